This is an optimization exercise on Yosys and OpenROAD, whose aim is small area, not a production implementation. Function was checked by simulation only, so behaviour that the tests miss may differ from the original. The runs stand in the order in which they began. Some may have run side by side, so a run need not build on the results above it, and the first need not be the original design. Not every run is shown, and edits may drop behaviour that the tests do not exercise. Power is estimated from default activity; no workload was simulated.

### design/flow/design.v
package b58enc_pkg;
    localparam int MAX_BYTES_DEF   = 32;
    localparam int DIGIT_SLOTS_DEF = 44;
    localparam int RADIX   = 58;
    localparam int BYTE_W  = 8;
    localparam int DIGIT_W = 6;
    localparam int CHAR_W  = 7;
    localparam logic [RADIX*8-1:0] ALPHABET =
        "123456789ABCDEFGHJKLMNPQRSTUVWXYZabcdefghijkmnopqrstuvwxyz";
    function automatic logic [CHAR_W-1:0] b58_char(input logic [DIGIT_W-1:0] d);
        logic [7:0] c;
        c = ALPHABET[(RADIX - 1 - d) * 8 +: 8];
        b58_char = c[CHAR_W-1:0];
    endfunction
endpackage
module b58enc_divmod (
    input  logic [b58enc_pkg::DIGIT_W-1:0] i_digit,
    input  logic                           i_carry,
    output logic [b58enc_pkg::DIGIT_W-1:0] o_digit,
    output logic                           o_carry
);
    logic [b58enc_pkg::DIGIT_W:0] t;
    always_comb begin
        t       = {i_digit, i_carry};
        o_carry = (t >= 7'(b58enc_pkg::RADIX));
        o_digit = o_carry ? b58enc_pkg::DIGIT_W'(t - 7'(b58enc_pkg::RADIX))
                          : b58enc_pkg::DIGIT_W'(t);
    end
endmodule
module b58enc_ram #(
    parameter int WIDTH = b58enc_pkg::DIGIT_W,
    parameter int DEPTH = b58enc_pkg::DIGIT_SLOTS_DEF
) (
    input  logic             i_clk,
    input  logic [WIDTH-1:0] i_wdata,
    output logic [WIDTH-1:0] o_rdata
);
    logic [WIDTH*DEPTH-1:0] r_sr;
    always_ff @(posedge i_clk) begin
        r_sr <= {r_sr[WIDTH*(DEPTH-1)-1:0], i_wdata};
    end
    assign o_rdata = r_sr[WIDTH*DEPTH-1 -: WIDTH];
endmodule
module base58_encoder_unit (
    input  logic                          i_clk,
    input  logic                          i_rst_n,
    input  logic                          i_in_valid,
    output logic                          o_in_ready,
    input  logic [b58enc_pkg::BYTE_W-1:0] i_in_data_byte,
    input  logic                          i_in_last_byte,
    output logic                          o_out_valid,
    input  logic                          i_out_ready,
    output logic [b58enc_pkg::CHAR_W-1:0] o_out_char,
    output logic                          o_out_last_char,
    output logic                          o_out_overflow
);
    localparam int N  = b58enc_pkg::DIGIT_SLOTS_DEF;
    localparam int DW = b58enc_pkg::DIGIT_W;
    localparam int CW = 6;
    typedef enum logic [1:0] {
        S_IN, S_SCAN, S_OUT
    } t_state;
    t_state          r_state;
    logic [CW-1:0]   r_pos;      
    logic [2:0]      r_bit;      
    logic            r_run;      
    logic            r_carry;
    logic [CW-1:0]   r_cnt;      
    logic [CW-1:0]   r_zp;       
    logic            r_inzp;     
    logic            r_ovf;
    logic            r_out_valid;
    logic [DW-1:0]   r_out_digit;
    logic [DW-1:0]   ring_out;
    logic [DW-1:0]   ring_in;
    logic [DW-1:0]   fold_in;
    logic [DW-1:0]   fold_out;
    logic            fold_cin;
    logic            fold_cout;
    logic            pos_first;
    logic            pos_last;
    logic [CW-1:0]   pos_inc;
    logic            drop;
    logic            byte_zero;
    logic            skip;
    logic            fold_en;
    logic            in_ready;
    logic            out_free;
    b58enc_ram #(
        .WIDTH (DW),
        .DEPTH (N)
    ) u_digits (
        .i_clk   (i_clk),
        .i_wdata (ring_in),
        .o_rdata (ring_out)
    );
    b58enc_divmod u_fold (
        .i_digit (fold_in),
        .i_carry (fold_cin),
        .o_digit (fold_out),
        .o_carry (fold_cout)
    );
    always_comb begin
        pos_first = (r_pos == '0);
        pos_last  = (r_pos == CW'(N - 1));
        pos_inc   = r_pos + CW'(1);
        drop      = r_cnt[5];                        
        byte_zero = (i_in_data_byte == '0);
        skip      = drop || (r_inzp && byte_zero);
        fold_en   = (r_state == S_IN) && i_in_valid && !skip && (r_run || pos_first);
        fold_in   = (r_inzp && (r_bit == '0)) ? '0 : ring_out;
        fold_cin  = pos_first ? i_in_data_byte[~r_bit] : r_carry;
        ring_in   = fold_en ? fold_out : ring_out;
        in_ready  = (r_state == S_IN) && pos_last && (skip || (r_run && (r_bit == 3'd7)));
        out_free  = !r_out_valid || i_out_ready;
    end
    assign o_in_ready      = in_ready;
    assign o_out_valid     = r_out_valid;
    assign o_out_char      = b58enc_pkg::b58_char(r_out_digit);
    assign o_out_last_char = (r_cnt == '0);
    assign o_out_overflow  = r_ovf;
    always_ff @(posedge i_clk) begin
        r_carry <= fold_cout;
        if (!i_rst_n) begin
            r_state     <= S_IN;
            r_pos       <= '0;
            r_bit       <= '0;
            r_run       <= 1'b0;
            r_cnt       <= '0;
            r_zp        <= '0;
            r_inzp      <= 1'b1;
            r_ovf       <= 1'b0;
            r_out_valid <= 1'b0;
        end else begin
            r_pos <= pos_last ? '0 : pos_inc;
            r_run <= fold_en && !pos_last;
            if (fold_en && pos_last) begin
                r_bit <= r_bit + 3'd1;
            end
            if (i_out_ready) begin
                r_out_valid <= 1'b0;
            end
            unique case (r_state)
                S_IN: begin
                    if (in_ready && i_in_valid) begin
                        if (drop) begin
                            r_ovf <= 1'b1;
                        end else begin
                            r_cnt <= r_cnt + CW'(1);
                            if (r_inzp && byte_zero) begin
                                r_zp <= r_zp + CW'(1);
                            end else begin
                                r_inzp <= 1'b0;
                            end
                        end
                        if (i_in_last_byte) begin
                            r_state <= S_SCAN;
                        end
                    end
                end
                S_SCAN: begin
                    r_zp <= r_zp + CW'(1);
                    if (!r_inzp && (ring_out != '0)) begin
                        r_cnt <= r_zp + CW'(1);
                    end
                    if (pos_last) begin
                        r_state <= S_OUT;
                    end
                end
                S_OUT: begin
                    if (r_cnt == '0) begin
                        if (out_free) begin
                            r_zp    <= '0;
                            r_inzp  <= 1'b1;
                            r_ovf   <= 1'b0;
                            r_state <= S_IN;
                        end
                    end else if (out_free && (pos_inc == r_cnt)) begin
                        r_out_valid <= 1'b1;
                        r_out_digit <= r_inzp ? '0 : ring_out;
                        r_cnt       <= r_cnt - CW'(1);
                    end
                end
                default: begin
                    r_state <= S_IN;
                end
            endcase
        end
    end
endmodule
### design/flow/run.sh
#!/bin/bash
# synth_recipe.tcl (not shown) runs the flow's synth.tcl, then flattens the netlist and writes it again
# the make line also repeats each setting of config.mk as NAME=value (left out here)
make -C /OpenROAD-flow-scripts/flow DESIGN_CONFIG=/design/flow/config.mk WORK_HOME=/design/flow/orfs CLKGATE_MAP_FILE= SYNTH_SCRIPT=/design/flow/synth_recipe.tcl finish
### design/flow/config.mk
export PLATFORM = sky130hd
export DESIGN_NAME = base58_encoder_unit
export DESIGN_NICKNAME = base58_encoder_unit
export VERILOG_FILES = /design/flow/design.v
export SDC_FILE = /design/flow/constraint.sdc
export NUM_CORES = 4
export LEC_CHECK = 0
export CAP_MARGIN = 20
export CORE_MARGIN = 2
export CORE_UTILIZATION = 40
export SLEW_MARGIN = 20
### design/flow/constraint.sdc
create_clock -name core_clock -period 12.0 [get_ports {i_clk}]
set_input_delay 2.4000 -clock core_clock [delete_from_list [all_inputs] [get_ports {i_clk}]]
set_output_delay 2.4000 -clock core_clock [all_outputs]
set_load 0.01 [all_outputs]
==> qor.yml, run 1 <==
run_status:
  status: "complete, no violations"
worst_setup_path:
  crit_chain: "clkdlybuf4s50_1, nor4_2, a31oi_1, a211oi_1, clkdlybuf4s50_1"
  crit_type: "in2out"
  worstPathArrival_ns: 4.58
  crit_slowest_cell: "clkdlybuf4s50_1"
  worst_path_most_repeated_cell: "clkdlybuf4s50_1"
  crit_path_max_incr_delay_ns: 0.64
  r2r_cells: 12
  r2r-end: "u_digits.r_sr[4]"
  cp-end-kind: "primary output"
  regToRegStartpoint: "r_bit[1]"
  crit_fanout: 3
  cp-start-kind: "input port"
  required_ns: 9.60
  r2r_setup_slack_ns: 9.43
floorplan:
  die_h_um: 146.9
  start_util_pct: 40.63
  die_x_um: 146.9
  ioPinCount: 24
  core-area_um2: 20100
  die-area_um2: 21580
  rows: 52
sta:
  slew_headroom_pct: 50.89
  maxSlewViolCount: 0
  setup_tns_ns: 0
  fin_hold_ws_ns: 0.3213
  finalSetupViolations: 0
  skew_ns: 0.006815
  layout_min_cycle_time_ns: 6.984
  max_freq_mhz: 143.2
  fin_crit_sh_pct: 58.20
  rsz0062_at_grt: "false"
  timing.final.hold_violations: 0
  worst_slew_pin_slew_ns: 0.7317
  fin_ws_ns: 5.016
route:
  vias: 4452
  dr.pass1.iters: 5
  ant_nets: 0
  drt_wl_total_um: 12490
  drtIter0Drc: 257
  drc: 0
  vias_per_cell: 4.618
  wl_per_cell_um: 12.96
cts:
  post-cts-setup-buffer-count: 0
  path_clk_slew_ns: 0.06
  clock-sinks: 298
  cts_resized: 0
  cts_buffers: 27
  cts-root-buf: "clkbuf_16"
  cts_tree: "built"
  clock_path_buffers: 3
  postCtsHoldBufs: 0
  insertion_delay_ns: 0.53
  cts_max_level: 1
synthesis:
  synth_seq_cells: 298
  synth_area_um2: 8168
  synth_top_area_share_pct: 71.57
  async_flop_share_pct: 0
  synth.area.top_cells: "dfxtp_1, ha_1, edfxtp_1, nor2_1, xnor2_1"
  yosysWarnings: 3
  synthCells: 643
  syn_nets: 671
  synth_edf_count: 6
  synth_flop_cell: "dfxtp_1"
  synth_cell_types: 64
  ys_seq_area_share_pct: 73.77
  synth_top_cell_by_area: "dfxtp_1"
  synth.avg_cell_area_um2: 12.70
min_path:
  min_to: "u_digits.r_sr[126]"
  hold_class: "reg2reg"
  worstHoldStart: "u_digits.r_sr[120]"
  hold_depth: 0
power:
  pwr_density_cell_nw_per_um2: 197.9
  vdd_drop_max_mv: 0.1235
  cellLeakagePower_nw: 3.702
grt:
  grt_use_met2_pct: 18.19
  grt_use_met3_pct: 2.764
  grt_overflow: 0
  grt.total_usage_pct: 12.08
  grt_pass1_wl_um: 21840
  grt_pass1_vias: 4388
  antenna_found_initial: 0
  grt_max_degree: 19
  grtUsageMet1_pct: 17.05
  grt_most_used_layer: "met2"
cells_and_area:
  antenna_cells: 0
  layout_commonest_cell: "dfxtp_1"
  final_cell_mix: "dfxtp_1, nor2_1, nand2_1, o21ai_0, a21oi_1"
  fillers: 1716
  areaGrowthSynthToFinish_pct: 17.40
  final_net_count: 703
  layout-drive-gt1-share_pct: 8.790
  multi_input_area_um2: 1984
  ff_latch_area_um2: 6026
placed_design:
  dp_hpwl_um: 7548
  gp_congestion: 0.8644
  io_buffers: 23
  place_ws_ns: 5.076
job:
  cap_violations: 0
synthesized netlist by cell type, drive strengths merged, types with 4 or more instances:
cell type / n
and2: 5
dfxtp: 292
nand2: 31
o21ai: 30
inv: 22
a21oi: 28
a211oi: 5
o22ai: 7
a31oi: 7
clkbuf: 13
xnor2: 17
and3: 7
nand3: 15
buf: 7
o211ai: 5
mux2i: 4
and2b: 5
ha: 15
xor2: 9
nor3: 6
nor2: 44
edfxtp: 6
or3: 5
routing by layer:
| layer | vias up | part of all wire (%) |
|---|---|---|
| met5 | - | 0 |
| met4 | 0 | 2.6 |
| met3 | 22 | 5.3 |
| met2 | 105 | 43 |
| met1 | 2077 | 49 |
| li1 | 2248 | - |
report_power, final:
| group | internal, mW | switching, mW | leakage [nW] |
|---|---|---|---|
| Clock | 0.502 | 0.348 | 0.459 |
| Sequential | 1.02 | 0.00800 | 2.42 |
| Combinational | 0.00871 | 0.00992 | 0.821 |
area by class of cell:
type                       count  area share, %
clock buffer                  35          8.090
inverter                      24         0.9395
timing repair buffer          23          2.401
tap                          270          3.523
multi-input combinational    301          20.69
clock inverter                13          1.514
sequential                   298          62.84
sequential cells by signal (all words and copies together) (netlist names):
name           cells
u_digits.r_sr    264
r_cnt              6
r_out_digit        6
r_pos              6
r_zp               6
r_bit              3
r_state            2
r_carry            1
r_inzp             1
r_out_valid        1
r_ovf              1
r_run              1
worst max path at each step:
stage / end / cells past startpoint / from
floorplan: o_in_ready / 3 / i_in_data_byte[5]
global placement: o_in_ready / 5 / i_in_data_byte[5]
detailed placement: o_in_ready / 5 / i_in_data_byte[5]
CTS: o_in_ready / 5 / i_in_data_byte[5]
global route: o_in_ready / 5 / i_in_data_byte[5]
finish: o_in_ready / 5 / i_in_data_byte[5]
worst max-delay path: cells and delay by family:
family                 cells  cell delay (ns)
AO/OA/AOI/OAI              2             0.73
buffers and inverters      2             1.08
AND/OR/NAND/NOR            1             0.37
metrics by stage:
stage / util, % / total power [mW] / instances / area [um2]
after floorplan: - / 1.057 / 643 / 8168
after global placement: 43.02 / 1.068 / 916 / 8648
after detailed placement: 43.05 / 1.068 / 916 / 8655
after CTS: 47.63 / 1.924 / 964 / 9575
after global routing: 47.70 / 1.971 / 964 / 9589
final: 47.70 / 1.897 / 964 / 9589
cells by family (layout without fill, tap and decap cells):
family / count (synthesis) / count (layout) / synth area share [%]
buffers and inverters: 44 / 95 / 2.175
xor gates and xnor gates: 27 / 27 / 3.064
DFF: 298 / 298 / 73.77
and+or+nand+nor: 136 / 136 / 8.180
muxes: 8 / 8 / 1.317
AOI/OAI and AO/OA: 115 / 115 / 9.191
adders and majority gates: 15 / 15 / 2.298
==> run 2, diff against run 1 <==
--- a/design/flow/config.mk
+++ b/design/flow/config.mk
@@ -7,5 +7,8 @@
 export LEC_CHECK = 0
 export CAP_MARGIN = 20
 export CORE_MARGIN = 2
-export CORE_UTILIZATION = 40
+export CORE_UTILIZATION = 65
+export CTS_BUF_LIST = sky130_fd_sc_hd__clkbuf_8
+export CTS_CLUSTER_DIAMETER = 50
+export CTS_CLUSTER_SIZE = 16
 export SLEW_MARGIN = 20
==> run 2 against run 1 <==
Still clean on timing, DRC and antenna. Area after synthesis is the same. Total power fell by 20%. Count of clock-buffer cells in the layout fell by 12. Routed wire length down 4.0%. Setup slack improved by 0.17 ns. First-iteration DRC count rose by 42%. Register-to-register slack lost 0.16 ns. Clock power shrank 44%. Cell area down 7.1%. Via count is the same. Critical path depth unchanged. Core utilization rose by 26 points.
==> qor.yml, run 2 <==
run_status:
  status: "complete, no violations"
synthesis:
  synthCells: 643
  synth_top_cell_by_area: "dfxtp_1"
  synth.avg_cell_area_um2: 12.70
  synth_flop_cell: "dfxtp_1"
  synth_edf_count: 6
  synth_top_area_share_pct: 71.57
  synth_area_um2: 8168
  async_flop_share_pct: 0
  yosysMostFrequentCell: "dfxtp_1"
  synth_cell_types: 64
  yosysWarnings: 3
  synth.area.top_cells: "dfxtp_1, ha_1, edfxtp_1, nor2_1, xnor2_1"
  ys_seq_area_share_pct: 73.77
  ys_top_cells_by_count: "dfxtp_1, nor2_1, nand2_1"
  synth_seq_cells: 298
  syn_nets: 671
worst_setup_path:
  crit_fanout: 3
  r2r_setup_slack_ns: 9.27
  required_ns: 9.60
  crit_family: "buffers and inverters"
  crit_path_max_incr_delay_ns: 0.62
  r2r_cells: 7
  worst_path_most_repeated_cell: "clkdlybuf4s50_1"
  crit_chain: "clkdlybuf4s50_1, nor4_2, a31oi_1, a211oi_1, clkdlybuf4s50_1"
  path_buf_inv: 2
  worstPathArrival_ns: 4.41
  crit_slowest_cell: "clkdlybuf4s50_1"
  r2r-end: "r_out_digit[1]"
  cp-end-kind: "primary output"
  regToRegStartpoint: "r_pos[0]"
  cp-start-kind: "input port"
  crit_type: "in2out"
floorplan:
  core-area_um2: 12160
  die_x_um: 116.1
  rows: 40
  start_util_pct: 67.16
  die-area_um2: 13480
  ioPinCount: 24
  die_h_um: 116.1
grt:
  grt_pass1_vias: 4249
  grt_overflow: 0
  grt_max_degree: 19
  grt.total_usage_pct: 18.93
  antenna_found_initial: 0
  grt_pass1_wl_um: 20460
cts:
  clock_path_buffers: 3
  clock-sinks: 298
  postCtsHoldBufs: 0
  cts_max_level: 1
  post-cts-setup-buffer-count: 0
  cts_resized: 0
  insertion_delay_ns: 0.50
  path_clk_slew_ns: 0.09
  cts_buffers: 23
  cts_tree: "built"
  cts-root-buf: "clkbuf_8"
cells_and_area:
  layout-drive-gt1-share_pct: 5.769
  layout_commonest_cell: "dfxtp_1"
  antenna_cells: 0
  areaGrowthSynthToFinish_pct: 9.069
  largest_reg_flops: 264
  final_net_count: 699
  final_area_um2: 8909
  finalNonFillerCells: 844
  fin_util_pct: 73.25
  final_cell_mix: "dfxtp_1, nor2_1, nand2_1, o21ai_0, a21oi_1"
  largest_register: "u_digits.r_sr"
placed_design:
  place_ws_ns: 5.188
  io_buffers: 23
  dpl.cell_count: 814
  dp_hpwl_um: 7753
  place_area_um2: 8521
  gp_congestion: 0.8598
route:
  wl_per_cell_um: 14.20
  vias_per_cell: 5.275
  dr.pass1.iters: 4
  vias: 4452
  drtIter0Drc: 364
  drc: 0
  drt_wl_total_um: 11990
  ant_nets: 0
sta:
  rsz0062_at_grt: "false"
  fin_crit_sh_pct: 56.77
  max_freq_mhz: 146.8
  worst_slew_pin_slew_ns: 1.057
  slew_headroom_pct: 28.88
  maxSlewViolCount: 0
  finalSetupViolations: 0
  fin_hold_ws_ns: 0.3230
  setup_tns_ns: 0
  fin_ws_ns: 5.188
  timing.final.hold_violations: 0
  skew_ns: 0.01789
  layout_min_cycle_time_ns: 6.812
power:
  vdd_drop_max_mv: 0.1297
  finalPower_mw: 1.520
  cellLeakagePower_nw: 3.450
  pwr_density_cell_nw_per_um2: 170.7
job:
  cap_violations: 0
min_path:
  hold_class: "reg2reg"
  min_to: "u_digits.r_sr[222]"
  hold_depth: 0
  worstHoldStart: "u_digits.r_sr[216]"
run 2: cell counts after synthesis:
No cell type changed its count.
run 2: worst max-delay path by stage:
stage / startpoint / to / depth (start not counted)
2_1_floorplan: i_in_data_byte[5] / o_in_ready / 3
3_3_place_gp: i_in_data_byte[5] / o_in_ready / 5
3_5_place_dp: i_in_data_byte[5] / o_in_ready / 5
4_1_cts: i_in_data_byte[5] / o_in_ready / 5
5_1_grt: i_in_data_byte[5] / o_in_ready / 5
6_report: i_in_data_byte[5] / o_in_ready / 5
run 2: layout make-up:
type                    instances  area, um2
clock buffers                  23      316.6
clock inverters                 7      63.81
fillers                       823       3253
inverters                      24      90.09
multi-input cells             301       1972
flip-flops and latches        298       6026
well taps                     168      210.2
repair buffers                 23      230.2
run 2: cells by family after synthesis:
logic type | Yosys count | synth area share (%)
mux | 8 | 1.317
simple gates | 136 | 8.180
fa+ha+maj | 15 | 2.298
compound gates | 115 | 9.191
flops | 298 | 73.77
xor+xnor | 27 | 3.064
buf+inv | 44 | 2.175
run 2: metal layers:
metal	part of all wire [%]	wire, um	up-vias	global-route usage, %
met3	5.2	627	23	3.840
met4	2.2	264	0	5.317
met2	44	5228	113	28.97
li1	-	-	2217	-
met5	0	0	-	0
met1	49	5868	2099	27.78
run 2: power breakdown:
part           switching [mW]  internal (mW)
sequential            0.00860           1.02
combinational         0.00969        0.00852
clock                   0.275          0.200
total                   0.293           1.23
==> run 3, diff against run 2 <==
--- a/design/flow/config.mk
+++ b/design/flow/config.mk
@@ -8,7 +8,7 @@
 export CAP_MARGIN = 20
 export CORE_MARGIN = 2
 export CORE_UTILIZATION = 65
-export CTS_BUF_LIST = sky130_fd_sc_hd__clkbuf_8
-export CTS_CLUSTER_DIAMETER = 50
-export CTS_CLUSTER_SIZE = 16
+export CTS_BUF_LIST = sky130_fd_sc_hd__clkbuf_16
+export CTS_CLUSTER_DIAMETER = 60
+export CTS_CLUSTER_SIZE = 25
 export SLEW_MARGIN = 20
==> run 3 against run 2 <==
Total power rose by 6.4%. Combinational power rose by 3%. Still clean on timing, DRC and antenna. Synthesized cell count did not move. Largest cell class unchanged. Sequential cell count did not move. Via count rose by 0.70%. Critical path type unchanged. Setup slack got worse by 0.0017 ns. Area after synthesis did not move. Core utilization rose by 1.0 points.
==> qor.yml, run 3 <==
sta:
  fin_hold_ws_ns: 0.3165
  skew_ns: 0.02300
  fin_ws_ns: 5.186
  layout_min_cycle_time_ns: 6.814
  timing.final.hold_violations: 0
  rsz0062_at_grt: "false"
  slew_headroom_pct: 30.92
  max_freq_mhz: 146.8
  worst_slew_pin_slew_ns: 1.027
  maxSlewViolCount: 0
  finalSetupViolations: 0
  fin_crit_sh_pct: 56.78
  setup_tns_ns: 0
placed_design:
  gp_congestion: 0.8598
  dp_hpwl_um: 7753
  place_ws_ns: 5.188
  dpl.cell_count: 814
  io_buffers: 23
run_status:
  status: "complete, no violations"
synthesis:
  synth_seq_cells: 298
  synthCells: 643
  yosysMostFrequentCell: "dfxtp_1"
  synth_cell_types: 64
  synth_flop_cell: "dfxtp_1"
  synth_top_area_share_pct: 71.57
  yosysWarnings: 3
  synth_top_cell_by_area: "dfxtp_1"
  async_flop_share_pct: 0
  synth.avg_cell_area_um2: 12.70
  synth_area_um2: 8168
  synth.area.top_cells: "dfxtp_1, ha_1, edfxtp_1, nor2_1, xnor2_1"
  ys_seq_area_share_pct: 73.77
  syn_nets: 671
  synth_edf_count: 6
  ys_top_cells_by_count: "dfxtp_1, nor2_1, nand2_1"
cells_and_area:
  layout_commonest_cell: "dfxtp_1"
  fin_util_pct: 74.27
  areaGrowthSynthToFinish_pct: 10.59
  largest_register: "u_digits.r_sr"
  antenna_cells: 0
  layout-drive-gt1-share_pct: 5.082
  largest_reg_flops: 264
  finalNonFillerCells: 837
  final_cell_mix: "dfxtp_1, nor2_1, nand2_1, o21ai_0, a21oi_1"
  final_net_count: 693
cts:
  cts_tree: "built"
  cts_resized: 0
  postCtsHoldBufs: 0
  clock_path_buffers: 3
  cts_max_level: 1
  clock-sinks: 298
  post-cts-setup-buffer-count: 0
  insertion_delay_ns: 0.48
  cts_buffers: 17
  path_clk_slew_ns: 0.09
  cts-root-buf: "clkbuf_16"
worst_setup_path:
  path_depth: 5
  r2r-end: "r_out_digit[5]"
  required_ns: 9.60
  worstPathArrival_ns: 4.41
  regToRegStartpoint: "r_pos[0]"
  cp-start-kind: "input port"
  path_buf_inv: 2
  crit_chain: "clkdlybuf4s50_1, nor4_2, a31oi_1, a211oi_1, clkdlybuf4s50_1"
  crit_path_max_incr_delay_ns: 0.61
  r2r_setup_slack_ns: 9.29
  crit_fanout: 3
  critPathCapture: "o_in_ready"
  startpoint: "i_in_data_byte[5]"
  r2r_cells: 7
  crit_type: "in2out"
  worst_path_most_repeated_cell: "clkdlybuf4s50_1"
  crit_slowest_cell: "clkdlybuf4s50_1"
  cp-end-kind: "primary output"
  crit_family: "buffers and inverters"
route:
  wl_per_cell_um: 15.25
  drt_wl_total_um: 12770
  vias_per_cell: 5.356
  dr.pass1.iters: 4
  vias: 4483
  drtIter0Drc: 319
  drc: 0
  ant_nets: 0
grt:
  grt.total_usage_pct: 20.06
  antenna_found_initial: 0
  grt_pass1_vias: 4363
  grt_overflow: 0
  grt_pass1_wl_um: 21490
  grt_max_degree: 27
floorplan:
  die-area_um2: 13480
  die_x_um: 116.1
  die_h_um: 116.1
  rows: 40
  core-area_um2: 12160
  start_util_pct: 67.16
  ioPinCount: 24
min_path:
  hold_class: "reg2reg"
  hold_depth: 0
power:
  cellLeakagePower_nw: 3.488
  vdd_drop_max_mv: 0.1698
  pwr_density_cell_nw_per_um2: 179.1
job:
  cap_violations: 0
## run 3: worst min path at each step
stage | from | to | slack [ns]
detailed placement | u_digits.r_sr[18] | u_digits.r_sr[24] | 0.31
global placement | u_digits.r_sr[2] | u_digits.r_sr[8] | 0.31
CTS | u_digits.r_sr[40] | u_digits.r_sr[46] | 0.32
global route | u_digits.r_sr[40] | u_digits.r_sr[46] | 0.33
floorplan | u_digits.r_sr[94] | u_digits.r_sr[100] | 0.31
finish | u_digits.r_sr[40] | u_digits.r_sr[46] | 0.32
## run 3: cell families after synthesis
kind of cell             after synthesis  synth area share (%)
flip-flops                           298                 73.77
multiplexers                           8                 1.317
XOR/XNOR                              27                 3.064
AND/OR/NAND/NOR                      136                 8.180
AO/OA/AOI/OAI                        115                 9.191
adder cells (fa/ha/maj)               15                 2.298
buffers and inverters                 44                 2.175
## run 3: power by group
part | leakage (nW) | internal, mW | switching, mW
sequential | 2.42 | 1.02 | 0.00962
clock | 0.244 | 0.267 | 0.303
combinational | 0.821 | 0.00867 | 0.0100
total | 3.49 | 1.29 | 0.323
## run 3: routing by layer
| metal | track usage, % | vias to the layer above | wire [um] |
|---|---|---|---|
| met1 | 28.45 | 2109 | 6036 |
| met2 | 32.28 | 134 | 5807 |
| li1 | - | 2216 | - |
| met3 | 3.477 | 24 | 621 |
| met5 | 0 | - | 0 |
| met4 | 5.635 | 0 | 300 |
## run 3: final cells by class
cell class,count,area (um2)
Multi-Input combinational cell,301,1978
Timing Repair Buffer,23,230.2
Clock inverter,6,72.57
Tap cell,168,210.2
Fill cell,791,3129
Inverter,24,90.09
Sequential cell,298,6026
Clock buffer,17,425.4
## run 3: metrics by stage
stage	cell area, um2	power (mW)
2_1_floorplan	8168	1.057
3_3_place_gp	8521	1.067
3_5_place_dp	8521	1.069
4_1_cts	9019	1.632
5_1_grt	9032	1.668
6_report	9032	1.617
==> run 4, diff against run 3 <==
--- a/design/flow/config.mk
+++ b/design/flow/config.mk
@@ -8,7 +8,7 @@
 export CAP_MARGIN = 20
 export CORE_MARGIN = 2
 export CORE_UTILIZATION = 65
-export CTS_BUF_LIST = sky130_fd_sc_hd__clkbuf_16
-export CTS_CLUSTER_DIAMETER = 60
-export CTS_CLUSTER_SIZE = 25
+export CTS_BUF_LIST = sky130_fd_sc_hd__clkbuf_4
+export CTS_CLUSTER_DIAMETER = 40
+export CTS_CLUSTER_SIZE = 10
 export SLEW_MARGIN = 20
==> run 4 against run 3 <==
Still clean on timing, DRC and antenna. Routed wire length fell by 4.3%. Sequential power barely moved. Count of clock-buffer cells in the layout rose by 24. Final cell count rose by 3.1%. Clock power fell by 18%. Largest cell class unchanged. Sequential cell count did not move. Critical endpoint unchanged. Cell area fell by 1.4%. Critical path type unchanged. Via count rose by 1.4%. Total power fell by 6.3%.
==> qor.yml, run 4 <==
job:
  cap_violations: 0
min_path:
  worstHoldStart: "u_digits.r_sr[2]"
  min_to: "u_digits.r_sr[8]"
  hold_class: "reg2reg"
  hold_depth: 0
synthesis:
  synth_seq_cells: 298
  synth.avg_cell_area_um2: 12.70
  synth_cell_types: 64
  synthCells: 643
  synth_top_cell_by_area: "dfxtp_1"
  synth_area_um2: 8168
  syn_nets: 671
  yosysMostFrequentCell: "dfxtp_1"
  ys_seq_area_share_pct: 73.77
  synth_flop_cell: "dfxtp_1"
  synth.area.top_cells: "dfxtp_1, ha_1, edfxtp_1, nor2_1, xnor2_1"
  ys_top_cells_by_count: "dfxtp_1, nor2_1, nand2_1"
  async_flop_share_pct: 0
  synth_top_area_share_pct: 71.57
  yosysWarnings: 3
  synth_edf_count: 6
floorplan:
  die-area_um2: 13480
  core-area_um2: 12160
  die_h_um: 116.1
  die_x_um: 116.1
  rows: 40
  ioPinCount: 24
  start_util_pct: 67.16
grt:
  grt_pass1_vias: 4359
  grt_max_degree: 19
  grt_pass1_wl_um: 20870
  grt.total_usage_pct: 19.72
  antenna_found_initial: 0
  grt_overflow: 0
placed_design:
  gp_congestion: 0.8598
  io_buffers: 23
  dpl.cell_count: 814
  place_ws_ns: 5.188
  dp_hpwl_um: 7753
sta:
  maxSlewViolCount: 0
  worst_slew_pin_slew_ns: 1.022
  fin_crit_sh_pct: 56.70
  setup_tns_ns: 0
  slew_headroom_pct: 31.22
  rsz0062_at_grt: "false"
  max_freq_mhz: 147.0
  timing.final.hold_violations: 0
  layout_min_cycle_time_ns: 6.804
  skew_ns: 0.05149
  finalSetupViolations: 0
  fin_ws_ns: 5.196
worst_setup_path:
  crit_fanout: 3
  cp-start-kind: "input port"
  worstPathArrival_ns: 4.40
  r2r_cells: 7
  r2r_setup_slack_ns: 9.29
  crit_type: "in2out"
  cp-end-kind: "primary output"
  r2r-end: "r_out_digit[0]"
  regToRegStartpoint: "r_pos[0]"
  required_ns: 9.60
cts:
  post-cts-setup-buffer-count: 0
  cts-root-buf: "clkbuf_4"
  insertion_delay_ns: 0.63
  clock_path_buffers: 3
  clock-sinks: 298
  postCtsHoldBufs: 0
  cts_tree: "built"
  path_clk_slew_ns: 0.09
  cts_max_level: 2
  cts_resized: 0
  cts_buffers: 37
cells_and_area:
  ff_latch_area_um2: 6026
  fillers: 840
  layout_commonest_cell: "dfxtp_1"
  largest_reg_flops: 264
  areaGrowthSynthToFinish_pct: 9.053
  multi_input_area_um2: 1972
  final_net_count: 714
  largest_register: "u_digits.r_sr"
  finalNonFillerCells: 863
  final_cell_mix: "dfxtp_1, nor2_1, clkbuf_4, nand2_1"
  layout-drive-gt1-share_pct: 8.646
run_status:
  status: "complete, no violations"
power:
  pwr_density_cell_nw_per_um2: 170.1
  vdd_drop_max_mv: 0.1261
  cellLeakagePower_nw: 3.462
route:
  vias_per_cell: 5.267
  wl_per_cell_um: 14.15
  ant_nets: 0
  drtIter0Drc: 334
  drt_wl_total_um: 12210
  dr.pass1.iters: 5
  vias: 4545
  drc: 0
-- run 4: cell counts after synthesis --
No cell type changed its count.
-- run 4: report_power, final --
group	internal (mW)	switching, mW
registers	1.02	0.00870
logic	0.00896	0.00982
clock network	0.184	0.285
-- run 4: cell families (layout without fill, tap and decap cells) --
group	Yosys count	count (layout)	synth area share, %
xor gates and xnor gates	27	27	3.064
muxes	8	8	1.317
DFF	298	298	73.77
other	0	1	0
and+or+nand+nor	136	136	8.180
AOI/OAI and AO/OA	115	115	9.191
buffers and inverters	44	95	2.175
adders and majority gates	15	15	2.298
-- run 4: metrics by stage --
step / instance area, um2 / utilization [%] / hold WS [ns] / power [mW]
global placement: 8521 / 70.06 / 0.3112 / 1.067
floorplan: 8168 / - / 0.3096 / 1.057
CTS: 8890 / 73.10 / 0.3067 / 1.537
detailed placement: 8521 / 70.06 / 0.3121 / 1.069
finish: 8907 / 73.24 / 0.2979 / 1.515
global route: 8905 / 73.22 / 0.3123 / 1.582
-- run 4: worst max path at each step --
stage,from,cells after the start,slack (ns),to
after global placement,i_in_data_byte[5],5,5.20,o_in_ready
after CTS,i_in_data_byte[5],5,5.19,o_in_ready
after global routing,i_in_data_byte[5],5,5.02,o_in_ready
after detailed placement,i_in_data_byte[5],5,5.19,o_in_ready
final,i_in_data_byte[5],5,5.20,o_in_ready
after floorplan,i_in_data_byte[5],3,6.35,o_in_ready
-- run 4: cell type report --
| cell class | count | area share (%) |
|---|---|---|
| sequential | 298 | 67.65 |
| multi-input combinational | 301 | 22.14 |
| clock buffer | 41 | 3.456 |
| timing repair buffer | 24 | 2.669 |
| tap | 168 | 2.360 |
| inverter | 24 | 1.011 |
| clock inverter | 6 | 0.6883 |
| antenna | 1 | 0.02809 |
-- run 4: metal layers --
layer  GRT usage [%]  share of wire, %
met5               0                 0
met4           8.571               2.4
met3           4.930               5.9
met2           29.32                44
met1           27.79                48
-- run 4: worst max-delay path, cell delays in order --
cell and delay, ns:
clkdlybuf4s50_1 0.44, nor4_2 0.39, a31oi_1 0.21, a211oi_1 0.35, clkdlybuf4s50_1 0.61
==> run 5, diff against run 4 <==
--- a/design/flow/config.mk
+++ b/design/flow/config.mk
@@ -8,7 +8,7 @@
 export CAP_MARGIN = 20
 export CORE_MARGIN = 2
 export CORE_UTILIZATION = 65
-export CTS_BUF_LIST = sky130_fd_sc_hd__clkbuf_4
-export CTS_CLUSTER_DIAMETER = 40
-export CTS_CLUSTER_SIZE = 10
+export CTS_BUF_LIST = sky130_fd_sc_hd__clkbuf_8
+export CTS_CLUSTER_DIAMETER = 60
+export CTS_CLUSTER_SIZE = 22
 export SLEW_MARGIN = 20
==> run 5 against run 4 <==
Still clean. Core utilization is 0.47 points lower. Setup slack worse by 0.046 ns. Non-clock buffer count down 1. Clock skew down 0.016 ns. Sequential cell count did not move. Total power decreased by 2.3%. Die area unchanged. Synthesized cell count did not move. Critical path type unchanged.
==> qor.yml, run 5 <==
run_status:
  status: "complete, no violations"
cts:
  cts_buffers: 18
  clock-sinks: 298
  cts_resized: 0
  clock_path_buffers: 3
  insertion_delay_ns: 0.52
  path_clk_slew_ns: 0.12
  cts_max_level: 1
  postCtsHoldBufs: 0
  cts-root-buf: "clkbuf_8"
  cts_tree: "built"
  post-cts-setup-buffer-count: 0
route:
  dr.pass1.iters: 5
  drc: 0
  vias_per_cell: 5.323
  wl_per_cell_um: 14.44
  drtIter0Drc: 365
  ant_nets: 0
  drt_wl_total_um: 12100
  vias: 4461
job:
  cap_violations: 0
cells_and_area:
  largest_register: "u_digits.r_sr"
  layout-drive-gt1-share_pct: 5.373
  multi_input_area_um2: 1978
  largest_reg_flops: 264
  antenna_cells: 0
  ff_latch_area_um2: 6026
  final_area_um2: 8850
  areaGrowthSynthToFinish_pct: 8.349
  finalNonFillerCells: 838
  final_net_count: 694
  fillers: 831
  layout_commonest_cell: "dfxtp_1"
  final_cell_mix: "dfxtp_1, nor2_1, nand2_1, o21ai_0, a21oi_1"
synthesis:
  synth_top_area_share_pct: 71.57
  yosysMostFrequentCell: "dfxtp_1"
  synth_cell_types: 64
  async_flop_share_pct: 0
  synth_flop_cell: "dfxtp_1"
  synth_seq_cells: 298
  ys_seq_area_share_pct: 73.77
  yosysWarnings: 3
  ys_top_cells_by_count: "dfxtp_1, nor2_1, nand2_1"
  synth_top_cell_by_area: "dfxtp_1"
  syn_nets: 671
  synth_edf_count: 6
  synth_area_um2: 8168
  synth.area.top_cells: "dfxtp_1, ha_1, edfxtp_1, nor2_1, xnor2_1"
  synth.avg_cell_area_um2: 12.70
  synthCells: 643
sta:
  timing.final.hold_violations: 0
  maxSlewViolCount: 0
  rsz0062_at_grt: "false"
  worst_slew_pin_slew_ns: 1.042
  max_freq_mhz: 146.0
  finalSetupViolations: 0
  setup_tns_ns: 0
  slew_headroom_pct: 29.92
  layout_min_cycle_time_ns: 6.850
  fin_crit_sh_pct: 57.08
  skew_ns: 0.03540
worst_setup_path:
  r2r-end: "r_out_digit[0]"
  crit_type: "in2out"
  cp-start-kind: "input port"
  startpoint: "i_in_data_byte[5]"
  crit_fanout: 3
  critPathCapture: "o_in_ready"
  cp-end-kind: "primary output"
  worstPathArrival_ns: 4.45
  required_ns: 9.60
  regToRegStartpoint: "r_pos[0]"
  r2r_setup_slack_ns: 9.27
  r2r_cells: 7
floorplan:
  start_util_pct: 67.16
  ioPinCount: 24
  die_x_um: 116.1
  die_h_um: 116.1
  core-area_um2: 12160
  rows: 40
  die-area_um2: 13480
grt:
  grt.total_usage_pct: 19.11
  grt_use_met3_pct: 3.581
  grt_use_met2_pct: 29.32
  grt_pass1_vias: 4214
  grtUsageMet1_pct: 28.21
  antenna_found_initial: 0
  grt_most_used_layer: "met2"
  grt_overflow: 0
  grt_pass1_wl_um: 20580
  grt_max_degree: 24
power:
  vdd_drop_max_mv: 0.1140
  finalPower_mw: 1.480
  cellLeakagePower_nw: 3.410
  pwr_density_cell_nw_per_um2: 167.3
placed_design:
  io_buffers: 23
  dpl.cell_count: 814
  gp_congestion: 0.8598
  place_area_um2: 8521
  dp_hpwl_um: 7753
min_path:
  hold_class: "reg2reg"
[run 5: cell count changes in the layout (fill, tap and decap cells not counted), sizes merged]
cell      delta
diode        -1
buf          -1
clkinvlp     -2
bufinv       -1
clkbuf      -21
inv          +1
[run 5: worst max-delay path, cell delays in order]
cell	delay [ns]
clkdlybuf4s50_1	0.44
nor4_2	0.39
a31oi_1	0.22
a211oi_1	0.38
clkdlybuf4s50_1	0.62
[run 5: through the flow]
step | setup WS (ns) | hold WS [ns] | util (%)
floorplan | 6.352 | 0.3096 | -
global placement | 5.203 | 0.3112 | 70.06
detailed placement | 5.188 | 0.3121 | 70.06
CTS | 5.192 | 0.3267 | 72.65
global route | 4.998 | 0.3330 | 72.77
finish | 5.150 | 0.3290 | 72.77
[run 5: logic make-up (layout without fill, tap and decap cells)]
kind of cell	Yosys count	after routing	share of synthesized area, %
AND/OR/NAND/NOR	136	136	8.180
AO/OA/AOI/OAI	115	115	9.191
adder cells (fa/ha/maj)	15	15	2.298
buffers and inverters	44	71	2.175
flip-flops	298	298	73.77
XOR/XNOR	27	27	3.064
multiplexers	8	8	1.317
[run 5: cell type report]
type | instances | share of cell area (%)
clock buffers | 20 | 3.110
clock inverters | 4 | 0.4524
inverters | 24 | 1.018
multi-input cells | 301 | 22.35
flip-flops and latches | 298 | 68.09
well taps | 168 | 2.375
repair buffers | 23 | 2.601
[run 5: power breakdown]
group / switching [mW] / internal (mW) / total (mW)
sequential: 0.00868 / 1.02 / 1.03
combinational: 0.00980 / 0.00867 / 0.0185
clock: 0.276 / 0.158 / 0.434
[run 5: worst min path at each step]
stage	start	to	slack (ns)	depth (start not counted)
after CTS	u_digits.r_sr[23]	u_digits.r_sr[29]	0.33	0
after floorplan	u_digits.r_sr[94]	u_digits.r_sr[100]	0.31	0
after global routing	u_digits.r_sr[23]	u_digits.r_sr[29]	0.33	0
after global placement	u_digits.r_sr[2]	u_digits.r_sr[8]	0.31	0
after detailed placement	u_digits.r_sr[18]	u_digits.r_sr[24]	0.31	0
final	u_digits.r_sr[47]	u_digits.r_sr[53]	0.33	0
[run 5: per-layer routing]
layer / vias up / share of wire [%]
met2: 113 / 44
li1: 2210 / -
met1: 2112 / 49
met4: 0 / 2.3
met5: - / 0
met3: 26 / 4.7
==> run 6, diff against run 5 <==
--- a/design/flow/design.v
+++ b/design/flow/design.v
@@ -5,12 +5,27 @@
     localparam int BYTE_W  = 8;
     localparam int DIGIT_W = 6;
     localparam int CHAR_W  = 7;
+    localparam int CNT_W   = 6;
     localparam logic [RADIX*8-1:0] ALPHABET =
         "123456789ABCDEFGHJKLMNPQRSTUVWXYZabcdefghijkmnopqrstuvwxyz";
     function automatic logic [CHAR_W-1:0] b58_char(input logic [DIGIT_W-1:0] d);
         logic [7:0] c;
         c = ALPHABET[(RADIX - 1 - d) * 8 +: 8];
         b58_char = c[CHAR_W-1:0];
+    endfunction
+    function automatic logic [CNT_W-1:0] cnt_next(input logic [CNT_W-1:0] s);
+        cnt_next = {s[4:0], ~(s[5] ^ s[4])};
+    endfunction
+    function automatic logic [CNT_W-1:0] cnt_prev(input logic [CNT_W-1:0] s);
+        cnt_prev = {~(s[0] ^ s[5]), s[5:1]};
+    endfunction
+    function automatic logic [CNT_W-1:0] cnt_at(input int k);
+        logic [CNT_W-1:0] s;
+        s = '0;
+        for (int i = 0; i < k; i++) begin
+            s = cnt_next(s);
+        end
+        cnt_at = s;
     endfunction
 endpackage
 module b58enc_divmod (
@@ -56,7 +71,10 @@
 );
     localparam int N  = b58enc_pkg::DIGIT_SLOTS_DEF;
     localparam int DW = b58enc_pkg::DIGIT_W;
-    localparam int CW = 6;
+    localparam int CW = b58enc_pkg::CNT_W;
+    localparam logic [CW-1:0] C_ZERO = b58enc_pkg::cnt_at(0);
+    localparam logic [CW-1:0] C_LAST = b58enc_pkg::cnt_at(N - 1);
+    localparam logic [CW-1:0] C_FULL = b58enc_pkg::cnt_at(b58enc_pkg::MAX_BYTES_DEF);
     typedef enum logic [1:0] {
         S_IN, S_SCAN, S_OUT
     } t_state;
@@ -80,9 +98,8 @@
     logic            pos_first;
     logic            pos_last;
     logic [CW-1:0]   pos_inc;
+    logic [CW-1:0]   zp_inc;
     logic            drop;
-    logic            byte_zero;
-    logic            skip;
     logic            fold_en;
     logic            in_ready;
     logic            out_free;
@@ -101,38 +118,37 @@
         .o_carry (fold_cout)
     );
     always_comb begin
-        pos_first = (r_pos == '0);
-        pos_last  = (r_pos == CW'(N - 1));
-        pos_inc   = r_pos + CW'(1);
-        drop      = r_cnt[5];                        
-        byte_zero = (i_in_data_byte == '0);
-        skip      = drop || (r_inzp && byte_zero);
-        fold_en   = (r_state == S_IN) && i_in_valid && !skip && (r_run || pos_first);
+        pos_first = (r_pos == C_ZERO);
+        pos_last  = (r_pos == C_LAST);
+        pos_inc   = b58enc_pkg::cnt_next(r_pos);
+        zp_inc    = b58enc_pkg::cnt_next(r_zp);
+        drop      = (r_cnt == C_FULL);
+        fold_en   = (r_state == S_IN) && i_in_valid && !drop && (r_run || pos_first);
         fold_in   = (r_inzp && (r_bit == '0)) ? '0 : ring_out;
         fold_cin  = pos_first ? i_in_data_byte[~r_bit] : r_carry;
         ring_in   = fold_en ? fold_out : ring_out;
-        in_ready  = (r_state == S_IN) && pos_last && (skip || (r_run && (r_bit == 3'd7)));
+        in_ready  = (r_state == S_IN) && pos_last && (drop || (r_run && (r_bit == 3'd7)));
         out_free  = !r_out_valid || i_out_ready;
     end
     assign o_in_ready      = in_ready;
     assign o_out_valid     = r_out_valid;
     assign o_out_char      = b58enc_pkg::b58_char(r_out_digit);
-    assign o_out_last_char = (r_cnt == '0);
+    assign o_out_last_char = (r_cnt == C_ZERO);
     assign o_out_overflow  = r_ovf;
     always_ff @(posedge i_clk) begin
         r_carry <= fold_cout;
         if (!i_rst_n) begin
             r_state     <= S_IN;
-            r_pos       <= '0;
+            r_pos       <= C_ZERO;
             r_bit       <= '0;
             r_run       <= 1'b0;
-            r_cnt       <= '0;
-            r_zp        <= '0;
+            r_cnt       <= C_ZERO;
+            r_zp        <= C_ZERO;
             r_inzp      <= 1'b1;
             r_ovf       <= 1'b0;
             r_out_valid <= 1'b0;
         end else begin
-            r_pos <= pos_last ? '0 : pos_inc;
+            r_pos <= pos_last ? C_ZERO : pos_inc;
             r_run <= fold_en && !pos_last;
             if (fold_en && pos_last) begin
                 r_bit <= r_bit + 3'd1;
@@ -146,9 +162,9 @@
                         if (drop) begin
                             r_ovf <= 1'b1;
                         end else begin
-                            r_cnt <= r_cnt + CW'(1);
-                            if (r_inzp && byte_zero) begin
-                                r_zp <= r_zp + CW'(1);
+                            r_cnt <= b58enc_pkg::cnt_next(r_cnt);
+                            if (r_inzp && (i_in_data_byte == '0)) begin
+                                r_zp <= zp_inc;
                             end else begin
                                 r_inzp <= 1'b0;
                             end
@@ -159,26 +175,26 @@
                     end
                 end
                 S_SCAN: begin
-                    r_zp <= r_zp + CW'(1);
-                    if (!r_inzp && (ring_out != '0)) begin
-                        r_cnt <= r_zp + CW'(1);
+                    r_zp <= zp_inc;
+                    if (ring_out != '0) begin
+                        r_cnt <= zp_inc;
                     end
                     if (pos_last) begin
                         r_state <= S_OUT;
                     end
                 end
                 S_OUT: begin
-                    if (r_cnt == '0) begin
+                    if (r_cnt == C_ZERO) begin
                         if (out_free) begin
-                            r_zp    <= '0;
+                            r_zp    <= C_ZERO;
                             r_inzp  <= 1'b1;
                             r_ovf   <= 1'b0;
                             r_state <= S_IN;
                         end
                     end else if (out_free && (pos_inc == r_cnt)) begin
                         r_out_valid <= 1'b1;
-                        r_out_digit <= r_inzp ? '0 : ring_out;
-                        r_cnt       <= r_cnt - CW'(1);
+                        r_out_digit <= ring_out;
+                        r_cnt       <= b58enc_pkg::cnt_prev(r_cnt);
                     end
                 end
                 default: begin
==> design/flow/flow/run.sh (new file) <==
#!/bin/bash
# Own layout flow: the standard synthesis, then its combinational logic re-mapped for
# area (flip-flops untouched), then the standard ORFS flow from floorplan to finish with
# small port buffers and no dummy clock loads. Each tool's output goes to a log here.
set -euo pipefail
W=$(pwd)
R=$W/orfs/results/$FLOW_PLATFORM/base58_encoder_unit/base
L=$W/orfs/logs/$FLOW_PLATFORM/base58_encoder_unit/base

bash standard.sh synth > "$W/log_1_standard_synth.log" 2>&1

cp "$R/1_2_yosys.v" "$W/standard_1_2_yosys.v"
export REMAP_LIB=$FLOW_HOME/platforms/$FLOW_PLATFORM/lib/sky130_fd_sc_hd__tt_025C_1v80.lib
export REMAP_DIR=$W/flow
export REMAP_IN=$W/standard_1_2_yosys.v
export REMAP_OUT=$W/remapped_1_2_yosys.v
REMAP_DONT_USE=""
for c in $(grep -oE -- "-dont_use [A-Za-z0-9_]+" "$L/1_2_yosys.log" | awk '{print $2}' | sort -u); do
  REMAP_DONT_USE="$REMAP_DONT_USE -dont_use $c"
done
export REMAP_DONT_USE
yosys -c "$W/flow/remap.tcl" > "$W/log_2_remap.log" 2>&1

if yosys -c "$W/flow/equiv.tcl" > "$W/log_2_equiv.log" 2>&1; then
  cp "$REMAP_OUT" "$R/1_2_yosys.v"
fi
rm -f "$R/1_synth.odb" "$R/1_synth.sdc"
touch "$R/1_2_yosys.v"

CTS="-sink_clustering_enable -repair_clock_nets -dont_use_dummy_load"
CTS="$CTS -buf_list ${OWN_CTS_BUF:-sky130_fd_sc_hd__clkbuf_8}"
CTS="$CTS -sink_clustering_size ${OWN_CTS_SIZE:-18} -sink_clustering_max_diameter ${OWN_CTS_DIAM:-50}"
bash standard.sh "CTS_ARGS=$CTS" "BUFFER_PORTS_ARGS=-buffer_cell sky130_fd_sc_hd__buf_1" finish \
  > "$W/log_3_standard_finish.log" 2>&1
==> design/flow/flow/equiv.tcl (new file) <==
# Proves the re-mapped netlist equivalent to the standard one (same flip-flops by name).
foreach {tag f} [list gold $::env(REMAP_IN) gate $::env(REMAP_OUT)] {
  yosys read_liberty -ignore_miss_func $::env(REMAP_LIB)
  yosys read_verilog -overwrite $::env(REMAP_DIR)/ff_models.v
  yosys read_verilog $f
  yosys hierarchy -top $::env(FLOW_TOP)
  yosys flatten
  yosys rename -hide w:_*
  yosys rename $::env(FLOW_TOP) $tag
  yosys design -stash $tag
}
yosys design -copy-from gold -as gold gold
yosys design -copy-from gate -as gate gate
yosys proc
yosys opt_clean
yosys equiv_make gold gate eq
yosys hierarchy -top eq
yosys equiv_simple -seq 2
yosys equiv_induct
yosys equiv_status -assert
==> design/flow/flow/ff_models.v (new file) <==
module sky130_fd_sc_hd__dfxtp_1(input CLK, input D, output reg Q);
  always @(posedge CLK) Q <= D;
endmodule
module sky130_fd_sc_hd__edfxtp_1(input CLK, input D, input DE, output reg Q);
  always @(posedge CLK) if (DE) Q <= D;
endmodule
==> design/flow/flow/ff_stubs.v (new file) <==
(* blackbox *)
module sky130_fd_sc_hd__dfxtp_1(CLK, D, Q);
  input CLK;
  input D;
  output Q;
endmodule
(* blackbox *)
module sky130_fd_sc_hd__edfxtp_1(CLK, D, DE, Q);
  input CLK;
  input D;
  input DE;
  output Q;
endmodule
==> design/flow/flow/remap.abc (new file) <==
strash
&get -n
&deepsyn -T 20
&put
dch -f
amap
==> design/flow/flow/remap.tcl (new file) <==
# Re-map the combinational logic of the standard synthesis for area; the flip-flops are kept
# as they are (same cells, same instance names), read as black boxes.
yosys read_liberty -ignore_miss_func $::env(REMAP_LIB)
yosys read_verilog -overwrite $::env(REMAP_DIR)/ff_stubs.v
yosys read_verilog $::env(REMAP_IN)
yosys hierarchy -top $::env(FLOW_TOP)
yosys flatten
yosys techmap
yosys opt -purge
yosys abc -liberty $::env(REMAP_LIB) {*}$::env(REMAP_DONT_USE) -script $::env(REMAP_DIR)/remap.abc
yosys opt_clean -purge
yosys hilomap -singleton -hicell sky130_fd_sc_hd__conb_1 HI -locell sky130_fd_sc_hd__conb_1 LO
yosys splitnets
yosys opt_clean -purge
yosys read_liberty -lib -overwrite -ignore_miss_func $::env(REMAP_LIB)
yosys check -assert -mapped
yosys tee -o $::env(REMAP_OUT).stat stat -liberty $::env(REMAP_LIB)
yosys write_verilog -noattr -nohex -nodec $::env(REMAP_OUT)
==> design/flow/standard.sh (new file) <==
#!/bin/bash
# synth_recipe.tcl (not shown) runs the flow's synth.tcl, then flattens the netlist and writes it again
# the make line also repeats each setting of config.mk as NAME=value (left out here)
make -C /OpenROAD-flow-scripts/flow DESIGN_CONFIG=/design/flow/config.mk WORK_HOME=/design/flow/orfs CLKGATE_MAP_FILE= SYNTH_SCRIPT=/design/flow/synth_recipe.tcl "${@:-finish}"
--- a/design/flow/config.mk
+++ b/design/flow/config.mk
@@ -8,7 +8,4 @@
 export CAP_MARGIN = 20
 export CORE_MARGIN = 2
 export CORE_UTILIZATION = 65
-export CTS_BUF_LIST = sky130_fd_sc_hd__clkbuf_8
-export CTS_CLUSTER_DIAMETER = 60
-export CTS_CLUSTER_SIZE = 22
 export SLEW_MARGIN = 20
removed: design/flow/run.sh
==> run 6 against run 5 <==
Maximum frequency up 23%. Area after synthesis down 13%. Still clean. Synthesized cell count down 20%. Die area down 13%. Combinational power down 9.7%. Clock power down 6.0%. Sequential share of layout area up 11 points. Critical path depth up 9. Routed wire length down 21%. Register-to-register slack worse by 0.05 ns.
==> qor.yml, run 6 <==
cells_and_area:
  finalNonFillerCells: 696
  areaGrowthSynthToFinish_pct: 7.554
  largest_register: "u_digits.r_sr"
  fillers: 753
  final_cell_mix: "dfxtp_1, clkinv_1, nor2_1, buf_1, clkbuf_8"
  final_area_um2: 7642
  layout_commonest_cell: "dfxtp_1"
  multi_input_area_um2: 910.9
  final_net_count: 571
  antenna_cells: 0
  largest_reg_flops: 264
  layout-drive-gt1-share_pct: 3.597
  ff_latch_area_um2: 6026
cts:
  postCtsHoldBufs: 0
  clock_path_buffers: 3
  cts_resized: 0
  post-cts-setup-buffer-count: 0
  cts_max_level: 1
  path_clk_slew_ns: 0.10
  insertion_delay_ns: 0.49
  cts-root-buf: "clkbuf_8"
  cts_tree: "built"
  cts_buffers: 20
  clock-sinks: 298
sta:
  rsz0062_at_grt: "false"
  worst_slew_pin_slew_ns: 0.7949
  fin_hold_ws_ns: 0.3054
  slew_headroom_pct: 46.60
  timing.final.hold_violations: 0
  fin_crit_sh_pct: 46.52
  max_freq_mhz: 179.1
  maxSlewViolCount: 0
  finalSetupViolations: 0
  setup_tns_ns: 0
  skew_ns: 0.02159
  layout_min_cycle_time_ns: 5.583
power:
  power_switching_uw: 289.5
  p_int_mw: 1.225
  vdd_drop_max_mv: 0.1515
  power_frac_seq_pct: 71.9
  cellLeakagePower_nw: 2.978
  switching_share_pct: 19.11
  pwr_density_cell_nw_per_um2: 198.2
  clockPowerShare_pct: 27.0
  combPwrFrac_pct: 1.1
worst_setup_path:
  required_ns: 9.60
  crit_fanout: 5
  crit_slowest_cell: "or3_1"
  crit_chain: "clkinv_1, nor2_1, clkinv_1, a21oi_1, or3_1, nand2_1, nand2_1, o21ai_0, or3_1, o21ai_0, nor2b_1, o21ai_0, o22ai_1, buf_1"
  crit_path_max_incr_delay_ns: 0.43
  worst_path_most_repeated_cell: "o21ai_0"
  worstPathArrival_ns: 3.18
  cp-end-kind: "primary output"
  cp-start-kind: "flip-flop"
  crit_type: "reg2out"
floorplan:
  rows: 38
  die_x_um: 108.6
  die-area_um2: 11780
  ioPinCount: 24
  die_h_um: 108.6
  start_util_pct: 66.13
  core-area_um2: 10750
route:
  drc: 0
  vias: 3554
  ant_nets: 0
  drtIter0Drc: 272
  vias_per_cell: 5.106
  drt_wl_total_um: 9556
  wl_per_cell_um: 13.73
  dr.pass1.iters: 5
job:
  cap_violations: 0
synthesis:
  yosysWarnings: 3
  synthCells: 513
  syn_nets: 526
  synth_area_um2: 7106
  synth.avg_cell_area_um2: 13.85
grt:
  grt_pass1_vias: 3453
  grt_pass1_wl_um: 16310
  grt.total_usage_pct: 17.45
  grt_overflow: 0
  grt_max_degree: 19
  antenna_found_initial: 0
placed_design:
  dpl.cell_count: 676
  io_buffers: 23
  dp_hpwl_um: 6089
  gp_congestion: 0.8165
  place_area_um2: 7367
run_status:
  status: "complete, no violations"
min_path:
  hold_class: "reg2reg"
[run 6: changes by cell type in the layout (fill, tap and decap cells not counted), moves of 15 or more]
cell             delta
buf_1              +23
inv_1              -23
clkdlybuf4s50_1    -23
clkinv_1           +43
a21oi_1            -19
ha_1               -15
xnor2_1            -16
[run 6: power groups by stage]
stage          logic [mW]  registers, mW  clock network [mW]
4_1_cts            0.0166           1.09               0.426
5_1_grt            0.0190           1.10               0.460
6_report           0.0167           1.09               0.408
3_3_place_gp       0.0162           1.11                   0
3_5_place_dp       0.0165           1.11                   0
2_1_floorplan      0.0115           1.10                   0
[run 6: per-stage QoR]
step | total power [mW] | util [%] | worst slack (ns)
final | 1.515 | 71.12 | 6.417
after global routing | 1.577 | 71.12 | 6.077
after CTS | 1.534 | 71.12 | 6.567
after detailed placement | 1.129 | 68.56 | 7.134
after global placement | 1.127 | 68.56 | 7.483
after floorplan | 1.114 | - | 7.650
[run 6: area by class of cell]
class / count / area share (%)
Clock buffer: 20 / 3.602
Timing Repair Buffer: 23 / 1.130
Multi-Input combinational cell: 170 / 11.92
Sequential cell: 298 / 78.85
Tap cell: 140 / 2.292
Inverter: 45 / 2.210
[run 6: critical path, delay by kind of cell (launching register included)]
kind / cells / cell delay [ns]
AOI/OAI and AO/OA: 5 / 0.71
buffers and inverters: 3 / 0.48
DFF: 1 / 0.39
and+or+nand+nor: 6 / 1.10
[run 6: path summary, 6_finish.rpt]
path / start / endpoint / slack [ns] / depth (start not counted)
hold reg to reg: u_digits.r_sr[91] / u_digits.r_sr[97] / 0.31 / 0
setup / recovery: r_out_digit[5] / o_out_char[3] / 6.42 / 14
hold / removal: u_digits.r_sr[91] / u_digits.r_sr[97] / 0.31 / 0
setup reg to reg: r_cnt[3] / r_cnt[2] / 9.22 / 10
[run 6: per-layer routing]
metal  routed length [um]  GRT usage [%]  vias up
met3                  476          4.099       23
li1                     -              -     1777
met2                 4071          26.47      101
met1                 4828          25.30     1653
met5                    0              0        -
met4                  178          4.945        0
==> run 7, diff against run 6 <==
--- a/design/flow/flow/run.sh
+++ b/design/flow/flow/run.sh
@@ -28,7 +28,7 @@
 touch "$R/1_2_yosys.v"
 
 CTS="-sink_clustering_enable -repair_clock_nets -dont_use_dummy_load"
-CTS="$CTS -buf_list ${OWN_CTS_BUF:-sky130_fd_sc_hd__clkbuf_8}"
-CTS="$CTS -sink_clustering_size ${OWN_CTS_SIZE:-18} -sink_clustering_max_diameter ${OWN_CTS_DIAM:-50}"
+CTS="$CTS -buf_list ${OWN_CTS_BUF:-sky130_fd_sc_hd__clkbuf_16}"
+CTS="$CTS -sink_clustering_size ${OWN_CTS_SIZE:-36} -sink_clustering_max_diameter ${OWN_CTS_DIAM:-60}"
 bash standard.sh "CTS_ARGS=$CTS" "BUFFER_PORTS_ARGS=-buffer_cell sky130_fd_sc_hd__buf_1" finish \
   > "$W/log_3_standard_finish.log" 2>&1
==> run 7 against run 6 <==
Total power increased by 4.1%. Via count decreased by 0.62%. Still clean. Register-to-register slack got worse by 0.03 ns. Highest routed layer unchanged. Die area unchanged. Critical path type unchanged. Maximum frequency increased by 1.2%. Area after synthesis unchanged. Non-clock buffer count unchanged.
==> qor.yml, run 7 <==
synthesis:
  yosysWarnings: 3
  synth_area_um2: 7106
  syn_nets: 526
  synth.avg_cell_area_um2: 13.85
  synthCells: 513
floorplan:
  die-area_um2: 11780
  core-area_um2: 10750
  start_util_pct: 66.13
  die_x_um: 108.6
  die_h_um: 108.6
  rows: 38
  ioPinCount: 24
grt:
  grt_pass1_wl_um: 16150
  grt_overflow: 0
  grt.total_usage_pct: 17.31
  antenna_found_initial: 0
  grt_pass1_vias: 3416
  grt_max_degree: 37
cts:
  cts_resized: 0
  cts_max_level: 1
  clock-sinks: 298
  insertion_delay_ns: 0.49
  cts_tree: "built"
  clock_path_buffers: 3
  path_clk_slew_ns: 0.12
  post-cts-setup-buffer-count: 0
  cts-root-buf: "clkbuf_16"
  cts_buffers: 14
  postCtsHoldBufs: 0
route:
  drt_wl_total_um: 9599
  wl_met3_um: 377
  ant_nets: 0
  drt-met1-wl_um: 4780
  vias: 3532
  drc: 0
  vias_per_cell: 5.119
  wl_met2_um: 4210
  highest_layer: "met4"
  drtIter0Drc: 319
  dr.pass1.iters: 6
  wl_per_cell_um: 13.91
sta:
  timing.final.hold_violations: 0
  worst_slew_pin_slew_ns: 0.8418
  rsz0062_at_grt: "false"
  max_freq_mhz: 181.3
  maxSlewViolCount: 0
  slew_headroom_pct: 43.45
  setup_tns_ns: 0
  finalSetupViolations: 0
  skew_ns: 0.06887
  layout_min_cycle_time_ns: 5.516
  fin_crit_sh_pct: 45.96
worst_setup_path:
  cp-end-kind: "primary output"
  required_ns: 9.60
  crit_type: "reg2out"
  regToRegStartpoint: "r_cnt[3]"
  r2r_setup_slack_ns: 9.19
  r2r-end: "r_cnt[2]"
  worstPathArrival_ns: 3.12
  crit_fanout: 5
  cp-start-kind: "flip-flop"
  r2r_cells: 10
cells_and_area:
  areaGrowthSynthToFinish_pct: 8.611
  fin_util_pct: 71.82
  antenna_cells: 0
  layout_commonest_cell: "dfxtp_1"
  final_net_count: 565
  finalNonFillerCells: 690
  largest_register: "u_digits.r_sr"
  largest_reg_flops: 264
  final_cell_mix: "dfxtp_1, clkinv_1, nor2_1, buf_1, nor3_1"
  layout-drive-gt1-share_pct: 2.545
  fillers: 747
min_path:
  worstHoldStart: "u_digits.r_sr[95]"
  min_to: "u_digits.r_sr[101]"
  hold_class: "reg2reg"
  hold_depth: 0
power:
  power_frac_seq_pct: 69.1
  vdd_drop_max_mv: 0.1570
  switching_share_pct: 18.55
  pwr_density_cell_nw_per_um2: 204.4
  power_switching_uw: 292.6
  cellLeakagePower_nw: 3.007
  clockPowerShare_pct: 29.8
  p_int_mw: 1.285
  finalPower_mw: 1.578
  combPwrFrac_pct: 1.1
placed_design:
  dpl.cell_count: 676
  io_buffers: 23
  gp_congestion: 0.8165
  dp_hpwl_um: 6089
run_status:
  status: "complete, no violations"
job:
  cap_violations: 0
run 7: changes by cell type in the layout (fill, tap and decap cells not counted), sizes merged:
cell | previous run | this run
clkbuf | 20 | 14
run 7: through the flow:
stage	instance area [um2]	hold slack, ns	setup WS (ns)
6_report	7717	0.2451	6.484
5_1_grt	7717	0.2424	6.144
4_1_cts	7717	0.2413	6.602
3_5_place_dp	7367	0.3121	7.134
3_3_place_gp	7367	0.3108	7.483
2_1_floorplan	7106	0.3096	7.650
run 7: area by class of cell:
class	instances	area, um2	area share (%)
timing repair buffer	23	86.33	1.119
clock buffer	14	350.3	4.540
multi-input combinational	170	910.9	11.80
tap	140	175.2	2.270
inverter	45	168.9	2.189
sequential	298	6026	78.08
run 7: how the worst max path moves through the flow:
stage / to / cells past startpoint / from / slack, ns
detailed placement: o_out_char[3] / 14 / r_out_digit[5] / 7.13
finish: o_out_char[3] / 14 / r_out_digit[5] / 6.48
CTS: o_out_char[3] / 14 / r_out_digit[5] / 6.60
floorplan: o_out_char[3] / 12 / r_out_digit[5] / 7.65
global placement: o_out_char[3] / 14 / r_out_digit[5] / 7.48
global route: o_out_char[3] / 13 / r_out_digit[5] / 6.14
run 7: power groups by stage:
| stage | Combinational [mW] | Clock, mW | Sequential [mW] |
|---|---|---|---|
| finish | 0.0167 | 0.471 | 1.09 |
| global route | 0.0190 | 0.519 | 1.10 |
| CTS | 0.0166 | 0.486 | 1.09 |
| detailed placement | 0.0165 | 0 | 1.11 |
| global placement | 0.0162 | 0 | 1.11 |
| floorplan | 0.0115 | 0 | 1.10 |
run 7: critical path: stages, from the launching register on:
cell,delay [ns]
edfxtp_1,0.40
clkinv_1,0.14
nor2_1,0.22
clkinv_1,0.18
a21oi_1,0.19
or3_1,0.15
nand2_1,0.07
nand2_1,0.10
o21ai_0,0.14
or3_1,0.43
o21ai_0,0.15
nor2b_1,0.11
o21ai_0,0.11
o22ai_1,0.11
buf_1,0.14
run 7: routing by layer:
metal  vias to the layer above  GRT usage, %
met3                        24         3.074
met1                      1669         25.11
met5                         -             0
met4                         0         4.762
li1                       1769             -
met2                        70         27.05
==> run 8, diff against run 7 <==
--- a/design/flow/design.v
+++ b/design/flow/design.v
@@ -13,19 +13,20 @@
         c = ALPHABET[(RADIX - 1 - d) * 8 +: 8];
         b58_char = c[CHAR_W-1:0];
     endfunction
+    localparam logic [CNT_W-1:0] CNT_START  = 6'b011010;
+    localparam logic [CNT_W-1:0] POS_FIRST_M = 6'b011110;    
+    localparam logic [CNT_W-1:0] POS_FIRST_V = 6'b011010;
+    localparam logic [CNT_W-1:0] POS_LAST_M  = 6'b100111;    
+    localparam logic [CNT_W-1:0] POS_LAST_V  = 6'b100110;
+    localparam logic [CNT_W-1:0] CNT_FULL_M  = 6'b111100;    
+    localparam logic [CNT_W-1:0] CNT_FULL_V  = 6'b000000;
+    localparam logic [CNT_W-1:0] CNT_ZERO_M  = 6'b011110;    
+    localparam logic [CNT_W-1:0] CNT_ZERO_V  = 6'b011010;
     function automatic logic [CNT_W-1:0] cnt_next(input logic [CNT_W-1:0] s);
-        cnt_next = {s[4:0], ~(s[5] ^ s[4])};
+        cnt_next = {s[4:0], s[5] ^ s[0]};
     endfunction
     function automatic logic [CNT_W-1:0] cnt_prev(input logic [CNT_W-1:0] s);
-        cnt_prev = {~(s[0] ^ s[5]), s[5:1]};
-    endfunction
-    function automatic logic [CNT_W-1:0] cnt_at(input int k);
-        logic [CNT_W-1:0] s;
-        s = '0;
-        for (int i = 0; i < k; i++) begin
-            s = cnt_next(s);
-        end
-        cnt_at = s;
+        cnt_prev = {s[0] ^ s[1], s[5:1]};
     endfunction
 endpackage
 module b58enc_divmod (
@@ -72,9 +73,7 @@
     localparam int N  = b58enc_pkg::DIGIT_SLOTS_DEF;
     localparam int DW = b58enc_pkg::DIGIT_W;
     localparam int CW = b58enc_pkg::CNT_W;
-    localparam logic [CW-1:0] C_ZERO = b58enc_pkg::cnt_at(0);
-    localparam logic [CW-1:0] C_LAST = b58enc_pkg::cnt_at(N - 1);
-    localparam logic [CW-1:0] C_FULL = b58enc_pkg::cnt_at(b58enc_pkg::MAX_BYTES_DEF);
+    localparam logic [CW-1:0] C_ZERO = b58enc_pkg::CNT_START;
     typedef enum logic [1:0] {
         S_IN, S_SCAN, S_OUT
     } t_state;
@@ -88,7 +87,6 @@
     logic            r_inzp;     
     logic            r_ovf;
     logic            r_out_valid;
-    logic [DW-1:0]   r_out_digit;
     logic [DW-1:0]   ring_out;
     logic [DW-1:0]   ring_in;
     logic [DW-1:0]   fold_in;
@@ -100,6 +98,7 @@
     logic [CW-1:0]   pos_inc;
     logic [CW-1:0]   zp_inc;
     logic            drop;
+    logic            cnt_zero;
     logic            fold_en;
     logic            in_ready;
     logic            out_free;
@@ -118,11 +117,12 @@
         .o_carry (fold_cout)
     );
     always_comb begin
-        pos_first = (r_pos == C_ZERO);
-        pos_last  = (r_pos == C_LAST);
+        pos_first = ((r_pos & b58enc_pkg::POS_FIRST_M) == b58enc_pkg::POS_FIRST_V);
+        pos_last  = ((r_pos & b58enc_pkg::POS_LAST_M) == b58enc_pkg::POS_LAST_V);
         pos_inc   = b58enc_pkg::cnt_next(r_pos);
         zp_inc    = b58enc_pkg::cnt_next(r_zp);
-        drop      = (r_cnt == C_FULL);
+        drop      = ((r_cnt & b58enc_pkg::CNT_FULL_M) == b58enc_pkg::CNT_FULL_V);
+        cnt_zero  = ((r_cnt & b58enc_pkg::CNT_ZERO_M) == b58enc_pkg::CNT_ZERO_V);
         fold_en   = (r_state == S_IN) && i_in_valid && !drop && (r_run || pos_first);
         fold_in   = (r_inzp && (r_bit == '0)) ? '0 : ring_out;
         fold_cin  = pos_first ? i_in_data_byte[~r_bit] : r_carry;
@@ -132,16 +132,16 @@
     end
     assign o_in_ready      = in_ready;
     assign o_out_valid     = r_out_valid;
-    assign o_out_char      = b58enc_pkg::b58_char(r_out_digit);
-    assign o_out_last_char = (r_cnt == C_ZERO);
+    assign o_out_char      = b58enc_pkg::b58_char(r_zp);
+    assign o_out_last_char = cnt_zero;
     assign o_out_overflow  = r_ovf;
     always_ff @(posedge i_clk) begin
         r_carry <= fold_cout;
+        r_run   <= fold_en && !pos_last;
         if (!i_rst_n) begin
             r_state     <= S_IN;
             r_pos       <= C_ZERO;
             r_bit       <= '0;
-            r_run       <= 1'b0;
             r_cnt       <= C_ZERO;
             r_zp        <= C_ZERO;
             r_inzp      <= 1'b1;
@@ -149,7 +149,6 @@
             r_out_valid <= 1'b0;
         end else begin
             r_pos <= pos_last ? C_ZERO : pos_inc;
-            r_run <= fold_en && !pos_last;
             if (fold_en && pos_last) begin
                 r_bit <= r_bit + 3'd1;
             end
@@ -184,7 +183,7 @@
                     end
                 end
                 S_OUT: begin
-                    if (r_cnt == C_ZERO) begin
+                    if (cnt_zero) begin
                         if (out_free) begin
                             r_zp    <= C_ZERO;
                             r_inzp  <= 1'b1;
@@ -193,7 +192,7 @@
                         end
                     end else if (out_free && (pos_inc == r_cnt)) begin
                         r_out_valid <= 1'b1;
-                        r_out_digit <= ring_out;
+                        r_zp        <= ring_out;
                         r_cnt       <= b58enc_pkg::cnt_prev(r_cnt);
                     end
                 end
--- a/design/flow/flow/run.sh
+++ b/design/flow/flow/run.sh
@@ -28,7 +28,7 @@
 touch "$R/1_2_yosys.v"
 
 CTS="-sink_clustering_enable -repair_clock_nets -dont_use_dummy_load"
-CTS="$CTS -buf_list ${OWN_CTS_BUF:-sky130_fd_sc_hd__clkbuf_16}"
-CTS="$CTS -sink_clustering_size ${OWN_CTS_SIZE:-36} -sink_clustering_max_diameter ${OWN_CTS_DIAM:-60}"
+CTS="$CTS -buf_list ${OWN_CTS_BUF:-sky130_fd_sc_hd__clkbuf_8}"
+CTS="$CTS -sink_clustering_size ${OWN_CTS_SIZE:-18} -sink_clustering_max_diameter ${OWN_CTS_DIAM:-50}"
 bash standard.sh "CTS_ARGS=$CTS" "BUFFER_PORTS_ARGS=-buffer_cell sky130_fd_sc_hd__buf_1" finish \
   > "$W/log_3_standard_finish.log" 2>&1
==> run 8 against run 7 <==
Maximum frequency fell by 6.0%. Cell area fell by 2.8%. Clock skew rose by 0.015 ns. Largest power group unchanged.
==> qor.yml, run 8 <==
cells_and_area:
  antenna_cells: 0
  largest_reg_flops: 264
  layout_commonest_cell: "dfxtp_1"
  areaGrowthSynthToFinish_pct: 7.631
  layout-drive-gt1-share_pct: 3.610
  final_area_um2: 7500
  largest_register: "u_digits.r_sr"
  final_net_count: 569
  final_cell_mix: "dfxtp_1, nor2_1, clkinv_1, buf_1, clkbuf_8"
route:
  vias: 3591
  vias_per_cell: 5.204
  drc: 0
  wl_met2_um: 5503
  drtIter0Drc: 166
  dr.pass1.iters: 4
  drt_wl_total_um: 11570
  wl_met3_um: 624
  drt-met1-wl_um: 5181
  wl_per_cell_um: 16.77
  highest_layer: "met4"
  ant_nets: 0
worst_setup_path:
  required_ns: 9.60
  worst_path_most_repeated_cell: "nor2_1"
  r2r_cells: 12
  critPathCapture: "o_out_char[3]"
  crit_slowest_cell: "dfxtp_1"
  path_buf_inv: 3
  startpoint: "r_zp[3]"
  crit_family: "simple AND/OR/NAND/NOR gates"
  r2r-end: "r_cnt[5]"
  regToRegStartpoint: "r_state[1]"
  worstPathArrival_ns: 3.47
  cp-end-kind: "primary output"
  r2r_setup_slack_ns: 8.33
  crit_fanout: 9
  crit_chain: "clkinv_1, nor2_1, nand2_1, o21a_1, nor2_1, a21oi_1, nand3_1, o21ai_0, o21ai_0, nor3b_1, a31o_1, nor2b_1, nor2_1, clkinv_1, o2111ai_1, buf_1"
  path_depth: 16
  crit_type: "reg2out"
  cp-start-kind: "flip-flop"
  crit_path_max_incr_delay_ns: 0.47
placed_design:
  io_buffers: 23
  gp_congestion: 0.8230
  dp_hpwl_um: 6913
  place_area_um2: 7224
run_status:
  status: "complete, no violations"
sta:
  timing.final.hold_violations: 0
  rsz0062_at_grt: "false"
  maxSlewViolCount: 0
  fin_crit_sh_pct: 48.88
  max_freq_mhz: 170.5
  slew_headroom_pct: 49.24
  finalSetupViolations: 0
  skew_ns: 0.08373
  worst_slew_pin_slew_ns: 0.7556
  layout_min_cycle_time_ns: 5.865
  setup_tns_ns: 0
power:
  power_frac_seq_pct: 71.4
  switching_share_pct: 20.16
  combPwrFrac_pct: 1.6
  cellLeakagePower_nw: 2.909
  p_int_mw: 1.222
  vdd_drop_max_mv: 0.1569
  pwr_density_cell_nw_per_um2: 204.1
  clockPowerShare_pct: 27.0
  power_switching_uw: 308.7
grt:
  grt_max_degree: 19
  antenna_found_initial: 0
  grt_pass1_vias: 3683
  grt_pass1_wl_um: 18700
  grt.total_usage_pct: 21.09
  grt_overflow: 0
cts:
  cts_buffers: 20
  postCtsHoldBufs: 0
  insertion_delay_ns: 0.53
  cts_resized: 0
  clock-sinks: 292
  path_clk_slew_ns: 0.10
  cts_tree: "built"
  post-cts-setup-buffer-count: 0
  clock_path_buffers: 3
  cts-root-buf: "clkbuf_8"
  cts_max_level: 1
floorplan:
  die-area_um2: 11560
  die_x_um: 107.5
  die_h_um: 107.5
  rows: 37
  core-area_um2: 10370
  start_util_pct: 67.19
  ioPinCount: 24
synthesis:
  synthCells: 511
  synth_area_um2: 6968
  synth.avg_cell_area_um2: 13.64
  yosysWarnings: 3
  syn_nets: 524
min_path:
  worstHoldStart: "u_digits.r_sr[248]"
  hold_class: "reg2reg"
job:
  cap_violations: 0
run 8: changes by cell type in the layout (fill, tap and decap cells not counted), sizes merged, moves of 4 or more:
cell / before / now
o221ai: 7 / 1
nor2: 36 / 43
a211oi: 3 / 12
edfxtp: 6 / 0
clkinv: 45 / 41
nor3: 19 / 11
a22oi: 6 / 0
clkbuf: 14 / 20
run 8: how the worst min path moves through the flow:
stage	cells past startpoint	to	slack (ns)
floorplan	0	u_digits.r_sr[100]	0.31
global placement	0	u_digits.r_sr[258]	0.31
detailed placement	0	u_digits.r_sr[170]	0.31
CTS	0	u_digits.r_sr[92]	0.30
global route	0	u_digits.r_sr[254]	0.29
finish	0	u_digits.r_sr[254]	0.29
run 8: per-layer routing:
metal | GRT usage [%] | up-vias
li1 | - | 1779
met1 | 28.68 | 1680
met2 | 33.47 | 109
met3 | 4.661 | 23
met4 | 7.692 | 0
met5 | 0 | -
run 8: power groups by stage:
stage / Combinational, mW / Clock (mW) / Sequential [mW]
after floorplan: 0.0151 / 0 / 1.10
after global routing: 0.0269 / 0.457 / 1.10
after detailed placement: 0.0228 / 0 / 1.11
final: 0.0239 / 0.414 / 1.09
after global placement: 0.0225 / 0 / 1.11
after CTS: 0.0235 / 0.427 / 1.10
run 8: final cells by class:
type	count	area (um2)
clock buffers	20	275.3
fillers	627	2870
inverters	41	153.9
multi-input cells	178	968.4
flip-flops and latches	292	5846
well taps	136	170.2
repair buffers	23	86.33
run 8: worst register-to-register path, delay by kind of cell, from the launching register on:
kind | cells | cell delay [ns]
buf+inv | 2 | 0.39
flops | 1 | 0.42
compound gates | 3 | 0.69
simple gates | 7 | 2.02
run 8: per-stage QoR:
stage | util, % | hold slack [ns] | std cells | power [mW] | setup WS (ns)
3_5_place_dp | 69.67 | 0.3121 | 670 | 1.135 | 6.580
5_1_grt | 72.32 | 0.2945 | 690 | 1.586 | 5.821
4_1_cts | 72.32 | 0.2992 | 690 | 1.546 | 6.160
2_1_floorplan | - | 0.3096 | 511 | 1.114 | 7.118
3_3_place_gp | 69.67 | 0.3111 | 670 | 1.132 | 6.752
6_report | 72.32 | 0.2874 | 690 | 1.531 | 6.135
==> run 9, diff against run 8 <==
--- a/design/flow/design.v
+++ b/design/flow/design.v
@@ -1,6 +1,7 @@
 package b58enc_pkg;
     localparam int MAX_BYTES_DEF   = 32;
     localparam int DIGIT_SLOTS_DEF = 44;
+    localparam int RING_SLOTS      = DIGIT_SLOTS_DEF - 1;
     localparam int RADIX   = 58;
     localparam int BYTE_W  = 8;
     localparam int DIGIT_W = 6;
@@ -13,20 +14,23 @@
         c = ALPHABET[(RADIX - 1 - d) * 8 +: 8];
         b58_char = c[CHAR_W-1:0];
     endfunction
-    localparam logic [CNT_W-1:0] CNT_START  = 6'b011010;
-    localparam logic [CNT_W-1:0] POS_FIRST_M = 6'b011110;    
-    localparam logic [CNT_W-1:0] POS_FIRST_V = 6'b011010;
-    localparam logic [CNT_W-1:0] POS_LAST_M  = 6'b100111;    
-    localparam logic [CNT_W-1:0] POS_LAST_V  = 6'b100110;
-    localparam logic [CNT_W-1:0] CNT_FULL_M  = 6'b111100;    
-    localparam logic [CNT_W-1:0] CNT_FULL_V  = 6'b000000;
-    localparam logic [CNT_W-1:0] CNT_ZERO_M  = 6'b011110;    
-    localparam logic [CNT_W-1:0] CNT_ZERO_V  = 6'b011010;
+    localparam logic [CNT_W-1:0] CNT_START   = 6'b000000;
+    localparam logic [CNT_W-1:0] CNT_44      = 6'b100100;    
+    localparam logic [CNT_W-1:0] POS_FIRST_M = 6'b010111;    
+    localparam logic [CNT_W-1:0] POS_FIRST_V = 6'b000000;
+    localparam logic [CNT_W-1:0] POS_LAST_M  = 6'b011110;    
+    localparam logic [CNT_W-1:0] POS_LAST_V  = 6'b001000;
+    localparam logic [CNT_W-1:0] CNT_FULL_M  = 6'b101111;    
+    localparam logic [CNT_W-1:0] CNT_FULL_V  = 6'b101000;
+    localparam logic [CNT_W-1:0] CNT_ZERO_M  = 6'b010111;    
+    localparam logic [CNT_W-1:0] CNT_ZERO_V  = 6'b000000;
+    localparam logic [CNT_W-1:0] CNT_TOP_M   = 6'b111001;    
+    localparam logic [CNT_W-1:0] CNT_TOP_V   = 6'b100000;
     function automatic logic [CNT_W-1:0] cnt_next(input logic [CNT_W-1:0] s);
-        cnt_next = {s[4:0], s[5] ^ s[0]};
+        cnt_next = {s[4:0], ~(s[5] ^ s[4])};
     endfunction
     function automatic logic [CNT_W-1:0] cnt_prev(input logic [CNT_W-1:0] s);
-        cnt_prev = {s[0] ^ s[1], s[5:1]};
+        cnt_prev = {~(s[0] ^ s[5]), s[5:1]};
     endfunction
 endpackage
 module b58enc_divmod (
@@ -70,7 +74,7 @@
     output logic                          o_out_last_char,
     output logic                          o_out_overflow
 );
-    localparam int N  = b58enc_pkg::DIGIT_SLOTS_DEF;
+    localparam int N  = b58enc_pkg::RING_SLOTS;
     localparam int DW = b58enc_pkg::DIGIT_W;
     localparam int CW = b58enc_pkg::CNT_W;
     localparam logic [CW-1:0] C_ZERO = b58enc_pkg::CNT_START;
@@ -84,6 +88,7 @@
     logic            r_carry;
     logic [CW-1:0]   r_cnt;      
     logic [CW-1:0]   r_zp;       
+    logic            r_top;      
     logic            r_inzp;     
     logic            r_ovf;
     logic            r_out_valid;
@@ -99,6 +104,7 @@
     logic [CW-1:0]   zp_inc;
     logic            drop;
     logic            cnt_zero;
+    logic            cnt_top;
     logic            fold_en;
     logic            in_ready;
     logic            out_free;
@@ -123,6 +129,7 @@
         zp_inc    = b58enc_pkg::cnt_next(r_zp);
         drop      = ((r_cnt & b58enc_pkg::CNT_FULL_M) == b58enc_pkg::CNT_FULL_V);
         cnt_zero  = ((r_cnt & b58enc_pkg::CNT_ZERO_M) == b58enc_pkg::CNT_ZERO_V);
+        cnt_top   = ((r_cnt & b58enc_pkg::CNT_TOP_M) == b58enc_pkg::CNT_TOP_V);
         fold_en   = (r_state == S_IN) && i_in_valid && !drop && (r_run || pos_first);
         fold_in   = (r_inzp && (r_bit == '0)) ? '0 : ring_out;
         fold_cin  = pos_first ? i_in_data_byte[~r_bit] : r_carry;
@@ -144,6 +151,7 @@
             r_bit       <= '0;
             r_cnt       <= C_ZERO;
             r_zp        <= C_ZERO;
+            r_top       <= 1'b1;
             r_inzp      <= 1'b1;
             r_ovf       <= 1'b0;
             r_out_valid <= 1'b0;
@@ -151,6 +159,9 @@
             r_pos <= pos_last ? C_ZERO : pos_inc;
             if (fold_en && pos_last) begin
                 r_bit <= r_bit + 3'd1;
+                if (r_top) begin
+                    r_zp <= {r_zp[CW-2:0], fold_cout};
+                end
             end
             if (i_out_ready) begin
                 r_out_valid <= 1'b0;
@@ -163,7 +174,8 @@
                         end else begin
                             r_cnt <= b58enc_pkg::cnt_next(r_cnt);
                             if (r_inzp && (i_in_data_byte == '0)) begin
-                                r_zp <= zp_inc;
+                                r_zp  <= zp_inc;
+                                r_top <= 1'b0;
                             end else begin
                                 r_inzp <= 1'b0;
                             end
@@ -174,22 +186,32 @@
                     end
                 end
                 S_SCAN: begin
-                    r_zp <= zp_inc;
-                    if (ring_out != '0) begin
-                        r_cnt <= zp_inc;
-                    end
-                    if (pos_last) begin
+                    r_top <= 1'b0;
+                    if (r_top && (r_zp != '0)) begin
+                        r_cnt   <= b58enc_pkg::CNT_44;
                         r_state <= S_OUT;
+                    end else begin
+                        r_zp <= pos_last ? '0 : zp_inc;
+                        if (ring_out != '0) begin
+                            r_cnt <= zp_inc;
+                        end
+                        if (pos_last) begin
+                            r_state <= S_OUT;
+                        end
                     end
                 end
                 S_OUT: begin
                     if (cnt_zero) begin
                         if (out_free) begin
                             r_zp    <= C_ZERO;
+                            r_top   <= 1'b1;
                             r_inzp  <= 1'b1;
                             r_ovf   <= 1'b0;
                             r_state <= S_IN;
                         end
+                    end else if (out_free && cnt_top) begin
+                        r_out_valid <= 1'b1;
+                        r_cnt       <= b58enc_pkg::cnt_prev(r_cnt);
                     end else if (out_free && (pos_inc == r_cnt)) begin
                         r_out_valid <= 1'b1;
                         r_zp        <= ring_out;
==> design/flow/flow/run.sh (replaced) <==
#!/bin/bash
# Own layout flow: the standard synthesis, then its combinational logic re-mapped for
# area (flip-flops untouched; several ABC runs, the smallest that is proven equivalent to the
# standard netlist is kept), then the standard ORFS flow from floorplan to finish with small
# port buffers and no dummy clock loads. Each tool's output goes to a log here.
set -euo pipefail
W=$(pwd)
R=$W/orfs/results/$FLOW_PLATFORM/base58_encoder_unit/base
L=$W/orfs/logs/$FLOW_PLATFORM/base58_encoder_unit/base

bash standard.sh synth > "$W/log_1_standard_synth.log" 2>&1

cp "$R/1_2_yosys.v" "$W/standard_1_2_yosys.v"
export REMAP_LIB=$FLOW_HOME/platforms/$FLOW_PLATFORM/lib/sky130_fd_sc_hd__tt_025C_1v80.lib
export REMAP_DIR=$W/flow
export REMAP_IN=$W/standard_1_2_yosys.v
REMAP_DONT_USE=""
for c in $(grep -oE -- "-dont_use [A-Za-z0-9_]+" "$L/1_2_yosys.log" | awk '{print $2}' | sort -u); do
  REMAP_DONT_USE="$REMAP_DONT_USE -dont_use $c"
done
export REMAP_DONT_USE

# one ABC run per seed, in parallel
for s in 1 2 3; do
  sed "s/@SEED@/$s/" "$W/flow/remap.abc" > "$W/remap_$s.abc"
  REMAP_ABC=$W/remap_$s.abc REMAP_OUT=$W/remapped_$s.v \
    yosys -c "$W/flow/remap.tcl" > "$W/log_2_remap_$s.log" 2>&1 &
done
wait || true

best=""
best_area=""
for s in 1 2 3; do
  f=$W/remapped_$s.v
  [[ -f $f.stat ]] || continue
  a=$(awk '/Chip area/ {print $NF}' "$f.stat")
  if REMAP_OUT=$f yosys -c "$W/flow/equiv.tcl" > "$W/log_2_equiv_$s.log" 2>&1; then
    if [[ -z $best ]] || awk -v a="$a" -v b="$best_area" 'BEGIN {exit !(a < b)}'; then
      best=$f
      best_area=$a
    fi
  fi
done
echo "re-mapped netlist kept: ${best:-none (standard netlist kept)} ${best_area}" > "$W/log_2_remap_choice.log"
if [[ -n $best ]]; then
  cp "$best" "$R/1_2_yosys.v"
fi
rm -f "$R/1_synth.odb" "$R/1_synth.sdc"
touch "$R/1_2_yosys.v"

CTS="-sink_clustering_enable -repair_clock_nets -dont_use_dummy_load"
CTS="$CTS -buf_list sky130_fd_sc_hd__clkbuf_8"
CTS="$CTS -sink_clustering_size 18 -sink_clustering_max_diameter 50"
bash standard.sh "CTS_ARGS=$CTS" "BUFFER_PORTS_ARGS=-buffer_cell sky130_fd_sc_hd__buf_1" finish \
  > "$W/log_3_standard_finish.log" 2>&1
==> design/flow/flow/remap.abc (replaced) <==
strash
&get -n
&deepsyn -T 40 -S @SEED@
&put
dch -f
amap
--- a/design/flow/flow/remap.tcl
+++ b/design/flow/flow/remap.tcl
@@ -7,7 +7,7 @@
 yosys flatten
 yosys techmap
 yosys opt -purge
-yosys abc -liberty $::env(REMAP_LIB) {*}$::env(REMAP_DONT_USE) -script $::env(REMAP_DIR)/remap.abc
+yosys abc -liberty $::env(REMAP_LIB) {*}$::env(REMAP_DONT_USE) -script $::env(REMAP_ABC)
 yosys opt_clean -purge
 yosys hilomap -singleton -hicell sky130_fd_sc_hd__conb_1 HI -locell sky130_fd_sc_hd__conb_1 LO
 yosys splitnets
==> run 9 against run 8 <==
Still clean. Die area fell by 0.59%. Core utilization is 0.088 points lower. Sequential power about the same. Register-to-register slack improved by 0.66 ns. First-iteration DRC count grew 31%. Non-clock buffer count is the same. Clock power decreased by 1%.
==> qor.yml, run 9 <==
route:
  wl_per_cell_um: 14.76
  drtIter0Drc: 218
  vias: 3542
  drc: 0
  ant_nets: 0
  vias_per_cell: 5.111
  drt_wl_total_um: 10230
  dr.pass1.iters: 5
job:
  cap_violations: 0
cts:
  post-cts-setup-buffer-count: 0
  postCtsHoldBufs: 0
  path_clk_slew_ns: 0.10
  cts_tree: "built"
  cts-root-buf: "clkbuf_8"
  clock-sinks: 287
  cts_resized: 0
  cts_buffers: 20
  cts_max_level: 1
  clock_path_buffers: 3
  insertion_delay_ns: 0.51
floorplan:
  start_util_pct: 67.08
  ioPinCount: 24
  core-area_um2: 10320
  die-area_um2: 11500
  die_x_um: 107.2
  die_h_um: 107.2
  rows: 37
synthesis:
  syn_nets: 527
  yosysWarnings: 3
  synth_area_um2: 6925
  synth.avg_cell_area_um2: 13.47
  synthCells: 514
sta:
  setup_tns_ns: 0
  fin_crit_sh_pct: 50.40
  timing.final.hold_violations: 0
  fin_hold_ws_ns: 0.2616
  skew_ns: 0.06301
  worst_slew_pin_slew_ns: 0.6615
  layout_min_cycle_time_ns: 6.048
  finalSetupViolations: 0
  maxSlewViolCount: 0
  max_freq_mhz: 165.3
  slew_headroom_pct: 55.44
  rsz0062_at_grt: "false"
placed_design:
  dp_hpwl_um: 6408
  gp_congestion: 0.8203
  io_buffers: 23
  place_area_um2: 7182
cells_and_area:
  largest_register: "u_digits.r_sr"
  layout_commonest_cell: "dfxtp_1"
  areaGrowthSynthToFinish_pct: 7.678
  largest_reg_flops: 258
  final_net_count: 572
  layout-drive-gt1-share_pct: 3.591
  final_area_um2: 7457
  final_cell_mix: "dfxtp_1, clkinv_1, nor2_1, buf_1, clkbuf_8"
  fin_util_pct: 72.23
  fillers: 684
  antenna_cells: 0
grt:
  grt_overflow: 0
  grt.total_usage_pct: 18.79
  grt_pass1_wl_um: 17140
  grt_pass1_vias: 3534
  grt_max_degree: 19
  antenna_found_initial: 0
worst_setup_path:
  crit_type: "reg2out"
  r2r_setup_slack_ns: 8.99
  worstPathArrival_ns: 3.65
  crit_fanout: 7
  r2r-end: "r_zp[2]"
  regToRegStartpoint: "r_state[1]"
  r2r_cells: 11
  required_ns: 9.60
  cp-start-kind: "flip-flop"
  cp-end-kind: "primary output"
min_path:
  min_to: "u_digits.r_sr[70]"
  hold_depth: 0
  worstHoldStart: "u_digits.r_sr[64]"
  hold_class: "reg2reg"
run_status:
  status: "complete, no violations"
power:
  pwr_density_cell_nw_per_um2: 200.5
  vdd_drop_max_mv: 0.1578
  cellLeakagePower_nw: 2.935
  finalPower_mw: 1.495
## run 9: where the power goes
part,switching [mW],internal [mW],total (mW)
registers,0.0247,1.04,1.07
logic,0.0118,0.00652,0.0183
clock network,0.258,0.151,0.408
## run 9: cell type report
type	instances	area [um2]	area share [%]
sequential	287	5746	77.05
multi-input combinational	180	1003	13.46
clock buffer	20	275.3	3.691
inverter	47	176.4	2.366
tap	136	170.2	2.282
timing repair buffer	23	86.33	1.158
## run 9: worst max-delay path, cell delays in order (launching register included)
cell,delay (ns)
dfxtp_1,0.43
clkinv_1,0.24
nor2_1,0.31
nor2_1,0.18
a22oi_1,0.25
or2_0,0.20
o21a_1,0.16
nand3_1,0.11
o21ai_0,0.16
o22ai_1,0.18
o31ai_1,0.37
a21oi_1,0.18
o32ai_1,0.25
buf_1,0.18
## run 9: layer usage
layer	global-route usage, %	wire (um)
met3	3.769	389
met2	29.39	4669
met1	26.01	4866
met4	7.236	302
met5	0	0
## run 9: worst max path at each step
stage	to	startpoint	slack (ns)	depth (start not counted)
3_3_place_gp	o_out_char[0]	r_zp[4]	6.96	13
5_1_grt	o_out_char[0]	r_zp[4]	5.69	13
6_report	o_out_char[0]	r_zp[4]	5.95	13
4_1_cts	o_out_char[0]	r_zp[4]	6.05	13
3_5_place_dp	o_out_char[0]	r_zp[4]	6.58	13
2_1_floorplan	o_out_char[0]	r_zp[4]	6.94	12
## run 9: per-stage QoR
stage / std cells / worst slack [ns]
5_1_grt: 693 / 5.694
2_1_floorplan: 514 / 6.942
3_3_place_gp: 673 / 6.959
3_5_place_dp: 673 / 6.579
6_report: 693 / 5.952
4_1_cts: 693 / 6.048
==> run 10, diff against run 9 <==
==> design/flow/design.v: back to that of run 8 <==
==> run 10 against run 9 <==
Worst hold slack better by 0.030 ns. Still clean. Routed wire length fell by 6.9%. Non-clock buffer count unchanged. Clock skew fell by 0.012 ns. Critical path depth is 1 lower. Core utilization rose by 0.27 points. Register-to-register slack got worse by 0.55 ns. Combinational power rose by 37%.
==> qor.yml, run 10 <==
grt:
  grt_max_degree: 19
  grt_pass1_wl_um: 16220
  antenna_found_initial: 0
  grt.total_usage_pct: 17.51
  grt_overflow: 0
  grt_pass1_vias: 3458
cts:
  postCtsHoldBufs: 0
  clock_path_buffers: 3
  cts_tree: "built"
  cts_resized: 0
  post-cts-setup-buffer-count: 0
  clock-sinks: 292
  cts_max_level: 1
  path_clk_slew_ns: 0.10
  cts-root-buf: "clkbuf_8"
  insertion_delay_ns: 0.50
  cts_buffers: 21
worst_setup_path:
  cp-start-kind: "flip-flop"
  crit_fanout: 8
  worstPathArrival_ns: 3.04
  r2r_cells: 11
  required_ns: 9.60
  crit_type: "reg2out"
  cp-end-kind: "primary output"
route:
  drc: 0
  drtIter0Drc: 221
  vias: 3491
  vias_per_cell: 5.149
  wl_per_cell_um: 14.05
  ant_nets: 0
  drt_wl_total_um: 9525
  dr.pass1.iters: 5
min_path:
  hold_depth: 0
  hold_class: "reg2reg"
power:
  switching_share_pct: 19.50
  cellLeakagePower_nw: 2.933
  p_int_mw: 1.244
  combPwrFrac_pct: 1.6
  vdd_drop_max_mv: 0.1577
  clockPowerShare_pct: 26.8
  power_frac_seq_pct: 71.6
  pwr_density_cell_nw_per_um2: 206.4
  power_switching_uw: 301.2
cells_and_area:
  final_area_um2: 7485
  ff_latch_area_um2: 5846
  largest_register: "u_digits.r_sr"
  layout_commonest_cell: "dfxtp_1"
  areaGrowthSynthToFinish_pct: 7.862
  multi_input_area_um2: 932.1
  fillers: 652
  finalNonFillerCells: 678
  layout-drive-gt1-share_pct: 3.875
  final_cell_mix: "dfxtp_1, clkinv_1, nor2_1, buf_1, clkbuf_8"
  largest_reg_flops: 264
  final_net_count: 557
  antenna_cells: 0
run_status:
  status: "complete, no violations"
sta:
  rsz0062_at_grt: "false"
  finalSetupViolations: 0
  slew_headroom_pct: 44.37
  setup_tns_ns: 0
  fin_crit_sh_pct: 45.31
  fin_hold_ws_ns: 0.2917
  max_freq_mhz: 183.9
  layout_min_cycle_time_ns: 5.437
  skew_ns: 0.05072
  timing.final.hold_violations: 0
  maxSlewViolCount: 0
  worst_slew_pin_slew_ns: 0.8280
floorplan:
  rows: 37
  die_x_um: 107.3
  die-area_um2: 11520
  ioPinCount: 24
  start_util_pct: 67.22
  die_h_um: 107.3
  core-area_um2: 10320
placed_design:
  gp_congestion: 0.8539
  dp_hpwl_um: 5962
  place_area_um2: 7196
  dpl.cell_count: 657
  io_buffers: 23
synthesis:
  synth_area_um2: 6939
  yosysWarnings: 3
  synthCells: 498
  synth.avg_cell_area_um2: 13.93
  syn_nets: 511
job:
  cap_violations: 0
## run 10: changes by cell type in the layout (fill, tap and decap cells not counted), moves of 4 or more
cell,change
nand2_1,-8
a22oi_1,+7
or2_0,-7
a21oi_1,-5
dfxtp_1,+5
nor3_1,-5
a222oi_1,+4
clkinv_1,-4
## run 10: area by class of cell
class / count / area share [%]
Clock buffer: 21 / 3.862
Timing Repair Buffer: 23 / 1.153
Sequential cell: 292 / 78.10
Multi-Input combinational cell: 163 / 12.45
Inverter: 43 / 2.156
Tap cell: 136 / 2.273
## run 10: layer usage
metal  up-vias  routed length [um]  track usage, %
met5         -                   0               0
met1      1629                4808           25.25
met4         0                 169           5.566
met3        14                 501           3.995
li1       1750                   -               -
met2        98                4045           26.54
## run 10: worst max-delay path: stages (launching register included)
cell,delay [ns]
dfxtp_1,0.51
clkinv_1,0.26
nor2_1,0.27
o21ai_0,0.10
o21ai_0,0.11
o21ai_0,0.22
nor2_1,0.24
a21o_1,0.14
nor2_1,0.07
nor3_1,0.24
or2_0,0.14
a31o_1,0.14
buf_1,0.15
## run 10: worst paths after layout
| check | from | slack (ns) | endpoint |
|---|---|---|---|
| max | r_zp[2] | 6.56 | o_out_char[3] |
| min | u_digits.r_sr[251] | 0.29 | u_digits.r_sr[257] |
| max reg2reg | r_cnt[4] | 8.44 | r_zp[5] |
| min reg2reg | u_digits.r_sr[251] | 0.29 | u_digits.r_sr[257] |
## run 10: through the flow
| step | setup slack, ns | power [mW] | util, % |
|---|---|---|---|
| finish | 6.563 | 1.545 | 72.50 |
| CTS | 6.654 | 1.558 | 72.50 |
| floorplan | 7.572 | 1.131 | - |
| global route | 6.282 | 1.601 | 72.50 |
| global placement | 7.283 | 1.150 | 69.70 |
| detailed placement | 7.096 | 1.152 | 69.70 |
## run 10: power groups by stage
stage | Combinational, mW | Sequential, mW | Clock (mW)
detailed placement | 0.0245 | 1.13 | 0
floorplan | 0.0172 | 1.11 | 0
finish | 0.0251 | 1.11 | 0.414
global placement | 0.0241 | 1.13 | 0
global route | 0.0281 | 1.12 | 0.456
CTS | 0.0251 | 1.11 | 0.424
==> run 11, diff against run 10 <==
==> design/flow/design.v: back to that of run 9 <==
--- a/design/flow/flow/run.sh
+++ b/design/flow/flow/run.sh
@@ -21,7 +21,7 @@
 export REMAP_DONT_USE
 
 # one ABC run per seed, in parallel
-for s in 1 2 3; do
+for s in 1 2 3 4; do
   sed "s/@SEED@/$s/" "$W/flow/remap.abc" > "$W/remap_$s.abc"
   REMAP_ABC=$W/remap_$s.abc REMAP_OUT=$W/remapped_$s.v \
     yosys -c "$W/flow/remap.tcl" > "$W/log_2_remap_$s.log" 2>&1 &
@@ -30,7 +30,7 @@
 
 best=""
 best_area=""
-for s in 1 2 3; do
+for s in 1 2 3 4; do
   f=$W/remapped_$s.v
   [[ -f $f.stat ]] || continue
   a=$(awk '/Chip area/ {print $NF}' "$f.stat")
@@ -50,6 +50,6 @@
 
 CTS="-sink_clustering_enable -repair_clock_nets -dont_use_dummy_load"
 CTS="$CTS -buf_list sky130_fd_sc_hd__clkbuf_8"
-CTS="$CTS -sink_clustering_size 18 -sink_clustering_max_diameter 50"
+CTS="$CTS -sink_clustering_size 20 -sink_clustering_max_diameter 40"
 bash standard.sh "CTS_ARGS=$CTS" "BUFFER_PORTS_ARGS=-buffer_cell sky130_fd_sc_hd__buf_1" finish \
   > "$W/log_3_standard_finish.log" 2>&1
==> design/flow/flow/remap.abc (replaced) <==
strash
&get -n
&deepsyn -T 45 -S @SEED@
&put
dch -f
amap -F 2
--- a/design/flow/config.mk
+++ b/design/flow/config.mk
@@ -7,5 +7,5 @@
 export LEC_CHECK = 0
 export CAP_MARGIN = 20
 export CORE_MARGIN = 2
-export CORE_UTILIZATION = 65
+export CORE_UTILIZATION = 70
 export SLEW_MARGIN = 20
==> run 11 against run 10 <==
Count of clock-buffer cells in the layout increased by 4. Area after synthesis decreased by 0.87%. Core utilization increased by 5.1 points. Synthesized cell count increased by 1.6%. Setup slack got worse by 0.37 ns. First-iteration DRC count increased by 10%. Still clean on timing, DRC and antenna. Largest cell class unchanged. Sequential cell count decreased by 5. Sequential power decreased by 4%. Non-clock buffer count unchanged. Clock power increased by 9.2%. Maximum frequency decreased by 6.3%. Total power about the same.
==> qor.yml, run 11 <==
worst_setup_path:
  cp-end-kind: "primary output"
  crit_type: "reg2out"
  critPathCapture: "o_out_char[3]"
  r2r_setup_slack_ns: 9.08
  crit_fanout: 8
  r2r_cells: 10
  regToRegStartpoint: "r_cnt[3]"
  required_ns: 9.60
  worstPathArrival_ns: 3.40
  cp-start-kind: "flip-flop"
  startpoint: "r_zp[4]"
  r2r-end: "r_zp[3]"
sta:
  finalSetupViolations: 0
  worst_slew_pin_slew_ns: 0.6789
  skew_ns: 0.08940
  max_freq_mhz: 172.3
  timing.final.hold_violations: 0
  fin_hold_ws_ns: 0.2402
  slew_headroom_pct: 54.32
  layout_min_cycle_time_ns: 5.803
  maxSlewViolCount: 0
  setup_tns_ns: 0
  rsz0062_at_grt: "false"
  fin_crit_sh_pct: 48.36
floorplan:
  die_h_um: 103.1
  ioPinCount: 24
  start_util_pct: 71.37
  die-area_um2: 10640
  core-area_um2: 9639
  die_x_um: 103.1
  rows: 36
cells_and_area:
  areaGrowthSynthToFinish_pct: 8.676
  layout_commonest_cell: "dfxtp_1"
  final_net_count: 569
  largest_register: "u_digits.r_sr"
  largest_reg_flops: 258
  antenna_cells: 0
  final_cell_mix: "dfxtp_1, nor2_1, clkinv_1, clkbuf_8"
  layout-drive-gt1-share_pct: 4.513
cts:
  clock_path_buffers: 3
  cts_resized: 0
  cts_max_level: 1
  cts_buffers: 25
  cts_tree: "built"
  path_clk_slew_ns: 0.10
  cts-root-buf: "clkbuf_8"
  insertion_delay_ns: 0.55
  postCtsHoldBufs: 0
  clock-sinks: 287
  post-cts-setup-buffer-count: 0
synthesis:
  synthCells: 506
  synth_area_um2: 6879
  synth.avg_cell_area_um2: 13.60
  yosysWarnings: 3
  syn_nets: 519
route:
  wl_per_cell_um: 15.95
  vias: 3658
  drtIter0Drc: 243
  vias_per_cell: 5.325
  drc: 0
  drt_wl_total_um: 10960
  ant_nets: 0
  dr.pass1.iters: 7
placed_design:
  gp_congestion: 0.8925
  dp_hpwl_um: 6622
  io_buffers: 23
grt:
  grt_max_degree: 21
  grt_pass1_vias: 3477
  grt.total_usage_pct: 21.51
  antenna_found_initial: 0
  grt_pass1_wl_um: 17510
  grt_overflow: 0
power:
  cellLeakagePower_nw: 2.939
  vdd_drop_max_mv: 0.1698
  pwr_density_cell_nw_per_um2: 206.5
  finalPower_mw: 1.544
min_path:
  hold_depth: 0
  hold_class: "reg2reg"
job:
  cap_violations: 0
run_status:
  status: "complete, no violations"
## run 11: power by group
| part | total (mW) | switching (mW) | leakage [nW] | internal (mW) |
|---|---|---|---|---|
| Clock | 0.452 | 0.267 | 0.180 | 0.186 |
| Combinational | 0.0208 | 0.0140 | 0.368 | 0.00676 |
| Sequential | 1.07 | 0.0266 | 2.39 | 1.04 |
| Total | 1.54 | 0.307 | 2.94 | 1.24 |
## run 11: layer usage
layer	GRT usage, %	up-vias	routed length, um
met5	0	-	0
met4	6.478	0	281
met3	4.339	28	493
met2	32.57	121	4898
met1	31.74	1711	5282
li1	-	1798	-
## run 11: cell type report
type,instances,area [um2]
fill,542,2163
clock buffer,25,344.1
sequential,287,5746
multi-input combinational,179,983.4
tap,133,166.4
inverter,40,150.1
timing repair buffer,23,86.33
## run 11: worst min-delay path by stage
stage                     slack [ns]               start                  to
after floorplan                 0.31   u_digits.r_sr[94]  u_digits.r_sr[100]
after global placement          0.31   u_digits.r_sr[26]   u_digits.r_sr[32]
after detailed placement        0.31  u_digits.r_sr[135]  u_digits.r_sr[141]
after CTS                       0.23  u_digits.r_sr[246]  u_digits.r_sr[252]
after global routing            0.23  u_digits.r_sr[246]  u_digits.r_sr[252]
final                           0.24  u_digits.r_sr[246]  u_digits.r_sr[252]
## run 11: worst max-delay path, stage by stage (launching register included)
cell       delay, ns
dfxtp_1         0.47
clkinv_1        0.28
nor2_1          0.25
nor2_1          0.15
clkinv_1        0.08
o22ai_1         0.10
nand2_1         0.13
o21a_1          0.14
o2111ai_1       0.13
o21ai_0         0.15
o22ai_1         0.15
o31ai_1         0.34
nor2_1          0.07
a21oi_1         0.21
o221ai_1        0.13
buf_1           0.15
## run 11: stage by stage
stage	instance area (um2)	cells	utilization (%)	setup WS, ns
global route	7476	687	77.56	5.816
global placement	7132	662	73.99	6.993
finish	7476	687	77.56	6.197
CTS	7476	687	77.56	6.272
floorplan	6879	506	-	7.037
detailed placement	7132	662	73.99	6.799
==> run 12, diff against run 11 <==
--- a/design/flow/flow/run.sh
+++ b/design/flow/flow/run.sh
@@ -50,6 +50,6 @@
 
 CTS="-sink_clustering_enable -repair_clock_nets -dont_use_dummy_load"
 CTS="$CTS -buf_list sky130_fd_sc_hd__clkbuf_8"
-CTS="$CTS -sink_clustering_size 20 -sink_clustering_max_diameter 40"
+CTS="$CTS -sink_clustering_size 18 -sink_clustering_max_diameter 50"
 bash standard.sh "CTS_ARGS=$CTS" "BUFFER_PORTS_ARGS=-buffer_cell sky130_fd_sc_hd__buf_1" finish \
   > "$W/log_3_standard_finish.log" 2>&1
--- a/design/flow/config.mk
+++ b/design/flow/config.mk
@@ -7,5 +7,5 @@
 export LEC_CHECK = 0
 export CAP_MARGIN = 20
 export CORE_MARGIN = 2
-export CORE_UTILIZATION = 70
+export CORE_UTILIZATION = 65
 export SLEW_MARGIN = 20
==> run 12 against run 11 <==
Non-clock buffer count did not move. Largest power group unchanged. Combinational power fell by 5%. Clock power fell by 12%. Still clean. Sequential power barely moved. Worst hold slack improved by 0.068 ns. Critical endpoint unchanged. Critical path depth did not move. Final cell count fell by 0.29%. Register-to-register slack improved by 0.08 ns. Sequential cell count did not move. Critical path type unchanged. Core utilization fell by 5.4 points.
==> qor.yml, run 12 <==
min_path:
  hold_depth: 0
  hold_class: "reg2reg"
worst_setup_path:
  crit_fanout: 8
  worst_path_most_repeated_cell: "nor2_1"
  crit_chain: "clkinv_1, nor2_1, nor2_1, clkinv_1, o22ai_1, nand2_1, o21a_1, o2111ai_1, o21ai_0, o22ai_1, o31ai_1, nor2_1, a21oi_1, o221ai_1, buf_1"
  crit_path_max_incr_delay_ns: 0.47
  path_depth: 15
  cp-end-kind: "primary output"
  path_buf_inv: 3
  required_ns: 9.60
  crit_type: "reg2out"
  r2r_cells: 10
  crit_slowest_cell: "dfxtp_1"
  cp-start-kind: "flip-flop"
  crit_family: "compound AO/OA/AOI/OAI gates"
  worstPathArrival_ns: 3.62
route:
  wl_per_cell_um: 14.13
  ant_nets: 0
  drt-met1-wl_um: 4734
  wl_met2_um: 4090
  wl_met3_um: 588
  drc: 0
  vias: 3577
  dr.pass1.iters: 9
  vias_per_cell: 5.222
  drtIter0Drc: 267
  drt_wl_total_um: 9680
  highest_layer: "met4"
sta:
  timing.final.hold_violations: 0
  finalSetupViolations: 0
  fin_ws_ns: 5.980
  rsz0062_at_grt: "false"
  setup_tns_ns: 0
  fin_crit_sh_pct: 50.17
  layout_min_cycle_time_ns: 6.020
  slew_headroom_pct: 59.75
  worst_slew_pin_slew_ns: 0.5975
  max_freq_mhz: 166.1
  skew_ns: 0.06554
  maxSlewViolCount: 0
grt:
  grt_pass1_vias: 3399
  grt_pass1_wl_um: 16510
  grt.total_usage_pct: 18.04
  grt_max_degree: 19
  antenna_found_initial: 0
  grt_overflow: 0
floorplan:
  die-area_um2: 11420
  rows: 37
  start_util_pct: 66.93
  die_h_um: 106.9
  ioPinCount: 24
  die_x_um: 106.9
  core-area_um2: 10280
synthesis:
  synth_area_um2: 6879
  syn_nets: 519
  yosysWarnings: 3
  synthCells: 506
  synth.avg_cell_area_um2: 13.60
cts:
  insertion_delay_ns: 0.50
  clock_path_buffers: 3
  clock-sinks: 287
  post-cts-setup-buffer-count: 0
  cts_max_level: 1
  postCtsHoldBufs: 0
  cts_tree: "built"
  cts-root-buf: "clkbuf_8"
  cts_buffers: 20
  path_clk_slew_ns: 0.10
  cts_resized: 0
placed_design:
  place_ws_ns: 6.672
  dp_hpwl_um: 6174
  dpl.cell_count: 665
  gp_congestion: 0.9217
  io_buffers: 23
cells_and_area:
  areaGrowthSynthToFinish_pct: 7.730
  final_net_count: 564
  layout_commonest_cell: "dfxtp_1"
  final_cell_mix: "dfxtp_1, nor2_1, clkinv_1, nand2_1, buf_1"
  finalNonFillerCells: 685
  fin_util_pct: 72.11
  largest_reg_flops: 258
  fillers: 687
  antenna_cells: 0
  largest_register: "u_digits.r_sr"
  layout-drive-gt1-share_pct: 3.643
job:
  cap_violations: 0
run_status:
  status: "complete, no violations"
power:
  vdd_drop_max_mv: 0.1834
  pwr_density_cell_nw_per_um2: 200.4
  cellLeakagePower_nw: 2.903
run 12: cell count changes in the layout (fill, tap and decap cells not counted), sizes merged:
cell | previous run | this run
clkbuf | 25 | 20
run 12: metrics by stage:
step	hold slack, ns	power (mW)	area [um2]
final	0.3081	1.485	7411
after floorplan	0.3096	1.091	6879
after global routing	0.3152	1.543	7411
after detailed placement	0.3121	1.108	7136
after CTS	0.3035	1.503	7411
after global placement	0.3108	1.106	7136
run 12: power breakdown:
part	switching, mW	internal (mW)	total [mW]
Clock	0.248	0.150	0.398
Sequential	0.0240	1.04	1.07
Combinational	0.0129	0.00674	0.0197
Total	0.285	1.20	1.49
run 12: worst register-to-register path: stages, from the launching register on:
cell and delay, ns:
dfxtp_1 0.50, clkinv_1 0.15, nor2_1 0.34, o221ai_1 0.23, nor2_1 0.11, o21ai_0 0.15
nor4_1 0.56, or4_1 0.22, o21ai_0 0.21, nand2_1 0.13, o221ai_1 0.10
run 12: cell type report:
cell class,count,area (um2),area share [%]
inverters,40,150.1,2.026
repair buffers,23,86.33,1.165
well taps,136,170.2,2.296
flip-flops and latches,287,5746,77.53
multi-input cells,179,983.4,13.27
clock buffers,20,275.3,3.714
run 12: final timing paths:
kind | start | end | slack, ns
min | u_digits.r_sr[22] | u_digits.r_sr[28] | 0.31
max | r_zp[4] | o_out_char[3] | 5.98
min reg2reg | u_digits.r_sr[22] | u_digits.r_sr[28] | 0.31
max reg2reg | r_state[1] | r_zp[4] | 9.16
run 12: routing by layer:
metal / global-route usage (%) / up-vias
met5: 0 / -
met4: 6.215 / 0
met3: 4.620 / 28
met2: 26.16 / 109
met1: 26.55 / 1654
li1: - / 1786
==> run 13, diff against run 12 <==
--- a/design/flow/flow/run.sh
+++ b/design/flow/flow/run.sh
@@ -50,6 +50,6 @@
 
 CTS="-sink_clustering_enable -repair_clock_nets -dont_use_dummy_load"
 CTS="$CTS -buf_list sky130_fd_sc_hd__clkbuf_8"
-CTS="$CTS -sink_clustering_size 18 -sink_clustering_max_diameter 50"
+CTS="$CTS -sink_clustering_size 20 -sink_clustering_max_diameter 60"
 bash standard.sh "CTS_ARGS=$CTS" "BUFFER_PORTS_ARGS=-buffer_cell sky130_fd_sc_hd__buf_1" finish \
   > "$W/log_3_standard_finish.log" 2>&1
==> run 13 against run 12 <==
Global-route usage shrank 0.061 points. Core utilization shrank 0.27 points. Synthesized cell count is the same. Register-to-register slack lost 0.04 ns. Critical path type unchanged. Routed wire length grew 0.20%. Cell area shrank 0.37%. Clock skew shrank 0.020 ns. Largest cell class unchanged. Maximum frequency shrank 0.54%. Still clean.
==> qor.yml, run 13 <==
run_status:
  status: "complete, no violations"
route:
  wl_per_cell_um: 14.20
  drtIter0Drc: 299
  ant_nets: 0
  vias_per_cell: 5.215
  drt-met1-wl_um: 4849
  drt_wl_total_um: 9699
  vias: 3562
  dr.pass1.iters: 7
  highest_layer: "met4"
  drc: 0
  wl_met3_um: 613
  wl_met2_um: 4008
synthesis:
  synthCells: 506
  synth_area_um2: 6879
  yosysWarnings: 3
  syn_nets: 519
  synth.avg_cell_area_um2: 13.60
worst_setup_path:
  r2r-end: "r_zp[4]"
  crit_slowest_cell: "dfxtp_1"
  worstPathArrival_ns: 3.65
  r2r_cells: 10
  crit_family: "compound AO/OA/AOI/OAI gates"
  worst_path_most_repeated_cell: "nor2_1"
  crit_fanout: 8
  path_buf_inv: 3
  crit_type: "reg2out"
  cp-end-kind: "primary output"
  cp-start-kind: "flip-flop"
  required_ns: 9.60
  crit_path_max_incr_delay_ns: 0.50
  r2r_setup_slack_ns: 9.12
  crit_chain: "clkinv_1, nor2_1, nor2_1, clkinv_1, o22ai_1, nand2_1, o21a_1, o2111ai_1, o21ai_0, o22ai_1, o31ai_1, nor2_1, a21oi_1, o221ai_1, buf_1"
  regToRegStartpoint: "r_state[1]"
floorplan:
  rows: 37
  die_x_um: 106.9
  ioPinCount: 24
  die-area_um2: 11420
  start_util_pct: 66.93
  die_h_um: 106.9
  core-area_um2: 10280
sta:
  timing.final.hold_violations: 0
  maxSlewViolCount: 0
  rsz0062_at_grt: "false"
  fin_crit_sh_pct: 50.44
  slew_headroom_pct: 60.49
  layout_min_cycle_time_ns: 6.053
  worst_slew_pin_slew_ns: 0.5872
  fin_hold_ws_ns: 0.3058
  setup_tns_ns: 0
  finalSetupViolations: 0
  fin_ws_ns: 5.947
  skew_ns: 0.04566
  max_freq_mhz: 165.2
cts:
  path_clk_slew_ns: 0.11
  clock_path_buffers: 3
  insertion_delay_ns: 0.51
  post-cts-setup-buffer-count: 0
  cts_resized: 0
  cts_max_level: 1
  clock-sinks: 287
  postCtsHoldBufs: 0
  cts-root-buf: "clkbuf_8"
  cts_tree: "built"
  cts_buffers: 18
placed_design:
  io_buffers: 23
  dp_hpwl_um: 6174
  place_area_um2: 7136
  gp_congestion: 0.9217
  place_ws_ns: 6.672
min_path:
  min_to: "u_digits.r_sr[222]"
  hold_depth: 0
  hold_class: "reg2reg"
  worstHoldStart: "u_digits.r_sr[216]"
cells_and_area:
  antenna_cells: 0
  fin_util_pct: 71.84
  largest_register: "u_digits.r_sr"
  layout_commonest_cell: "dfxtp_1"
  layout-drive-gt1-share_pct: 3.291
  areaGrowthSynthToFinish_pct: 7.330
  final_net_count: 562
  largest_reg_flops: 258
  final_cell_mix: "dfxtp_1, nor2_1, clkinv_1, nand2_1, buf_1"
  final_area_um2: 7383
job:
  cap_violations: 0
power:
  cellLeakagePower_nw: 2.889
  pwr_density_cell_nw_per_um2: 199.4
  vdd_drop_max_mv: 0.1548
grt:
  grt.total_usage_pct: 17.98
  grt_pass1_vias: 3366
  grt_max_degree: 21
  antenna_found_initial: 0
  grt_overflow: 0
  grt_pass1_wl_um: 16490
## run 13: cell type report
class | count | area (um2)
sequential | 287 | 5746
fill | 686 | 2894
multi-input combinational | 179 | 983.4
clock buffer | 18 | 247.7
tap | 136 | 170.2
inverter | 40 | 150.1
timing repair buffer | 23 | 86.33
## run 13: worst max-delay path by stage
stage	cells after the start	to	slack [ns]	startpoint
final	15	o_out_char[3]	5.95	r_zp[4]
after global routing	15	o_out_char[3]	5.58	r_zp[4]
after CTS	15	o_out_char[3]	6.14	r_zp[4]
after detailed placement	15	o_out_char[3]	6.67	r_zp[4]
after floorplan	13	o_out_char[0]	7.04	r_zp[4]
after global placement	15	o_out_char[3]	7.04	r_zp[4]
## run 13: power by group
part | total [mW] | internal, mW | switching [mW]
combinational | 0.0197 | 0.00674 | 0.0129
sequential | 1.07 | 1.04 | 0.0242
clock | 0.384 | 0.136 | 0.248
## run 13: metrics by stage
stage | power (mW) | cells
after detailed placement | 1.108 | 665
after floorplan | 1.091 | 506
after CTS | 1.487 | 683
after global placement | 1.106 | 665
final | 1.472 | 683
after global routing | 1.526 | 683
## run 13: metal layers
| layer | vias to the layer above | track usage, % |
|---|---|---|
| met2 | 108 | 26.02 |
| met4 | 0 | 5.751 |
| met1 | 1645 | 26.74 |
| met5 | - | 0 |
| li1 | 1782 | - |
| met3 | 27 | 4.559 |
==> run 14, diff against run 13 <==
--- a/design/flow/flow/run.sh
+++ b/design/flow/flow/run.sh
@@ -50,6 +50,6 @@
 
 CTS="-sink_clustering_enable -repair_clock_nets -dont_use_dummy_load"
 CTS="$CTS -buf_list sky130_fd_sc_hd__clkbuf_8"
-CTS="$CTS -sink_clustering_size 20 -sink_clustering_max_diameter 60"
+CTS="$CTS -sink_clustering_size 24 -sink_clustering_max_diameter 60"
 bash standard.sh "CTS_ARGS=$CTS" "BUFFER_PORTS_ARGS=-buffer_cell sky130_fd_sc_hd__buf_1" finish \
   > "$W/log_3_standard_finish.log" 2>&1
==> run 14 against run 13 <==
Still clean on timing, DRC and antenna. Sequential cell count unchanged. Count of clock-buffer cells in the layout shrank 2. Global-route usage decreased by 0.090 points. Sequential share of layout area up 0.29 points. Sequential power barely moved. Combinational power about the same. Setup slack worse by 0.053 ns. Worst hold slack improved by 0.00091 ns. Total power down 1.1%. Clock skew down 0.0092 ns. Die area unchanged. Clock power decreased by 4%. Largest cell class unchanged. Highest routed layer unchanged.
==> qor.yml, run 14 <==
cells_and_area:
  layout_commonest_cell: "dfxtp_1"
  largest_reg_flops: 258
  final_cell_mix: "dfxtp_1, nor2_1, clkinv_1, nand2_1, buf_1"
  largest_register: "u_digits.r_sr"
  fillers: 691
  ff_latch_area_um2: 5746
  final_net_count: 560
  areaGrowthSynthToFinish_pct: 6.930
  multi_input_area_um2: 983.4
  layout-drive-gt1-share_pct: 2.936
  antenna_cells: 0
  finalNonFillerCells: 681
grt:
  antenna_found_initial: 0
  grt_max_degree: 25
  grt_overflow: 0
  grt.total_usage_pct: 17.88
  grt_pass1_wl_um: 16370
  grt_pass1_vias: 3319
route:
  drt_wl_total_um: 9740
  vias: 3566
  drtIter0Drc: 290
  dr.pass1.iters: 9
  vias_per_cell: 5.236
  ant_nets: 0
  wl_per_cell_um: 14.30
  drc: 0
placed_design:
  dp_hpwl_um: 6174
  gp_congestion: 0.9217
  dpl.cell_count: 665
  io_buffers: 23
synthesis:
  yosysWarnings: 3
  synth_area_um2: 6879
  synthCells: 506
  synth.avg_cell_area_um2: 13.60
  syn_nets: 519
sta:
  worst_slew_pin_slew_ns: 0.5974
  setup_tns_ns: 0
  fin_crit_sh_pct: 50.88
  layout_min_cycle_time_ns: 6.106
  rsz0062_at_grt: "false"
  finalSetupViolations: 0
  fin_hold_ws_ns: 0.3067
  slew_headroom_pct: 59.81
  max_freq_mhz: 163.8
  timing.final.hold_violations: 0
  maxSlewViolCount: 0
  skew_ns: 0.03648
cts:
  cts_resized: 0
  path_clk_slew_ns: 0.12
  clock-sinks: 287
  cts_buffers: 16
  cts_tree: "built"
  post-cts-setup-buffer-count: 0
  cts-root-buf: "clkbuf_8"
  cts_max_level: 1
  postCtsHoldBufs: 0
  insertion_delay_ns: 0.50
  clock_path_buffers: 3
worst_setup_path:
  crit_chain: "clkinv_1, nor2_1, nor2_1, clkinv_1, o22ai_1, nand2_1, o21a_1, o2111ai_1, o21ai_0, o22ai_1, o31ai_1, nor2_1, a21oi_1, o221ai_1, buf_1"
  crit_path_max_incr_delay_ns: 0.49
  crit_family: "compound AO/OA/AOI/OAI gates"
  crit_slowest_cell: "dfxtp_1"
  cp-start-kind: "flip-flop"
  worstPathArrival_ns: 3.71
  required_ns: 9.60
  crit_type: "reg2out"
  worst_path_most_repeated_cell: "nor2_1"
  cp-end-kind: "primary output"
  path_buf_inv: 3
  crit_fanout: 8
run_status:
  status: "complete, no violations"
floorplan:
  die_x_um: 106.9
  rows: 37
  ioPinCount: 24
  die-area_um2: 11420
  die_h_um: 106.9
  start_util_pct: 66.93
  core-area_um2: 10280
power:
  cellLeakagePower_nw: 2.875
  vdd_drop_max_mv: 0.1612
  pwr_density_cell_nw_per_um2: 197.9
  finalPower_mw: 1.455
min_path:
  hold_class: "reg2reg"
job:
  cap_violations: 0
==> run 14: path summary, 6_finish.rpt <==
check                                   startpoint                 end  slack [ns]  depth (start not counted)
worst max-delay path                       r_zp[4]       o_out_char[3]        5.89                         15
worst max register to register          r_state[1]             r_zp[4]        9.11                         10
worst min register to register  u_digits.r_sr[131]  u_digits.r_sr[137]        0.31                          0
worst min-delay path            u_digits.r_sr[131]  u_digits.r_sr[137]        0.31                          0
==> run 14: per-stage QoR <==
step	instance area [um2]	setup slack (ns)	utilization [%]
detailed placement	7136	6.672	69.43
finish	7356	5.894	71.57
floorplan	6879	7.037	-
global placement	7136	7.044	69.43
CTS	7356	6.139	71.57
global route	7356	5.574	71.57
==> run 14: layout make-up <==
type	instances	area share, %
clock buffers	16	2.994
inverters	40	2.041
multi-input cells	179	13.37
flip-flops and latches	287	78.11
well taps	136	2.313
repair buffers	23	1.174
==> run 14: worst reg2reg max path, cell delays in order (launching register included) <==
cell and delay, ns:
dfxtp_1 0.52, clkinv_1 0.15, nor2_1 0.34, o221ai_1 0.23
nor2_1 0.11, o21ai_0 0.15, nor4_1 0.58, or4_1 0.22
o21ai_0 0.21, nand2_1 0.13, o221ai_1 0.10
==> run 14: per-layer routing <==
metal	global-route usage [%]	routed length, um
met2	25.75	4071
met4	5.566	216
met1	26.83	4833
met5	0	0
met3	4.498	618
==> run 14: power breakdown <==
part	total, mW	internal, mW	switching, mW	leakage (nW)
Clock	0.368	0.122	0.246	0.115
Sequential	1.07	1.04	0.0240	2.39
Combinational	0.0196	0.00674	0.0128	0.368
Total	1.46	1.17	0.283	2.87
==> run 15, diff against run 14 <==
--- a/design/flow/flow/run.sh
+++ b/design/flow/flow/run.sh
@@ -50,6 +50,6 @@
 
 CTS="-sink_clustering_enable -repair_clock_nets -dont_use_dummy_load"
 CTS="$CTS -buf_list sky130_fd_sc_hd__clkbuf_8"
-CTS="$CTS -sink_clustering_size 24 -sink_clustering_max_diameter 60"
+CTS="$CTS -sink_clustering_size 22 -sink_clustering_max_diameter 60"
 bash standard.sh "CTS_ARGS=$CTS" "BUFFER_PORTS_ARGS=-buffer_cell sky130_fd_sc_hd__buf_1" finish \
   > "$W/log_3_standard_finish.log" 2>&1
==> run 15 against run 14 <==
Sequential share of layout area is 0.15 points lower. Highest routed layer unchanged. Largest cell class unchanged. Critical endpoint unchanged. Critical path depth stayed put. Die area stayed put. Area after synthesis stayed put. Sequential cell count stayed put. Synthesized cell count stayed put. Maximum frequency is 0.63% higher. Sequential power hardly changed. Cell area is 0.19% higher. Register-to-register slack better by 0.04 ns. Final cell count is 0.15% higher.
==> qor.yml, run 15 <==
cells_and_area:
  final_area_um2: 7370
  multi_input_area_um2: 983.4
  final_cell_mix: "dfxtp_1, nor2_1, clkinv_1, nand2_1, buf_1"
  areaGrowthSynthToFinish_pct: 7.130
  largest_reg_flops: 258
  antenna_cells: 0
  layout-drive-gt1-share_pct: 3.114
  largest_register: "u_digits.r_sr"
  layout_commonest_cell: "dfxtp_1"
  fillers: 690
  ff_latch_area_um2: 5746
  final_net_count: 561
cts:
  cts_tree: "built"
  clock_path_buffers: 3
  cts_resized: 0
  insertion_delay_ns: 0.50
  path_clk_slew_ns: 0.11
  cts_max_level: 1
  post-cts-setup-buffer-count: 0
  postCtsHoldBufs: 0
  cts_buffers: 17
  cts-root-buf: "clkbuf_8"
  clock-sinks: 287
placed_design:
  gp_congestion: 0.9217
  place_ws_ns: 6.672
  dp_hpwl_um: 6174
  io_buffers: 23
  place_area_um2: 7136
route:
  dr.pass1.iters: 7
  drt-met1-wl_um: 4809
  drc: 0
  drtIter0Drc: 287
  vias: 3558
  highest_layer: "met4"
  ant_nets: 0
  vias_per_cell: 5.217
  wl_per_cell_um: 14.24
  wl_met2_um: 4026
  drt_wl_total_um: 9714
  wl_met3_um: 595
synthesis:
  synthCells: 506
  syn_nets: 519
  synth.avg_cell_area_um2: 13.60
  yosysWarnings: 3
  synth_area_um2: 6879
floorplan:
  die_h_um: 106.9
  core-area_um2: 10280
  die-area_um2: 11420
  ioPinCount: 24
  die_x_um: 106.9
  start_util_pct: 66.93
  rows: 37
sta:
  setup_tns_ns: 0
  rsz0062_at_grt: "false"
  layout_min_cycle_time_ns: 6.067
  max_freq_mhz: 164.8
  timing.final.hold_violations: 0
  slew_headroom_pct: 58.12
  fin_ws_ns: 5.933
  skew_ns: 0.04699
  fin_hold_ws_ns: 0.2930
  maxSlewViolCount: 0
  fin_crit_sh_pct: 50.56
  worst_slew_pin_slew_ns: 0.6217
  finalSetupViolations: 0
job:
  cap_violations: 0
grt:
  grt.total_usage_pct: 17.83
  grt_pass1_wl_um: 16330
  grt_max_degree: 23
  grt_pass1_vias: 3345
  grt_overflow: 0
  antenna_found_initial: 0
power:
  pwr_density_cell_nw_per_um2: 198.4
  vdd_drop_max_mv: 0.1590
  power_switching_uw: 282.8
  power_frac_seq_pct: 73.0
  p_int_mw: 1.180
  combPwrFrac_pct: 1.3
  cellLeakagePower_nw: 2.882
  switching_share_pct: 19.34
  clockPowerShare_pct: 25.6
worst_setup_path:
  required_ns: 9.60
  worstPathArrival_ns: 3.67
  cp-end-kind: "primary output"
  crit_type: "reg2out"
  cp-start-kind: "flip-flop"
  crit_fanout: 8
run_status:
  status: "complete, no violations"
min_path:
  hold_class: "reg2reg"
-- run 15: critical path, cell delays in order, from the launching register on --
cell and delay [ns]:
dfxtp_1 0.50, clkinv_1 0.28, nor2_1 0.27, nor2_1 0.17, clkinv_1 0.09, o22ai_1 0.10
nand2_1 0.15, o21a_1 0.15, o2111ai_1 0.18, o21ai_0 0.16, o22ai_1 0.15, o31ai_1 0.38
nor2_1 0.08, a21oi_1 0.25, o221ai_1 0.15, buf_1 0.15
-- run 15: cell type report --
class	instances	share of cell area, %
sequential	287	77.96
multi-input combinational	179	13.34
clock buffer	17	3.175
tap	136	2.309
inverter	40	2.037
timing repair buffer	23	1.171
-- run 15: path summary, 6_finish.rpt --
| check | startpoint | endpoint | slack (ns) | cells after the start |
|---|---|---|---|---|
| worst max-delay path | r_zp[4] | o_out_char[3] | 5.93 | 15 |
| worst min-delay path | u_digits.r_sr[234] | u_digits.r_sr[240] | 0.29 | 0 |
| worst max register to register | r_state[1] | r_zp[4] | 9.15 | 10 |
| worst min register to register | u_digits.r_sr[234] | u_digits.r_sr[240] | 0.29 | 0 |
-- run 15: metal layers --
| layer | GRT usage [%] | vias up |
|---|---|---|
| li1 | - | 1779 |
| met1 | 26.49 | 1645 |
| met2 | 25.93 | 104 |
| met3 | 4.195 | 30 |
| met4 | 6.030 | 0 |
| met5 | 0 | - |
-- run 15: per-stage QoR --
stage          std cells  utilization, %  power, mW
6_report             682           71.71      1.462
5_1_grt              682           71.71      1.513
4_1_cts              682           71.71      1.476
3_5_place_dp         665           69.43      1.108
3_3_place_gp         665           69.43      1.106
2_1_floorplan        506               -      1.091
-- run 15: power groups by stage --
stage | combinational [mW] | clock, mW | sequential (mW)
after detailed placement | 0.0192 | 0 | 1.09
after floorplan | 0.0130 | 0 | 1.08
after global placement | 0.0189 | 0 | 1.09
final | 0.0197 | 0.375 | 1.07
after CTS | 0.0194 | 0.386 | 1.07
after global routing | 0.0220 | 0.413 | 1.08
==> run 16, diff against run 15 <==
--- a/design/flow/flow/run.sh
+++ b/design/flow/flow/run.sh
@@ -49,7 +49,7 @@
 touch "$R/1_2_yosys.v"
 
 CTS="-sink_clustering_enable -repair_clock_nets -dont_use_dummy_load"
-CTS="$CTS -buf_list sky130_fd_sc_hd__clkbuf_8"
+CTS="$CTS -buf_list sky130_fd_sc_hd__clkbuf_8 -root_buf sky130_fd_sc_hd__clkbuf_4"
 CTS="$CTS -sink_clustering_size 22 -sink_clustering_max_diameter 60"
 bash standard.sh "CTS_ARGS=$CTS" "BUFFER_PORTS_ARGS=-buffer_cell sky130_fd_sc_hd__buf_1" finish \
   > "$W/log_3_standard_finish.log" 2>&1
==> run 16 against run 15 <==
Area after synthesis unchanged. Largest cell class unchanged. Setup slack got worse by 0.083 ns. Core utilization decreased by 0.18 points. Synthesized cell count unchanged. Global-route usage about the same. Sequential cell count unchanged.
==> qor.yml, run 16 <==
sta:
  setup_tns_ns: 0
  layout_min_cycle_time_ns: 6.151
  fin_crit_sh_pct: 51.25
  timing.final.hold_violations: 0
  max_freq_mhz: 162.6
  finalSetupViolations: 0
  worst_slew_pin_slew_ns: 0.6453
  slew_headroom_pct: 56.52
  maxSlewViolCount: 0
  skew_ns: 0.05194
  rsz0062_at_grt: "false"
cells_and_area:
  layout_commonest_cell: "dfxtp_1"
  layout-drive-gt1-share_pct: 3.114
  fin_util_pct: 71.52
  antenna_cells: 0
  areaGrowthSynthToFinish_pct: 6.857
  largest_reg_flops: 258
  final_net_count: 561
  final_cell_mix: "dfxtp_1, nor2_1, clkinv_1, nand2_1, buf_1"
  finalNonFillerCells: 682
  largest_register: "u_digits.r_sr"
route:
  dr.pass1.iters: 5
  ant_nets: 0
  drtIter0Drc: 296
  vias: 3557
  drc: 0
  drt_wl_total_um: 9707
  vias_per_cell: 5.216
  wl_per_cell_um: 14.23
job:
  cap_violations: 0
cts:
  clock-sinks: 287
  post-cts-setup-buffer-count: 0
  cts_buffers: 17
  insertion_delay_ns: 0.59
  cts_tree: "built"
  cts_resized: 0
  clock_path_buffers: 3
  path_clk_slew_ns: 0.12
  cts-root-buf: "clkbuf_4"
  postCtsHoldBufs: 0
  cts_max_level: 1
worst_setup_path:
  crit_slowest_cell: "dfxtp_1"
  crit_chain: "clkinv_1, nor2_1, nor2_1, clkinv_1, o22ai_1, nand2_1, o21a_1, o2111ai_1, o21ai_0, o22ai_1, o31ai_1, nor2_1, a21oi_1, o221ai_1, buf_1"
  worstPathArrival_ns: 3.75
  cp-end-kind: "primary output"
  crit_fanout: 8
  crit_path_max_incr_delay_ns: 0.49
  crit_type: "reg2out"
  cp-start-kind: "flip-flop"
  required_ns: 9.60
  r2r_cells: 10
  worst_path_most_repeated_cell: "nor2_1"
  r2r_setup_slack_ns: 9.15
floorplan:
  die_h_um: 106.9
  start_util_pct: 66.93
  die-area_um2: 11420
  die_x_um: 106.9
  core-area_um2: 10280
  rows: 37
  ioPinCount: 24
power:
  vdd_drop_max_mv: 0.1586
  cellLeakagePower_nw: 2.874
  pwr_density_cell_nw_per_um2: 197.0
synthesis:
  synth.avg_cell_area_um2: 13.60
  yosysWarnings: 3
  syn_nets: 519
  synth_area_um2: 6879
  synthCells: 506
min_path:
  hold_class: "reg2reg"
  hold_depth: 0
grt:
  grt_max_degree: 23
  grt_most_used_layer: "met1"
  grt_pass1_wl_um: 16340
  grt_pass1_vias: 3346
  grt_overflow: 0
  antenna_found_initial: 0
  grt.total_usage_pct: 17.84
  grtUsageMet1_pct: 26.49
  grt_use_met3_pct: 4.316
  grt_use_met2_pct: 25.89
placed_design:
  gp_congestion: 0.9217
  dp_hpwl_um: 6174
  io_buffers: 23
  dpl.cell_count: 665
run_status:
  status: "complete, no violations"
## run 16: critical path, delay by kind of cell, from the launching register on
kind,cells,cell delay [ns]
AND/OR/NAND/NOR,4,0.67
AO/OA/AOI/OAI,8,1.54
flip-flops,1,0.49
buffers and inverters,3,0.52
## run 16: power breakdown
part	total (mW)	internal [mW]	switching (mW)
clock	0.361	0.117	0.244
combinational	0.0197	0.00674	0.0129
sequential	1.07	1.04	0.0241
total	1.45	1.17	0.281
## run 16: area by class of cell
| class | instances | area [um2] |
|---|---|---|
| flip-flops and latches | 287 | 5746 |
| inverters | 40 | 150.1 |
| multi-input cells | 179 | 983.4 |
| repair buffers | 23 | 86.33 |
| well taps | 136 | 170.2 |
| clock buffers | 17 | 215.2 |
| fillers | 695 | 2927 |
## run 16: metrics by stage
step	hold slack (ns)	total power [mW]	worst slack (ns)	instance area, um2
4_1_cts	0.2793	1.461	6.044	7351
5_1_grt	0.2842	1.499	5.482	7351
6_report	0.2864	1.448	5.849	7351
2_1_floorplan	0.3096	1.091	7.037	6879
3_3_place_gp	0.3108	1.106	7.044	7136
3_5_place_dp	0.3121	1.108	6.672	7136
## run 16: path summary, 6_finish.rpt
kind,startpoint,end
hold / removal,u_digits.r_sr[234],u_digits.r_sr[240]
setup / recovery,r_zp[4],o_out_char[3]
setup reg to reg,r_state[1],r_zp[4]
hold reg to reg,u_digits.r_sr[234],u_digits.r_sr[240]
## run 16: routing by layer
metal	up-vias	share of wire (%)
met5	-	0
met4	0	2.7
met3	22	6.3
met2	126	42
met1	1631	49
li1	1778	-
==> run 17, diff against run 16 <==
--- a/design/flow/flow/run.sh
+++ b/design/flow/flow/run.sh
@@ -2,7 +2,7 @@
 # Own layout flow: the standard synthesis, then its combinational logic re-mapped for
 # area (flip-flops untouched; several ABC runs, the smallest that is proven equivalent to the
 # standard netlist is kept), then the standard ORFS flow from floorplan to finish with small
-# port buffers and no dummy clock loads. Each tool's output goes to a log here.
+# port buffers, no dummy clock loads and a small clock root buffer. Each tool's output goes to a log here.
 set -euo pipefail
 W=$(pwd)
 R=$W/orfs/results/$FLOW_PLATFORM/base58_encoder_unit/base
==> run 17 against run 16 <==
Global-route usage stayed put. Count of clock-buffer cells in the layout stayed put. Setup slack stayed put. Combinational power is essentially flat. Routed wire length stayed put. Sequential power about the same. Register-to-register slack about the same. Non-clock buffer count is the same. Total power unchanged. Area after synthesis unchanged. Final cell count is the same. Maximum frequency did not move. Largest power group unchanged. Highest routed layer unchanged.
==> qor.yml, run 17 <==
sta:
  max_freq_mhz: 162.6
  skew_ns: 0.05194
  layout_min_cycle_time_ns: 6.151
  timing.final.hold_violations: 0
  fin_ws_ns: 5.849
  fin_crit_sh_pct: 51.25
  setup_tns_ns: 0
  rsz0062_at_grt: "false"
  maxSlewViolCount: 0
  worst_slew_pin_slew_ns: 0.6453
  finalSetupViolations: 0
  slew_headroom_pct: 56.52
worst_setup_path:
  cp-start-kind: "flip-flop"
  required_ns: 9.60
  worstPathArrival_ns: 3.75
  crit_chain: "clkinv_1, nor2_1, nor2_1, clkinv_1, o22ai_1, nand2_1, o21a_1, o2111ai_1, o21ai_0, o22ai_1, o31ai_1, nor2_1, a21oi_1, o221ai_1, buf_1"
  regToRegStartpoint: "r_state[1]"
  crit_type: "reg2out"
  crit_path_max_incr_delay_ns: 0.49
  crit_slowest_cell: "dfxtp_1"
  worst_path_most_repeated_cell: "nor2_1"
  r2r_setup_slack_ns: 9.15
  r2r_cells: 10
  path_buf_inv: 3
  r2r-end: "r_zp[4]"
  crit_fanout: 8
  crit_family: "compound AO/OA/AOI/OAI gates"
  cp-end-kind: "primary output"
placed_design:
  gp_congestion: 0.9217
  dp_hpwl_um: 6174
  place_ws_ns: 6.672
  io_buffers: 23
grt:
  antenna_found_initial: 0
  grt.total_usage_pct: 17.84
  grt_pass1_vias: 3346
  grt_pass1_wl_um: 16340
  grt_max_degree: 23
  grt_overflow: 0
cts:
  clock_path_buffers: 3
  post-cts-setup-buffer-count: 0
  cts_buffers: 17
  clock-sinks: 287
  cts_tree: "built"
  path_clk_slew_ns: 0.12
  cts-root-buf: "clkbuf_4"
  cts_max_level: 1
  insertion_delay_ns: 0.59
  cts_resized: 0
  postCtsHoldBufs: 0
synthesis:
  synth.avg_cell_area_um2: 13.60
  syn_nets: 519
  synth_area_um2: 6879
  yosysWarnings: 3
  synthCells: 506
min_path:
  hold_class: "reg2reg"
  hold_depth: 0
  worstHoldStart: "u_digits.r_sr[234]"
  min_to: "u_digits.r_sr[240]"
route:
  drtIter0Drc: 296
  ant_nets: 0
  vias_per_cell: 5.216
  vias: 3557
  dr.pass1.iters: 5
  wl_per_cell_um: 14.23
  drc: 0
  drt_wl_total_um: 9707
job:
  cap_violations: 0
cells_and_area:
  final_cell_mix: "dfxtp_1, nor2_1, clkinv_1, nand2_1, buf_1"
  areaGrowthSynthToFinish_pct: 6.857
  layout_commonest_cell: "dfxtp_1"
  final_net_count: 561
  largest_register: "u_digits.r_sr"
  fin_util_pct: 71.52
  fillers: 695
  layout-drive-gt1-share_pct: 3.114
  antenna_cells: 0
  largest_reg_flops: 258
floorplan:
  rows: 37
  ioPinCount: 24
  die_x_um: 106.9
  die_h_um: 106.9
  core-area_um2: 10280
  die-area_um2: 11420
  start_util_pct: 66.93
run_status:
  status: "complete, no violations"
power:
  vdd_drop_max_mv: 0.1586
  pwr_density_cell_nw_per_um2: 197.0
  cellLeakagePower_nw: 2.874
## run 17: worst reg2reg max path, stage by stage, from the launching register on
cell and delay, ns:
dfxtp_1 0.50, clkinv_1 0.15, nor2_1 0.34, o221ai_1 0.23, nor2_1 0.11, o21ai_0 0.15, nor4_1 0.59, or4_1 0.23
o21ai_0 0.21, nand2_1 0.13, o221ai_1 0.10
## run 17: worst max-delay path by stage
stage | from | to | slack (ns) | cells after the start
floorplan | r_zp[4] | o_out_char[0] | 7.04 | 13
global placement | r_zp[4] | o_out_char[3] | 7.04 | 15
detailed placement | r_zp[4] | o_out_char[3] | 6.67 | 15
CTS | r_zp[4] | o_out_char[3] | 6.04 | 15
finish | r_zp[4] | o_out_char[3] | 5.85 | 15
global route | r_zp[4] | o_out_char[3] | 5.48 | 15
## run 17: where the power goes
part           leakage, nW  internal, mW  switching, mW  total, mW
clock                0.114         0.117          0.244      0.361
combinational        0.368       0.00674         0.0129     0.0197
sequential            2.39          1.04         0.0241       1.07
## run 17: per-stage QoR
step / power (mW) / hold slack, ns / cells / cell area, um2
after floorplan: 1.091 / 0.3096 / 506 / 6879
after global placement: 1.106 / 0.3108 / 665 / 7136
after detailed placement: 1.108 / 0.3121 / 665 / 7136
after CTS: 1.461 / 0.2793 / 682 / 7351
after global routing: 1.499 / 0.2842 / 682 / 7351
final: 1.448 / 0.2864 / 682 / 7351
## run 17: area by class of cell
class,instances,area [um2],area share [%]
clock buffers,17,215.2,2.928
inverters,40,150.1,2.043
multi-input cells,179,983.4,13.38
flip-flops and latches,287,5746,78.16
well taps,136,170.2,2.315
repair buffers,23,86.33,1.174
## run 17: layer usage
metal | share of wire (%) | vias to the layer above | GRT usage (%)
met3 | 6.3 | 22 | 4.316
met2 | 42 | 126 | 25.89
met4 | 2.7 | 0 | 6.030
li1 | - | 1778 | -
met1 | 49 | 1631 | 26.49
met5 | 0 | - | 0
==> run 18, diff against run 17 <==
--- a/design/flow/design.v
+++ b/design/flow/design.v
@@ -10,9 +10,9 @@
     localparam logic [RADIX*8-1:0] ALPHABET =
         "123456789ABCDEFGHJKLMNPQRSTUVWXYZabcdefghijkmnopqrstuvwxyz";
     function automatic logic [CHAR_W-1:0] b58_char(input logic [DIGIT_W-1:0] d);
-        logic [7:0] c;
-        c = ALPHABET[(RADIX - 1 - d) * 8 +: 8];
-        b58_char = c[CHAR_W-1:0];
+        b58_char = CHAR_W'(d) + 7'd49 + ((d >= 6'd9) ? 7'd7 : 7'd0) + ((d >= 6'd17) ? 7'd1 : 7'd0)
+                 + ((d >= 6'd22) ? 7'd1 : 7'd0) + ((d >= 6'd33) ? 7'd6 : 7'd0)
+                 + ((d >= 6'd44) ? 7'd1 : 7'd0);
     endfunction
     localparam logic [CNT_W-1:0] CNT_START   = 6'b000000;
     localparam logic [CNT_W-1:0] CNT_44      = 6'b100100;    
==> run 18 against run 17 <==
Global-route usage fell by 0.14 points. Highest routed layer unchanged. Still clean on timing, DRC and antenna. Largest cell class unchanged. Die area decreased by 0.58%. Cell area is 0.56% lower. Final cell count fell by 0.29%. Sequential share of layout area grew 0.44 points. Largest power group unchanged.
==> qor.yml, run 18 <==
synthesis:
  yosysWarnings: 3
  syn_nets: 517
  synthCells: 504
  synth.avg_cell_area_um2: 13.57
  synth_area_um2: 6838
sta:
  fin_hold_ws_ns: 0.2885
  finalSetupViolations: 0
  slew_headroom_pct: 32.18
  maxSlewViolCount: 0
  max_freq_mhz: 158.2
  rsz0062_at_grt: "false"
  layout_min_cycle_time_ns: 6.323
  fin_crit_sh_pct: 52.69
  worst_slew_pin_slew_ns: 1.008
  setup_tns_ns: 0
  timing.final.hold_violations: 0
  skew_ns: 0.03619
cts:
  clock-sinks: 287
  cts_buffers: 17
  cts_resized: 0
  postCtsHoldBufs: 0
  path_clk_slew_ns: 0.12
  cts_max_level: 1
  cts_tree: "built"
  clock_path_buffers: 3
  post-cts-setup-buffer-count: 0
  cts-root-buf: "clkbuf_4"
  insertion_delay_ns: 0.58
floorplan:
  die-area_um2: 11360
  die_x_um: 106.6
  core-area_um2: 10280
  rows: 37
  die_h_um: 106.6
  start_util_pct: 66.53
  ioPinCount: 24
route:
  vias_per_cell: 5.172
  ant_nets: 0
  wl_per_cell_um: 14.10
  drtIter0Drc: 335
  vias: 3517
  dr.pass1.iters: 8
  drt_wl_total_um: 9590
  drc: 0
grt:
  grt_pass1_wl_um: 16170
  grt_pass1_vias: 3449
  antenna_found_initial: 0
  grt_overflow: 0
  grt.total_usage_pct: 17.71
  grt_max_degree: 23
cells_and_area:
  final_net_count: 559
  layout-drive-gt1-share_pct: 3.125
  largest_register: "u_digits.r_sr"
  ff_latch_area_um2: 5746
  antenna_cells: 0
  largest_reg_flops: 258
  areaGrowthSynthToFinish_pct: 6.898
  multi_input_area_um2: 908.4
  final_cell_mix: "dfxtp_1, clkinv_1, nor2_1, buf_1, nor3_1"
  layout_commonest_cell: "dfxtp_1"
  fillers: 724
worst_setup_path:
  cp-end-kind: "primary output"
  crit_fanout: 7
  worstPathArrival_ns: 3.92
  crit_type: "reg2out"
  cp-start-kind: "flip-flop"
  required_ns: 9.60
power:
  pwr_density_cell_nw_per_um2: 195.6
  cellLeakagePower_nw: 2.869
  finalPower_mw: 1.430
  vdd_drop_max_mv: 0.1527
placed_design:
  io_buffers: 23
  gp_congestion: 0.8809
  dp_hpwl_um: 6008
job:
  cap_violations: 0
run_status:
  status: "complete, no violations"
min_path:
  hold_class: "reg2reg"
## run 18: layout make-up
cell class                 instances  share of cell area, %
tap                              136                  2.328
multi-input combinational        168                  12.43
sequential                       287                  78.60
clock buffer                      17                  2.944
inverter                          49                  2.516
timing repair buffer              23                  1.181
## run 18: power breakdown
group | switching, mW | internal [mW]
clock | 0.244 | 0.117
sequential | 0.0212 | 1.03
combinational | 0.0113 | 0.00571
total | 0.276 | 1.15
## run 18: critical path: stages (launching register included)
cell	delay, ns
dfxtp_1	0.48
clkinv_1	0.21
nor2_1	0.28
clkinv_1	0.16
o32a_1	0.34
o21a_1	0.20
nor2_1	0.28
a21oi_1	0.16
a31oi_1	0.19
o21ai_0	0.20
nor3_1	0.35
a21oi_1	0.15
a31oi_1	0.18
buf_1	0.17
## run 18: path summary, 6_finish.rpt
kind / startpoint / endpoint / slack [ns] / cells past startpoint
worst max-delay path: r_zp[4] / o_out_char[0] / 5.68 / 13
worst min-delay path: u_digits.r_sr[96] / u_digits.r_sr[102] / 0.29 / 0
worst max register to register: r_cnt[5] / r_zp[3] / 8.65 / 11
worst min register to register: u_digits.r_sr[96] / u_digits.r_sr[102] / 0.29 / 0
## run 18: metal layers
layer	track usage (%)	vias up	part of all wire, %
met5	0	-	0
met4	5.751	0	2.1
met3	3.495	22	4.8
met2	27.89	107	44
met1	24.96	1627	49
li1	-	1761	-
## run 18: through the flow
| step | cell area [um2] | util [%] | worst slack [ns] | instances |
|---|---|---|---|---|
| after floorplan | 6838 | - | 6.860 | 504 |
| after global placement | 7094 | 69.03 | 6.854 | 663 |
| after detailed placement | 7094 | 69.03 | 6.446 | 663 |
| after CTS | 7310 | 71.12 | 5.796 | 680 |
| after global routing | 7310 | 71.12 | 5.409 | 680 |
| final | 7310 | 71.12 | 5.677 | 680 |
==> run 19, diff against run 18 <==
--- a/design/flow/flow/run.sh
+++ b/design/flow/flow/run.sh
@@ -50,6 +50,6 @@
 
 CTS="-sink_clustering_enable -repair_clock_nets -dont_use_dummy_load"
 CTS="$CTS -buf_list sky130_fd_sc_hd__clkbuf_8 -root_buf sky130_fd_sc_hd__clkbuf_4"
-CTS="$CTS -sink_clustering_size 22 -sink_clustering_max_diameter 60"
+CTS="$CTS -sink_clustering_size 20 -sink_clustering_max_diameter 60"
 bash standard.sh "CTS_ARGS=$CTS" "BUFFER_PORTS_ARGS=-buffer_cell sky130_fd_sc_hd__buf_1" finish \
   > "$W/log_3_standard_finish.log" 2>&1
==> run 19 against run 18 <==
Via count is 0.65% higher. Maximum frequency is 0.99% lower. Register-to-register slack hardly changed. Critical endpoint unchanged. Routed wire length is 1.4% higher. Synthesized cell count stayed put. Area after synthesis stayed put. Clock skew is 0.023 ns higher.
==> qor.yml, run 19 <==
route:
  ant_nets: 0
  vias: 3540
  vias_per_cell: 5.198
  dr.pass1.iters: 6
  drc: 0
  wl_per_cell_um: 14.28
  drt_wl_total_um: 9728
  drtIter0Drc: 261
placed_design:
  io_buffers: 23
  dp_hpwl_um: 6008
  place_ws_ns: 6.446
  gp_congestion: 0.8809
worst_setup_path:
  crit_fanout: 7
  crit_type: "reg2out"
  cp-start-kind: "flip-flop"
  crit_path_max_incr_delay_ns: 0.47
  path_buf_inv: 3
  crit_slowest_cell: "dfxtp_1"
  crit_family: "compound AO/OA/AOI/OAI gates"
  crit_chain: "clkinv_1, nor2_1, clkinv_1, o32a_1, o21a_1, nor2_1, a21oi_1, a31oi_1, o21ai_0, nor3_1, a21oi_1, a31oi_1, buf_1"
  cp-end-kind: "primary output"
  worstPathArrival_ns: 3.99
  required_ns: 9.60
grt:
  grt.total_usage_pct: 17.76
  antenna_found_initial: 0
  grt_max_degree: 21
  grt_pass1_vias: 3474
  grt_pass1_wl_um: 16200
  grt_overflow: 0
cts:
  clock_path_buffers: 3
  cts-root-buf: "clkbuf_4"
  cts_buffers: 18
  cts_resized: 0
  clock-sinks: 287
  path_clk_slew_ns: 0.11
  cts_tree: "built"
  cts_max_level: 1
  post-cts-setup-buffer-count: 0
  postCtsHoldBufs: 0
  insertion_delay_ns: 0.60
sta:
  worst_slew_pin_slew_ns: 1.036
  maxSlewViolCount: 0
  fin_crit_sh_pct: 53.22
  skew_ns: 0.05936
  finalSetupViolations: 0
  layout_min_cycle_time_ns: 6.386
  slew_headroom_pct: 30.32
  fin_ws_ns: 5.614
  max_freq_mhz: 156.6
  timing.final.hold_violations: 0
  rsz0062_at_grt: "false"
  setup_tns_ns: 0
floorplan:
  ioPinCount: 24
  die-area_um2: 11360
  rows: 37
  start_util_pct: 66.53
  die_h_um: 106.6
  die_x_um: 106.6
  core-area_um2: 10280
min_path:
  hold_class: "reg2reg"
synthesis:
  syn_nets: 517
  synthCells: 504
  yosysWarnings: 3
  synth.avg_cell_area_um2: 13.57
  synth_area_um2: 6838
cells_and_area:
  largest_reg_flops: 258
  largest_register: "u_digits.r_sr"
  ff_latch_area_um2: 5746
  final_net_count: 560
  antenna_cells: 0
  areaGrowthSynthToFinish_pct: 7.100
  fillers: 724
  layout_commonest_cell: "dfxtp_1"
  final_cell_mix: "dfxtp_1, clkinv_1, nor2_1, buf_1, nor3_1"
  layout-drive-gt1-share_pct: 3.303
  multi_input_area_um2: 908.4
job:
  cap_violations: 0
power:
  pwr_density_cell_nw_per_um2: 197.0
  cellLeakagePower_nw: 2.876
  vdd_drop_max_mv: 0.1509
run_status:
  status: "complete, no violations"
==> run 19: per-stage QoR <==
step	cells	hold slack, ns	total power [mW]	instance area, um2	util [%]
2_1_floorplan	504	0.3096	1.075	6838	-
3_3_place_gp	663	0.3118	1.088	7094	69.03
3_5_place_dp	663	0.3121	1.090	7094	69.03
4_1_cts	681	0.2979	1.454	7323	71.26
5_1_grt	681	0.3061	1.496	7323	71.26
6_report	681	0.3037	1.442	7323	71.26
==> run 19: worst paths after layout <==
| check | slack (ns) | end | start | depth (start not counted) |
|---|---|---|---|---|
| max | 5.61 | o_out_char[0] | r_zp[4] | 13 |
| min | 0.30 | u_digits.r_sr[188] | u_digits.r_sr[182] | 0 |
| max reg2reg | 8.64 | r_zp[3] | r_cnt[5] | 11 |
| min reg2reg | 0.30 | u_digits.r_sr[188] | u_digits.r_sr[182] | 0 |
==> run 19: cell type report <==
cell class / instances / share of cell area (%)
Sequential cell: 287 / 78.46
Multi-Input combinational cell: 168 / 12.40
Clock buffer: 18 / 3.127
Inverter: 49 / 2.512
Tap cell: 136 / 2.324
Timing Repair Buffer: 23 / 1.179
==> run 19: layer usage <==
layer,part of all wire [%],GRT usage [%]
met2,44,27.84
met5,0,0
met4,2.0,5.751
met1,49,25.03
met3,4.7,3.679
==> run 19: report_power, final <==
group	internal, mW	total, mW	switching (mW)
combinational	0.00572	0.0171	0.0114
sequential	1.03	1.05	0.0212
clock	0.124	0.374	0.250
==> run 20, diff against run 19 <==
--- a/design/flow/flow/run.sh
+++ b/design/flow/flow/run.sh
@@ -50,6 +50,6 @@
 
 CTS="-sink_clustering_enable -repair_clock_nets -dont_use_dummy_load"
 CTS="$CTS -buf_list sky130_fd_sc_hd__clkbuf_8 -root_buf sky130_fd_sc_hd__clkbuf_4"
-CTS="$CTS -sink_clustering_size 20 -sink_clustering_max_diameter 60"
+CTS="$CTS -sink_clustering_size 24 -sink_clustering_max_diameter 60"
 bash standard.sh "CTS_ARGS=$CTS" "BUFFER_PORTS_ARGS=-buffer_cell sky130_fd_sc_hd__buf_1" finish \
   > "$W/log_3_standard_finish.log" 2>&1
--- a/design/flow/config.mk
+++ b/design/flow/config.mk
@@ -7,5 +7,5 @@
 export LEC_CHECK = 0
 export CAP_MARGIN = 20
 export CORE_MARGIN = 2
-export CORE_UTILIZATION = 65
+export CORE_UTILIZATION = 80
 export SLEW_MARGIN = 20
==> run 20 against run 19 <==
The run now fails in detailed placement (3_5_place_dp). Area after synthesis stayed put. Synthesized cell count did not move.
==> qor.yml, run 20 <==
run_status:
  stop_stage: "detailed placement (3_5_place_dp)"
  status: "did not finish"
  stop_error: "[ERROR DPL-0033] detailed placement checks failed during check placement."
placed_design:
  dp_hpwl_um: 8759
  io_buffers: 23
  gp_congestion: 0.8557
floorplan:
  die_x_um: 96.45
  rows: 33
  start_util_pct: 82.80
  ioPinCount: 24
  die_h_um: 96.45
synthesis:
  syn_nets: 517
  synthCells: 504
  yosysWarnings: 3
  synth_area_um2: 6838
  synth.avg_cell_area_um2: 13.57
run 20: worst min path at each step:
stage / from / endpoint / slack (ns) / cells after the start
after global placement: u_digits.r_sr[247] / u_digits.r_sr[253] / 0.31 / 0
after floorplan: u_digits.r_sr[94] / u_digits.r_sr[100] / 0.31 / 0
run 20: per-stage QoR:
stage | cell area [um2] | power (mW) | std cells | worst slack (ns) | hold WS, ns
floorplan | 6838 | 1.075 | 504 | 6.860 | 0.3096
global placement | 7056 | 1.087 | 632 | 6.857 | 0.3113
run 20: power groups by stage:
stage                   clock network (mW)  logic (mW)  registers, mW
after floorplan                          0      0.0112           1.06
after global placement                   0      0.0158           1.07
==> run 21, diff against run 20 <==
--- a/design/flow/flow/run.sh
+++ b/design/flow/flow/run.sh
@@ -50,6 +50,6 @@
 
 CTS="-sink_clustering_enable -repair_clock_nets -dont_use_dummy_load"
 CTS="$CTS -buf_list sky130_fd_sc_hd__clkbuf_8 -root_buf sky130_fd_sc_hd__clkbuf_4"
-CTS="$CTS -sink_clustering_size 24 -sink_clustering_max_diameter 60"
+CTS="$CTS -sink_clustering_size 22 -sink_clustering_max_diameter 60"
 bash standard.sh "CTS_ARGS=$CTS" "BUFFER_PORTS_ARGS=-buffer_cell sky130_fd_sc_hd__buf_1" finish \
   > "$W/log_3_standard_finish.log" 2>&1
==> run 21 against run 20 <==
The run again fails in detailed placement (3_5_place_dp). Area after synthesis stayed put. Synthesized cell count stayed put.
==> qor.yml, run 21 <==
run_status:
  status: "did not finish"
  stop_stage: "detailed placement (3_5_place_dp)"
  stop_error: "[ERROR DPL-0033] detailed placement checks failed during check placement."
floorplan:
  rows: 33
  start_util_pct: 82.80
  ioPinCount: 24
  die_h_um: 96.45
  die_x_um: 96.45
synthesis:
  synth.avg_cell_area_um2: 13.57
  syn_nets: 517
  synth_area_um2: 6838
  synthCells: 504
  yosysWarnings: 3
placed_design:
  dp_hpwl_um: 8759
  io_buffers: 23
  gp_congestion: 0.8557
## run 21: metrics by stage
step	hold slack (ns)	setup WS [ns]	instances	cell area, um2	total power [mW]
3_3_place_gp	0.3113	6.857	632	7056	1.087
2_1_floorplan	0.3096	6.860	504	6838	1.075
## run 21: power by group through the flow
stage | registers [mW] | clock network, mW | logic [mW]
floorplan | 1.06 | 0 | 0.0112
global placement | 1.07 | 0 | 0.0158
## run 21: worst min path at each step
stage / start / endpoint / slack [ns]
2_1_floorplan: u_digits.r_sr[94] / u_digits.r_sr[100] / 0.31
3_3_place_gp: u_digits.r_sr[247] / u_digits.r_sr[253] / 0.31
==> run 22, diff against run 21 <==
--- a/design/flow/config.mk
+++ b/design/flow/config.mk
@@ -7,5 +7,5 @@
 export LEC_CHECK = 0
 export CAP_MARGIN = 20
 export CORE_MARGIN = 2
-export CORE_UTILIZATION = 80
+export CORE_UTILIZATION = 72
 export SLEW_MARGIN = 20
==> run 22 against run 21 <==
Now clean on timing, DRC and antenna. Area after synthesis did not move. Synthesized cell count did not move.
==> qor.yml, run 22 <==
run_status:
  status: "complete, no violations"
cts:
  cts_tree: "built"
  cts_max_level: 1
  cts_resized: 0
  cts_buffers: 17
  clock-sinks: 287
  clock_path_buffers: 3
  insertion_delay_ns: 0.60
  post-cts-setup-buffer-count: 0
  cts-root-buf: "clkbuf_4"
  postCtsHoldBufs: 0
  path_clk_slew_ns: 0.11
grt:
  grt.total_usage_pct: 21.48
  grt_pass1_wl_um: 17120
  antenna_found_initial: 0
  grt_pass1_vias: 3505
  grt_overflow: 0
  grt_max_degree: 23
worst_setup_path:
  crit_fanout: 7
  path_buf_inv: 3
  crit_chain: "clkinv_1, nor2_1, clkinv_1, o32a_1, o21a_1, nor2_1, a21oi_1, a31oi_1, o21ai_0, nor3_1, a21oi_1, a31oi_1, buf_1"
  cp-end-kind: "primary output"
  crit_path_max_incr_delay_ns: 0.50
  crit_type: "reg2out"
  worstPathArrival_ns: 3.90
  crit_slowest_cell: "dfxtp_1"
  cp-start-kind: "flip-flop"
  required_ns: 9.60
  crit_family: "compound AO/OA/AOI/OAI gates"
synthesis:
  synth_area_um2: 6838
  yosysWarnings: 3
  synth.avg_cell_area_um2: 13.57
  syn_nets: 517
  synthCells: 504
route:
  wl_per_cell_um: 15.58
  vias_per_cell: 5.287
  drt_wl_total_um: 10480
  ant_nets: 0
  vias: 3558
  drc: 0
  drtIter0Drc: 253
  dr.pass1.iters: 5
floorplan:
  die_x_um: 101.5
  die_h_um: 101.5
  core-area_um2: 9240
  ioPinCount: 24
  rows: 35
  start_util_pct: 74.00
  die-area_um2: 10290
cells_and_area:
  antenna_cells: 0
  ff_latch_area_um2: 5746
  fillers: 490
  areaGrowthSynthToFinish_pct: 6.770
  largest_reg_flops: 258
  layout_commonest_cell: "dfxtp_1"
  final_net_count: 559
  layout-drive-gt1-share_pct: 3.125
  largest_register: "u_digits.r_sr"
  multi_input_area_um2: 908.4
  final_cell_mix: "dfxtp_1, clkinv_1, nor2_1, buf_1, nor3_1"
sta:
  skew_ns: 0.07209
  maxSlewViolCount: 0
  worst_slew_pin_slew_ns: 1.111
  slew_headroom_pct: 25.24
  finalSetupViolations: 0
  max_freq_mhz: 158.8
  fin_crit_sh_pct: 52.47
  setup_tns_ns: 0
  timing.final.hold_violations: 0
  fin_ws_ns: 5.703
  layout_min_cycle_time_ns: 6.297
  fin_hold_ws_ns: 0.2994
  rsz0062_at_grt: "false"
power:
  pwr_density_cell_nw_per_um2: 196.8
  cellLeakagePower_nw: 2.869
  vdd_drop_max_mv: 0.1729
placed_design:
  io_buffers: 23
  dp_hpwl_um: 6809
  gp_congestion: 0.8725
  place_ws_ns: 6.490
job:
  cap_violations: 0
min_path:
  hold_class: "reg2reg"
-- run 22: final cells by class --
| type | instances | share of cell area [%] |
|---|---|---|
| Sequential cell | 287 | 78.70 |
| Inverter | 49 | 2.519 |
| Clock buffer | 17 | 2.948 |
| Timing Repair Buffer | 23 | 1.183 |
| Tap cell | 129 | 2.211 |
| Multi-Input combinational cell | 168 | 12.44 |
-- run 22: layer usage --
metal	GRT usage, %	share of wire, %	vias up
met1	30.08	45	1635
met5	0	0	-
met3	4.279	5.9	37
met4	7.277	2.6	0
li1	-	-	1758
met2	34.08	46	128
-- run 22: where the power goes --
part | total [mW] | internal (mW) | switching [mW]
clock | 0.365 | 0.117 | 0.248
sequential | 1.05 | 1.03 | 0.0237
combinational | 0.0176 | 0.00572 | 0.0119
total | 1.44 | 1.15 | 0.283
-- run 22: worst paths after layout --
kind                                         start                 end  slack, ns  cells after the start
worst max-delay path                       r_zp[4]       o_out_char[0]       5.70                     13
worst max register to register            r_cnt[5]             r_zp[3]       8.61                     11
worst min register to register  u_digits.r_sr[205]  u_digits.r_sr[211]       0.30                      0
worst min-delay path            u_digits.r_sr[205]  u_digits.r_sr[211]       0.30                      0
-- run 22: through the flow --
stage / cell area, um2 / utilization (%) / cells / total power, mW
6_report: 7301 / 79.01 / 673 / 1.437
5_1_grt: 7301 / 79.01 / 673 / 1.487
4_1_cts: 7301 / 79.01 / 673 / 1.445
3_5_place_dp: 7086 / 76.68 / 656 / 1.093
3_3_place_gp: 7086 / 76.68 / 656 / 1.088
2_1_floorplan: 6838 / - / 504 / 1.075

static timing again, ports no longer ideal:
Ports are ideal in the flow. The routed layouts listed here were re-timed in OpenROAD. Step 1 (the two cells are an assumption about what drives the block):
set clk [get_ports {i_clk}]
set_driving_cell -lib_cell sky130_fd_sc_hd__clkbuf_16 $clk
set_driving_cell -lib_cell sky130_fd_sc_hd__buf_2 [delete_from_list [all_inputs] $clk]
Step 2 times the ports against the registers' clock, not the clock port: input delays grow and output delays shrink by t, the midpoint of the rising clock arrivals with the driver on. Slacks: ideal / step 1 / step 2; pairs: ideal / step 1.
run	shift t [ns]	setup WS [ns]	worst setup path at the end	slew at the worst register clock pin (ns)	pins driven straight from the clock port
run 1	0.562	5.016 / 4.986 / 4.986	input to output	0.07 / 0.07	1
run 2	0.527	5.188 / 5.167 / 5.167	input to output	0.09 / 0.09	1
run 3	0.507	5.186 / 5.166 / 5.166	input to output	0.09 / 0.09	1
run 4	0.633	5.196 / 5.176 / 5.176	input to output	0.11 / 0.11	1
run 5	0.532	5.150 / 5.130 / 5.130	input to output	0.13 / 0.13	1
run 6	0.518	6.417 / 6.383 / 6.901	register to output	0.10 / 0.10	1
run 7	0.490	6.484 / 6.447 / 6.936	register to output	0.12 / 0.12	1
run 8	0.529	6.135 / 6.097 / 6.497	input to register	0.12 / 0.12	1
run 9	0.517	5.952 / 5.916 / 6.433	register to output	0.10 / 0.10	1
run 10	0.510	6.563 / 6.527 / 6.978	input to register	0.10 / 0.10	1
run 11	0.540	6.197 / 6.162 / 6.702	register to output	0.11 / 0.11	1
run 12	0.505	5.980 / 5.946 / 6.451	register to output	0.10 / 0.10	1
run 13	0.518	5.947 / 5.914 / 6.432	register to output	0.11 / 0.11	1
run 14	0.516	5.894 / 5.861 / 6.377	register to output	0.12 / 0.12	1
run 15	0.513	5.933 / 5.900 / 6.413	register to output	0.11 / 0.11	1
run 16	0.593	5.849 / 5.818 / 6.411	register to output	0.12 / 0.12	1
run 17	0.593	5.849 / 5.818 / 6.411	register to output	0.12 / 0.12	1
run 18	0.591	5.677 / 5.646 / 6.237	register to output	0.12 / 0.12	1
run 19	0.604	5.614 / 5.582 / 6.186	register to output	0.12 / 0.12	1
run 22	0.597	5.703 / 5.673 / 6.269	register to output	0.12 / 0.12	1
After both steps setup and hold are still met in every run listed. For run 1, which loses most, drivers alone change the setup slack by -0.030 ns; drivers and shift together by -0.030 ns.
